From an optimization exercise on the open Yosys and OpenROAD flow, aimed at small area; shortcuts taken in it are not production practice. In this exercise RTL edits were held to simulation tests only and were not proved equivalent to the original. Order is by start time. A run may have started before the one above it ended, and the first run may already hold edits. The series may have gaps, and a smaller design here may also do less where the tests do not look. Power and IR drop assume default switching activity.

==> flow/design.v <==
package dsi_pkg;
	typedef struct packed {
		logic [7:0] b;
		logic [7:0] g;
		logic [7:0] r;
	} rgb_t;
	typedef logic [95:0] pixel_quad_t;
	typedef logic [7:0][7:0] dsi_word_t;
endpackage
`timescale 1ns/1ps
module lcd_power_seq #(
	parameter int MS_CYCLES = 62500
) (
	input  logic clk,
	input  logic i_rst_n,
	output logic o_lcd_en_vcc,
	output logic o_lcd_en_vsp,
	output logic o_lcd_en_vsn,
	output logic o_lcd_reset,
	output logic o_lp_en,
	output logic o_hs_en,
	output logic o_video_en
);
	localparam int CNT_MAX = 26 * MS_CYCLES;
	localparam int CNT_W = $clog2(CNT_MAX + 1);
	localparam logic [CNT_W-1:0] T_VCC = CNT_W'(1 * MS_CYCLES);
	localparam logic [CNT_W-1:0] T_VSP = CNT_W'(2 * MS_CYCLES);
	localparam logic [CNT_W-1:0] T_VSN = CNT_W'(3 * MS_CYCLES);
	localparam logic [CNT_W-1:0] T_RST = CNT_W'(6 * MS_CYCLES);
	localparam logic [CNT_W-1:0] T_HS = CNT_W'(CNT_MAX);
	logic [CNT_W-1:0] count;
	always_ff @(posedge clk or negedge i_rst_n) begin
		if (!i_rst_n) begin
			count <= '0;
		end else if (count != T_HS) begin
			count <= count + 1'b1;
		end
	end
	always_ff @(posedge clk or negedge i_rst_n) begin
		if (!i_rst_n) begin
			o_lcd_en_vcc <= 1'b0;
			o_lcd_en_vsp <= 1'b0;
			o_lcd_en_vsn <= 1'b0;
			o_lcd_reset <= 1'b0;
			o_lp_en <= 1'b0;
			o_hs_en <= 1'b0;
		end else begin
			o_lcd_en_vcc <= count > T_VCC;
			o_lcd_en_vsp <= count > T_VSP;
			o_lcd_en_vsn <= count > T_VSN;
			o_lcd_reset <= count > T_RST;
			o_lp_en <= (count > T_VSN) && (count < T_HS);
			o_hs_en <= count >= T_HS;
		end
	end
	assign o_video_en = o_hs_en;
endmodule
`timescale 1ns/1ps
module video_timing #(
	parameter int HALF_WIDTH = 800,
	parameter int HEIGHT = 1600,
	parameter int V_BACK = 150,
	parameter int V_TOTAL = 1779,
	parameter int H_BLANK = 45,
	parameter int LINE_WORDS = 390
) (
	input  logic        clk,
	input  logic        i_rst_n,
	input  logic        i_video_en,
	output logic [15:0] o_word_idx,
	output logic [15:0] o_line_idx,
	output logic        o_first_frame,
	output logic        o_vsync,
	output logic        o_hsync,
	output logic        o_line_active,
	output logic        o_payload,
	output logic        o_pix_active,
	output logic [2:0]  o_phase
);
	localparam int PAY_WORDS = HALF_WIDTH * 3 / 8;
	localparam int PIX_LAT = 3;
	localparam logic [15:0] WORD_LAST = 16'(LINE_WORDS - 1);
	localparam logic [15:0] LINE_LAST = 16'(V_TOTAL - 1);
	localparam logic [15:0] ACT_FIRST = 16'(V_BACK);
	localparam logic [15:0] ACT_END = 16'(V_BACK + HEIGHT);
	localparam logic [15:0] PAY_FIRST = 16'(H_BLANK);
	localparam logic [15:0] PAY_END = 16'(H_BLANK + PAY_WORDS);
	localparam logic [15:0] PIX_FIRST = 16'(H_BLANK - PIX_LAT);
	localparam logic [15:0] PIX_END = 16'(H_BLANK + PAY_WORDS - PIX_LAT);
	localparam logic [2:0] PH_WORD0 = 3'b001 << ((3 - H_BLANK % 3) % 3);
	logic line_end;
	logic frame_end;
	assign line_end = (o_word_idx == WORD_LAST);
	assign frame_end = line_end && (o_line_idx == LINE_LAST);
	always_ff @(posedge clk or negedge i_rst_n) begin
		if (!i_rst_n) begin
			o_word_idx <= '0;
			o_line_idx <= '0;
			o_first_frame <= 1'b1;
			o_phase <= PH_WORD0;
		end else if (!i_video_en) begin
			o_word_idx <= '0;
			o_line_idx <= '0;
			o_phase <= PH_WORD0;
		end else if (line_end) begin
			o_word_idx <= '0;
			o_phase <= PH_WORD0;
			if (frame_end) begin
				o_line_idx <= '0;
				o_first_frame <= 1'b0;
			end else begin
				o_line_idx <= o_line_idx + 16'd1;
			end
		end else begin
			o_word_idx <= o_word_idx + 16'd1;
			o_phase <= {o_phase[1:0], o_phase[2]};
		end
	end
	assign o_vsync = i_video_en && (o_word_idx == '0) && (o_line_idx == '0);
	assign o_hsync = i_video_en && (o_word_idx == '0);
	assign o_line_active = i_video_en && (o_line_idx >= ACT_FIRST) && (o_line_idx < ACT_END);
	assign o_payload = i_video_en && (o_word_idx >= PAY_FIRST) && (o_word_idx < PAY_END);
	assign o_pix_active = o_line_active && (o_word_idx >= PIX_FIRST) && (o_word_idx < PIX_END);
endmodule
`timescale 1ns/1ps
module smpte_pattern #(
	parameter int HALF_WIDTH = 800,
	parameter int HEIGHT = 1600
) (
	input  logic                 clk,
	input  logic                 i_rst_n,
	input  logic                 i_vsync,
	input  logic                 i_hsync,
	input  logic                 i_pix_active,
	input  logic [2:0]           i_phase,
	output dsi_pkg::pixel_quad_t o_left,
	output dsi_pkg::pixel_quad_t o_right
);
	localparam int WIDTH = 2 * HALF_WIDTH;
	localparam int X_W = $clog2(WIDTH + 1);
	localparam int Y_W = $clog2(HEIGHT + 1);
	localparam logic [23:0] WHITE = 24'hffffff;
	localparam logic [23:0] UPPER_0 = 24'hc0c0c0;
	localparam logic [23:0] UPPER_1 = 24'hc0c000;
	localparam logic [23:0] UPPER_2 = 24'h00c0c0;
	localparam logic [23:0] UPPER_3 = 24'h00c000;
	localparam logic [23:0] UPPER_4 = 24'hc000c0;
	localparam logic [23:0] UPPER_5 = 24'hc00000;
	localparam logic [23:0] UPPER_6 = 24'h0000c0;
	localparam logic [23:0] LOWER_0 = 24'h00214c;
	localparam logic [23:0] LOWER_1 = 24'hffffff;
	localparam logic [23:0] LOWER_2 = 24'h32006a;
	localparam logic [23:0] LOWER_3 = 24'h1d1d1d;
	localparam logic [23:0] LOWER_4 = 24'h131313;
	localparam logic [23:0] LOWER_5 = 24'h090909;
	localparam int C_W = 13;
	localparam logic [C_W-1:0] UPPER_X1 = C_W'((WIDTH * 1) / 7);
	localparam logic [C_W-1:0] UPPER_X2 = C_W'((WIDTH * 2) / 7);
	localparam logic [C_W-1:0] UPPER_X3 = C_W'((WIDTH * 3) / 7);
	localparam logic [C_W-1:0] UPPER_X4 = C_W'((WIDTH * 4) / 7);
	localparam logic [C_W-1:0] UPPER_X5 = C_W'((WIDTH * 5) / 7);
	localparam logic [C_W-1:0] UPPER_X6 = C_W'((WIDTH * 6) / 7);
	localparam logic [C_W-1:0] LOWER_X1 = C_W'((WIDTH * 1) / 6);
	localparam logic [C_W-1:0] LOWER_X2 = C_W'((WIDTH * 2) / 6);
	localparam logic [C_W-1:0] LOWER_X3 = C_W'((WIDTH * 3) / 6);
	localparam logic [C_W-1:0] LOWER_X4 = C_W'((WIDTH * 4) / 6);
	localparam logic [C_W-1:0] LOWER_X5 = C_W'((WIDTH * 5) / 6);
	logic [X_W-1:0] col;
	logic [Y_W-1:0] row;
	logic           pix_d1;
	logic           act2;
	logic [X_W-1:0] x1;
	logic [X_W-1:0] x2;
	logic [Y_W-1:0] y1;
	logic [Y_W-1:0] y2;
	function automatic logic [23:0] colour_at(input logic [C_W-1:0] x, input logic [C_W-1:0] y);
		logic [23:0] c;
		if (x == '0 || y == '0 || x == C_W'(WIDTH - 1) || y == C_W'(HEIGHT - 1)) begin
			c = WHITE;
		end else if (x == y || x + y == C_W'(HEIGHT - 1)) begin
			c = WHITE;
		end else if (y <= C_W'((HEIGHT * 3) / 4)) begin
			if (x >= UPPER_X6)
				c = UPPER_6;
			else if (x >= UPPER_X5)
				c = UPPER_5;
			else if (x >= UPPER_X4)
				c = UPPER_4;
			else if (x >= UPPER_X3)
				c = UPPER_3;
			else if (x >= UPPER_X2)
				c = UPPER_2;
			else if (x >= UPPER_X1)
				c = UPPER_1;
			else
				c = UPPER_0;
		end else begin
			if (x >= LOWER_X5)
				c = LOWER_5;
			else if (x >= LOWER_X4)
				c = LOWER_4;
			else if (x >= LOWER_X3)
				c = LOWER_3;
			else if (x >= LOWER_X2)
				c = LOWER_2;
			else if (x >= LOWER_X1)
				c = LOWER_1;
			else
				c = LOWER_0;
		end
		colour_at = {c[7:0], c[15:8], c[23:16]};
	endfunction
	always_ff @(posedge clk or negedge i_rst_n) begin
		if (!i_rst_n) begin
			col <= '0;
			row <= '0;
			pix_d1 <= 1'b0;
			act2 <= 1'b0;
		end else begin
			pix_d1 <= i_pix_active;
			act2 <= pix_d1;
			if (i_hsync)
				col <= '0;
			else if (i_pix_active && |i_phase[1:0])
				col <= col + X_W'(4);
			if (i_vsync)
				row <= '0;
			else if (pix_d1 && !i_pix_active)
				row <= row + 1'b1;
		end
	end
	always_ff @(posedge clk) begin
		x1 <= col;
		y1 <= row;
		x2 <= x1;
		y2 <= y1;
	end
	logic [95:0] left_c;
	logic [95:0] right_c;
	logic [95:0] left_q;
	logic [95:0] right_q;
	for (genvar g = 0; g < 4; g++) begin : g_pix
		assign left_c[g*24 +: 24] = colour_at(C_W'(x2) + C_W'(g), C_W'(y2));
		assign right_c[g*24 +: 24] = colour_at(C_W'(x2) + C_W'(HALF_WIDTH + g), C_W'(y2));
	end
	always_ff @(posedge clk) begin
		if (act2) begin
			left_q <= left_c;
			right_q <= right_c;
		end else begin
			left_q <= '0;
			right_q <= '0;
		end
	end
	assign o_left = left_q;
	assign o_right = right_q;
endmodule
`timescale 1ns/1ps
module dsi_framer #(
	parameter int HALF_WIDTH = 800,
	parameter int H_BLANK = 45
) (
	input  logic                 clk,
	input  logic                 i_rst_n,
	input  logic                 i_video_en,
	input  logic                 i_first_frame,
	input  logic                 i_line_active,
	input  logic                 i_payload,
	input  logic [15:0]          i_word_idx,
	input  logic [15:0]          i_line_idx,
	input  logic [2:0]           i_phase,
	input  dsi_pkg::pixel_quad_t i_left,
	input  dsi_pkg::pixel_quad_t i_right,
	output dsi_pkg::dsi_word_t   o_link_a,
	output dsi_pkg::dsi_word_t   o_link_b
);
	localparam int PAY_WORDS = HALF_WIDTH * 3 / 8;
	localparam logic [15:0] W_PRE0 = 16'(H_BLANK - 2);
	localparam logic [15:0] W_PRE1 = 16'(H_BLANK - 1);
	localparam logic [15:0] W_POST = 16'(H_BLANK + PAY_WORDS);
	localparam logic [15:0] W_DISP_ON = 16'd8;
	function automatic logic [63:0] pack(input logic [95:0] c, input logic [95:0] h,
		input logic [2:0] ph);
		if (ph[0])
			pack = c[63:0];
		else if (ph[1])
			pack = {c[31:0], h[95:64]};
		else
			pack = h[95:32];
	endfunction
	localparam dsi_pkg::dsi_word_t PKT_BLANK = 64'hf0b8000006000219;
	localparam dsi_pkg::dsi_word_t PKT_VSS = 64'h2500061907000001;
	localparam dsi_pkg::dsi_word_t PKT_HSS = 64'h2500061912000021;
	localparam dsi_pkg::dsi_word_t PKT_POST_SHORT = 64'h0870000000000000;
	localparam dsi_pkg::dsi_word_t PKT_DISP_ON = 64'h360011051c002905;
	localparam dsi_pkg::dsi_word_t PKT_PRE_RGB0 = 64'h0000000025000619;
	localparam dsi_pkg::dsi_word_t PKT_PRE_RGB1 = 64'h0409603e08700000;
	localparam dsi_pkg::dsi_word_t PKT_POST_RGB = 64'hffff1a0000190000;
	dsi_pkg::pixel_quad_t held_l;
	dsi_pkg::pixel_quad_t held_r;
	always_ff @(posedge clk) begin
		held_l <= i_left;
		held_r <= i_right;
	end
	always_ff @(posedge clk or negedge i_rst_n) begin
		if (!i_rst_n) begin
			o_link_a <= '0;
			o_link_b <= '0;
		end else if (!i_video_en) begin
			o_link_a <= '0;
			o_link_b <= '0;
		end else if (i_word_idx == '0) begin
			o_link_a <= (i_line_idx == '0) ? PKT_VSS : PKT_HSS;
			o_link_b <= (i_line_idx == '0) ? PKT_VSS : PKT_HSS;
		end else if (i_word_idx == 16'd1) begin
			o_link_a <= PKT_POST_SHORT;
			o_link_b <= PKT_POST_SHORT;
		end else if (i_first_frame && i_line_idx == '0 && i_word_idx == W_DISP_ON) begin
			o_link_a <= PKT_DISP_ON;
			o_link_b <= PKT_DISP_ON;
		end else if (i_line_active && i_word_idx == W_PRE0) begin
			o_link_a <= PKT_PRE_RGB0;
			o_link_b <= PKT_PRE_RGB0;
		end else if (i_line_active && i_word_idx == W_PRE1) begin
			o_link_a <= PKT_PRE_RGB1;
			o_link_b <= PKT_PRE_RGB1;
		end else if (i_line_active && i_payload) begin
			o_link_a <= pack(i_left, held_l, i_phase);
			o_link_b <= pack(i_right, held_r, i_phase);
		end else if (i_line_active && i_word_idx == W_POST) begin
			o_link_a <= PKT_POST_RGB;
			o_link_b <= PKT_POST_RGB;
		end else begin
			o_link_a <= PKT_BLANK;
			o_link_b <= PKT_BLANK;
		end
	end
endmodule
`timescale 1ns/1ps
module dsi_pattern_top #(
	parameter int MS_CYCLES = 62500,
	parameter int HALF_WIDTH = 800,
	parameter int HEIGHT = 1600,
	parameter int V_BACK = 150,
	parameter int V_TOTAL = 1779,
	parameter int H_BLANK = 45,
	parameter int LINE_WORDS = 390
) (
	input  logic               clk,
	input  logic               i_rst_n,
	output logic               o_lcd_en_vcc,
	output logic               o_lcd_en_vsp,
	output logic               o_lcd_en_vsn,
	output logic               o_lcd_reset,
	output logic               o_lp_en,
	output logic               o_hs_en,
	output dsi_pkg::dsi_word_t o_link_a,
	output dsi_pkg::dsi_word_t o_link_b
);
	logic                 video_en;
	logic [15:0]          word_idx;
	logic [15:0]          line_idx;
	logic                 first_frame;
	logic                 vsync;
	logic                 hsync;
	logic                 line_active;
	logic                 payload;
	logic                 pix_active;
	logic [2:0]           phase;
	dsi_pkg::pixel_quad_t left_quad;
	dsi_pkg::pixel_quad_t right_quad;
	lcd_power_seq #(
		.MS_CYCLES(MS_CYCLES)
	) power_seq_inst (
		.clk(clk),
		.i_rst_n(i_rst_n),
		.o_lcd_en_vcc(o_lcd_en_vcc),
		.o_lcd_en_vsp(o_lcd_en_vsp),
		.o_lcd_en_vsn(o_lcd_en_vsn),
		.o_lcd_reset(o_lcd_reset),
		.o_lp_en(o_lp_en),
		.o_hs_en(o_hs_en),
		.o_video_en(video_en)
	);
	video_timing #(
		.HALF_WIDTH(HALF_WIDTH),
		.HEIGHT(HEIGHT),
		.V_BACK(V_BACK),
		.V_TOTAL(V_TOTAL),
		.H_BLANK(H_BLANK),
		.LINE_WORDS(LINE_WORDS)
	) timing_inst (
		.clk(clk),
		.i_rst_n(i_rst_n),
		.i_video_en(video_en),
		.o_word_idx(word_idx),
		.o_line_idx(line_idx),
		.o_first_frame(first_frame),
		.o_vsync(vsync),
		.o_hsync(hsync),
		.o_line_active(line_active),
		.o_payload(payload),
		.o_pix_active(pix_active),
		.o_phase(phase)
	);
	smpte_pattern #(
		.HALF_WIDTH(HALF_WIDTH),
		.HEIGHT(HEIGHT)
	) pattern_inst (
		.clk(clk),
		.i_rst_n(i_rst_n),
		.i_vsync(vsync),
		.i_hsync(hsync),
		.i_pix_active(pix_active),
		.i_phase(phase),
		.o_left(left_quad),
		.o_right(right_quad)
	);
	dsi_framer #(
		.HALF_WIDTH(HALF_WIDTH),
		.H_BLANK(H_BLANK)
	) framer_inst (
		.clk(clk),
		.i_rst_n(i_rst_n),
		.i_video_en(video_en),
		.i_first_frame(first_frame),
		.i_line_active(line_active),
		.i_payload(payload),
		.i_word_idx(word_idx),
		.i_line_idx(line_idx),
		.i_phase(phase),
		.i_left(left_quad),
		.i_right(right_quad),
		.o_link_a(o_link_a),
		.o_link_b(o_link_b)
	);
endmodule
==> flow/run.sh <==
#!/bin/bash
# synth_recipe.tcl (not shown) runs the flow's synth.tcl, then flattens the netlist and writes it again
# the make line also repeats each setting of config.mk as NAME=value (left out here)
make -C /OpenROAD-flow-scripts/flow DESIGN_CONFIG=/design/flow/config.mk WORK_HOME=/design/flow/orfs CLKGATE_MAP_FILE= SYNTH_SCRIPT=/design/flow/synth_recipe.tcl finish
==> flow/config.mk <==
export PLATFORM = sky130hd
export DESIGN_NAME = dsi_pattern_top
export DESIGN_NICKNAME = dsi_pattern_top
export VERILOG_FILES = /design/flow/design.v
export SDC_FILE = /design/flow/constraint.sdc
export NUM_CORES = 4
export LEC_CHECK = 0
export CAP_MARGIN = 20
export CORE_MARGIN = 2
export CORE_UTILIZATION = 40
export SLEW_MARGIN = 20
==> flow/constraint.sdc <==
create_clock -name core_clock -period 16.0 [get_ports {clk}]
set_input_delay 3.2000 -clock core_clock [delete_from_list [all_inputs] [get_ports {clk}]]
set_output_delay 3.2000 -clock core_clock [all_outputs]
set_load 0.01 [all_outputs]
==> results of run 1 <==
==> stage by stage <==
stage                     std cells  hold WS [ps]  worst slack, ps
after CTS                      3319           308            10870
after detailed placement       3229           312            10490
after floorplan                2493           310            12380
final                          3319           312            10900
after global placement         3229           311            10600
after global routing           3319           318            10800
==> per-layer routing <==
metal / vias to the layer above / GRT usage (%) / routed length, um
met5: - / 0 / 0
met4: 0 / 9.80 / 2790
met3: 122 / 2.96 / 3580
met2: 692 / 38.2 / 31800
met1: 9183 / 32.1 / 30900
li1: 8964 / - / -
==> worst min-delay path by stage <==
stage,startpoint,to,slack [ps],cells after the start
global route,pattern_inst.left_q[80],framer_inst.held_l[80],320,0
floorplan,pattern_inst.left_q[66],framer_inst.held_l[66],310,0
global placement,pattern_inst.left_q[85],framer_inst.held_l[85],310,0
finish,pattern_inst.right_q[92],framer_inst.held_r[92],310,0
CTS,pattern_inst.left_q[80],framer_inst.held_l[80],310,0
detailed placement,pattern_inst.right_q[83],framer_inst.held_r[83],310,0
==> Yosys cell counts (19+ instances only) <==
| cell type | number | area (sq um) |
|---|---|---|
| a21oi_1 | 286 | 1430 |
| dfxtp_1 | 260 | 5200 |
| nor2_1 | 231 | 867 |
| nand2_1 | 219 | 822 |
| dfrtp_1 | 211 | 5280 |
| clkbuf_1 | 132 | 495 |
| o21ai_0 | 124 | 621 |
| nand3_1 | 88 | 440 |
| ha_1 | 64 | 801 |
| inv_1 | 54 | 203 |
| a31oi_1 | 52 | 325 |
| nor3_1 | 51 | 255 |
| xor2_1 | 51 | 447 |
| a211oi_1 | 38 | 285 |
| nand2b_1 | 37 | 231 |
| mux2i_1 | 36 | 360 |
| xnor2_1 | 36 | 315 |
| o211ai_1 | 35 | 263 |
| o21a_1 | 32 | 240 |
| nor2b_1 | 31 | 194 |
| and2_1 | 27 | 169 |
| o31ai_1 | 25 | 188 |
| buf_2 | 23 | 115 |
| nor4_1 | 23 | 144 |
| and3_1 | 22 | 138 |
| nand4_1 | 20 | 125 |
| buf_1 | 19 | 71.3 |
==> cell type report <==
class	count	area [sq um]	area share, %
clock buffers	64	1330	5.12
repair buffers	168	1600	6.17
clock inverters	26	393	1.51
flip-flops and latches	473	10500	40.5
multi-input cells	1783	11000	42.2
inverters	57	216	0.832
well taps	748	936	3.60
==> cell families (layout without fill, tap and decap cells) <==
group                    count (synthesis)  count (layout)  synth area share [%]
AND/OR/NAND/NOR                        840             840                  18.2
XOR/XNOR                                90              90                  3.61
flip-flops                             473             473                  46.9
multiplexers                            42              42                  1.90
AO/OA/AOI/OAI                          746             746                  21.4
buffers and inverters                  237             315                  4.25
adder cells (fa/ha/maj)                 65              65                  3.65
==> flow_summary_export.csv, run 1 <==
group,metric,value,unit
status,status,"timing/DRC/antenna clean",
yosys,synth_area,0.0225,sq mm
critical_path,cp_slowest_stage_delay,670,ps
timing,finalHoldViolations,0,
yosys,ys_ff_latch,473,
critical_path,startpoint_type,"flop",
drt,vias,18961,
critical_path,crit_slowest_cell,"dfrtp_1",
critical_path,path_delay_family,"flip-flops",
die,fp.dieH,241,um
placed_design,gp_congestion,0.924,
final_layout,layout_common_cells,"285 x a21oi_1, 260 x dfxtp_1, 229 x nor2_1",
global_route,antenna_found_initial,1,
clocking,cts_tree,"built",
critical_path,crit_fanout,15,
timing,rsz0062_at_grt,"no",
global_route,grt_max_degree,84,
drt,remaining_drc_errors,0,
critical_path,r2r_slack,11780,ps
yosys,synthCells,2493,
timing,fin_tns_setup,0,ps
yosys,yosysWarningCount,4,
job,drv_cap,0,
timing,slew_violations,0,
die,fp.dieArea,0.0581,sq mm
placed_design,io_buffers,135,
critical_path,worstSetupPathType,"flop to primary output",
clocking,cts_inserted_buffers,48,
final_layout,area_delta_synth_final,15.8,%
clocking,cts_sinks,473,
final_layout,fin_util,47.0,%
clocking,cts-hold-fix-buffers,0,
clocking,clock_latency,590,ps
timing,finClkSkew,26.9,ps
clocking,postCtsSetupBuffers,0,
clocking,h-tree-depth,2,
worst_hold_path,hold_class,"flop to flop",
drt,drt_pre_antenna_iters,6,
clocking,cts_resized,0,
critical_path,arrival,1900,ps
timing,fin_crit_sh,31.9,%
placed_design,place_area,0.0243,sq mm
final_layout,diodes,0,
critical_path,r2r_cells,11,
die,start_util,40.6,%
die,pin_count,136,
drt,dr.first_iter.drc_count,1678,
die,die_w,241,um
critical_path,r2r_start,"pattern_inst.x2[5]",
timing,slew_headroom,33.0,%
critical_path,cp_num_buf_inv,1,
critical_path,cp-startpoint,"power_seq_inst.o_hs_en",
critical_path,cp.depth,1,
drt,avgRoutedWirePerCell,20.8,um
yosys,ys.flop_type,"dfxtp_1",
global_route,grt_pass1_wl,107000,um
critical_path,reg2reg_to,"pattern_inst.right_q[32]",
global_route,grt-ovfl-total,0,
clocking,clock_path_buffers,3,
yosys,synth_cell_types,108,
drt,final_antenna_net_count,0,
die,core,0.0553,sq mm
yosys,synth_edf_count,0,
placed_design,dp_hpwl,50400,um
global_route,grt.total_usage,23.7,%
timing,fin_crit,5100,ps
yosys,seq_area_frac_synth,46.9,%
final_layout,final_common_cell,"a21oi_1",
yosys,ys_async_sr_fraction,45.0,%
clocking,root_buffer,"clkbuf_16",
critical_path,cp_cell_sequence,"clkdlybuf4s50_1",
drt,vias_per_cell,5.71,
critical_path,worstPathRequired,12800,ps
timing,tightest_slew,993,ps
critical_path,critPathCaptureType,"primary output",
critical_path,crit_end,"o_hs_en",
yosys,synth_nets,2560,
final_layout,fillers,5261,
die,rows,86,
global_route,grt_pass1_vias,18384,
clocking,clkTransAtPathRegs,60,ps
yosys,avgSynthCellArea,9.01,sq um
final_layout,drive_above_1_share,7.39,%
timing,setup_viol,0,
drt,finalWirelength,69100,um
final_layout,fin_nets,2598,
final_layout,design_area,0.0260,sq mm
timing,timing.fmax,0.196,GHz
Power of run 1 is not shown: the default activity estimate is doubtful for this run.
==> run 2, diff against run 1 <==
==> flow/design.v (replaced) <==
package dsi_pkg;
	typedef struct packed {
		logic [7:0] b;
		logic [7:0] g;
		logic [7:0] r;
	} rgb_t;
	typedef logic [95:0] pixel_quad_t;
	typedef logic [7:0][7:0] dsi_word_t;
endpackage
`timescale 1ns/1ps
module dsi_pattern_top (
	input  logic               clk,
	input  logic               i_rst_n,
	output logic               o_lcd_en_vcc,
	output logic               o_lcd_en_vsp,
	output logic               o_lcd_en_vsn,
	output logic               o_lcd_reset,
	output logic               o_lp_en,
	output logic               o_hs_en,
	output dsi_pkg::dsi_word_t o_link_a,
	output dsi_pkg::dsi_word_t o_link_b
);
	localparam logic [63:0] PKT_BLANK = 64'hf0b8000006000219;
	localparam logic [63:0] PKT_VSS = 64'h2500061907000001;
	localparam logic [63:0] PKT_HSS = 64'h2500061912000021;
	localparam logic [63:0] PKT_POST_SHORT = 64'h0870000000000000;
	localparam logic [63:0] PKT_DISP_ON = 64'h360011051c002905;
	localparam logic [63:0] PKT_PRE_RGB0 = 64'h0000000025000619;
	localparam logic [63:0] PKT_PRE_RGB1 = 64'h0409603e08700000;
	localparam logic [63:0] PKT_POST_RGB = 64'hffff1a0000190000;
	logic [7:0] g;
	logic [1:0] p;
	logic [9:0] c;
	logic       act;
	logic       dn;
	logic       x_frame;
	logic       video;
	logic       nff;
	logic line_end;
	logic frame_end;
	logic line0;
	assign line_end = (g == 8'd114) && (p == 2'd2);
	assign frame_end = line_end && !act && (c == 10'd28);
	assign line0 = !act && (c == 10'd29);
	always_ff @(posedge clk or negedge i_rst_n) begin
		if (!i_rst_n) begin
			g <= 8'd27;
			p <= 2'd2;
			c <= 10'd579;
			act <= 1'b1;
			dn <= 1'b1;
		end else begin
			if (line_end) begin
				g <= 8'd241;
				p <= 2'd0;
				if (!act) begin
					if (c == 10'd178) begin
						act <= 1'b1;
						dn <= 1'b0;
						c <= '0;
					end else begin
						c <= c + 10'd1;
					end
				end else if (!dn) begin
					if (c == 10'd799)
						dn <= 1'b1;
					else
						c <= c + 10'd1;
				end else begin
					if (c == '0)
						act <= 1'b0;
					else
						c <= c - 10'd1;
				end
			end else if (p == 2'd2) begin
				g <= g + 8'd1;
				p <= 2'd0;
			end else begin
				p <= p + 2'd1;
			end
		end
	end
	logic [21:0] st;
	assign st = {g, p, c, act, dn};
	always_ff @(posedge clk or negedge i_rst_n) begin
		if (!i_rst_n) begin
			o_lcd_en_vcc <= 1'b0;
			o_lcd_en_vsp <= 1'b0;
			o_lcd_en_vsn <= 1'b0;
			o_lcd_reset <= 1'b0;
			x_frame <= 1'b0;
			video <= 1'b0;
			nff <= 1'b0;
		end else begin
			if (st == {8'd61, 2'd1, 10'd419, 1'b1, 1'b1})
				o_lcd_en_vcc <= 1'b1;
			if (st == {8'd94, 2'd2, 10'd259, 1'b1, 1'b1})
				o_lcd_en_vsp <= 1'b1;
			if (st == {8'd254, 2'd0, 10'd98, 1'b1, 1'b1})
				o_lcd_en_vsn <= 1'b1;
			if (st == {8'd98, 2'd0, 10'd202, 1'b1, 1'b0})
				o_lcd_reset <= 1'b1;
			if (frame_end && o_lcd_reset)
				x_frame <= 1'b1;
			if (frame_end && x_frame)
				video <= 1'b1;
			if (frame_end && video)
				nff <= 1'b1;
		end
	end
	assign o_hs_en = video || (x_frame && frame_end);
	assign o_lp_en = o_lcd_en_vsn && !o_hs_en;
	logic       yw;
	logic       upper;
	logic       dmatch_l;
	logic       dmatch_r;
	logic [6:0] gx;
	assign gx = g[6:0];
	assign yw = (c == '0);
	assign upper = !dn || (c >= 10'd399);
	assign dmatch_l = (gx == c[9:3]);
	assign dmatch_r = ((gx + c[9:3]) == 7'd99);
	logic [191:0] lpix;
	logic [191:0] rpix;
	for (genvar j = 0; j < 8; j++) begin : g_pix
		logic [9:0] x;
		logic wl;
		logic wr;
		assign x = {gx, 3'(j)};
		assign wl = yw || (gx == 7'd0 && j == 0) || (dmatch_l && c[2:0] == 3'(j));
		assign wr = yw || (gx == 7'd99 && j == 7) || (dmatch_r && c[2:0] == 3'(7 - j));
		always_comb begin
			if (wl)
				lpix[24*j +: 24] = 24'hffffff;
			else if (upper)
				lpix[24*j +: 24] = {(x < 10'd228 || (x >= 10'd457 && x < 10'd685)) ? 8'hc0 : 8'h00,
					8'hc0, (x < 10'd457) ? 8'hc0 : 8'h00};
			else if (x < 10'd266)
				lpix[24*j +: 24] = 24'h4c2100;
			else if (x < 10'd533)
				lpix[24*j +: 24] = 24'hffffff;
			else
				lpix[24*j +: 24] = 24'h6a0032;
			if (wr)
				rpix[24*j +: 24] = 24'hffffff;
			else if (upper) begin
				if (x < 10'd114)
					rpix[24*j +: 24] = 24'h00c000;
				else if (x < 10'd342)
					rpix[24*j +: 24] = 24'hc000c0;
				else if (x < 10'd571)
					rpix[24*j +: 24] = 24'h0000c0;
				else
					rpix[24*j +: 24] = 24'hc00000;
			end else if (x < 10'd266)
				rpix[24*j +: 24] = 24'h1d1d1d;
			else if (x < 10'd533)
				rpix[24*j +: 24] = 24'h131313;
			else
				rpix[24*j +: 24] = 24'h090909;
		end
	end
	logic [63:0] pay_a;
	logic [63:0] pay_b;
	for (genvar i = 0; i < 8; i++) begin : g_lane
		localparam int B0 = i;
		localparam int B1 = 8 + i;
		localparam int B2 = 16 + i;
		always_comb begin
			case (p)
				2'd0: begin
					pay_a[8*i +: 8] = lpix[8*B0 +: 8];
					pay_b[8*i +: 8] = rpix[8*B0 +: 8];
				end
				2'd1: begin
					pay_a[8*i +: 8] = lpix[8*B1 +: 8];
					pay_b[8*i +: 8] = rpix[8*B1 +: 8];
				end
				default: begin
					pay_a[8*i +: 8] = lpix[8*B2 +: 8];
					pay_b[8*i +: 8] = rpix[8*B2 +: 8];
				end
			endcase
		end
	end
	logic [63:0] ctl;
	logic        pay;
	always_comb begin
		pay = 1'b0;
		ctl = PKT_BLANK;
		if (g == 8'd241 && p == 2'd0)
			ctl = line0 ? PKT_VSS : PKT_HSS;
		else if (g == 8'd241 && p == 2'd1)
			ctl = PKT_POST_SHORT;
		else if (line0 && !nff && g == 8'd243 && p == 2'd2)
			ctl = PKT_DISP_ON;
		else if (act && g == 8'd255 && p == 2'd1)
			ctl = PKT_PRE_RGB0;
		else if (act && g == 8'd255 && p == 2'd2)
			ctl = PKT_PRE_RGB1;
		else if (act && !g[7] && gx < 7'd100)
			pay = 1'b1;
		else if (act && g == 8'd100 && p == 2'd0)
			ctl = PKT_POST_RGB;
	end
	assign o_link_a = !video ? '0 : pay ? pay_a : ctl;
	assign o_link_b = !video ? '0 : pay ? pay_b : ctl;
endmodule
--- a/flow/config.mk
+++ b/flow/config.mk
@@ -6,6 +6,7 @@
 export NUM_CORES = 4
 export LEC_CHECK = 0
+export ABC_AREA = 1
 export CAP_MARGIN = 20
 export CORE_MARGIN = 2
-export CORE_UTILIZATION = 40
+export CORE_UTILIZATION = 60
 export SLEW_MARGIN = 20
==> run 2 against run 1 <==
Synthesized cell count shrank 55%. Global-route usage grew 25 points. Critical path depth grew 7. Die area shrank 82%. Worst setup slack lost 2400 ps. Flip-flop and latch count shrank 444. First-iteration DRC count shrank 25%. Highest routed layer unchanged.
==> flow_summary_export.csv, run 2 <==
group,metric,value,unit
placed_design,dp_hpwl,19900,um
final_layout,biggestRegsByFlops,"c (10), g (8), p (2)",
timing,finClkSkew,7.22,ps
clocking,cts-hold-fix-buffers,0,
global_route,grt.total_usage,48.3,%
die,core,0.00968,sq mm
yosys,synth_xor_area_share,1.18,%
clocking,clkTransAtPathRegs,70,ps
timing,fin_crit,7520,ps
die,die_w,103,um
placed_design,gp_congestion,1.13,
yosys,yosysMostFrequentCell,"nand2_1",
yosys,synthCells,1115,
yosys,ys_async_sr_fraction,100,%
drt,vias_per_cell,6.53,
drt,finalWirelength,25900,um
yosys,ys_ff_latch,29,
worst_hold_path,hold_class,"flop to flop",
timing,tightest_slew,958,ps
status,status,"timing/DRC/antenna clean",
clocking,cts_tree,"built",
timing,fin_tns_setup,0,ps
final_layout,stdcell_count,1346,
yosys,synth_compound_area_share,22.7,%
global_route,grt_max_degree,102,
global_route,grt_pass1_wl,39800,um
yosys,muxShareOfSynthArea,0,%
critical_path,cp_slowest_stage_delay,700,ps
clocking,cts_resized,0,
yosys,netlist.area_leader.share,19.9,%
clocking,clock_latency,300,ps
die,fp.dieH,103,um
final_layout,final_common_cell,"nand2_1",
critical_path,cp_num_buf_inv,3,
yosys,avgSynthCellArea,5.31,sq um
clocking,clock_path_buffers,2,
yosys,synth_area,0.00592,sq mm
die,start_util,61.1,%
timing,slew_violations,0,
critical_path,startpoint_type,"flop",
yosys,ys.flop_type,"dfrtp_1",
die,fp.dieArea,0.0107,sq mm
critical_path,path_delay_family,"buffers and inverters",
clocking,postCtsSetupBuffers,0,
critical_path,worstPathRequired,12800,ps
timing,finalHoldViolations,0,
yosys,yosysWarningCount,1,
final_layout,drive_above_1_share,6.76,%
final_layout,fillers,872,
global_route,grt_pass1_vias,7811,
drt,vias,8789,
final_layout,regMostFlops,"c",
final_layout,layout_common_cells,"314 x nand2_1, 135 x clkdlybuf4s50_1, 133 x a21oi_1",
yosys,synth_cell_types,56,
critical_path,crit_slowest_cell,"nor2_4",
drt,avgRoutedWirePerCell,19.2,um
global_route,grt-ovfl-total,0,
timing,fin_crit_sh,47.0,%
critical_path,critPathCaptureType,"primary output",
timing,layout_setup_ws,8480,ps
clocking,h-tree-depth,2,
yosys,synth_top_area_cell,"nand2_1",
timing,slew_headroom,36.1,%
timing,holdWs,474,ps
die,pin_count,136,
drt,drt_pre_antenna_iters,10,
yosys,synthTopCellsByCount,"314 x nand2_1, 133 x a21oi_1, 131 x nand3_1, 115 x inv_1, 99 x nor2_1",
clocking,cts_sinks,29,
final_layout,area_delta_synth_final,24.3,%
drt,remaining_drc_errors,0,
drt,final_antenna_net_count,0,
die,rows,36,
critical_path,cp_cell_sequence,"inv_2, nor2_4, inv_1, nor4_1, o21ai_0, o31a_1, a21oi_1, clkdlybuf4s50_1",
placed_design,dp_cells,1338,
critical_path,crit_fanout,37,
yosys,synthTopCellsByArea,"nand2_1 20%, a21oi_1 11%, nand3_1 11%",
global_route,antenna_found_initial,0,
timing,rsz0062_at_grt,"no",
yosys,synth_comb_area_leader,"simple AND/OR/NAND/NOR gates",
placed_design,place_ws,9050,ps
yosys,seq_area_frac_synth,12.5,%
clocking,cts_inserted_buffers,5,
placed_design,io_buffers,135,
drt,dr.first_iter.drc_count,1261,
final_layout,fin_nets,1232,
yosys,yosys.area_share.simple,46.9,%
timing,setup_viol,0,
yosys,synth_nets,1135,
job,drv_cap,0,
clocking,root_buffer,"clkbuf_8",
yosys,synth_edf_count,0,
yosys,yosys.area_share.adder,3.93,%
critical_path,worstSetupPathType,"flop to primary output",
final_layout,diodes,0,
timing,timing.fmax,0.133,GHz
critical_path,arrival,4320,ps
final_layout,largest_reg_flops,10,
-- run 2: changes by cell type in the layout (fill, tap and decap cells not counted), moves of 44 or more --
cell and delta:
clkbuf_16 -49, dfrtp_1 -192, inv_1 +63, dfxtp_1 -260
nand2_1 +95, ha_1 -47, a31oi_1 -48, o21ai_0 -61
nor2_1 -130, xor2_1 -44, a21oi_1 -152
-- run 2: kinds of logic after synthesis --
logic type,after synthesis
buffers and inverters,189
XOR/XNOR,8
adder cells (fa/ha/maj),18
flip-flops,29
AO/OA/AOI/OAI,248
AND/OR/NAND/NOR,623
-- run 2: per-stage QoR --
step / instance area (sq um) / utilization (%)
final: 7350 / 75.9
after global routing: 7350 / 75.9
after CTS: 7350 / 75.9
after detailed placement: 7230 / 74.7
after global placement: 7230 / 74.7
after floorplan: 5920 / -
-- run 2: layout make-up --
| type | instances | area (sq um) | area share [%] |
|---|---|---|---|
| inverters | 141 | 529 | 7.20 |
| clock inverters | 2 | 37.5 | 0.510 |
| well taps | 133 | 166 | 2.26 |
| multi-input cells | 897 | 4430 | 60.2 |
| clock buffers | 6 | 82.6 | 1.12 |
| flip-flops and latches | 29 | 739 | 10.1 |
| repair buffers | 138 | 1370 | 18.7 |
-- run 2: path summary, 6_finish.rpt --
check | endpoint | depth (start not counted) | start | slack (ps)
setup / recovery | o_link_a[24] | 8 | p[0] | 8480
setup reg to reg | c[8] | 8 | p[1] | 13090
hold reg to reg | o_lcd_en_vsp | 1 | o_lcd_en_vsp | 470
hold / removal | o_lcd_en_vsp | 1 | o_lcd_en_vsp | 470
max in group asynchronous | p[1] | 2 | i_rst_n | 12380
min in group asynchronous | o_lcd_en_vsn | 2 | i_rst_n | 3300
-- run 2: layer usage --
| metal | global-route usage (%) | routed length (um) | up-vias |
|---|---|---|---|
| met1 | 63.7 | 9460 | 3864 |
| met4 | 24.7 | 1540 | 0 |
| met3 | 16.1 | 4080 | 163 |
| met5 | 0 | 0 | - |
| met2 | 70.2 | 10800 | 876 |
| li1 | - | - | 3886 |
Power of run 2 is not shown: the default activity estimate is doubtful for this run.
==> run 3, diff against run 2 <==
==> flow/design.v (replaced) <==
package dsi_pkg;
	typedef struct packed {
		logic [7:0] b;
		logic [7:0] g;
		logic [7:0] r;
	} rgb_t;
	typedef logic [95:0] pixel_quad_t;
	typedef logic [7:0][7:0] dsi_word_t;
endpackage
module dsi_pattern_top(clk, i_rst_n, o_lcd_en_vcc, o_lcd_en_vsp, o_lcd_en_vsn, o_lcd_reset, o_lp_en, o_hs_en, o_link_a, o_link_b);
  input clk;
  wire clk;
  input i_rst_n;
  wire i_rst_n;
  output o_lcd_en_vcc;
  wire o_lcd_en_vcc;
  output o_lcd_en_vsp;
  wire o_lcd_en_vsp;
  output o_lcd_en_vsn;
  wire o_lcd_en_vsn;
  output o_lcd_reset;
  reg o_lcd_reset;
  output o_lp_en;
  wire o_lp_en;
  output o_hs_en;
  wire o_hs_en;
  output [63:0] o_link_a;
  wire [63:0] o_link_a;
  output [63:0] o_link_b;
  wire [63:0] o_link_b;
  wire [7:0] gn0000;
  wire [1:0] gn0001;
  wire gn0002;
  wire gn0003;
  wire gn0004;
  wire gn0005;
  wire gn0006;
  wire gn0007;
  wire gn0008;
  wire gn0009;
  wire gn0010;
  wire gn0011;
  wire gn0012;
  wire gn0013;
  wire gn0014;
  wire gn0015;
  wire gn0016;
  wire gn0017;
  wire gn0018;
  wire gn0019;
  wire gn0020;
  wire gn0021;
  wire gn0022;
  wire gn0023;
  wire gn0024;
  wire gn0025;
  wire gn0026;
  wire gn0027;
  wire gn0028;
  wire gn0029;
  wire gn0030;
  wire gn0031;
  wire gn0032;
  wire gn0033;
  wire gn0034;
  wire gn0035;
  wire gn0036;
  wire gn0037;
  wire gn0038;
  wire gn0039;
  wire gn0040;
  wire gn0041;
  wire gn0042;
  wire gn0043;
  wire gn0044;
  wire gn0045;
  wire gn0046;
  wire gn0047;
  wire gn0048;
  wire gn0049;
  wire gn0050;
  wire gn0051;
  wire gn0052;
  wire gn0053;
  wire gn0054;
  wire gn0055;
  wire gn0056;
  wire gn0057;
  wire gn0058;
  wire gn0059;
  wire gn0060;
  wire gn0061;
  wire gn0062;
  wire gn0063;
  wire gn0064;
  wire gn0065;
  wire gn0066;
  wire gn0067;
  wire gn0068;
  wire gn0069;
  wire gn0070;
  wire gn0071;
  wire gn0072;
  wire gn0073;
  wire gn0074;
  wire gn0075;
  wire gn0076;
  wire gn0077;
  wire gn0078;
  wire gn0079;
  wire gn0080;
  wire gn0081;
  wire gn0082;
  wire gn0083;
  wire gn0084;
  wire gn0085;
  wire gn0086;
  wire gn0087;
  wire gn0088;
  wire gn0089;
  wire gn0090;
  wire gn0091;
  wire gn0092;
  wire gn0093;
  wire gn0094;
  wire gn0095;
  wire gn0096;
  wire gn0097;
  wire gn0098;
  wire gn0099;
  wire gn0100;
  wire gn0101;
  wire gn0102;
  wire gn0103;
  wire gn0104;
  wire gn0105;
  wire gn0106;
  wire gn0107;
  wire gn0108;
  wire gn0109;
  wire gn0110;
  wire gn0111;
  wire gn0112;
  wire gn0113;
  wire gn0114;
  wire gn0115;
  wire gn0116;
  wire gn0117;
  wire gn0118;
  wire gn0119;
  wire gn0120;
  wire gn0121;
  wire gn0122;
  wire gn0123;
  wire gn0124;
  wire gn0125;
  wire gn0126;
  wire gn0127;
  wire gn0128;
  wire gn0129;
  wire gn0130;
  wire gn0131;
  wire gn0132;
  wire gn0133;
  wire gn0134;
  wire gn0135;
  wire gn0136;
  wire gn0137;
  wire gn0138;
  wire gn0139;
  wire gn0140;
  wire gn0141;
  wire gn0142;
  wire gn0143;
  wire gn0144;
  wire gn0145;
  wire gn0146;
  wire gn0147;
  wire gn0148;
  wire gn0149;
  wire gn0150;
  wire gn0151;
  wire gn0152;
  wire gn0153;
  wire gn0154;
  wire gn0155;
  wire gn0156;
  wire gn0157;
  wire gn0158;
  wire gn0159;
  wire gn0160;
  wire gn0161;
  wire gn0162;
  wire gn0163;
  wire gn0164;
  wire gn0165;
  wire gn0166;
  wire gn0167;
  wire gn0168;
  wire gn0169;
  wire gn0170;
  wire gn0171;
  wire gn0172;
  wire gn0173;
  wire gn0174;
  wire gn0175;
  wire gn0176;
  wire gn0177;
  wire gn0178;
  wire gn0179;
  wire gn0180;
  wire gn0181;
  wire gn0182;
  wire gn0183;
  wire gn0184;
  wire gn0185;
  wire gn0186;
  wire gn0187;
  wire gn0188;
  wire gn0189;
  wire gn0190;
  wire gn0191;
  wire gn0192;
  wire gn0193;
  wire gn0194;
  wire gn0195;
  wire gn0196;
  wire gn0197;
  wire gn0198;
  wire gn0199;
  wire gn0200;
  wire gn0201;
  wire gn0202;
  wire gn0203;
  wire gn0204;
  wire gn0205;
  wire gn0206;
  wire gn0207;
  wire gn0208;
  wire gn0209;
  wire gn0210;
  wire gn0211;
  wire gn0212;
  wire gn0213;
  wire gn0214;
  wire gn0215;
  wire gn0216;
  wire gn0217;
  wire gn0218;
  wire gn0219;
  wire gn0220;
  wire gn0221;
  wire gn0222;
  wire gn0223;
  wire gn0224;
  wire gn0225;
  wire gn0226;
  wire gn0227;
  wire gn0228;
  wire gn0229;
  wire gn0230;
  wire gn0231;
  wire gn0232;
  wire gn0233;
  wire gn0234;
  wire gn0235;
  wire gn0236;
  wire gn0237;
  wire gn0238;
  wire gn0239;
  wire gn0240;
  wire gn0241;
  wire gn0242;
  wire gn0243;
  wire gn0244;
  wire gn0245;
  wire gn0246;
  wire gn0247;
  wire gn0248;
  wire gn0249;
  wire gn0250;
  wire gn0251;
  wire gn0252;
  wire gn0253;
  wire gn0254;
  wire gn0255;
  wire gn0256;
  wire gn0257;
  wire gn0258;
  wire gn0259;
  wire gn0260;
  wire gn0261;
  wire gn0262;
  wire gn0263;
  wire gn0264;
  wire gn0265;
  wire gn0266;
  wire gn0267;
  wire gn0268;
  wire gn0269;
  wire gn0270;
  wire gn0271;
  wire gn0272;
  wire gn0273;
  wire gn0274;
  wire gn0275;
  wire gn0276;
  wire gn0277;
  wire gn0278;
  wire gn0279;
  wire gn0280;
  wire gn0281;
  wire gn0282;
  wire gn0283;
  wire gn0284;
  wire gn0285;
  wire gn0286;
  wire gn0287;
  wire gn0288;
  wire gn0289;
  wire gn0290;
  wire gn0291;
  wire gn0292;
  wire gn0293;
  wire gn0294;
  wire gn0295;
  wire gn0296;
  wire gn0297;
  wire gn0298;
  wire gn0299;
  wire gn0300;
  wire gn0301;
  wire gn0302;
  wire gn0303;
  wire gn0304;
  wire gn0305;
  wire gn0306;
  wire gn0307;
  wire gn0308;
  wire gn0309;
  wire gn0310;
  wire gn0311;
  wire gn0312;
  wire gn0313;
  wire gn0314;
  wire gn0315;
  wire gn0316;
  wire gn0317;
  wire gn0318;
  wire gn0319;
  wire gn0320;
  wire gn0321;
  wire gn0322;
  wire gn0323;
  wire gn0324;
  wire gn0325;
  wire gn0326;
  wire gn0327;
  wire gn0328;
  wire gn0329;
  wire gn0330;
  wire gn0331;
  wire gn0332;
  wire gn0333;
  wire gn0334;
  wire gn0335;
  wire gn0336;
  wire gn0337;
  wire gn0338;
  wire gn0339;
  wire gn0340;
  wire gn0341;
  wire gn0342;
  wire gn0343;
  wire gn0344;
  wire gn0345;
  wire gn0346;
  wire gn0347;
  wire gn0348;
  wire gn0349;
  wire gn0350;
  wire gn0351;
  wire gn0352;
  wire gn0353;
  wire gn0354;
  wire gn0355;
  wire gn0356;
  wire gn0357;
  wire gn0358;
  wire gn0359;
  wire gn0360;
  wire gn0361;
  wire gn0362;
  wire gn0363;
  wire gn0364;
  wire gn0365;
  wire gn0366;
  wire gn0367;
  wire gn0368;
  wire gn0369;
  wire gn0370;
  wire gn0371;
  wire gn0372;
  wire gn0373;
  wire gn0374;
  wire gn0375;
  wire gn0376;
  wire gn0377;
  wire gn0378;
  wire gn0379;
  wire gn0380;
  wire gn0381;
  wire gn0382;
  wire gn0383;
  wire gn0384;
  wire gn0385;
  wire gn0386;
  wire gn0387;
  wire gn0388;
  wire gn0389;
  wire gn0390;
  wire gn0391;
  wire gn0392;
  wire gn0393;
  wire gn0394;
  wire gn0395;
  wire gn0396;
  wire gn0397;
  wire gn0398;
  wire gn0399;
  wire gn0400;
  wire gn0401;
  wire gn0402;
  wire gn0403;
  wire gn0404;
  wire gn0405;
  wire gn0406;
  wire gn0407;
  wire gn0408;
  wire gn0409;
  wire gn0410;
  wire gn0411;
  wire gn0412;
  wire gn0413;
  wire gn0414;
  wire gn0415;
  wire gn0416;
  wire gn0417;
  wire gn0418;
  wire gn0419;
  wire gn0420;
  wire gn0421;
  wire gn0422;
  wire gn0423;
  wire gn0424;
  wire gn0425;
  wire gn0426;
  wire gn0427;
  wire gn0428;
  wire gn0429;
  wire gn0430;
  wire gn0431;
  wire gn0432;
  wire gn0433;
  wire gn0434;
  wire gn0435;
  wire gn0436;
  wire gn0437;
  wire gn0438;
  wire gn0439;
  wire gn0440;
  wire gn0441;
  wire gn0442;
  wire gn0443;
  wire gn0444;
  wire gn0445;
  wire gn0446;
  wire gn0447;
  wire gn0448;
  wire gn0449;
  wire gn0450;
  wire gn0451;
  wire gn0452;
  wire gn0453;
  wire gn0454;
  wire gn0455;
  wire gn0456;
  wire gn0457;
  wire gn0458;
  wire gn0459;
  wire gn0460;
  wire gn0461;
  wire gn0462;
  wire gn0463;
  wire gn0464;
  wire gn0465;
  wire gn0466;
  wire gn0467;
  wire gn0468;
  wire gn0469;
  wire gn0470;
  wire gn0471;
  wire gn0472;
  wire gn0473;
  wire gn0474;
  wire gn0475;
  wire gn0476;
  wire gn0477;
  wire gn0478;
  wire gn0479;
  wire gn0480;
  wire gn0481;
  wire gn0482;
  wire gn0483;
  wire gn0484;
  wire gn0485;
  wire gn0486;
  wire gn0487;
  wire gn0488;
  wire gn0489;
  wire gn0490;
  wire gn0491;
  wire gn0492;
  wire gn0493;
  wire gn0494;
  wire gn0495;
  wire gn0496;
  wire gn0497;
  wire gn0498;
  wire gn0499;
  wire gn0500;
  wire gn0501;
  wire gn0502;
  wire gn0503;
  wire gn0504;
  wire gn0505;
  wire gn0506;
  wire gn0507;
  wire gn0508;
  wire gn0509;
  wire gn0510;
  wire gn0511;
  wire gn0512;
  wire gn0513;
  wire gn0514;
  wire gn0515;
  wire gn0516;
  wire gn0517;
  wire gn0518;
  wire gn0519;
  wire gn0520;
  wire gn0521;
  wire gn0522;
  wire gn0523;
  wire gn0524;
  wire gn0525;
  wire gn0526;
  wire gn0527;
  wire gn0528;
  wire gn0529;
  wire gn0530;
  wire gn0531;
  wire gn0532;
  wire gn0533;
  wire gn0534;
  wire gn0535;
  wire gn0536;
  wire gn0537;
  wire gn0538;
  wire gn0539;
  wire gn0540;
  wire gn0541;
  wire gn0542;
  wire gn0543;
  wire gn0544;
  wire gn0545;
  wire gn0546;
  wire gn0547;
  wire gn0548;
  wire gn0549;
  wire gn0550;
  wire gn0551;
  wire gn0552;
  wire gn0553;
  wire gn0554;
  wire gn0555;
  wire gn0556;
  wire gn0557;
  wire gn0558;
  wire gn0559;
  wire gn0560;
  wire gn0561;
  wire gn0562;
  wire gn0563;
  wire gn0564;
  wire gn0565;
  wire gn0566;
  wire gn0567;
  wire gn0568;
  wire gn0569;
  wire gn0570;
  wire gn0571;
  wire gn0572;
  wire gn0573;
  wire [2:0] gn0574;
  wire [2:0] gn0575;
  reg act;
  reg [9:0] c;
  reg dn;
  reg [7:0] g;
  wire line_end;
  reg [1:0] p;
  wire [2:0] ph;
  wire step;
  assign gn0016 = ~c[5];
  assign gn0017 = act & dn;
  assign gn0018 = ~gn0017;
  assign gn0019 = ~c[4];
  assign gn0020 = ~c[3];
  assign gn0021 = c[0] | c[1];
  assign gn0022 = gn0021 | c[2];
  assign gn0023 = gn0020 & ~(gn0022);
  assign gn0024 = ~(gn0023 & gn0019);
  assign gn0025 = gn0024 | gn0018;
  assign gn0026 = gn0023 | gn0019;
  assign gn0027 = gn0026 & gn0024;
  assign gn0028 = gn0017 & ~(gn0027);
  assign gn0029 = ~c[2];
  assign gn0030 = ~(c[0] & c[1]);
  assign gn0031 = gn0030 | gn0029;
  assign gn0032 = gn0031 | gn0020;
  assign gn0033 = gn0032 | gn0019;
  assign gn0034 = c[4] & ~(act);
  assign gn0035 = ~c[7];
  assign gn0036 = ~(c[5] & c[1]);
  assign gn0037 = gn0036 | gn0035;
  assign gn0038 = gn0034 & ~(gn0037);
  assign gn0039 = gn0038 | gn0017;
  assign gn0040 = gn0032 & ~(c[4]);
  assign gn0041 = gn0040 | gn0039;
  assign gn0042 = gn0033 & ~(gn0041);
  assign gn0010 = gn0042 | gn0028;
  assign gn0043 = gn0010 | gn0026;
  assign gn0044 = gn0016 ? gn0025 : gn0043;
  assign gn0045 = ~(gn0038 | c[6]);
  assign gn0012 = gn0044 ? c[6] : gn0045;
  assign gn0046 = ~(g[6] & g[5]);
  assign gn0047 = g[1] & ~(gn0046);
  assign gn0048 = g[4] & p[1];
  assign gn0049 = g[7] | ~(gn0048);
  assign line_end = gn0047 & ~(gn0049);
  assign gn0050 = g[2] & g[3];
  assign gn0051 = ~(gn0050 & g[1]);
  assign gn0052 = g[0] & ~(gn0051);
  assign gn0053 = ~g[3];
  assign gn0054 = ~g[2];
  assign gn0055 = g[0] & g[1];
  assign gn0056 = gn0055 & ~(gn0054);
  assign gn0057 = gn0053 & ~(gn0056);
  assign gn0058 = gn0057 | line_end;
  assign gn0000[3] = ~(gn0058 | gn0052);
  assign gn0059 = gn0055 | g[2];
  assign gn0060 = gn0056 | ~(gn0059);
  assign gn0000[2] = ~(gn0060 | line_end);
  assign gn0061 = ~(g[0] | g[1]);
  assign gn0062 = gn0061 | gn0055;
  assign gn0000[1] = ~(gn0062 | line_end);
  assign gn0063 = ~g[0];
  assign gn0000[0] = line_end | gn0063;
  assign gn0001[0] = ~(p[0] | p[1]);
  assign gn0006 = ~(gn0038 | c[0]);
  assign gn0064 = ~gn0039;
  assign gn0065 = ~(gn0030 & gn0021);
  assign gn0007 = gn0065 ? gn0017 : gn0064;
  assign gn0066 = ph[0] & ph[1];
  assign gn0575[2] = gn0066 ^ o_lcd_reset;
  assign gn0067 = gn0043 | gn0016;
  assign gn0068 = gn0045 | gn0067;
  assign gn0069 = gn0025 | c[5];
  assign gn0070 = gn0069 | c[6];
  assign gn0071 = gn0070 & gn0068;
  assign gn0013 = gn0071 ^ gn0035;
  assign o_lcd_en_vsp = ph[1] | o_lcd_reset;
  assign o_lcd_en_vcc = o_lcd_en_vsp | ph[0];
  assign gn0574[0] = ~ph[0];
  assign gn0072 = ~(c[7] & c[6]);
  assign gn0073 = ~(c[3] & c[1]);
  assign gn0074 = o_lcd_reset | g[4];
  assign gn0075 = gn0074 | gn0073;
  assign gn0076 = gn0075 | gn0072;
  assign gn0077 = gn0047 & ~(gn0076);
  assign gn0078 = c[1] | ~(c[3]);
  assign gn0079 = c[7] | ~(c[2]);
  assign gn0080 = gn0079 | gn0078;
  assign gn0081 = c[6] | c[5];
  assign gn0082 = gn0081 | ~(gn0034);
  assign gn0083 = gn0082 | gn0080;
  assign gn0084 = c[0] | ~(o_lcd_reset);
  assign gn0085 = gn0084 | ~(line_end);
  assign gn0086 = ~(gn0085 | gn0083);
  assign gn0087 = gn0066 ? gn0077 : gn0086;
  assign gn0088 = p[0] & ~(g[6]);
  assign gn0089 = gn0088 & ~(ph[1]);
  assign gn0090 = ph[0] | ~(g[0]);
  assign gn0091 = c[7] & g[4];
  assign gn0092 = g[5] & ~(c[6]);
  assign gn0093 = ~(gn0092 & gn0091);
  assign gn0094 = gn0093 | gn0090;
  assign gn0095 = gn0089 & ~(gn0094);
  assign gn0096 = ph[1] & ~(ph[0]);
  assign gn0097 = c[0] | ~(c[5]);
  assign gn0098 = gn0096 & ~(gn0097);
  assign gn0099 = g[5] | ~(g[6]);
  assign gn0100 = gn0048 & ~(gn0099);
  assign gn0101 = ph[1] | ~(ph[0]);
  assign gn0102 = gn0101 | gn0081;
  assign gn0103 = gn0100 & ~(gn0102);
  assign gn0104 = gn0103 | gn0098;
  assign gn0105 = c[7] | ~(g[1]);
  assign gn0106 = gn0104 & ~(gn0105);
  assign gn0107 = gn0106 | gn0095;
  assign gn0108 = c[3] | c[4];
  assign gn0109 = o_lcd_reset | c[2];
  assign gn0110 = ~(gn0109 | gn0108);
  assign gn0111 = ~(gn0110 & gn0050);
  assign gn0112 = gn0107 & ~(gn0111);
  assign step = gn0112 | gn0087;
  assign gn0575[1] = gn0096 | ~(gn0101);
  assign gn0113 = gn0030 ^ gn0029;
  assign gn0114 = gn0113 & ~(gn0039);
  assign gn0115 = ~(gn0021 & gn0029);
  assign gn0116 = c[2] & ~(gn0021);
  assign gn0117 = gn0116 | gn0018;
  assign gn0118 = gn0115 & ~(gn0117);
  assign gn0008 = gn0118 | gn0114;
  assign gn0119 = gn0043 & gn0025;
  assign gn0011 = gn0119 ^ gn0016;
  assign gn0120 = gn0022 ^ c[3];
  assign gn0121 = gn0017 & ~(gn0120);
  assign gn0122 = gn0031 ^ gn0020;
  assign gn0123 = gn0122 & ~(gn0039);
  assign gn0009 = gn0123 | gn0121;
  assign gn0124 = ~(g[3] & g[4]);
  assign gn0125 = gn0056 & ~(gn0124);
  assign gn0126 = line_end | ~(gn0125);
  assign gn0127 = g[5] & ~(gn0126);
  assign gn0128 = gn0127 | g[6];
  assign gn0129 = gn0125 & ~(gn0046);
  assign gn0130 = gn0129 & ~(line_end);
  assign gn0000[6] = gn0128 & ~(gn0130);
  assign gn0131 = ph[1] & o_lcd_reset;
  assign gn0132 = ~gn0131;
  assign gn0133 = g[3] | g[4];
  assign gn0134 = gn0054 & ~(gn0133);
  assign gn0135 = ~(gn0134 | gn0046);
  assign gn0136 = g[7] | ~(act);
  assign gn0137 = gn0136 | gn0135;
  assign gn0138 = gn0137 | gn0132;
  assign gn0139 = p[1] & ~(gn0138);
  assign gn0140 = gn0081 | ~(gn0040);
  assign gn0141 = ~(c[8] & c[7]);
  assign gn0142 = gn0140 & ~(gn0141);
  assign gn0143 = c[9] | ~(dn);
  assign gn0144 = gn0143 | gn0142;
  assign gn0145 = ~g[5];
  assign gn0146 = g[2] & ~(gn0061);
  assign gn0147 = gn0146 | g[3];
  assign gn0148 = ~g[4];
  assign gn0149 = ~g[6];
  assign gn0150 = gn0149 & ~(gn0050);
  assign gn0151 = gn0150 | gn0148;
  assign gn0152 = gn0147 & ~(gn0151);
  assign gn0153 = gn0145 & ~(gn0152);
  assign gn0154 = ~(g[2] | g[1]);
  assign gn0155 = gn0154 & ~(g[0]);
  assign gn0156 = gn0155 | gn0145;
  assign gn0157 = ~(gn0156 | gn0124);
  assign gn0158 = gn0157 | gn0153;
  assign gn0159 = gn0144 & ~(gn0158);
  assign gn0160 = gn0139 & ~(gn0159);
  assign gn0161 = g[6] & ~(gn0154);
  assign gn0162 = p[0] & ~(gn0138);
  assign gn0163 = g[6] | g[5];
  assign gn0164 = ~(gn0154 & gn0149);
  assign gn0165 = ~(gn0164 | gn0133);
  assign gn0166 = gn0163 & ~(gn0165);
  assign gn0167 = gn0166 | ~(gn0156);
  assign gn0168 = gn0059 & ~(gn0149);
  assign gn0169 = gn0133 & ~(gn0149);
  assign gn0170 = gn0169 | ~(gn0046);
  assign gn0171 = ~(gn0170 | gn0168);
  assign gn0172 = ~gn0171;
  assign gn0173 = gn0167 & ~(gn0172);
  assign gn0174 = ~(gn0173 | gn0144);
  assign gn0175 = gn0162 & ~(gn0174);
  assign gn0176 = gn0149 & ~(gn0157);
  assign gn0177 = gn0176 | ~(gn0144);
  assign gn0178 = gn0177 & gn0175;
  assign gn0179 = gn0178 & ~(gn0161);
  assign gn0180 = g[3] ^ c[6];
  assign gn0181 = ~(g[1] ^ c[4]);
  assign gn0182 = ~(g[0] ^ c[3]);
  assign gn0183 = ~(gn0182 & gn0181);
  assign gn0184 = gn0183 | gn0180;
  assign gn0185 = ~(g[2] & c[5]);
  assign gn0186 = g[2] | c[5];
  assign gn0187 = gn0186 & gn0185;
  assign gn0188 = c[7] | g[4];
  assign gn0189 = gn0188 & ~(gn0091);
  assign gn0190 = gn0189 | gn0187;
  assign gn0191 = ~(c[9] ^ g[6]);
  assign gn0192 = ~(c[8] ^ g[5]);
  assign gn0193 = ~(gn0192 & gn0191);
  assign gn0194 = gn0193 | gn0190;
  assign gn0195 = gn0194 | gn0184;
  assign gn0196 = gn0162 & ~(gn0195);
  assign gn0197 = c[1] | ~(c[0]);
  assign gn0198 = c[2] & ~(gn0197);
  assign gn0199 = gn0198 & gn0196;
  assign gn0200 = ~gn0031;
  assign gn0201 = gn0195 | ~(gn0139);
  assign gn0202 = gn0200 & ~(gn0201);
  assign gn0203 = c[8] | c[7];
  assign gn0204 = gn0203 | c[9];
  assign gn0205 = gn0204 | gn0081;
  assign gn0206 = gn0205 | gn0024;
  assign gn0207 = ~(gn0206 | gn0138);
  assign gn0208 = gn0138 | ~(gn0001[0]);
  assign gn0209 = ~(gn0208 | gn0195);
  assign gn0210 = c[0] | ~(c[1]);
  assign gn0211 = gn0029 & ~(gn0210);
  assign gn0212 = ~gn0211;
  assign gn0213 = gn0209 & ~(gn0212);
  assign gn0214 = gn0213 | gn0207;
  assign gn0215 = gn0214 | gn0202;
  assign gn0216 = gn0215 | gn0199;
  assign gn0217 = g[7] & act;
  assign gn0218 = ~(gn0217 & gn0052);
  assign gn0219 = gn0218 | gn0132;
  assign gn0220 = p[0] & ~(gn0219);
  assign gn0221 = ~(gn0131 & gn0001[0]);
  assign gn0222 = g[3] | ~(g[7]);
  assign gn0223 = gn0222 | ~(gn0154);
  assign gn0224 = ~(gn0223 | gn0221);
  assign gn0225 = ~(gn0224 | gn0220);
  assign gn0226 = c[0] & ~(gn0083);
  assign gn0227 = gn0090 | g[2];
  assign gn0228 = ~(g[1] & p[1]);
  assign gn0229 = gn0228 | gn0222;
  assign gn0230 = gn0229 | gn0227;
  assign gn0231 = gn0226 & ~(gn0230);
  assign gn0232 = gn0225 & ~(gn0231);
  assign gn0233 = ~(gn0218 | gn0001[0]);
  assign gn0234 = p[0] & ~(gn0223);
  assign gn0235 = gn0132 | ~(gn0137);
  assign gn0236 = gn0235 | gn0234;
  assign gn0237 = gn0236 | gn0233;
  assign gn0238 = gn0232 & ~(gn0237);
  assign gn0239 = gn0208 | gn0174;
  assign gn0240 = gn0238 | ~(gn0239);
  assign gn0241 = gn0240 | gn0216;
  assign gn0242 = gn0241 | gn0179;
  assign o_link_a[62] = gn0242 | gn0160;
  assign gn0243 = gn0144 | gn0138;
  assign gn0244 = gn0243 | gn0172;
  assign gn0245 = gn0001[0] & ~(gn0244);
  assign gn0246 = gn0167 & ~(gn0001[0]);
  assign gn0247 = gn0246 & ~(gn0243);
  assign gn0248 = gn0247 | gn0245;
  assign gn0249 = ~gn0237;
  assign gn0250 = gn0249 | gn0216;
  assign o_link_a[61] = gn0250 | gn0248;
  assign gn0251 = gn0225 & ~(gn0237);
  assign gn0252 = p[1] & ~(gn0243);
  assign gn0253 = gn0170 | gn0161;
  assign gn0254 = gn0253 | ~(gn0252);
  assign gn0255 = gn0167 & ~(gn0254);
  assign gn0256 = gn0255 | gn0251;
  assign gn0257 = gn0243 | ~(p[0]);
  assign gn0258 = gn0167 & ~(gn0257);
  assign gn0259 = gn0208 | gn0144;
  assign gn0260 = gn0167 & ~(gn0259);
  assign gn0261 = gn0260 & ~(gn0172);
  assign gn0262 = gn0261 | gn0258;
  assign gn0263 = gn0262 | gn0216;
  assign o_link_a[60] = gn0263 | gn0256;
  assign gn0264 = gn0161 & ~(gn0001[0]);
  assign gn0265 = ~(gn0264 | gn0244);
  assign gn0266 = gn0265 & gn0167;
  assign gn0267 = gn0266 | gn0216;
  assign gn0268 = p[0] | ~(p[1]);
  assign gn0269 = ~(gn0268 | gn0219);
  assign gn0270 = ~(gn0061 & act);
  assign gn0271 = gn0270 | gn0133;
  assign gn0272 = gn0271 | gn0221;
  assign gn0273 = gn0135 & ~(gn0272);
  assign gn0274 = gn0273 | gn0269;
  assign gn0275 = ~(gn0274 | gn0236);
  assign gn0276 = gn0235 | gn0052;
  assign gn0277 = ~(gn0276 | gn0275);
  assign gn0278 = gn0277 | gn0252;
  assign o_link_a[59] = gn0278 | gn0267;
  assign gn0279 = gn0231 & ~(gn0235);
  assign gn0280 = gn0279 | gn0224;
  assign gn0281 = gn0280 | gn0274;
  assign gn0282 = gn0281 | ~(gn0254);
  assign o_link_a[58] = gn0282 | gn0267;
  assign gn0283 = gn0279 | gn0273;
  assign gn0284 = gn0252 & gn0167;
  assign gn0285 = gn0284 | gn0283;
  assign o_link_a[57] = gn0285 | gn0263;
  assign gn0286 = gn0273 | gn0224;
  assign gn0287 = gn0286 | gn0245;
  assign o_link_a[56] = gn0287 | gn0267;
  assign gn0288 = gn0144 & gn0139;
  assign gn0289 = ~(gn0288 | gn0255);
  assign gn0290 = gn0196 & gn0116;
  assign gn0291 = gn0290 | gn0215;
  assign gn0292 = gn0177 & ~(gn0239);
  assign gn0293 = gn0292 | gn0291;
  assign gn0294 = gn0293 | ~(gn0289);
  assign gn0295 = g[1] | g[5];
  assign gn0296 = gn0053 & ~(gn0295);
  assign gn0297 = gn0159 & ~(gn0296);
  assign gn0298 = gn0175 & ~(gn0297);
  assign gn0299 = gn0298 | gn0238;
  assign o_link_a[55] = gn0299 | gn0294;
  assign gn0300 = gn0162 & ~(gn0297);
  assign gn0301 = gn0300 | gn0277;
  assign o_link_a[54] = gn0301 | gn0294;
  assign gn0302 = gn0291 | gn0260;
  assign gn0303 = gn0235 | gn0233;
  assign gn0304 = ~(gn0303 | gn0280);
  assign gn0305 = gn0304 | gn0302;
  assign gn0306 = gn0258 | ~(gn0254);
  assign o_link_a[53] = gn0306 | gn0305;
  assign gn0307 = gn0173 & ~(gn0257);
  assign gn0308 = gn0307 | gn0255;
  assign o_link_a[52] = gn0308 | gn0305;
  assign gn0309 = gn0291 | gn0261;
  assign gn0310 = gn0232 & ~(gn0236);
  assign gn0311 = gn0310 | ~(gn0257);
  assign gn0312 = gn0311 | gn0255;
  assign o_link_a[51] = gn0312 | gn0309;
  assign gn0313 = gn0308 | gn0273;
  assign gn0314 = gn0171 & ~(gn0257);
  assign gn0315 = gn0314 | gn0313;
  assign o_link_a[50] = gn0315 | gn0309;
  assign gn0316 = gn0258 | gn0255;
  assign gn0317 = gn0302 | gn0273;
  assign o_link_a[49] = gn0317 | gn0316;
  assign gn0318 = gn0306 & ~(gn0172);
  assign gn0319 = gn0309 | gn0274;
  assign o_link_a[48] = gn0319 | gn0318;
  assign gn0320 = gn0177 & ~(gn0289);
  assign gn0321 = gn0320 | gn0175;
  assign gn0322 = gn0029 & ~(gn0197);
  assign gn0323 = gn0322 & gn0209;
  assign gn0324 = gn0323 | gn0207;
  assign gn0325 = gn0324 | gn0290;
  assign gn0326 = gn0325 | gn0202;
  assign gn0327 = gn0326 | gn0321;
  assign gn0328 = gn0061 & ~(gn0163);
  assign gn0329 = gn0297 & ~(gn0328);
  assign gn0330 = ~(gn0329 | gn0208);
  assign gn0331 = gn0330 | gn0269;
  assign o_link_a[46] = gn0331 | gn0327;
  assign gn0332 = gn0314 | gn0269;
  assign gn0333 = gn0307 | gn0284;
  assign gn0334 = gn0259 | ~(gn0166);
  assign gn0335 = ~gn0334;
  assign gn0336 = gn0335 | gn0333;
  assign gn0337 = gn0336 | gn0326;
  assign o_link_a[45] = gn0337 | gn0332;
  assign gn0338 = gn0171 & ~(gn0334);
  assign gn0339 = gn0338 | gn0307;
  assign gn0340 = gn0326 | gn0285;
  assign o_link_a[44] = gn0340 | gn0339;
  assign gn0341 = gn0313 | ~(gn0259);
  assign o_link_a[43] = gn0341 | gn0326;
  assign gn0342 = gn0308 | gn0245;
  assign gn0343 = gn0326 | gn0224;
  assign o_link_a[42] = gn0343 | gn0342;
  assign o_link_a[41] = gn0337 | gn0286;
  assign gn0344 = gn0339 | gn0255;
  assign gn0345 = gn0344 | gn0314;
  assign gn0346 = gn0345 | gn0279;
  assign o_link_a[40] = gn0346 | gn0326;
  assign gn0347 = c[2] & ~(gn0210);
  assign gn0348 = gn0347 & ~(gn0201);
  assign gn0349 = gn0348 | gn0325;
  assign gn0350 = gn0349 | gn0269;
  assign o_link_a[37] = gn0350 | gn0248;
  assign gn0351 = gn0338 | gn0316;
  assign gn0352 = gn0350 | gn0224;
  assign o_link_a[36] = gn0352 | gn0351;
  assign gn0353 = gn0339 | gn0252;
  assign o_link_a[35] = gn0353 | gn0352;
  assign gn0354 = gn0338 | gn0318;
  assign gn0355 = gn0279 | gn0269;
  assign gn0356 = gn0355 | gn0349;
  assign o_link_a[34] = gn0356 | gn0354;
  assign gn0357 = gn0338 | gn0247;
  assign o_link_a[33] = gn0357 | gn0350;
  assign gn0358 = gn0349 | gn0280;
  assign o_link_a[32] = gn0358 | gn0342;
  assign gn0359 = gn0220 | ~(gn0254);
  assign gn0360 = gn0029 & ~(gn0030);
  assign gn0361 = gn0360 & gn0196;
  assign gn0362 = gn0361 | gn0348;
  assign gn0363 = gn0362 | gn0324;
  assign gn0364 = gn0363 | gn0335;
  assign gn0365 = gn0364 | gn0258;
  assign o_link_a[29] = gn0365 | gn0359;
  assign gn0366 = gn0224 & ~(gn0226);
  assign gn0367 = gn0366 | gn0279;
  assign gn0368 = gn0367 | gn0364;
  assign o_link_a[28] = gn0368 | gn0308;
  assign gn0369 = gn0363 | gn0345;
  assign gn0370 = gn0355 | ~(gn0257);
  assign o_link_a[27] = gn0370 | gn0369;
  assign gn0371 = gn0275 & ~(gn0366);
  assign o_link_a[26] = gn0371 | gn0369;
  assign gn0372 = gn0256 & ~(gn0281);
  assign gn0373 = gn0372 | gn0224;
  assign o_link_a[25] = gn0373 | gn0365;
  assign gn0374 = gn0224 ? gn0226 : gn0220;
  assign gn0375 = gn0374 | gn0363;
  assign o_link_a[24] = gn0375 | gn0354;
  assign gn0376 = ~(gn0328 & gn0134);
  assign gn0377 = ~(gn0195 | gn0022);
  assign gn0378 = gn0376 & ~(gn0377);
  assign gn0379 = ~(gn0378 | gn0208);
  assign gn0380 = gn0379 | gn0207;
  assign gn0381 = gn0380 | gn0362;
  assign gn0382 = gn0381 | gn0321;
  assign gn0383 = ~(gn0154 & g[5]);
  assign gn0384 = gn0144 & ~(gn0383);
  assign gn0385 = gn0331 & ~(gn0384);
  assign o_link_a[22] = gn0385 | gn0382;
  assign o_link_a[17] = gn0381 | gn0336;
  assign o_link_a[21] = o_link_a[17] | gn0332;
  assign gn0386 = gn0381 | gn0338;
  assign gn0387 = gn0333 | gn0274;
  assign o_link_a[20] = gn0387 | gn0386;
  assign o_link_a[19] = gn0381 | gn0341;
  assign o_link_a[16] = gn0386 | gn0315;
  assign gn0388 = gn0198 & ~(gn0201);
  assign gn0389 = gn0388 | gn0380;
  assign gn0390 = gn0389 | gn0361;
  assign gn0391 = gn0390 | gn0279;
  assign o_link_a[13] = gn0391 | gn0248;
  assign o_link_a[11] = gn0391 | gn0353;
  assign gn0392 = gn0359 | gn0339;
  assign o_link_a[10] = gn0392 | gn0390;
  assign gn0393 = ~(gn0281 | gn0236);
  assign gn0394 = gn0393 | gn0357;
  assign o_link_a[9] = gn0394 | gn0390;
  assign o_link_a[8] = gn0391 | gn0342;
  assign gn0395 = gn0196 & ~(gn0212);
  assign gn0396 = gn0395 | gn0389;
  assign gn0397 = gn0396 | gn0335;
  assign gn0398 = gn0366 | gn0306;
  assign o_link_a[5] = gn0398 | gn0397;
  assign gn0399 = gn0393 | gn0344;
  assign o_link_a[4] = gn0399 | gn0397;
  assign gn0400 = gn0396 | ~(gn0257);
  assign o_link_a[3] = gn0400 | gn0399;
  assign o_link_a[2] = gn0396 | gn0346;
  assign gn0401 = gn0396 | gn0275;
  assign o_link_a[0] = gn0401 | gn0354;
  assign gn0402 = g[3] | c[6];
  assign gn0403 = gn0402 & ~(gn0189);
  assign gn0404 = gn0182 | gn0181;
  assign gn0405 = gn0404 | gn0403;
  assign gn0406 = gn0180 ? gn0185 : gn0186;
  assign gn0407 = gn0406 | gn0405;
  assign gn0408 = gn0035 & ~(gn0402);
  assign gn0409 = c[8] & ~(gn0408);
  assign gn0410 = gn0191 & ~(gn0409);
  assign gn0411 = gn0192 | gn0188;
  assign gn0412 = gn0402 | gn0091;
  assign gn0413 = g[5] ? c[9] : c[8];
  assign gn0414 = gn0412 & ~(gn0413);
  assign gn0415 = gn0411 & ~(gn0414);
  assign gn0416 = gn0415 | gn0410;
  assign gn0417 = gn0416 | gn0407;
  assign gn0418 = gn0417 | gn0208;
  assign gn0419 = gn0198 & ~(gn0418);
  assign gn0420 = gn0417 | gn0022;
  assign gn0421 = gn0047 & ~(gn0063);
  assign gn0422 = gn0420 & ~(gn0421);
  assign gn0423 = gn0139 & ~(gn0422);
  assign gn0424 = gn0423 | gn0207;
  assign gn0425 = gn0424 | gn0419;
  assign gn0426 = gn0417 | ~(gn0162);
  assign gn0427 = gn0360 & ~(gn0426);
  assign gn0428 = gn0427 | gn0425;
  assign o_link_b[53] = gn0428 | gn0304;
  assign gn0429 = gn0347 & ~(gn0418);
  assign gn0430 = gn0429 | gn0427;
  assign gn0431 = gn0430 | gn0424;
  assign o_link_b[45] = gn0431 | gn0269;
  assign gn0432 = gn0417 | ~(gn0139);
  assign gn0433 = gn0322 & ~(gn0432);
  assign gn0434 = gn0433 | gn0207;
  assign gn0435 = gn0434 | gn0430;
  assign o_link_b[37] = gn0435 | gn0269;
  assign gn0436 = gn0116 & ~(gn0426);
  assign gn0437 = gn0436 | gn0434;
  assign gn0438 = gn0437 | gn0429;
  assign o_link_b[29] = gn0438 | gn0220;
  assign gn0439 = gn0200 & ~(gn0418);
  assign gn0440 = gn0439 | gn0437;
  assign o_link_b[21] = gn0440 | gn0269;
  assign gn0441 = gn0211 & ~(gn0432);
  assign gn0442 = gn0439 | gn0207;
  assign gn0443 = gn0442 | gn0441;
  assign gn0444 = gn0443 | gn0436;
  assign o_link_b[13] = gn0444 | gn0279;
  assign gn0445 = gn0198 & ~(gn0426);
  assign gn0446 = gn0445 | gn0443;
  assign o_link_b[5] = gn0446 | gn0366;
  assign gn0447 = gn0211 & ~(gn0426);
  assign gn0448 = gn0447 | gn0425;
  assign gn0449 = gn0162 & gn0144;
  assign gn0450 = gn0056 & ~(gn0149);
  assign gn0451 = ~gn0450;
  assign gn0452 = gn0163 | g[4];
  assign gn0453 = gn0051 & ~(gn0452);
  assign gn0454 = ~(gn0453 | gn0170);
  assign gn0455 = ~(gn0454 & gn0451);
  assign gn0456 = gn0449 & ~(gn0455);
  assign gn0457 = g[3] & ~(gn0154);
  assign gn0458 = gn0457 | g[4];
  assign gn0459 = gn0458 & ~(gn0145);
  assign gn0460 = gn0145 & ~(gn0458);
  assign gn0461 = gn0460 | gn0453;
  assign gn0462 = gn0461 | gn0459;
  assign gn0463 = gn0450 | gn0169;
  assign gn0464 = gn0462 & ~(gn0463);
  assign gn0465 = gn0288 & ~(gn0464);
  assign gn0466 = gn0465 | gn0456;
  assign gn0467 = gn0144 & ~(gn0208);
  assign gn0468 = gn0467 & gn0453;
  assign gn0469 = gn0468 | gn0238;
  assign gn0470 = gn0469 | gn0466;
  assign o_link_b[62] = gn0470 | gn0448;
  assign gn0471 = gn0265 | gn0251;
  assign o_link_b[60] = gn0471 | gn0448;
  assign gn0472 = ~gn0243;
  assign gn0473 = gn0472 & ~(gn0266);
  assign gn0474 = gn0448 | gn0277;
  assign o_link_b[59] = gn0474 | gn0473;
  assign gn0475 = ~(gn0243 | gn0167);
  assign gn0476 = gn0475 | gn0281;
  assign o_link_b[58] = gn0476 | gn0448;
  assign gn0477 = gn0283 | gn0266;
  assign o_link_b[57] = gn0477 | gn0448;
  assign gn0478 = gn0286 | ~(gn0243);
  assign o_link_b[56] = gn0478 | gn0448;
  assign gn0479 = gn0467 & gn0454;
  assign gn0480 = gn0052 | g[4];
  assign gn0481 = gn0480 | g[5];
  assign gn0482 = gn0148 & ~(gn0059);
  assign gn0483 = gn0459 & ~(gn0482);
  assign gn0484 = gn0481 & ~(gn0483);
  assign gn0485 = gn0484 | gn0169;
  assign gn0486 = gn0462 & ~(gn0485);
  assign gn0487 = gn0449 & ~(gn0486);
  assign gn0488 = gn0453 & gn0288;
  assign gn0489 = gn0488 | gn0487;
  assign gn0490 = gn0449 & ~(gn0451);
  assign gn0491 = gn0490 | gn0489;
  assign gn0492 = gn0491 | gn0479;
  assign gn0493 = gn0492 | gn0428;
  assign o_link_b[55] = gn0493 | gn0238;
  assign o_link_b[54] = gn0493 | gn0277;
  assign gn0494 = gn0314 | gn0265;
  assign o_link_b[52] = gn0494 | o_link_b[53];
  assign gn0495 = g[6] & ~(gn0228);
  assign gn0496 = gn0495 | ~(gn0173);
  assign gn0497 = gn0496 & ~(gn0243);
  assign gn0498 = gn0497 | gn0310;
  assign o_link_b[51] = gn0498 | gn0428;
  assign gn0499 = gn0475 | gn0273;
  assign o_link_b[50] = gn0499 | gn0428;
  assign gn0500 = gn0428 | gn0261;
  assign o_link_b[49] = gn0500 | gn0313;
  assign gn0501 = gn0273 | ~(gn0243);
  assign gn0502 = gn0501 | gn0269;
  assign o_link_b[48] = gn0502 | gn0428;
  assign gn0503 = gn0288 & ~(gn0455);
  assign gn0504 = gn0485 & gn0467;
  assign gn0505 = gn0453 & gn0449;
  assign gn0506 = gn0505 | gn0504;
  assign gn0507 = gn0506 | gn0503;
  assign o_link_b[47] = gn0507 | gn0431;
  assign o_link_b[46] = gn0507 | o_link_b[45];
  assign gn0508 = gn0431 | gn0283;
  assign o_link_b[44] = gn0508 | gn0494;
  assign gn0509 = ~(gn0259 | gn0166);
  assign gn0510 = gn0509 | gn0497;
  assign gn0511 = gn0510 | gn0273;
  assign o_link_b[43] = gn0511 | gn0431;
  assign gn0512 = gn0510 & ~(g[6]);
  assign gn0513 = gn0431 | gn0224;
  assign o_link_b[42] = gn0513 | gn0512;
  assign gn0514 = gn0431 | gn0286;
  assign o_link_b[41] = gn0514 | gn0344;
  assign gn0515 = gn0279 | ~(gn0243);
  assign o_link_b[40] = gn0515 | gn0431;
  assign gn0516 = o_link_b[37] | gn0224;
  assign o_link_b[36] = gn0516 | gn0494;
  assign o_link_b[35] = gn0516 | gn0510;
  assign gn0517 = gn0512 | gn0279;
  assign o_link_b[34] = gn0517 | o_link_b[37];
  assign o_link_b[33] = o_link_b[37] | gn0344;
  assign gn0518 = gn0280 | ~(gn0243);
  assign o_link_b[32] = gn0518 | gn0435;
  assign gn0519 = gn0438 | gn0367;
  assign o_link_b[28] = gn0519 | gn0494;
  assign gn0520 = gn0510 | gn0355;
  assign o_link_b[27] = gn0520 | gn0438;
  assign gn0521 = gn0438 | gn0371;
  assign o_link_b[26] = gn0521 | gn0512;
  assign gn0522 = gn0438 | gn0339;
  assign o_link_b[25] = gn0522 | gn0373;
  assign gn0523 = gn0374 | ~(gn0243);
  assign o_link_b[24] = gn0523 | gn0438;
  assign o_link_b[23] = gn0507 | gn0440;
  assign o_link_b[22] = gn0507 | o_link_b[21];
  assign gn0524 = gn0494 | gn0273;
  assign o_link_b[20] = gn0524 | o_link_b[21];
  assign o_link_b[19] = gn0511 | gn0440;
  assign o_link_b[16] = gn0501 | gn0440;
  assign o_link_b[11] = gn0510 | o_link_b[13];
  assign gn0525 = gn0444 | gn0220;
  assign o_link_b[10] = gn0525 | gn0512;
  assign o_link_b[9] = gn0444 | gn0399;
  assign o_link_b[8] = o_link_b[13] | gn0472;
  assign gn0526 = gn0446 | gn0393;
  assign o_link_b[4] = gn0526 | gn0494;
  assign o_link_b[3] = gn0526 | gn0510;
  assign o_link_b[2] = gn0517 | gn0446;
  assign gn0527 = gn0275 | ~(gn0243);
  assign o_link_b[0] = gn0527 | gn0446;
  assign gn0528 = ~(gn0072 | gn0067);
  assign gn0529 = gn0035 & ~(gn0070);
  assign gn0530 = ~(gn0529 | gn0528);
  assign gn0531 = c[8] | ~(gn0530);
  assign gn0532 = c[8] & ~(gn0530);
  assign gn0533 = gn0532 | gn0038;
  assign gn0014 = gn0531 & ~(gn0533);
  assign o_link_b[12] = gn0494 | gn0444;
  assign gn0534 = ~(gn0452 | gn0052);
  assign gn0535 = gn0534 | gn0170;
  assign gn0536 = gn0467 & ~(gn0535);
  assign gn0537 = gn0536 | gn0438;
  assign o_link_b[30] = gn0537 | gn0491;
  assign o_link_a[18] = gn0381 | gn0342;
  assign o_link_b[1] = gn0446 | gn0344;
  assign gn0538 = ~(gn0467 | gn0338);
  assign gn0539 = gn0178 | ~(gn0538);
  assign gn0540 = ~(gn0289 | gn0159);
  assign gn0541 = gn0540 | gn0539;
  assign o_link_a[15] = gn0541 | gn0390;
  assign gn0542 = gn0162 & ~(gn0329);
  assign gn0543 = gn0542 | ~(gn0289);
  assign gn0544 = gn0543 & ~(gn0174);
  assign gn0545 = gn0177 & ~(gn0538);
  assign gn0546 = gn0545 | gn0363;
  assign o_link_a[31] = gn0546 | gn0544;
  assign gn0547 = gn0539 | gn0160;
  assign o_link_a[14] = gn0547 | gn0390;
  assign o_link_a[39] = gn0541 | gn0349;
  assign o_link_a[12] = gn0390 | gn0351;
  assign gn0548 = gn0536 | gn0489;
  assign o_link_b[6] = gn0548 | gn0446;
  assign o_link_a[30] = gn0546 | gn0543;
  assign o_link_a[38] = gn0547 | gn0349;
  assign o_link_b[61] = gn0448 | gn0249;
  assign gn0549 = gn0534 & gn0467;
  assign gn0550 = gn0549 | gn0466;
  assign o_link_b[38] = gn0550 | gn0435;
  assign gn0551 = ~dn;
  assign gn0552 = c[9] & c[8];
  assign gn0553 = gn0552 & ~(gn0033);
  assign gn0554 = gn0551 & ~(gn0553);
  assign gn0004 = act & ~(gn0554);
  assign gn0555 = ~(gn0538 | gn0164);
  assign gn0556 = gn0545 | gn0396;
  assign gn0557 = gn0556 | gn0555;
  assign o_link_a[7] = gn0557 | gn0544;
  assign gn0558 = gn0206 & ~(gn0551);
  assign gn0559 = gn0004 & ~(gn0558);
  assign gn0002 = line_end & ~(gn0559);
  assign o_link_a[6] = gn0557 | gn0543;
  assign gn0560 = c[8] ? gn0528 : gn0529;
  assign gn0561 = ~(gn0560 & c[9]);
  assign gn0562 = ~(gn0560 | c[9]);
  assign gn0563 = gn0562 | gn0038;
  assign gn0015 = gn0561 & ~(gn0563);
  assign gn0564 = gn0484 & gn0288;
  assign gn0565 = gn0564 | gn0444;
  assign o_link_b[14] = gn0565 | gn0550;
  assign o_link_a[63] = gn0540 | gn0242;
  assign gn0566 = ~(gn0038 | act);
  assign gn0003 = line_end & ~(gn0566);
  assign gn0567 = gn0206 | ~(gn0017);
  assign gn0005 = gn0567 & ~(gn0566);
  assign o_link_a[1] = gn0397 | gn0316;
  assign gn0568 = gn0129 & ~(g[7]);
  assign gn0569 = g[7] & ~(gn0129);
  assign gn0570 = gn0569 | line_end;
  assign gn0000[7] = gn0570 | gn0568;
  assign gn0571 = gn0538 | gn0329;
  assign o_link_a[47] = gn0327 | ~(gn0571);
  assign gn0000[5] = gn0145 ? gn0125 : gn0126;
  assign gn0001[1] = p[0] & ~(p[1]);
  assign gn0572 = ~(gn0571 | gn0384);
  assign o_link_a[23] = gn0572 | gn0382;
  assign o_lcd_en_vsn = gn0066 | o_lcd_reset;
  assign gn0573 = gn0086 & ~(gn0574[0]);
  assign o_hs_en = gn0573 | gn0131;
  assign o_lp_en = o_lcd_en_vsn & ~(o_hs_en);
  assign gn0000[4] = gn0480 & gn0126;
  assign o_link_b[18] = gn0512 | gn0440;
  assign o_link_b[17] = gn0440 | gn0344;
  always @(posedge clk, negedge i_rst_n)
    if (!i_rst_n) act <= 1'h1;
    else if (line_end) act <= gn0005;
  always @(posedge clk, negedge i_rst_n)
    if (!i_rst_n) g[0] <= 1'h1;
    else if (p[1]) g[0] <= gn0000[0];
  always @(posedge clk, negedge i_rst_n)
    if (!i_rst_n) g[1] <= 1'h1;
    else if (p[1]) g[1] <= gn0000[1];
  always @(posedge clk, negedge i_rst_n)
    if (!i_rst_n) g[2] <= 1'h0;
    else if (p[1]) g[2] <= gn0000[2];
  always @(posedge clk, negedge i_rst_n)
    if (!i_rst_n) g[3] <= 1'h1;
    else if (p[1]) g[3] <= gn0000[3];
  always @(posedge clk, negedge i_rst_n)
    if (!i_rst_n) g[4] <= 1'h1;
    else if (p[1]) g[4] <= gn0000[4];
  always @(posedge clk, negedge i_rst_n)
    if (!i_rst_n) g[5] <= 1'h0;
    else if (p[1]) g[5] <= gn0000[5];
  always @(posedge clk, negedge i_rst_n)
    if (!i_rst_n) g[6] <= 1'h0;
    else if (p[1]) g[6] <= gn0000[6];
  always @(posedge clk, negedge i_rst_n)
    if (!i_rst_n) g[7] <= 1'h0;
    else if (p[1]) g[7] <= gn0000[7];
  always @(posedge clk, negedge i_rst_n)
    if (!i_rst_n) dn <= 1'h1;
    else if (gn0003) dn <= gn0004;
  reg \ph_reg[0] ;
  always @(posedge clk, negedge i_rst_n)
    if (!i_rst_n) \ph_reg[0]  <= 1'h0;
    else if (step) \ph_reg[0]  <= gn0574[0];
  assign ph[0] = \ph_reg[0] ;
  reg \ph_reg[1] ;
  always @(posedge clk, negedge i_rst_n)
    if (!i_rst_n) \ph_reg[1]  <= 1'h0;
    else if (step) \ph_reg[1]  <= gn0575[1];
  assign ph[1] = \ph_reg[1] ;
  always @(posedge clk, negedge i_rst_n)
    if (!i_rst_n) o_lcd_reset <= 1'h0;
    else if (step) o_lcd_reset <= gn0575[2];
  always @(posedge clk, negedge i_rst_n)
    if (!i_rst_n) c[0] <= 1'h1;
    else if (gn0002) c[0] <= gn0006;
  always @(posedge clk, negedge i_rst_n)
    if (!i_rst_n) c[1] <= 1'h1;
    else if (gn0002) c[1] <= gn0007;
  always @(posedge clk, negedge i_rst_n)
    if (!i_rst_n) c[2] <= 1'h0;
    else if (gn0002) c[2] <= gn0008;
  always @(posedge clk, negedge i_rst_n)
    if (!i_rst_n) c[3] <= 1'h0;
    else if (gn0002) c[3] <= gn0009;
  always @(posedge clk, negedge i_rst_n)
    if (!i_rst_n) c[4] <= 1'h0;
    else if (gn0002) c[4] <= gn0010;
  always @(posedge clk, negedge i_rst_n)
    if (!i_rst_n) c[5] <= 1'h0;
    else if (gn0002) c[5] <= gn0011;
  always @(posedge clk, negedge i_rst_n)
    if (!i_rst_n) c[6] <= 1'h1;
    else if (gn0002) c[6] <= gn0012;
  always @(posedge clk, negedge i_rst_n)
    if (!i_rst_n) c[7] <= 1'h0;
    else if (gn0002) c[7] <= gn0013;
  always @(posedge clk, negedge i_rst_n)
    if (!i_rst_n) c[8] <= 1'h0;
    else if (gn0002) c[8] <= gn0014;
  always @(posedge clk, negedge i_rst_n)
    if (!i_rst_n) c[9] <= 1'h1;
    else if (gn0002) c[9] <= gn0015;
  always @(posedge clk, negedge i_rst_n)
    if (!i_rst_n) p[0] <= 1'h0;
    else p[0] <= gn0001[0];
  always @(posedge clk, negedge i_rst_n)
    if (!i_rst_n) p[1] <= 1'h1;
    else p[1] <= gn0001[1];
  assign gn0575[0] = gn0574[0];
  assign gn0574[2:1] = { o_lcd_reset, ph[1] };
  assign ph[2] = o_lcd_reset;
  assign { o_link_b[63], o_link_b[39], o_link_b[31], o_link_b[15], o_link_b[7] } = { o_link_b[62], o_link_b[38], o_link_b[30], o_link_b[14], o_link_b[6] };
endmodule
==> flow/flow/run.sh (new file) <==
#!/bin/bash
# Standard layout, with two changes:
#  - after the standard synthesis, its combinational logic is mapped again for
#    area (the flip-flops, their names and cell types are left as they are);
#  - the port buffers are the smallest buffer cell, not the one buffer_ports
#    picks by default.
# Each tool's output goes to a log of its own in the work folder.
set -euo pipefail
W=$(pwd)
R=$W/orfs/results/$FLOW_PLATFORM/dsi_pattern_top/base
LIB=$FLOW_HOME/platforms/$FLOW_PLATFORM/lib/sky130_fd_sc_hd__tt_025C_1v80.lib

bash standard.sh synth > "$W/log_1_synth.log" 2>&1
cp "$R/1_2_yosys.v" "$W/std_synth.v"

mkdir -p "$W/remap"
cp "$W/flow/remap.abc" "$W/remap/remap.abc"
sed -e "s#@LIB@#$LIB#g" -e "s#@IN@#$W/std_synth.v#" -e "s#@OUT@#$W/remap/remapped.v#" \
	-e "s#@TOP@#$FLOW_TOP#" -e "s#@ABC@#$W/remap/remap.abc#" "$W/flow/remap.ys" > "$W/remap/remap.ys"
yosys -s "$W/remap/remap.ys" > "$W/log_1_remap.log" 2>&1
cp "$W/remap/remapped.v" "$R/1_2_yosys.v"
rm -f "$R/1_synth.odb" "$R/1_synth.sdc"

BUFFER_PORTS_ARGS="-buffer_cell sky130_fd_sc_hd__buf_1" bash standard.sh finish > "$W/log_2_layout.log" 2>&1
==> flow/flow/remap.abc (new file) <==
strash
&get -n
&deepsyn -T 60
&put
dch
map -a
==> flow/flow/remap.ys (new file) <==
# Map the standard synthesis's combinational logic again, for area. The
# flip-flop cells stay black boxes, so they keep their names and types.
read_liberty -ignore_miss_func @LIB@
blackbox sky130_fd_sc_hd__df* sky130_fd_sc_hd__edf* sky130_fd_sc_hd__sdf* sky130_fd_sc_hd__dl* sky130_fd_sc_hd__sedf* sky130_fd_sc_hd__sdl*
read_verilog @IN@
hierarchy -top @TOP@
flatten
opt -purge
abc -liberty @LIB@ -dont_use sky130_fd_sc_hd__probe_p_8 -dont_use sky130_fd_sc_hd__probec_p_8 -dont_use sky130_fd_sc_hd__lpflow_* -script @ABC@
opt_clean -purge
splitnets
opt_clean -purge
hilomap -singleton -hicell sky130_fd_sc_hd__conb_1 HI -locell sky130_fd_sc_hd__conb_1 LO
insbuf -buf sky130_fd_sc_hd__buf_4 A X
read_liberty -lib @LIB@
stat -liberty @LIB@
write_verilog -noattr -nohex -nodec @OUT@
==> flow/standard.sh (new file) <==
#!/bin/bash
# synth_recipe.tcl (not shown) runs the flow's synth.tcl, then flattens the netlist and writes it again
# the make line also repeats each setting of config.mk as NAME=value (left out here)
make -C /OpenROAD-flow-scripts/flow DESIGN_CONFIG=/design/flow/config.mk WORK_HOME=/design/flow/orfs CLKGATE_MAP_FILE= SYNTH_SCRIPT=/design/flow/synth_recipe.tcl "${@:-finish}"
--- a/flow/config.mk
+++ b/flow/config.mk
@@ -9,4 +9,4 @@
 export CAP_MARGIN = 20
 export CORE_MARGIN = 2
-export CORE_UTILIZATION = 60
+export CORE_UTILIZATION = 55
 export SLEW_MARGIN = 20
removed: flow/run.sh
==> run 3 against run 2 <==
Flip-flop and latch count decreased by 4. First-iteration DRC count decreased by 27%. Worst hold slack improved by 51 ps. Still clean on timing, DRC and antenna. Count of clock-buffer cells in the layout decreased by 3. Register-to-register slack got worse by 430 ps. Cell count is 37% lower. Critical endpoint is now o_link_a[27]. Core utilization is 8.3 points lower.
==> flow_summary_export.csv, run 3 <==
group,metric,value,unit
status,status,"timing/DRC/antenna clean",
final_layout,diodes,0,
drt,finalWirelength,15300,um
yosys,yosysWarningCount,1,
final_layout,biggestRegsByFlops,"c (10), g (8)",
critical_path,startpoint_type,"flop",
die,fp.dieArea,0.00679,sq mm
critical_path,worstSetupPathType,"flop to primary output",
timing,setup_viol,0,
die,core,0.00592,sq mm
timing,finalHoldViolations,0,
critical_path,critPathCaptureType,"primary output",
timing,slew_violations,0,
global_route,grt_max_degree,26,
final_layout,final_common_cell,"nor2_1",
drt,final_antenna_net_count,0,
clocking,clock_latency,280,ps
global_route,grt.total_usage,44.5,%
critical_path,worstPathRequired,12800,ps
timing,rsz0062_at_grt,"no",
critical_path,crit_fanout,8,
critical_path,cp-startpoint,"c[1]",
timing,timing.fmax,0.129,GHz
timing,fin_tns_setup,0,ps
drt,vias_per_cell,6.39,
clocking,clock_path_buffers,2,
placed_design,dp_hpwl,12300,um
worst_hold_path,hold_class,"flop to flop",
placed_design,io_buffers,135,
critical_path,r2r_start,"g[6]",
global_route,antenna_found_initial,0,
placed_design,place_area,0.00396,sq mm
timing,fin_crit_sh,48.3,%
die,rows,28,
final_layout,area_delta_synth_final,18.5,%
worst_hold_path,holdCritStartpoint,"dn",
final_layout,fin_nets,774,
die,die_w,82.4,um
drt,remaining_drc_errors,0,
clocking,clkTransAtPathRegs,90,ps
clocking,cts_resized,0,
placed_design,gp_congestion,1.10,
yosys,avgSynthCellArea,5.33,sq um
final_layout,largest_reg_flops,10,
die,fp.dieH,82.4,um
clocking,cts_sinks,25,
die,pin_count,136,
drt,vias,5406,
job,drv_cap,0,
clocking,postCtsSetupBuffers,0,
final_layout,drive_above_1_share,2.85,%
clocking,cts_inserted_buffers,3,
global_route,grt-ovfl-total,0,
drt,drt_pre_antenna_iters,7,
final_layout,regMostFlops,"c",
timing,slew_headroom,30.6,%
timing,tightest_slew,1030,ps
timing,finClkSkew,6.42,ps
global_route,grt_pass1_vias,4726,
final_layout,layout_common_cells,"151 x nor2_1, 135 x buf_1, 124 x nand2_1",
yosys,synth_area,0.00338,sq mm
drt,avgRoutedWirePerCell,18.1,um
yosys,synthCells,635,
final_layout,design_area,0.00401,sq mm
die,start_util,57.1,%
clocking,h-tree-depth,1,
global_route,grt_pass1_wl,23100,um
drt,dr.first_iter.drc_count,919,
clocking,cts_tree,"built",
clocking,root_buffer,"clkbuf_8",
timing,holdWs,526,ps
clocking,cts-hold-fix-buffers,0,
critical_path,arrival,4520,ps
yosys,synth_nets,637,
timing,fin_crit,7720,ps
-- run 3: per-stage QoR --
| step | utilization (%) | cells | setup slack, ps |
|---|---|---|---|
| after detailed placement | 66.9 | 842 | 8850 |
| after global placement | 66.9 | 842 | 8820 |
| final | 67.7 | 846 | 8280 |
| after global routing | 67.7 | 846 | 7880 |
| after CTS | 67.7 | 846 | 8530 |
| after floorplan | - | 635 | 9720 |
-- run 3: routing by layer --
layer	part of all wire [%]	routed length (um)	vias up	track usage, %
met5	0	0	-	0
met4	4.8	739	0	20.8
met3	16	2460	109	14.1
met2	43	6520	547	66.9
met1	37	5590	2381	57.7
li1	-	-	2369	-
-- run 3: final timing paths --
path | endpoint | slack, ps | cells past startpoint
max | o_link_a[27] | 8280 | 22
min in group asynchronous | c[4] | 2890 | 2
max reg2reg | c[8] | 12660 | 11
max in group asynchronous | g[1] | 12800 | 2
min | dn | 530 | 2
min reg2reg | dn | 530 | 2
-- run 3: area by class of cell --
class,instances,area (sq um)
sequential,25,639
tap,75,93.8
clock inverter,1,5.00
fill,571,1910
clock buffer,3,41.3
inverter,108,405
timing repair buffer,137,522
multi-input combinational,497,2300
-- run 3: critical path: stages, from the launching register on --
cell      delay [ps]
dfstp_2          610
clkinv_1         210
nor2_1           160
clkinv_1         100
nor2_1           190
nand2_1          110
a311oi_1         310
nor2_1           230
clkinv_1         190
nor2_1            80
clkinv_1         110
nor2_1           140
clkinv_1          90
nor2_1            70
a21oi_1          200
clkinv_1         150
nor2_1           480
clkinv_1         180
nor2_1           130
clkinv_1          90
nor2_1           130
nand3_1          110
buf_1            140
Power of run 3 is not shown: the default activity estimate is doubtful for this run.
==> run 4, diff against run 3 <==
==> flow/design.v (replaced) <==
package dsi_pkg;
	typedef struct packed {
		logic [7:0] b;
		logic [7:0] g;
		logic [7:0] r;
	} rgb_t;
	typedef logic [95:0] pixel_quad_t;
	typedef logic [7:0][7:0] dsi_word_t;
endpackage
`timescale 1ns/1ps
module dsi_pattern_top (
	input  logic               clk,
	input  logic               i_rst_n,
	output logic               o_lcd_en_vcc,
	output logic               o_lcd_en_vsp,
	output logic               o_lcd_en_vsn,
	output logic               o_lcd_reset,
	output logic               o_lp_en,
	output logic               o_hs_en,
	output dsi_pkg::dsi_word_t o_link_a,
	output dsi_pkg::dsi_word_t o_link_b
);
	localparam logic [63:0] PKT_BLANK = 64'hf0b8000006000219;
	localparam logic [63:0] PKT_VSS = 64'h2500061907000001;
	localparam logic [63:0] PKT_HSS = 64'h2500061912000021;
	localparam logic [63:0] PKT_POST_SHORT = 64'h0870000000000000;
	localparam logic [63:0] PKT_DISP_ON = 64'h360011051c002905;
	localparam logic [63:0] PKT_PRE_RGB0 = 64'h0000000025000619;
	localparam logic [63:0] PKT_PRE_RGB1 = 64'h0409603e08700000;
	localparam logic [63:0] PKT_POST_RGB = 64'hffff1a0000190000;
	logic [7:0] g;
	logic [1:0] p;
	logic [9:0] c;
	logic       act;
	logic       dn;
	logic [2:0] ph;
	logic       video;
	logic       nff;
	logic line_end;
	logic frame_end;
	logic line0;
	assign line_end = !g[7] && g[6] && g[5] && g[4] && g[1] && p[1];
	assign frame_end = line_end && !act && c[7:0] == 8'd28;
	assign line0 = !act && c[7:0] == 8'd29;
	always_ff @(posedge clk) begin
		if (!i_rst_n) begin
			g <= 8'd27;
			p <= 2'd2;
			c <= 10'd579;
			act <= 1'b1;
			dn <= 1'b1;
		end else begin
			if (line_end) begin
				g <= 8'd241;
				p <= 2'd0;
				if (!act) begin
					if (c[7] && c[5] && c[4] && c[1]) begin
						act <= 1'b1;
						dn <= 1'b0;
						c <= '0;
					end else begin
						c <= c + 10'd1;
					end
				end else if (!dn) begin
					if (c[9] && c[8] && c[4] && c[3] && c[2] && c[1] && c[0])
						dn <= 1'b1;
					else
						c <= c + 10'd1;
				end else begin
					if (c == '0)
						act <= 1'b0;
					else
						c <= c - 10'd1;
				end
			end else if (p[1]) begin
				g <= g + 8'd1;
				p <= 2'd0;
			end else begin
				p <= {p[0], !p[0]};
			end
		end
	end
	logic step;
	always_comb begin
		case (ph)
			3'd0: step = !g[6] && g[5] && g[4] && g[3] && g[2] && g[0] && p[0] && c[7] && !c[6] && !c[4] && !c[3] && !c[2];
			3'd1: step = g[6] && !g[5] && g[4] && g[3] && g[2] && g[1] && p[1] && !c[7] && !c[6] && !c[5] && !c[4] && !c[3] && !c[2];
			3'd2: step = g[3] && g[2] && g[1] && !c[7] && c[5] && !c[4] && !c[3] && !c[2] && !c[0];
			3'd3: step = g[6] && g[5] && !g[4] && g[1] && c[7] && c[6] && c[3] && c[1];
			3'd7: step = 1'b0;
			default: step = frame_end;
		endcase
	end
	always_ff @(posedge clk or negedge i_rst_n) begin
		if (!i_rst_n)
			ph <= '0;
		else if (step)
			ph <= ph + 3'd1;
	end
	assign video = ph[2] && ph[1];
	assign nff = (ph == 3'd7);
	assign o_lcd_en_vcc = (ph != 3'd0);
	assign o_lcd_en_vsp = ph[2] || ph[1];
	assign o_lcd_en_vsn = ph[2] || (ph[1] && ph[0]);
	assign o_lcd_reset = ph[2];
	assign o_hs_en = video || (ph == 3'd5 && frame_end);
	assign o_lp_en = o_lcd_en_vsn && !o_hs_en;
	logic       yw;
	logic       up;
	logic       dmatch_l;
	logic       dmatch_r;
	logic [6:0] gx;
	logic       pay;
	logic       pp0;
	logic       pp1;
	logic       pp2;
	logic       pw;
	assign gx = g[6:0];
	assign yw = (c == '0);
	assign up = !dn || (c >= 10'd399);
	assign dmatch_l = (gx == c[9:3]);
	assign dmatch_r = ((gx + c[9:3]) == 7'd99);
	assign pay = video && act && !g[7] && (gx < 7'd100);
	assign pp0 = pay && !p[1] && !p[0];
	assign pp1 = pay && p[0];
	assign pp2 = pay && p[1];
	assign pw = pay && yw;
	logic p0;
	logic plo;
	logic pup;
	assign p0 = !p[1] && !p[0];
	assign plo = pay && !up;
	assign pup = pay && up;
	logic [63:0] pay_a;
	logic [63:0] pay_b;
	wire cR_0 = p0;
	wire cG_0 = p[1];
	wire cB_0 = p[0];
	wire cR_1 = p[0];
	wire cG_1 = p0;
	wire cB_1 = p[1];
	wire cR_2 = p[1];
	wire cG_2 = p[0];
	wire cB_2 = p0;
	wire a228_0 = (p0 && (gx <= 7'd28)) || (p[0] && (gx <= 7'd28)) || (p[1] && (gx < 7'd28));
	wire a457_0 = (p0 && (gx <= 7'd57)) || (p[0] && (gx < 7'd57)) || (p[1] && (gx < 7'd57));
	wire a685_0 = (p0 && (gx <= 7'd85)) || (p[0] && (gx <= 7'd85)) || (p[1] && (gx < 7'd85));
	wire a266_0 = (p0 && (gx <= 7'd33)) || (p[0] && (gx < 7'd33)) || (p[1] && (gx < 7'd33));
	wire a533_0 = (p0 && (gx <= 7'd66)) || (p[0] && (gx <= 7'd66)) || (p[1] && (gx < 7'd66));
	wire am_0 = (p0 && ml_0) || (p[0] && ml_2) || (p[1] && ml_5);
	wire aw_0 = pay && (yw || am_0);
	wire amid_0 = a533_0 && !a266_0;
	wire aon_0 = (cR_0 && a457_0) || cG_0 || (cB_0 && (a228_0 || (!a457_0 && a685_0)));
	assign pay_a[0] = aw_0 || (plo && (amid_0 || (a266_0 && cG_0)));
	assign pay_a[1] = aw_0 || (plo && (amid_0 || (!a533_0 && !cG_0)));
	assign pay_a[2] = aw_0 || (plo && (amid_0 || (a266_0 && cB_0)));
	assign pay_a[3] = aw_0 || (plo && (amid_0 || cB_0));
	assign pay_a[4] = aw_0 || (plo && (amid_0 || (!a533_0 && cR_0)));
	assign pay_a[5] = aw_0 || (plo && (amid_0 || (a266_0 && cG_0) || (!a533_0 && !cG_0)));
	assign pay_a[6] = aw_0 || (plo && (amid_0 || cB_0)) || (pup && aon_0);
	assign pay_a[7] = aw_0 || (plo && (amid_0)) || (pup && aon_0);
	wire b114_0 = (p0 && (gx <= 7'd14)) || (p[0] && (gx < 7'd14)) || (p[1] && (gx < 7'd14));
	wire b342_0 = (p0 && (gx <= 7'd42)) || (p[0] && (gx <= 7'd42)) || (p[1] && (gx <= 7'd42));
	wire b571_0 = (p0 && (gx <= 7'd71)) || (p[0] && (gx <= 7'd71)) || (p[1] && (gx < 7'd71));
	wire b266_0 = (p0 && (gx <= 7'd33)) || (p[0] && (gx < 7'd33)) || (p[1] && (gx < 7'd33));
	wire b533_0 = (p0 && (gx <= 7'd66)) || (p[0] && (gx <= 7'd66)) || (p[1] && (gx < 7'd66));
	wire bm_0 = (p0 && mr_0) || (p[0] && mr_2) || (p[1] && mr_5);
	wire bw_0 = pay && (yw || bm_0);
	wire bmid_0 = b533_0 && !b266_0;
	wire bon_0 = (cR_0 && !b114_0 && b571_0) || (cG_0 && b114_0) || (cB_0 && ((!b114_0 && b342_0) || !b571_0));
	assign pay_b[0] = bw_0 || (plo && 1'b1);
	assign pay_b[1] = bw_0 || (plo && bmid_0);
	assign pay_b[2] = bw_0 || (plo && b266_0);
	assign pay_b[3] = bw_0 || (plo && !bmid_0);
	assign pay_b[4] = bw_0 || (plo && b533_0);
	assign pay_b[5] = bw_0;
	assign pay_b[6] = bw_0 || (pup && bon_0);
	assign pay_b[7] = bw_0 || (pup && bon_0);
	wire a228_1 = (p0 && (gx <= 7'd28)) || (p[0] && (gx <= 7'd28)) || (p[1] && (gx < 7'd28));
	wire a457_1 = (p0 && (gx <= 7'd57)) || (p[0] && (gx < 7'd57)) || (p[1] && (gx < 7'd57));
	wire a685_1 = (p0 && (gx <= 7'd85)) || (p[0] && (gx <= 7'd85)) || (p[1] && (gx < 7'd85));
	wire a266_1 = (p0 && (gx <= 7'd33)) || (p[0] && (gx < 7'd33)) || (p[1] && (gx < 7'd33));
	wire a533_1 = (p0 && (gx <= 7'd66)) || (p[0] && (gx <= 7'd66)) || (p[1] && (gx < 7'd66));
	wire am_1 = (p0 && ml_0) || (p[0] && ml_3) || (p[1] && ml_5);
	wire aw_1 = pay && (yw || am_1);
	wire amid_1 = a533_1 && !a266_1;
	wire aon_1 = (cR_1 && a457_1) || cG_1 || (cB_1 && (a228_1 || (!a457_1 && a685_1)));
	assign pay_a[8] = aw_1 || (plo && (amid_1 || (a266_1 && cG_1)));
	assign pay_a[9] = aw_1 || (plo && (amid_1 || (!a533_1 && !cG_1)));
	assign pay_a[10] = aw_1 || (plo && (amid_1 || (a266_1 && cB_1)));
	assign pay_a[11] = aw_1 || (plo && (amid_1 || cB_1));
	assign pay_a[12] = aw_1 || (plo && (amid_1 || (!a533_1 && cR_1)));
	assign pay_a[13] = aw_1 || (plo && (amid_1 || (a266_1 && cG_1) || (!a533_1 && !cG_1)));
	assign pay_a[14] = aw_1 || (plo && (amid_1 || cB_1)) || (pup && aon_1);
	assign pay_a[15] = aw_1 || (plo && (amid_1)) || (pup && aon_1);
	wire b114_1 = (p0 && (gx <= 7'd14)) || (p[0] && (gx < 7'd14)) || (p[1] && (gx < 7'd14));
	wire b342_1 = (p0 && (gx <= 7'd42)) || (p[0] && (gx <= 7'd42)) || (p[1] && (gx <= 7'd42));
	wire b571_1 = (p0 && (gx <= 7'd71)) || (p[0] && (gx < 7'd71)) || (p[1] && (gx < 7'd71));
	wire b266_1 = (p0 && (gx <= 7'd33)) || (p[0] && (gx < 7'd33)) || (p[1] && (gx < 7'd33));
	wire b533_1 = (p0 && (gx <= 7'd66)) || (p[0] && (gx <= 7'd66)) || (p[1] && (gx < 7'd66));
	wire bm_1 = (p0 && mr_0) || (p[0] && mr_3) || (p[1] && mr_5);
	wire bw_1 = pay && (yw || bm_1);
	wire bmid_1 = b533_1 && !b266_1;
	wire bon_1 = (cR_1 && !b114_1 && b571_1) || (cG_1 && b114_1) || (cB_1 && ((!b114_1 && b342_1) || !b571_1));
	assign pay_b[8] = bw_1 || (plo && 1'b1);
	assign pay_b[9] = bw_1 || (plo && bmid_1);
	assign pay_b[10] = bw_1 || (plo && b266_1);
	assign pay_b[11] = bw_1 || (plo && !bmid_1);
	assign pay_b[12] = bw_1 || (plo && b533_1);
	assign pay_b[13] = bw_1;
	assign pay_b[14] = bw_1 || (pup && bon_1);
	assign pay_b[15] = bw_1 || (pup && bon_1);
	wire a228_2 = (p0 && (gx <= 7'd28)) || (p[0] && (gx <= 7'd28)) || (p[1] && (gx < 7'd28));
	wire a457_2 = (p0 && (gx <= 7'd57)) || (p[0] && (gx < 7'd57)) || (p[1] && (gx < 7'd57));
	wire a685_2 = (p0 && (gx <= 7'd85)) || (p[0] && (gx <= 7'd85)) || (p[1] && (gx < 7'd85));
	wire a266_2 = (p0 && (gx <= 7'd33)) || (p[0] && (gx < 7'd33)) || (p[1] && (gx < 7'd33));
	wire a533_2 = (p0 && (gx <= 7'd66)) || (p[0] && (gx <= 7'd66)) || (p[1] && (gx < 7'd66));
	wire am_2 = (p0 && ml_0) || (p[0] && ml_3) || (p[1] && ml_6);
	wire aw_2 = pay && (yw || am_2);
	wire amid_2 = a533_2 && !a266_2;
	wire aon_2 = (cR_2 && a457_2) || cG_2 || (cB_2 && (a228_2 || (!a457_2 && a685_2)));
	assign pay_a[16] = aw_2 || (plo && (amid_2 || (a266_2 && cG_2)));
	assign pay_a[17] = aw_2 || (plo && (amid_2 || (!a533_2 && !cG_2)));
	assign pay_a[18] = aw_2 || (plo && (amid_2 || (a266_2 && cB_2)));
	assign pay_a[19] = aw_2 || (plo && (amid_2 || cB_2));
	assign pay_a[20] = aw_2 || (plo && (amid_2 || (!a533_2 && cR_2)));
	assign pay_a[21] = aw_2 || (plo && (amid_2 || (a266_2 && cG_2) || (!a533_2 && !cG_2)));
	assign pay_a[22] = aw_2 || (plo && (amid_2 || cB_2)) || (pup && aon_2);
	assign pay_a[23] = aw_2 || (plo && (amid_2)) || (pup && aon_2);
	wire b114_2 = (p0 && (gx <= 7'd14)) || (p[0] && (gx < 7'd14)) || (p[1] && (gx < 7'd14));
	wire b342_2 = (p0 && (gx <= 7'd42)) || (p[0] && (gx <= 7'd42)) || (p[1] && (gx < 7'd42));
	wire b571_2 = (p0 && (gx <= 7'd71)) || (p[0] && (gx < 7'd71)) || (p[1] && (gx < 7'd71));
	wire b266_2 = (p0 && (gx <= 7'd33)) || (p[0] && (gx < 7'd33)) || (p[1] && (gx < 7'd33));
	wire b533_2 = (p0 && (gx <= 7'd66)) || (p[0] && (gx <= 7'd66)) || (p[1] && (gx < 7'd66));
	wire bm_2 = (p0 && mr_0) || (p[0] && mr_3) || (p[1] && mr_6);
	wire bw_2 = pay && (yw || bm_2);
	wire bmid_2 = b533_2 && !b266_2;
	wire bon_2 = (cR_2 && !b114_2 && b571_2) || (cG_2 && b114_2) || (cB_2 && ((!b114_2 && b342_2) || !b571_2));
	assign pay_b[16] = bw_2 || (plo && 1'b1);
	assign pay_b[17] = bw_2 || (plo && bmid_2);
	assign pay_b[18] = bw_2 || (plo && b266_2);
	assign pay_b[19] = bw_2 || (plo && !bmid_2);
	assign pay_b[20] = bw_2 || (plo && b533_2);
	assign pay_b[21] = bw_2;
	assign pay_b[22] = bw_2 || (pup && bon_2);
	assign pay_b[23] = bw_2 || (pup && bon_2);
	wire a228_3 = (p0 && (gx <= 7'd28)) || (p[0] && (gx <= 7'd28)) || (p[1] && (gx < 7'd28));
	wire a457_3 = (p0 && (gx < 7'd57)) || (p[0] && (gx < 7'd57)) || (p[1] && (gx < 7'd57));
	wire a685_3 = (p0 && (gx <= 7'd85)) || (p[0] && (gx <= 7'd85)) || (p[1] && (gx < 7'd85));
	wire a266_3 = (p0 && (gx <= 7'd33)) || (p[0] && (gx < 7'd33)) || (p[1] && (gx < 7'd33));
	wire a533_3 = (p0 && (gx <= 7'd66)) || (p[0] && (gx <= 7'd66)) || (p[1] && (gx < 7'd66));
	wire am_3 = (p0 && ml_1) || (p[0] && ml_3) || (p[1] && ml_6);
	wire aw_3 = pay && (yw || am_3);
	wire amid_3 = a533_3 && !a266_3;
	wire aon_3 = (cR_0 && a457_3) || cG_0 || (cB_0 && (a228_3 || (!a457_3 && a685_3)));
	assign pay_a[24] = aw_3 || (plo && (amid_3 || (a266_3 && cG_0)));
	assign pay_a[25] = aw_3 || (plo && (amid_3 || (!a533_3 && !cG_0)));
	assign pay_a[26] = aw_3 || (plo && (amid_3 || (a266_3 && cB_0)));
	assign pay_a[27] = aw_3 || (plo && (amid_3 || cB_0));
	assign pay_a[28] = aw_3 || (plo && (amid_3 || (!a533_3 && cR_0)));
	assign pay_a[29] = aw_3 || (plo && (amid_3 || (a266_3 && cG_0) || (!a533_3 && !cG_0)));
	assign pay_a[30] = aw_3 || (plo && (amid_3 || cB_0)) || (pup && aon_3);
	assign pay_a[31] = aw_3 || (plo && (amid_3)) || (pup && aon_3);
	wire b114_3 = (p0 && (gx <= 7'd14)) || (p[0] && (gx < 7'd14)) || (p[1] && (gx < 7'd14));
	wire b342_3 = (p0 && (gx <= 7'd42)) || (p[0] && (gx <= 7'd42)) || (p[1] && (gx < 7'd42));
	wire b571_3 = (p0 && (gx <= 7'd71)) || (p[0] && (gx < 7'd71)) || (p[1] && (gx < 7'd71));
	wire b266_3 = (p0 && (gx <= 7'd33)) || (p[0] && (gx < 7'd33)) || (p[1] && (gx < 7'd33));
	wire b533_3 = (p0 && (gx <= 7'd66)) || (p[0] && (gx <= 7'd66)) || (p[1] && (gx < 7'd66));
	wire bm_3 = (p0 && mr_1) || (p[0] && mr_3) || (p[1] && mr_6);
	wire bw_3 = pay && (yw || bm_3);
	wire bmid_3 = b533_3 && !b266_3;
	wire bon_3 = (cR_0 && !b114_3 && b571_3) || (cG_0 && b114_3) || (cB_0 && ((!b114_3 && b342_3) || !b571_3));
	assign pay_b[24] = bw_3 || (plo && 1'b1);
	assign pay_b[25] = bw_3 || (plo && bmid_3);
	assign pay_b[26] = bw_3 || (plo && b266_3);
	assign pay_b[27] = bw_3 || (plo && !bmid_3);
	assign pay_b[28] = bw_3 || (plo && b533_3);
	assign pay_b[29] = bw_3;
	assign pay_b[30] = bw_3 || (pup && bon_3);
	assign pay_b[31] = bw_3 || (pup && bon_3);
	wire a228_4 = (p0 && (gx <= 7'd28)) || (p[0] && (gx < 7'd28)) || (p[1] && (gx < 7'd28));
	wire a457_4 = (p0 && (gx < 7'd57)) || (p[0] && (gx < 7'd57)) || (p[1] && (gx < 7'd57));
	wire a685_4 = (p0 && (gx <= 7'd85)) || (p[0] && (gx <= 7'd85)) || (p[1] && (gx < 7'd85));
	wire a266_4 = (p0 && (gx <= 7'd33)) || (p[0] && (gx < 7'd33)) || (p[1] && (gx < 7'd33));
	wire a533_4 = (p0 && (gx <= 7'd66)) || (p[0] && (gx <= 7'd66)) || (p[1] && (gx < 7'd66));
	wire am_4 = (p0 && ml_1) || (p[0] && ml_4) || (p[1] && ml_6);
	wire aw_4 = pay && (yw || am_4);
	wire amid_4 = a533_4 && !a266_4;
	wire aon_4 = (cR_1 && a457_4) || cG_1 || (cB_1 && (a228_4 || (!a457_4 && a685_4)));
	assign pay_a[32] = aw_4 || (plo && (amid_4 || (a266_4 && cG_1)));
	assign pay_a[33] = aw_4 || (plo && (amid_4 || (!a533_4 && !cG_1)));
	assign pay_a[34] = aw_4 || (plo && (amid_4 || (a266_4 && cB_1)));
	assign pay_a[35] = aw_4 || (plo && (amid_4 || cB_1));
	assign pay_a[36] = aw_4 || (plo && (amid_4 || (!a533_4 && cR_1)));
	assign pay_a[37] = aw_4 || (plo && (amid_4 || (a266_4 && cG_1) || (!a533_4 && !cG_1)));
	assign pay_a[38] = aw_4 || (plo && (amid_4 || cB_1)) || (pup && aon_4);
	assign pay_a[39] = aw_4 || (plo && (amid_4)) || (pup && aon_4);
	wire b114_4 = (p0 && (gx <= 7'd14)) || (p[0] && (gx < 7'd14)) || (p[1] && (gx < 7'd14));
	wire b342_4 = (p0 && (gx <= 7'd42)) || (p[0] && (gx <= 7'd42)) || (p[1] && (gx < 7'd42));
	wire b571_4 = (p0 && (gx <= 7'd71)) || (p[0] && (gx < 7'd71)) || (p[1] && (gx < 7'd71));
	wire b266_4 = (p0 && (gx <= 7'd33)) || (p[0] && (gx < 7'd33)) || (p[1] && (gx < 7'd33));
	wire b533_4 = (p0 && (gx <= 7'd66)) || (p[0] && (gx <= 7'd66)) || (p[1] && (gx < 7'd66));
	wire bm_4 = (p0 && mr_1) || (p[0] && mr_4) || (p[1] && mr_6);
	wire bw_4 = pay && (yw || bm_4);
	wire bmid_4 = b533_4 && !b266_4;
	wire bon_4 = (cR_1 && !b114_4 && b571_4) || (cG_1 && b114_4) || (cB_1 && ((!b114_4 && b342_4) || !b571_4));
	assign pay_b[32] = bw_4 || (plo && 1'b1);
	assign pay_b[33] = bw_4 || (plo && bmid_4);
	assign pay_b[34] = bw_4 || (plo && b266_4);
	assign pay_b[35] = bw_4 || (plo && !bmid_4);
	assign pay_b[36] = bw_4 || (plo && b533_4);
	assign pay_b[37] = bw_4;
	assign pay_b[38] = bw_4 || (pup && bon_4);
	assign pay_b[39] = bw_4 || (pup && bon_4);
	wire a228_5 = (p0 && (gx <= 7'd28)) || (p[0] && (gx < 7'd28)) || (p[1] && (gx < 7'd28));
	wire a457_5 = (p0 && (gx < 7'd57)) || (p[0] && (gx < 7'd57)) || (p[1] && (gx < 7'd57));
	wire a685_5 = (p0 && (gx <= 7'd85)) || (p[0] && (gx <= 7'd85)) || (p[1] && (gx < 7'd85));
	wire a266_5 = (p0 && (gx <= 7'd33)) || (p[0] && (gx < 7'd33)) || (p[1] && (gx < 7'd33));
	wire a533_5 = (p0 && (gx <= 7'd66)) || (p[0] && (gx <= 7'd66)) || (p[1] && (gx < 7'd66));
	wire am_5 = (p0 && ml_1) || (p[0] && ml_4) || (p[1] && ml_7);
	wire aw_5 = pay && (yw || am_5);
	wire amid_5 = a533_5 && !a266_5;
	wire aon_5 = (cR_2 && a457_5) || cG_2 || (cB_2 && (a228_5 || (!a457_5 && a685_5)));
	assign pay_a[40] = aw_5 || (plo && (amid_5 || (a266_5 && cG_2)));
	assign pay_a[41] = aw_5 || (plo && (amid_5 || (!a533_5 && !cG_2)));
	assign pay_a[42] = aw_5 || (plo && (amid_5 || (a266_5 && cB_2)));
	assign pay_a[43] = aw_5 || (plo && (amid_5 || cB_2));
	assign pay_a[44] = aw_5 || (plo && (amid_5 || (!a533_5 && cR_2)));
	assign pay_a[45] = aw_5 || (plo && (amid_5 || (a266_5 && cG_2) || (!a533_5 && !cG_2)));
	assign pay_a[46] = aw_5 || (plo && (amid_5 || cB_2)) || (pup && aon_5);
	assign pay_a[47] = aw_5 || (plo && (amid_5)) || (pup && aon_5);
	wire b114_5 = (p0 && (gx <= 7'd14)) || (p[0] && (gx < 7'd14)) || (p[1] && (gx < 7'd14));
	wire b342_5 = (p0 && (gx <= 7'd42)) || (p[0] && (gx <= 7'd42)) || (p[1] && (gx < 7'd42));
	wire b571_5 = (p0 && (gx <= 7'd71)) || (p[0] && (gx < 7'd71)) || (p[1] && (gx < 7'd71));
	wire b266_5 = (p0 && (gx <= 7'd33)) || (p[0] && (gx < 7'd33)) || (p[1] && (gx < 7'd33));
	wire b533_5 = (p0 && (gx <= 7'd66)) || (p[0] && (gx <= 7'd66)) || (p[1] && (gx < 7'd66));
	wire bm_5 = (p0 && mr_1) || (p[0] && mr_4) || (p[1] && mr_7);
	wire bw_5 = pay && (yw || bm_5);
	wire bmid_5 = b533_5 && !b266_5;
	wire bon_5 = (cR_2 && !b114_5 && b571_5) || (cG_2 && b114_5) || (cB_2 && ((!b114_5 && b342_5) || !b571_5));
	assign pay_b[40] = bw_5 || (plo && 1'b1);
	assign pay_b[41] = bw_5 || (plo && bmid_5);
	assign pay_b[42] = bw_5 || (plo && b266_5);
	assign pay_b[43] = bw_5 || (plo && !bmid_5);
	assign pay_b[44] = bw_5 || (plo && b533_5);
	assign pay_b[45] = bw_5;
	assign pay_b[46] = bw_5 || (pup && bon_5);
	assign pay_b[47] = bw_5 || (pup && bon_5);
	wire a228_6 = (p0 && (gx <= 7'd28)) || (p[0] && (gx < 7'd28)) || (p[1] && (gx < 7'd28));
	wire a457_6 = (p0 && (gx < 7'd57)) || (p[0] && (gx < 7'd57)) || (p[1] && (gx < 7'd57));
	wire a685_6 = (p0 && (gx <= 7'd85)) || (p[0] && (gx <= 7'd85)) || (p[1] && (gx < 7'd85));
	wire a266_6 = (p0 && (gx < 7'd33)) || (p[0] && (gx < 7'd33)) || (p[1] && (gx < 7'd33));
	wire a533_6 = (p0 && (gx <= 7'd66)) || (p[0] && (gx <= 7'd66)) || (p[1] && (gx < 7'd66));
	wire am_6 = (p0 && ml_2) || (p[0] && ml_4) || (p[1] && ml_7);
	wire aw_6 = pay && (yw || am_6);
	wire amid_6 = a533_6 && !a266_6;
	wire aon_6 = (cR_0 && a457_6) || cG_0 || (cB_0 && (a228_6 || (!a457_6 && a685_6)));
	assign pay_a[48] = aw_6 || (plo && (amid_6 || (a266_6 && cG_0)));
	assign pay_a[49] = aw_6 || (plo && (amid_6 || (!a533_6 && !cG_0)));
	assign pay_a[50] = aw_6 || (plo && (amid_6 || (a266_6 && cB_0)));
	assign pay_a[51] = aw_6 || (plo && (amid_6 || cB_0));
	assign pay_a[52] = aw_6 || (plo && (amid_6 || (!a533_6 && cR_0)));
	assign pay_a[53] = aw_6 || (plo && (amid_6 || (a266_6 && cG_0) || (!a533_6 && !cG_0)));
	assign pay_a[54] = aw_6 || (plo && (amid_6 || cB_0)) || (pup && aon_6);
	assign pay_a[55] = aw_6 || (plo && (amid_6)) || (pup && aon_6);
	wire b114_6 = (p0 && (gx < 7'd14)) || (p[0] && (gx < 7'd14)) || (p[1] && (gx < 7'd14));
	wire b342_6 = (p0 && (gx <= 7'd42)) || (p[0] && (gx <= 7'd42)) || (p[1] && (gx < 7'd42));
	wire b571_6 = (p0 && (gx <= 7'd71)) || (p[0] && (gx < 7'd71)) || (p[1] && (gx < 7'd71));
	wire b266_6 = (p0 && (gx < 7'd33)) || (p[0] && (gx < 7'd33)) || (p[1] && (gx < 7'd33));
	wire b533_6 = (p0 && (gx <= 7'd66)) || (p[0] && (gx <= 7'd66)) || (p[1] && (gx < 7'd66));
	wire bm_6 = (p0 && mr_2) || (p[0] && mr_4) || (p[1] && mr_7);
	wire bw_6 = pay && (yw || bm_6);
	wire bmid_6 = b533_6 && !b266_6;
	wire bon_6 = (cR_0 && !b114_6 && b571_6) || (cG_0 && b114_6) || (cB_0 && ((!b114_6 && b342_6) || !b571_6));
	assign pay_b[48] = bw_6 || (plo && 1'b1);
	assign pay_b[49] = bw_6 || (plo && bmid_6);
	assign pay_b[50] = bw_6 || (plo && b266_6);
	assign pay_b[51] = bw_6 || (plo && !bmid_6);
	assign pay_b[52] = bw_6 || (plo && b533_6);
	assign pay_b[53] = bw_6;
	assign pay_b[54] = bw_6 || (pup && bon_6);
	assign pay_b[55] = bw_6 || (pup && bon_6);
	wire a228_7 = (p0 && (gx <= 7'd28)) || (p[0] && (gx < 7'd28)) || (p[1] && (gx < 7'd28));
	wire a457_7 = (p0 && (gx < 7'd57)) || (p[0] && (gx < 7'd57)) || (p[1] && (gx < 7'd57));
	wire a685_7 = (p0 && (gx <= 7'd85)) || (p[0] && (gx < 7'd85)) || (p[1] && (gx < 7'd85));
	wire a266_7 = (p0 && (gx < 7'd33)) || (p[0] && (gx < 7'd33)) || (p[1] && (gx < 7'd33));
	wire a533_7 = (p0 && (gx <= 7'd66)) || (p[0] && (gx < 7'd66)) || (p[1] && (gx < 7'd66));
	wire am_7 = (p0 && ml_2) || (p[0] && ml_5) || (p[1] && ml_7);
	wire aw_7 = pay && (yw || am_7);
	wire amid_7 = a533_7 && !a266_7;
	wire aon_7 = (cR_1 && a457_7) || cG_1 || (cB_1 && (a228_7 || (!a457_7 && a685_7)));
	assign pay_a[56] = aw_7 || (plo && (amid_7 || (a266_7 && cG_1)));
	assign pay_a[57] = aw_7 || (plo && (amid_7 || (!a533_7 && !cG_1)));
	assign pay_a[58] = aw_7 || (plo && (amid_7 || (a266_7 && cB_1)));
	assign pay_a[59] = aw_7 || (plo && (amid_7 || cB_1));
	assign pay_a[60] = aw_7 || (plo && (amid_7 || (!a533_7 && cR_1)));
	assign pay_a[61] = aw_7 || (plo && (amid_7 || (a266_7 && cG_1) || (!a533_7 && !cG_1)));
	assign pay_a[62] = aw_7 || (plo && (amid_7 || cB_1)) || (pup && aon_7);
	assign pay_a[63] = aw_7 || (plo && (amid_7)) || (pup && aon_7);
	wire b114_7 = (p0 && (gx < 7'd14)) || (p[0] && (gx < 7'd14)) || (p[1] && (gx < 7'd14));
	wire b342_7 = (p0 && (gx <= 7'd42)) || (p[0] && (gx <= 7'd42)) || (p[1] && (gx < 7'd42));
	wire b571_7 = (p0 && (gx <= 7'd71)) || (p[0] && (gx < 7'd71)) || (p[1] && (gx < 7'd71));
	wire b266_7 = (p0 && (gx < 7'd33)) || (p[0] && (gx < 7'd33)) || (p[1] && (gx < 7'd33));
	wire b533_7 = (p0 && (gx <= 7'd66)) || (p[0] && (gx < 7'd66)) || (p[1] && (gx < 7'd66));
	wire bm_7 = (p0 && mr_2) || (p[0] && mr_5) || (p[1] && mr_7);
	wire bw_7 = pay && (yw || bm_7);
	wire bmid_7 = b533_7 && !b266_7;
	wire bon_7 = (cR_1 && !b114_7 && b571_7) || (cG_1 && b114_7) || (cB_1 && ((!b114_7 && b342_7) || !b571_7));
	assign pay_b[56] = bw_7 || (plo && 1'b1);
	assign pay_b[57] = bw_7 || (plo && bmid_7);
	assign pay_b[58] = bw_7 || (plo && b266_7);
	assign pay_b[59] = bw_7 || (plo && !bmid_7);
	assign pay_b[60] = bw_7 || (plo && b533_7);
	assign pay_b[61] = bw_7;
	assign pay_b[62] = bw_7 || (pup && bon_7);
	assign pay_b[63] = bw_7 || (pup && bon_7);
	wire ml_0 = (dmatch_l && c[2:0] == 3'd0) || gx == 7'd0;
	wire mr_0 = (dmatch_r && c[2:0] == 3'd7);
	wire ml_1 = (dmatch_l && c[2:0] == 3'd1);
	wire mr_1 = (dmatch_r && c[2:0] == 3'd6);
	wire ml_2 = (dmatch_l && c[2:0] == 3'd2);
	wire mr_2 = (dmatch_r && c[2:0] == 3'd5);
	wire ml_3 = (dmatch_l && c[2:0] == 3'd3);
	wire mr_3 = (dmatch_r && c[2:0] == 3'd4);
	wire ml_4 = (dmatch_l && c[2:0] == 3'd4);
	wire mr_4 = (dmatch_r && c[2:0] == 3'd3);
	wire ml_5 = (dmatch_l && c[2:0] == 3'd5);
	wire mr_5 = (dmatch_r && c[2:0] == 3'd2);
	wire ml_6 = (dmatch_l && c[2:0] == 3'd6);
	wire mr_6 = (dmatch_r && c[2:0] == 3'd1);
	wire ml_7 = (dmatch_l && c[2:0] == 3'd7);
	wire mr_7 = (dmatch_r && c[2:0] == 3'd0) || gx == 7'd99;
	logic [63:0] ctl;
	always_comb begin
		ctl = PKT_BLANK;
		if (!video || pay)
			ctl = '0;
		else if (g[7] && !g[3] && !g[2] && !g[1] && !p[1] && !p[0])
			ctl = line0 ? PKT_VSS : PKT_HSS;
		else if (g[7] && !g[3] && !g[2] && !g[1] && p[0])
			ctl = PKT_POST_SHORT;
		else if (line0 && !nff && g[7] && !g[3] && !g[2] && g[1] && g[0] && p[1])
			ctl = PKT_DISP_ON;
		else if (act && g[7] && g[3] && g[2] && g[1] && g[0] && p[0])
			ctl = PKT_PRE_RGB0;
		else if (act && g[7] && g[3] && g[2] && g[1] && g[0] && p[1])
			ctl = PKT_PRE_RGB1;
		else if (act && g[6] && g[5] && !g[4] && !g[3] && g[2] && !g[1] && !g[0] && !p[1] && !p[0])
			ctl = PKT_POST_RGB;
	end
	assign o_link_a = pay_a | ctl;
	assign o_link_b = pay_b | ctl;
endmodule
==> flow/flow/run.sh (replaced) <==
#!/bin/bash
# Standard layout, with two changes:
#  - after the standard synthesis, its combinational logic is mapped again for
#    area (the flip-flops, their names and cell types are left as they are):
#    four ABC runs with different seeds, the smallest result is kept;
#  - the port buffers are the smallest buffer cell, not the one buffer_ports
#    picks by default.
# Each tool's output goes to a log of its own in the work folder.
set -euo pipefail
W=$(pwd)
R=$W/orfs/results/$FLOW_PLATFORM/dsi_pattern_top/base
LIB=$FLOW_HOME/platforms/$FLOW_PLATFORM/lib/sky130_fd_sc_hd__tt_025C_1v80.lib

bash standard.sh synth > "$W/log_1_synth.log" 2>&1
cp "$R/1_2_yosys.v" "$W/std_synth.v"

mkdir -p "$W/remap"
for s in 1 2 3 4; do
	sed -e "s/@S1@/$s/" -e "s/@S2@/$((s + 10))/" "$W/flow/remap.abc" > "$W/remap/remap_$s.abc"
	sed -e "s#@LIB@#$LIB#g" -e "s#@IN@#$W/std_synth.v#" -e "s#@OUT@#$W/remap/remapped_$s.v#" \
		-e "s#@TOP@#$FLOW_TOP#" -e "s#@ABC@#$W/remap/remap_$s.abc#" "$W/flow/remap.ys" > "$W/remap/remap_$s.ys"
	yosys -s "$W/remap/remap_$s.ys" > "$W/log_1_remap_$s.log" 2>&1 &
done
wait
best=""
best_area=""
for s in 1 2 3 4; do
	a=$(grep "Chip area for module" "$W/log_1_remap_$s.log" | tail -1 | awk '{print $NF}')
	[[ -n "$a" && -f "$W/remap/remapped_$s.v" ]] || continue
	if [[ -z "$best" ]] || awk -v a="$a" -v b="$best_area" 'BEGIN { exit !(a < b) }'; then
		best=$s
		best_area=$a
	fi
done
[[ -n "$best" ]]
echo "remap: kept run $best, area $best_area" > "$W/log_1_remap_choice.log"
cp "$W/remap/remapped_$best.v" "$R/1_2_yosys.v"
rm -f "$R/1_synth.odb" "$R/1_synth.sdc"

BUFFER_PORTS_ARGS="-buffer_cell sky130_fd_sc_hd__buf_1" bash standard.sh finish > "$W/log_2_layout.log" 2>&1
==> flow/flow/remap.abc (replaced) <==
strash
&get -n
&deepsyn -T 60 -S @S1@
&put
dch
map -a
strash
&get -n
&deepsyn -T 60 -S @S2@
&put
dch
map -a
--- a/flow/flow/remap.ys
+++ b/flow/flow/remap.ys
@@ -12,5 +12,5 @@
 opt_clean -purge
 hilomap -singleton -hicell sky130_fd_sc_hd__conb_1 HI -locell sky130_fd_sc_hd__conb_1 LO
-insbuf -buf sky130_fd_sc_hd__buf_4 A X
+insbuf -buf sky130_fd_sc_hd__buf_1 A X
 read_liberty -lib @LIB@
 stat -liberty @LIB@
--- a/flow/config.mk
+++ b/flow/config.mk
@@ -9,4 +9,4 @@
 export CAP_MARGIN = 20
 export CORE_MARGIN = 2
-export CORE_UTILIZATION = 55
+export CORE_UTILIZATION = 60
 export SLEW_MARGIN = 20
==> run 4 against run 3 <==
Cell count shrank 1.2%. Register-to-register slack lost 1300 ps. Die area shrank 11%. Count of clock-buffer cells in the layout grew 1. Synthesized cell count shrank 0.47%. Worst hold slack gained 17 ps. Clock skew shrank 3.9 ps. Critical endpoint is now o_link_b[7].
==> flow_summary_export.csv, run 4 <==
group,metric,value,unit
status,status,"timing/DRC/antenna clean",
clocking,cts-hold-fix-buffers,0,
final_layout,regMostFlops,"c",
power,power,0.133,mW
drt,remaining_drc_errors,0,
timing,fin_crit,8240,ps
power,power.leakage,2.00,nW
clocking,clock_latency,270,ps
yosys,synth_area,0.00325,sq mm
die,core,0.00517,sq mm
final_layout,layout_common_cells,"141 x nor2_1, 135 x buf_1, 133 x nand2_1",
timing,fin_crit_sh,51.5,%
placed_design,dp_hpwl,11400,um
die,fp.dieH,77.6,um
clocking,root_buffer,"clkbuf_8",
drt,vias_per_cell,6.52,
final_layout,fin_nets,769,
yosys,synth_nets,634,
global_route,grt.total_usage,47.1,%
final_layout,area_delta_synth_final,19.1,%
drt,dr.first_iter.drc_count,1067,
die,rows,26,
clocking,clock_path_buffers,2,
timing,finClkSkew,2.49,ps
worst_hold_path,hold_depth,2,
global_route,grt_pass1_wl,23300,um
timing,slew_headroom,25.6,%
die,fp.dieArea,0.00602,sq mm
job,drv_cap,0,
placed_design,gp_congestion,1.15,
drt,avgRoutedWirePerCell,17.5,um
die,pin_count,136,
critical_path,arrival,5040,ps
timing,finalHoldViolations,0,
critical_path,crit_fanout,12,
clocking,clkTransAtPathRegs,90,ps
final_layout,drive_above_1_share,1.44,%
clocking,cts_tree,"built",
global_route,antenna_found_initial,0,
power,cellPowerDensity,34.4,mW/mm^2
timing,tightest_slew,1110,ps
timing,slew_violations,0,
final_layout,diodes,0,
yosys,avgSynthCellArea,5.15,sq um
timing,setup_viol,0,
final_layout,final_common_cell,"nor2_1",
critical_path,r2r_cells,14,
drt,finalWirelength,14700,um
die,start_util,62.9,%
global_route,grt-ovfl-total,0,
global_route,grt_pass1_vias,4957,
timing,rsz0062_at_grt,"no",
final_layout,largest_reg_flops,10,
placed_design,io_buffers,135,
drt,vias,5447,
final_layout,biggestRegsByFlops,"c (10), g (8), ph (3)",
critical_path,critPathCaptureType,"primary output",
global_route,grt_max_degree,18,
clocking,cts_sinks,25,
yosys,yosysWarningCount,1,
timing,fin_tns_setup,0,ps
clocking,cts_resized,0,
drt,drt_pre_antenna_iters,12,
timing,timing.fmax,0.121,GHz
clocking,postCtsSetupBuffers,0,
yosys,synthCells,632,
critical_path,worstPathRequired,12800,ps
clocking,cts_inserted_buffers,3,
critical_path,startpoint_type,"flop",
clocking,h-tree-depth,1,
worst_hold_path,hold_class,"flop to flop",
critical_path,worstSetupPathType,"flop to primary output",
timing,holdWs,543,ps
power,peakVddDrop,57.3,uV
die,die_w,77.6,um
drt,final_antenna_net_count,0,
-- run 4: path summary, 6_finish.rpt --
| kind | slack (ps) | from | to |
|---|---|---|---|
| hold reg to reg | 540 | g[7] | g[7] |
| hold / removal | 540 | g[7] | g[7] |
| setup / recovery | 7760 | g[6] | o_link_b[7] |
| setup reg to reg | 11400 | g[6] | c[5] |
| max in group asynchronous | 12650 | i_rst_n | ph[2] |
| min in group asynchronous | 2920 | i_rst_n | ph[0] |
-- run 4: metrics by stage --
stage / setup slack [ps] / util (%) / instances / cell area (sq um)
global placement: 8770 / 74.0 / 832 / 3830
global route: 7470 / 74.9 / 836 / 3870
floorplan: 9260 / - / 632 / 3250
detailed placement: 8430 / 74.0 / 832 / 3830
CTS: 8110 / 74.9 / 836 / 3870
finish: 7760 / 74.9 / 836 / 3870
-- run 4: power breakdown --
| part | leakage (nW) | internal (mW) | switching [mW] |
|---|---|---|---|
| registers | 0.221 | 0.0640 | 0.00475 |
| logic | 1.76 | 0.00665 | 0.0189 |
| clock network | 0.0228 | 0.0179 | 0.0211 |
-- run 4: layout make-up --
type | count | area, sq um
timing repair buffer | 135 | 507
clock buffer | 4 | 45.0
sequential | 25 | 515
fill | 475 | 1300
tap | 70 | 87.6
multi-input combinational | 497 | 2320
inverter | 105 | 394
-- run 4: per-layer routing --
layer  global-route usage, %  routed length, um
met1                    61.0               5300
met4                    21.6                852
met3                    13.4               2460
met2                    72.0               6060
met5                       0                  0
-- run 4: worst max-delay path, stage by stage (launching register included) --
cell,delay [ps]
dfxtp_1,600
clkinv_1,350
nor2_1,180
clkinv_1,90
a21oi_1,190
nor3_1,100
clkinv_1,50
nor2_1,80
clkinv_1,100
a2111oi_0,70
nand2_1,130
clkinv_1,110
a41oi_1,300
nand3_1,200
a21oi_1,560
nand2_1,130
nand2_1,270
nor2_1,70
a21oi_1,500
a21oi_1,210
clkinv_1,180
o21ai_0,140
buf_1,160
==> run 5, diff against run 4 <==
==> flow/design.v (replaced) <==
package dsi_pkg;
	typedef struct packed {
		logic [7:0] b;
		logic [7:0] g;
		logic [7:0] r;
	} rgb_t;
	typedef logic [95:0] pixel_quad_t;
	typedef logic [7:0][7:0] dsi_word_t;
endpackage
`timescale 1ns/1ps
module dsi_pattern_top (
	input  logic               clk,
	input  logic               i_rst_n,
	output logic               o_lcd_en_vcc,
	output logic               o_lcd_en_vsp,
	output logic               o_lcd_en_vsn,
	output logic               o_lcd_reset,
	output logic               o_lp_en,
	output logic               o_hs_en,
	output dsi_pkg::dsi_word_t o_link_a,
	output dsi_pkg::dsi_word_t o_link_b
);
	localparam logic [63:0] PKT_BLANK = 64'hf0b8000006000219;
	localparam logic [63:0] PKT_VSS = 64'h2500061907000001;
	localparam logic [63:0] PKT_HSS = 64'h2500061912000021;
	localparam logic [63:0] PKT_POST_SHORT = 64'h0870000000000000;
	localparam logic [63:0] PKT_DISP_ON = 64'h360011051c002905;
	localparam logic [63:0] PKT_PRE_RGB0 = 64'h0000000025000619;
	localparam logic [63:0] PKT_PRE_RGB1 = 64'h0409603e08700000;
	localparam logic [63:0] PKT_POST_RGB = 64'hffff1a0000190000;
	logic [7:0] g;
	logic [1:0] p;
	logic [9:0] c;
	logic       act;
	logic       dn;
	logic [2:0] ph;
	logic       video;
	logic       nff;
	logic line_end;
	logic frame_end;
	logic line0;
	assign line_end = g[7] && !g[0] && p[1];
	assign frame_end = line_end && !c[7] && c[6] && c[4] && !c[3] && !c[2] && c[1] && c[0] && !act;
	assign line0 = !c[7] && c[6] && c[4] && !c[3] && !c[2] && c[1] && !c[0] && !act;
	always_ff @(posedge clk) begin
		if (!i_rst_n) begin
			g <= 8'd41;
			p <= 2'd2;
			c <= 10'd691;
			act <= 1'b1;
			dn <= 1'b1;
		end else begin
			if (line_end) begin
				g <= 8'd255;
				p <= 2'd0;
				if (!act) begin
					if (c[7] && !c[6] && !c[1]) begin
						act <= 1'b1;
						dn <= 1'b0;
						c <= 10'd112;
					end else begin
						c <= c - 10'd1;
					end
				end else if (!dn) begin
					if (c[9] && c[8] && c[7] && c[3] && c[2] && c[1] && c[0])
						dn <= 1'b1;
					else
						c <= c + 10'd1;
				end else begin
					if (!c[9] && !c[8] && !c[7] && !c[3] && !c[2] && !c[1] && !c[0])
						act <= 1'b0;
					c <= c - 10'd1;
				end
			end else if (p[1]) begin
				g <= g + 8'd1;
				p <= 2'd0;
			end else begin
				p <= {p[0], !p[0]};
			end
		end
	end
	logic step;
	always_comb begin
		case (ph)
			3'd0: step = g[6] && g[3] && !g[2] && g[1] && g[0] && p[0] && !c[7] && !c[6] && !c[5] && !c[3] && !c[2];
			3'd1: step = g[6] && g[5] && g[3] && g[2] && !g[0] && p[1] && !c[7] && c[5] && !c[3] && !c[2];
			3'd2: step = g[3] && g[2] && !g[0] && c[7] && !c[5] && !c[3] && !c[2] && !c[0];
			3'd3: step = g[6] && g[5] && g[4] && !g[0] && c[8] && c[5] && c[4] && c[3] && c[1] && !dn;
			3'd7: step = 1'b0;
			default: step = frame_end;
		endcase
	end
	always_ff @(posedge clk or negedge i_rst_n) begin
		if (!i_rst_n)
			ph <= '0;
		else if (step)
			ph <= ph + 3'd1;
	end
	assign video = ph[2] && ph[1];
	assign nff = (ph == 3'd7);
	assign o_lcd_en_vcc = (ph != 3'd0);
	assign o_lcd_en_vsp = ph[2] || ph[1];
	assign o_lcd_en_vsn = ph[2] || (ph[1] && ph[0]);
	assign o_lcd_reset = ph[2];
	assign o_hs_en = video || (ph == 3'd5 && frame_end);
	assign o_lp_en = o_lcd_en_vsn && !o_hs_en;
	logic       yw;
	logic       up;
	logic       dmatch_l;
	logic       dmatch_r;
	logic [6:0] gx;
	logic       pay;
	logic       p0;
	logic       plo;
	logic       pup;
	assign gx = g[6:0];
	assign yw = ((!c[9] && !c[8] && !c[7] && !c[3] && !c[2] && !c[1] && !c[0]));
	assign up = !dn || (c >= 10'd511);
	assign dmatch_l = (gx == c[9:3]);
	assign dmatch_r = (gx == ~c[9:3]);
	assign pay = video && act && ((!g[6] && g[5]) || (g[6] && !g[4]) || (!g[5] && g[4]) || (!g[6] && g[3] && g[2] && g[1]) || (g[6] && !g[3] && !g[2] && !g[1]));
	assign p0 = !p[1] && !p[0];
	assign plo = pay && !up;
	assign pup = pay && up;
	logic [63:0] pay_a;
	logic [63:0] pay_b;
	wire cR_0 = p0;
	wire cG_0 = p[1];
	wire cB_0 = p[0];
	wire cR_1 = p[0];
	wire cG_1 = p0;
	wire cB_1 = p[1];
	wire cR_2 = p[1];
	wire cG_2 = p[0];
	wire cB_2 = p0;
	wire ml_0 = (dmatch_l && c[2:0] == 3'd0) || ((!gx[6] && !gx[5] && !gx[4] && !gx[0]));
	wire mr_0 = (dmatch_r && c[2:0] == 3'd7);
	wire ml_1 = (dmatch_l && c[2:0] == 3'd1);
	wire mr_1 = (dmatch_r && c[2:0] == 3'd6);
	wire ml_2 = (dmatch_l && c[2:0] == 3'd2);
	wire mr_2 = (dmatch_r && c[2:0] == 3'd5);
	wire ml_3 = (dmatch_l && c[2:0] == 3'd3);
	wire mr_3 = (dmatch_r && c[2:0] == 3'd4);
	wire ml_4 = (dmatch_l && c[2:0] == 3'd4);
	wire mr_4 = (dmatch_r && c[2:0] == 3'd3);
	wire ml_5 = (dmatch_l && c[2:0] == 3'd5);
	wire mr_5 = (dmatch_r && c[2:0] == 3'd2);
	wire ml_6 = (dmatch_l && c[2:0] == 3'd6);
	wire mr_6 = (dmatch_r && c[2:0] == 3'd1);
	wire ml_7 = (dmatch_l && c[2:0] == 3'd7);
	wire mr_7 = (dmatch_r && c[2:0] == 3'd0) || ((gx[6] && gx[5] && gx[4] && gx[0]));
	wire a228_0 = (p0 && ((!gx[6] && !gx[5]) || (!gx[6] && !gx[4] && !gx[3]) || (!gx[6] && !gx[4] && !gx[2] && !gx[1]) || (!gx[6] && !gx[4] && !gx[2] && !gx[0]))) || (p[0] && ((!gx[6] && !gx[5]) || (!gx[6] && !gx[4] && !gx[3]) || (!gx[6] && !gx[4] && !gx[2] && !gx[1]) || (!gx[6] && !gx[4] && !gx[2] && !gx[0]))) || (p[1] && ((!gx[6] && !gx[5]) || (!gx[6] && !gx[4] && !gx[3]) || (!gx[6] && !gx[4] && !gx[2] && !gx[1])));
	wire a457_0 = (p0 && ((!gx[6]) || (!gx[5] && !gx[4] && !gx[3]))) || (p[0] && ((!gx[6]) || (!gx[5] && !gx[4] && !gx[3] && !gx[0]) || (!gx[5] && !gx[4] && !gx[3] && !gx[1]) || (!gx[5] && !gx[4] && !gx[3] && !gx[2]))) || (p[1] && ((!gx[6]) || (!gx[5] && !gx[4] && !gx[3] && !gx[0]) || (!gx[5] && !gx[4] && !gx[3] && !gx[1]) || (!gx[5] && !gx[4] && !gx[3] && !gx[2])));
	wire a685_0 = (p0 && ((!gx[5]) || (!gx[6]) || (!gx[4] && !gx[3] && !gx[2]))) || (p[0] && ((!gx[5]) || (!gx[6]) || (!gx[4] && !gx[3] && !gx[2]))) || (p[1] && ((!gx[5]) || (!gx[6]) || (!gx[4] && !gx[3] && !gx[2] && !gx[1]) || (!gx[3] && !gx[2] && gx[1] && !gx[0])));
	wire a266_0 = (p0 && ((!gx[6] && !gx[4]) || (!gx[6] && !gx[5]))) || (p[0] && ((!gx[6] && !gx[5]) || (!gx[6] && !gx[4] && !gx[0]) || (!gx[6] && !gx[4] && !gx[2]) || (!gx[6] && !gx[4] && !gx[3]) || (!gx[6] && !gx[4] && !gx[1]))) || (p[1] && ((!gx[6] && !gx[5]) || (!gx[6] && !gx[4] && !gx[0]) || (!gx[6] && !gx[4] && !gx[2]) || (!gx[6] && !gx[4] && !gx[3]) || (!gx[6] && !gx[4] && !gx[1])));
	wire a533_0 = (p0 && ((!gx[6]) || (!gx[5] && !gx[4]) || (!gx[5] && !gx[3] && !gx[2] && !gx[1] && !gx[0]))) || (p[0] && ((!gx[6]) || (!gx[5] && !gx[4]) || (!gx[5] && !gx[3] && !gx[2] && !gx[1] && !gx[0]))) || (p[1] && ((!gx[6]) || (!gx[5] && !gx[4])));
	wire am_0 = (p0 && ml_0) || (p[0] && ml_2) || (p[1] && ml_5);
	wire aw_0 = pay && (yw || am_0);
	wire amid_0 = a533_0 && !a266_0;
	wire aon_0 = (cR_0 && a457_0) || cG_0 || (cB_0 && (a228_0 || (!a457_0 && a685_0)));
	assign pay_a[0] = aw_0 || (plo && (amid_0 || (a266_0 && cG_0)));
	assign pay_a[1] = aw_0 || (plo && (amid_0 || (!a533_0 && !cG_0)));
	assign pay_a[2] = aw_0 || (plo && (amid_0 || (a266_0 && cB_0)));
	assign pay_a[3] = aw_0 || (plo && (amid_0 || cB_0));
	assign pay_a[4] = aw_0 || (plo && (amid_0 || (!a533_0 && cR_0)));
	assign pay_a[5] = aw_0 || (plo && (amid_0 || (a266_0 && cG_0) || (!a533_0 && !cG_0)));
	assign pay_a[6] = aw_0 || (plo && (amid_0 || cB_0)) || (pup && aon_0);
	assign pay_a[7] = aw_0 || (plo && (amid_0)) || (pup && aon_0);
	wire b114_0 = (p0 && ((!gx[6] && !gx[5] && !gx[3]) || (!gx[6] && !gx[5] && !gx[2]) || (!gx[6] && !gx[5] && !gx[4]) || (!gx[6] && !gx[5] && !gx[1] && !gx[0]))) || (p[0] && ((!gx[6] && !gx[5] && !gx[3]) || (!gx[6] && !gx[5] && !gx[2]) || (!gx[6] && !gx[5] && !gx[4]))) || (p[1] && ((!gx[6] && !gx[5] && !gx[3]) || (!gx[6] && !gx[5] && !gx[2]) || (!gx[6] && !gx[5] && !gx[4])));
	wire b342_0 = (p0 && ((!gx[6] && !gx[3]) || (!gx[6] && !gx[4]) || (!gx[6] && !gx[5]) || (!gx[6] && !gx[2] && !gx[1] && !gx[0]))) || (p[0] && ((!gx[6] && !gx[3]) || (!gx[6] && !gx[4]) || (!gx[6] && !gx[5]) || (!gx[6] && !gx[2] && !gx[1] && !gx[0]))) || (p[1] && ((!gx[6] && !gx[3]) || (!gx[6] && !gx[4]) || (!gx[6] && !gx[5]) || (!gx[6] && !gx[2] && !gx[1] && !gx[0])));
	wire b571_0 = (p0 && ((!gx[6]) || (!gx[5] && !gx[4]) || (!gx[5] && !gx[3] && !gx[2]) || (!gx[5] && !gx[3] && !gx[1]))) || (p[0] && ((!gx[6]) || (!gx[5] && !gx[4]) || (!gx[5] && !gx[3] && !gx[2]) || (!gx[5] && !gx[3] && !gx[1]))) || (p[1] && ((!gx[6]) || (!gx[5] && !gx[4]) || (!gx[5] && !gx[3] && !gx[2]) || (!gx[5] && !gx[3] && !gx[1] && !gx[0])));
	wire b266_0 = (p0 && ((!gx[6] && !gx[4]) || (!gx[6] && !gx[5]))) || (p[0] && ((!gx[6] && !gx[5]) || (!gx[6] && !gx[4] && !gx[0]) || (!gx[6] && !gx[4] && !gx[2]) || (!gx[6] && !gx[4] && !gx[3]) || (!gx[6] && !gx[4] && !gx[1]))) || (p[1] && ((!gx[6] && !gx[5]) || (!gx[6] && !gx[4] && !gx[0]) || (!gx[6] && !gx[4] && !gx[2]) || (!gx[6] && !gx[4] && !gx[3]) || (!gx[6] && !gx[4] && !gx[1])));
	wire b533_0 = (p0 && ((!gx[6]) || (!gx[5] && !gx[4]) || (!gx[5] && !gx[3] && !gx[2] && !gx[1] && !gx[0]))) || (p[0] && ((!gx[6]) || (!gx[5] && !gx[4]) || (!gx[5] && !gx[3] && !gx[2] && !gx[1] && !gx[0]))) || (p[1] && ((!gx[6]) || (!gx[5] && !gx[4])));
	wire bm_0 = (p0 && mr_0) || (p[0] && mr_2) || (p[1] && mr_5);
	wire bw_0 = pay && (yw || bm_0);
	wire bmid_0 = b533_0 && !b266_0;
	wire bon_0 = (cR_0 && !b114_0 && b571_0) || (cG_0 && b114_0) || (cB_0 && ((!b114_0 && b342_0) || !b571_0));
	assign pay_b[0] = bw_0 || (plo && 1'b1);
	assign pay_b[1] = bw_0 || (plo && bmid_0);
	assign pay_b[2] = bw_0 || (plo && b266_0);
	assign pay_b[3] = bw_0 || (plo && !bmid_0);
	assign pay_b[4] = bw_0 || (plo && b533_0);
	assign pay_b[5] = bw_0;
	assign pay_b[6] = bw_0 || (pup && bon_0);
	assign pay_b[7] = bw_0 || (pup && bon_0);
	wire a228_1 = (p0 && ((!gx[6] && !gx[5]) || (!gx[6] && !gx[4] && !gx[3]) || (!gx[6] && !gx[4] && !gx[2] && !gx[1]) || (!gx[6] && !gx[4] && !gx[2] && !gx[0]))) || (p[0] && ((!gx[6] && !gx[5]) || (!gx[6] && !gx[4] && !gx[3]) || (!gx[6] && !gx[4] && !gx[2] && !gx[1]) || (!gx[6] && !gx[4] && !gx[2] && !gx[0]))) || (p[1] && ((!gx[6] && !gx[5]) || (!gx[6] && !gx[4] && !gx[3]) || (!gx[6] && !gx[4] && !gx[2] && !gx[1])));
	wire a457_1 = (p0 && ((!gx[6]) || (!gx[5] && !gx[4] && !gx[3]))) || (p[0] && ((!gx[6]) || (!gx[5] && !gx[4] && !gx[3] && !gx[0]) || (!gx[5] && !gx[4] && !gx[3] && !gx[1]) || (!gx[5] && !gx[4] && !gx[3] && !gx[2]))) || (p[1] && ((!gx[6]) || (!gx[5] && !gx[4] && !gx[3] && !gx[0]) || (!gx[5] && !gx[4] && !gx[3] && !gx[1]) || (!gx[5] && !gx[4] && !gx[3] && !gx[2])));
	wire a685_1 = (p0 && ((!gx[5]) || (!gx[6]) || (!gx[4] && !gx[3] && !gx[2]))) || (p[0] && ((!gx[5]) || (!gx[6]) || (!gx[4] && !gx[3] && !gx[2]))) || (p[1] && ((!gx[5]) || (!gx[6]) || (!gx[4] && !gx[3] && !gx[2] && !gx[1]) || (!gx[3] && !gx[2] && gx[1] && !gx[0])));
	wire a266_1 = (p0 && ((!gx[6] && !gx[4]) || (!gx[6] && !gx[5]))) || (p[0] && ((!gx[6] && !gx[5]) || (!gx[6] && !gx[4] && !gx[0]) || (!gx[6] && !gx[4] && !gx[2]) || (!gx[6] && !gx[4] && !gx[3]) || (!gx[6] && !gx[4] && !gx[1]))) || (p[1] && ((!gx[6] && !gx[5]) || (!gx[6] && !gx[4] && !gx[0]) || (!gx[6] && !gx[4] && !gx[2]) || (!gx[6] && !gx[4] && !gx[3]) || (!gx[6] && !gx[4] && !gx[1])));
	wire a533_1 = (p0 && ((!gx[6]) || (!gx[5] && !gx[4]) || (!gx[5] && !gx[3] && !gx[2] && !gx[1] && !gx[0]))) || (p[0] && ((!gx[6]) || (!gx[5] && !gx[4]) || (!gx[5] && !gx[3] && !gx[2] && !gx[1] && !gx[0]))) || (p[1] && ((!gx[6]) || (!gx[5] && !gx[4])));
	wire am_1 = (p0 && ml_0) || (p[0] && ml_3) || (p[1] && ml_5);
	wire aw_1 = pay && (yw || am_1);
	wire amid_1 = a533_1 && !a266_1;
	wire aon_1 = (cR_1 && a457_1) || cG_1 || (cB_1 && (a228_1 || (!a457_1 && a685_1)));
	assign pay_a[8] = aw_1 || (plo && (amid_1 || (a266_1 && cG_1)));
	assign pay_a[9] = aw_1 || (plo && (amid_1 || (!a533_1 && !cG_1)));
	assign pay_a[10] = aw_1 || (plo && (amid_1 || (a266_1 && cB_1)));
	assign pay_a[11] = aw_1 || (plo && (amid_1 || cB_1));
	assign pay_a[12] = aw_1 || (plo && (amid_1 || (!a533_1 && cR_1)));
	assign pay_a[13] = aw_1 || (plo && (amid_1 || (a266_1 && cG_1) || (!a533_1 && !cG_1)));
	assign pay_a[14] = aw_1 || (plo && (amid_1 || cB_1)) || (pup && aon_1);
	assign pay_a[15] = aw_1 || (plo && (amid_1)) || (pup && aon_1);
	wire b114_1 = (p0 && ((!gx[6] && !gx[5] && !gx[3]) || (!gx[6] && !gx[5] && !gx[2]) || (!gx[6] && !gx[5] && !gx[4]) || (!gx[6] && !gx[5] && !gx[1] && !gx[0]))) || (p[0] && ((!gx[6] && !gx[5] && !gx[3]) || (!gx[6] && !gx[5] && !gx[2]) || (!gx[6] && !gx[5] && !gx[4]))) || (p[1] && ((!gx[6] && !gx[5] && !gx[3]) || (!gx[6] && !gx[5] && !gx[2]) || (!gx[6] && !gx[5] && !gx[4])));
	wire b342_1 = (p0 && ((!gx[6] && !gx[3]) || (!gx[6] && !gx[4]) || (!gx[6] && !gx[5]) || (!gx[6] && !gx[2] && !gx[1] && !gx[0]))) || (p[0] && ((!gx[6] && !gx[3]) || (!gx[6] && !gx[4]) || (!gx[6] && !gx[5]) || (!gx[6] && !gx[2] && !gx[1] && !gx[0]))) || (p[1] && ((!gx[6] && !gx[3]) || (!gx[6] && !gx[4]) || (!gx[6] && !gx[5]) || (!gx[6] && !gx[2] && !gx[1] && !gx[0])));
	wire b571_1 = (p0 && ((!gx[6]) || (!gx[5] && !gx[4]) || (!gx[5] && !gx[3] && !gx[2]) || (!gx[5] && !gx[3] && !gx[1]))) || (p[0] && ((!gx[6]) || (!gx[5] && !gx[4]) || (!gx[5] && !gx[3] && !gx[2]) || (!gx[5] && !gx[3] && !gx[1] && !gx[0]))) || (p[1] && ((!gx[6]) || (!gx[5] && !gx[4]) || (!gx[5] && !gx[3] && !gx[2]) || (!gx[5] && !gx[3] && !gx[1] && !gx[0])));
	wire b266_1 = (p0 && ((!gx[6] && !gx[4]) || (!gx[6] && !gx[5]))) || (p[0] && ((!gx[6] && !gx[5]) || (!gx[6] && !gx[4] && !gx[0]) || (!gx[6] && !gx[4] && !gx[2]) || (!gx[6] && !gx[4] && !gx[3]) || (!gx[6] && !gx[4] && !gx[1]))) || (p[1] && ((!gx[6] && !gx[5]) || (!gx[6] && !gx[4] && !gx[0]) || (!gx[6] && !gx[4] && !gx[2]) || (!gx[6] && !gx[4] && !gx[3]) || (!gx[6] && !gx[4] && !gx[1])));
	wire b533_1 = (p0 && ((!gx[6]) || (!gx[5] && !gx[4]) || (!gx[5] && !gx[3] && !gx[2] && !gx[1] && !gx[0]))) || (p[0] && ((!gx[6]) || (!gx[5] && !gx[4]) || (!gx[5] && !gx[3] && !gx[2] && !gx[1] && !gx[0]))) || (p[1] && ((!gx[6]) || (!gx[5] && !gx[4])));
	wire bm_1 = (p0 && mr_0) || (p[0] && mr_3) || (p[1] && mr_5);
	wire bw_1 = pay && (yw || bm_1);
	wire bmid_1 = b533_1 && !b266_1;
	wire bon_1 = (cR_1 && !b114_1 && b571_1) || (cG_1 && b114_1) || (cB_1 && ((!b114_1 && b342_1) || !b571_1));
	assign pay_b[8] = bw_1 || (plo && 1'b1);
	assign pay_b[9] = bw_1 || (plo && bmid_1);
	assign pay_b[10] = bw_1 || (plo && b266_1);
	assign pay_b[11] = bw_1 || (plo && !bmid_1);
	assign pay_b[12] = bw_1 || (plo && b533_1);
	assign pay_b[13] = bw_1;
	assign pay_b[14] = bw_1 || (pup && bon_1);
	assign pay_b[15] = bw_1 || (pup && bon_1);
	wire a228_2 = (p0 && ((!gx[6] && !gx[5]) || (!gx[6] && !gx[4] && !gx[3]) || (!gx[6] && !gx[4] && !gx[2] && !gx[1]) || (!gx[6] && !gx[4] && !gx[2] && !gx[0]))) || (p[0] && ((!gx[6] && !gx[5]) || (!gx[6] && !gx[4] && !gx[3]) || (!gx[6] && !gx[4] && !gx[2] && !gx[1]) || (!gx[6] && !gx[4] && !gx[2] && !gx[0]))) || (p[1] && ((!gx[6] && !gx[5]) || (!gx[6] && !gx[4] && !gx[3]) || (!gx[6] && !gx[4] && !gx[2] && !gx[1])));
	wire a457_2 = (p0 && ((!gx[6]) || (!gx[5] && !gx[4] && !gx[3]))) || (p[0] && ((!gx[6]) || (!gx[5] && !gx[4] && !gx[3] && !gx[0]) || (!gx[5] && !gx[4] && !gx[3] && !gx[1]) || (!gx[5] && !gx[4] && !gx[3] && !gx[2]))) || (p[1] && ((!gx[6]) || (!gx[5] && !gx[4] && !gx[3] && !gx[0]) || (!gx[5] && !gx[4] && !gx[3] && !gx[1]) || (!gx[5] && !gx[4] && !gx[3] && !gx[2])));
	wire a685_2 = (p0 && ((!gx[5]) || (!gx[6]) || (!gx[4] && !gx[3] && !gx[2]))) || (p[0] && ((!gx[5]) || (!gx[6]) || (!gx[4] && !gx[3] && !gx[2]))) || (p[1] && ((!gx[5]) || (!gx[6]) || (!gx[4] && !gx[3] && !gx[2] && !gx[1]) || (!gx[3] && !gx[2] && gx[1] && !gx[0])));
	wire a266_2 = (p0 && ((!gx[6] && !gx[4]) || (!gx[6] && !gx[5]))) || (p[0] && ((!gx[6] && !gx[5]) || (!gx[6] && !gx[4] && !gx[0]) || (!gx[6] && !gx[4] && !gx[2]) || (!gx[6] && !gx[4] && !gx[3]) || (!gx[6] && !gx[4] && !gx[1]))) || (p[1] && ((!gx[6] && !gx[5]) || (!gx[6] && !gx[4] && !gx[0]) || (!gx[6] && !gx[4] && !gx[2]) || (!gx[6] && !gx[4] && !gx[3]) || (!gx[6] && !gx[4] && !gx[1])));
	wire a533_2 = (p0 && ((!gx[6]) || (!gx[5] && !gx[4]) || (!gx[5] && !gx[3] && !gx[2] && !gx[1] && !gx[0]))) || (p[0] && ((!gx[6]) || (!gx[5] && !gx[4]) || (!gx[5] && !gx[3] && !gx[2] && !gx[1] && !gx[0]))) || (p[1] && ((!gx[6]) || (!gx[5] && !gx[4])));
	wire am_2 = (p0 && ml_0) || (p[0] && ml_3) || (p[1] && ml_6);
	wire aw_2 = pay && (yw || am_2);
	wire amid_2 = a533_2 && !a266_2;
	wire aon_2 = (cR_2 && a457_2) || cG_2 || (cB_2 && (a228_2 || (!a457_2 && a685_2)));
	assign pay_a[16] = aw_2 || (plo && (amid_2 || (a266_2 && cG_2)));
	assign pay_a[17] = aw_2 || (plo && (amid_2 || (!a533_2 && !cG_2)));
	assign pay_a[18] = aw_2 || (plo && (amid_2 || (a266_2 && cB_2)));
	assign pay_a[19] = aw_2 || (plo && (amid_2 || cB_2));
	assign pay_a[20] = aw_2 || (plo && (amid_2 || (!a533_2 && cR_2)));
	assign pay_a[21] = aw_2 || (plo && (amid_2 || (a266_2 && cG_2) || (!a533_2 && !cG_2)));
	assign pay_a[22] = aw_2 || (plo && (amid_2 || cB_2)) || (pup && aon_2);
	assign pay_a[23] = aw_2 || (plo && (amid_2)) || (pup && aon_2);
	wire b114_2 = (p0 && ((!gx[6] && !gx[5] && !gx[3]) || (!gx[6] && !gx[5] && !gx[2]) || (!gx[6] && !gx[5] && !gx[4]) || (!gx[6] && !gx[5] && !gx[1] && !gx[0]))) || (p[0] && ((!gx[6] && !gx[5] && !gx[3]) || (!gx[6] && !gx[5] && !gx[2]) || (!gx[6] && !gx[5] && !gx[4]))) || (p[1] && ((!gx[6] && !gx[5] && !gx[3]) || (!gx[6] && !gx[5] && !gx[2]) || (!gx[6] && !gx[5] && !gx[4])));
	wire b342_2 = (p0 && ((!gx[6] && !gx[3]) || (!gx[6] && !gx[4]) || (!gx[6] && !gx[5]) || (!gx[6] && !gx[2] && !gx[1] && !gx[0]))) || (p[0] && ((!gx[6] && !gx[3]) || (!gx[6] && !gx[4]) || (!gx[6] && !gx[5]) || (!gx[6] && !gx[2] && !gx[1] && !gx[0]))) || (p[1] && ((!gx[6] && !gx[3]) || (!gx[6] && !gx[4]) || (!gx[6] && !gx[5])));
	wire b571_2 = (p0 && ((!gx[6]) || (!gx[5] && !gx[4]) || (!gx[5] && !gx[3] && !gx[2]) || (!gx[5] && !gx[3] && !gx[1]))) || (p[0] && ((!gx[6]) || (!gx[5] && !gx[4]) || (!gx[5] && !gx[3] && !gx[2]) || (!gx[5] && !gx[3] && !gx[1] && !gx[0]))) || (p[1] && ((!gx[6]) || (!gx[5] && !gx[4]) || (!gx[5] && !gx[3] && !gx[2]) || (!gx[5] && !gx[3] && !gx[1] && !gx[0])));
	wire b266_2 = (p0 && ((!gx[6] && !gx[4]) || (!gx[6] && !gx[5]))) || (p[0] && ((!gx[6] && !gx[5]) || (!gx[6] && !gx[4] && !gx[0]) || (!gx[6] && !gx[4] && !gx[2]) || (!gx[6] && !gx[4] && !gx[3]) || (!gx[6] && !gx[4] && !gx[1]))) || (p[1] && ((!gx[6] && !gx[5]) || (!gx[6] && !gx[4] && !gx[0]) || (!gx[6] && !gx[4] && !gx[2]) || (!gx[6] && !gx[4] && !gx[3]) || (!gx[6] && !gx[4] && !gx[1])));
	wire b533_2 = (p0 && ((!gx[6]) || (!gx[5] && !gx[4]) || (!gx[5] && !gx[3] && !gx[2] && !gx[1] && !gx[0]))) || (p[0] && ((!gx[6]) || (!gx[5] && !gx[4]) || (!gx[5] && !gx[3] && !gx[2] && !gx[1] && !gx[0]))) || (p[1] && ((!gx[6]) || (!gx[5] && !gx[4])));
	wire bm_2 = (p0 && mr_0) || (p[0] && mr_3) || (p[1] && mr_6);
	wire bw_2 = pay && (yw || bm_2);
	wire bmid_2 = b533_2 && !b266_2;
	wire bon_2 = (cR_2 && !b114_2 && b571_2) || (cG_2 && b114_2) || (cB_2 && ((!b114_2 && b342_2) || !b571_2));
	assign pay_b[16] = bw_2 || (plo && 1'b1);
	assign pay_b[17] = bw_2 || (plo && bmid_2);
	assign pay_b[18] = bw_2 || (plo && b266_2);
	assign pay_b[19] = bw_2 || (plo && !bmid_2);
	assign pay_b[20] = bw_2 || (plo && b533_2);
	assign pay_b[21] = bw_2;
	assign pay_b[22] = bw_2 || (pup && bon_2);
	assign pay_b[23] = bw_2 || (pup && bon_2);
	wire a228_3 = (p0 && ((!gx[6] && !gx[5]) || (!gx[6] && !gx[4] && !gx[3]) || (!gx[6] && !gx[4] && !gx[2] && !gx[1]) || (!gx[6] && !gx[4] && !gx[2] && !gx[0]))) || (p[0] && ((!gx[6] && !gx[5]) || (!gx[6] && !gx[4] && !gx[3]) || (!gx[6] && !gx[4] && !gx[2] && !gx[1]) || (!gx[6] && !gx[4] && !gx[2] && !gx[0]))) || (p[1] && ((!gx[6] && !gx[5]) || (!gx[6] && !gx[4] && !gx[3]) || (!gx[6] && !gx[4] && !gx[2] && !gx[1])));
	wire a457_3 = (p0 && ((!gx[6]) || (!gx[5] && !gx[4] && !gx[3] && !gx[0]) || (!gx[5] && !gx[4] && !gx[3] && !gx[1]) || (!gx[5] && !gx[4] && !gx[3] && !gx[2]))) || (p[0] && ((!gx[6]) || (!gx[5] && !gx[4] && !gx[3] && !gx[0]) || (!gx[5] && !gx[4] && !gx[3] && !gx[1]) || (!gx[5] && !gx[4] && !gx[3] && !gx[2]))) || (p[1] && ((!gx[6]) || (!gx[5] && !gx[4] && !gx[3] && !gx[0]) || (!gx[5] && !gx[4] && !gx[3] && !gx[1]) || (!gx[5] && !gx[4] && !gx[3] && !gx[2])));
	wire a685_3 = (p0 && ((!gx[5]) || (!gx[6]) || (!gx[4] && !gx[3] && !gx[2]))) || (p[0] && ((!gx[5]) || (!gx[6]) || (!gx[4] && !gx[3] && !gx[2]))) || (p[1] && ((!gx[5]) || (!gx[6]) || (!gx[4] && !gx[3] && !gx[2] && !gx[1]) || (!gx[3] && !gx[2] && gx[1] && !gx[0])));
	wire a266_3 = (p0 && ((!gx[6] && !gx[4]) || (!gx[6] && !gx[5]))) || (p[0] && ((!gx[6] && !gx[5]) || (!gx[6] && !gx[4] && !gx[0]) || (!gx[6] && !gx[4] && !gx[2]) || (!gx[6] && !gx[4] && !gx[3]) || (!gx[6] && !gx[4] && !gx[1]))) || (p[1] && ((!gx[6] && !gx[5]) || (!gx[6] && !gx[4] && !gx[0]) || (!gx[6] && !gx[4] && !gx[2]) || (!gx[6] && !gx[4] && !gx[3]) || (!gx[6] && !gx[4] && !gx[1])));
	wire a533_3 = (p0 && ((!gx[6]) || (!gx[5] && !gx[4]) || (!gx[5] && !gx[3] && !gx[2] && !gx[1] && !gx[0]))) || (p[0] && ((!gx[6]) || (!gx[5] && !gx[4]) || (!gx[5] && !gx[3] && !gx[2] && !gx[1] && !gx[0]))) || (p[1] && ((!gx[6]) || (!gx[5] && !gx[4])));
	wire am_3 = (p0 && ml_1) || (p[0] && ml_3) || (p[1] && ml_6);
	wire aw_3 = pay && (yw || am_3);
	wire amid_3 = a533_3 && !a266_3;
	wire aon_3 = (cR_0 && a457_3) || cG_0 || (cB_0 && (a228_3 || (!a457_3 && a685_3)));
	assign pay_a[24] = aw_3 || (plo && (amid_3 || (a266_3 && cG_0)));
	assign pay_a[25] = aw_3 || (plo && (amid_3 || (!a533_3 && !cG_0)));
	assign pay_a[26] = aw_3 || (plo && (amid_3 || (a266_3 && cB_0)));
	assign pay_a[27] = aw_3 || (plo && (amid_3 || cB_0));
	assign pay_a[28] = aw_3 || (plo && (amid_3 || (!a533_3 && cR_0)));
	assign pay_a[29] = aw_3 || (plo && (amid_3 || (a266_3 && cG_0) || (!a533_3 && !cG_0)));
	assign pay_a[30] = aw_3 || (plo && (amid_3 || cB_0)) || (pup && aon_3);
	assign pay_a[31] = aw_3 || (plo && (amid_3)) || (pup && aon_3);
	wire b114_3 = (p0 && ((!gx[6] && !gx[5] && !gx[3]) || (!gx[6] && !gx[5] && !gx[2]) || (!gx[6] && !gx[5] && !gx[4]) || (!gx[6] && !gx[5] && !gx[1] && !gx[0]))) || (p[0] && ((!gx[6] && !gx[5] && !gx[3]) || (!gx[6] && !gx[5] && !gx[2]) || (!gx[6] && !gx[5] && !gx[4]))) || (p[1] && ((!gx[6] && !gx[5] && !gx[3]) || (!gx[6] && !gx[5] && !gx[2]) || (!gx[6] && !gx[5] && !gx[4])));
	wire b342_3 = (p0 && ((!gx[6] && !gx[3]) || (!gx[6] && !gx[4]) || (!gx[6] && !gx[5]) || (!gx[6] && !gx[2] && !gx[1] && !gx[0]))) || (p[0] && ((!gx[6] && !gx[3]) || (!gx[6] && !gx[4]) || (!gx[6] && !gx[5]) || (!gx[6] && !gx[2] && !gx[1] && !gx[0]))) || (p[1] && ((!gx[6] && !gx[3]) || (!gx[6] && !gx[4]) || (!gx[6] && !gx[5])));
	wire b571_3 = (p0 && ((!gx[6]) || (!gx[5] && !gx[4]) || (!gx[5] && !gx[3] && !gx[2]) || (!gx[5] && !gx[3] && !gx[1]))) || (p[0] && ((!gx[6]) || (!gx[5] && !gx[4]) || (!gx[5] && !gx[3] && !gx[2]) || (!gx[5] && !gx[3] && !gx[1] && !gx[0]))) || (p[1] && ((!gx[6]) || (!gx[5] && !gx[4]) || (!gx[5] && !gx[3] && !gx[2]) || (!gx[5] && !gx[3] && !gx[1] && !gx[0])));
	wire b266_3 = (p0 && ((!gx[6] && !gx[4]) || (!gx[6] && !gx[5]))) || (p[0] && ((!gx[6] && !gx[5]) || (!gx[6] && !gx[4] && !gx[0]) || (!gx[6] && !gx[4] && !gx[2]) || (!gx[6] && !gx[4] && !gx[3]) || (!gx[6] && !gx[4] && !gx[1]))) || (p[1] && ((!gx[6] && !gx[5]) || (!gx[6] && !gx[4] && !gx[0]) || (!gx[6] && !gx[4] && !gx[2]) || (!gx[6] && !gx[4] && !gx[3]) || (!gx[6] && !gx[4] && !gx[1])));
	wire b533_3 = (p0 && ((!gx[6]) || (!gx[5] && !gx[4]) || (!gx[5] && !gx[3] && !gx[2] && !gx[1] && !gx[0]))) || (p[0] && ((!gx[6]) || (!gx[5] && !gx[4]) || (!gx[5] && !gx[3] && !gx[2] && !gx[1] && !gx[0]))) || (p[1] && ((!gx[6]) || (!gx[5] && !gx[4])));
	wire bm_3 = (p0 && mr_1) || (p[0] && mr_3) || (p[1] && mr_6);
	wire bw_3 = pay && (yw || bm_3);
	wire bmid_3 = b533_3 && !b266_3;
	wire bon_3 = (cR_0 && !b114_3 && b571_3) || (cG_0 && b114_3) || (cB_0 && ((!b114_3 && b342_3) || !b571_3));
	assign pay_b[24] = bw_3 || (plo && 1'b1);
	assign pay_b[25] = bw_3 || (plo && bmid_3);
	assign pay_b[26] = bw_3 || (plo && b266_3);
	assign pay_b[27] = bw_3 || (plo && !bmid_3);
	assign pay_b[28] = bw_3 || (plo && b533_3);
	assign pay_b[29] = bw_3;
	assign pay_b[30] = bw_3 || (pup && bon_3);
	assign pay_b[31] = bw_3 || (pup && bon_3);
	wire a228_4 = (p0 && ((!gx[6] && !gx[5]) || (!gx[6] && !gx[4] && !gx[3]) || (!gx[6] && !gx[4] && !gx[2] && !gx[1]) || (!gx[6] && !gx[4] && !gx[2] && !gx[0]))) || (p[0] && ((!gx[6] && !gx[5]) || (!gx[6] && !gx[4] && !gx[3]) || (!gx[6] && !gx[4] && !gx[2] && !gx[1]))) || (p[1] && ((!gx[6] && !gx[5]) || (!gx[6] && !gx[4] && !gx[3]) || (!gx[6] && !gx[4] && !gx[2] && !gx[1])));
	wire a457_4 = (p0 && ((!gx[6]) || (!gx[5] && !gx[4] && !gx[3] && !gx[0]) || (!gx[5] && !gx[4] && !gx[3] && !gx[1]) || (!gx[5] && !gx[4] && !gx[3] && !gx[2]))) || (p[0] && ((!gx[6]) || (!gx[5] && !gx[4] && !gx[3] && !gx[0]) || (!gx[5] && !gx[4] && !gx[3] && !gx[1]) || (!gx[5] && !gx[4] && !gx[3] && !gx[2]))) || (p[1] && ((!gx[6]) || (!gx[5] && !gx[4] && !gx[3] && !gx[0]) || (!gx[5] && !gx[4] && !gx[3] && !gx[1]) || (!gx[5] && !gx[4] && !gx[3] && !gx[2])));
	wire a685_4 = (p0 && ((!gx[5]) || (!gx[6]) || (!gx[4] && !gx[3] && !gx[2]))) || (p[0] && ((!gx[5]) || (!gx[6]) || (!gx[4] && !gx[3] && !gx[2]))) || (p[1] && ((!gx[5]) || (!gx[6]) || (!gx[4] && !gx[3] && !gx[2] && !gx[1]) || (!gx[3] && !gx[2] && gx[1] && !gx[0])));
	wire a266_4 = (p0 && ((!gx[6] && !gx[4]) || (!gx[6] && !gx[5]))) || (p[0] && ((!gx[6] && !gx[5]) || (!gx[6] && !gx[4] && !gx[0]) || (!gx[6] && !gx[4] && !gx[2]) || (!gx[6] && !gx[4] && !gx[3]) || (!gx[6] && !gx[4] && !gx[1]))) || (p[1] && ((!gx[6] && !gx[5]) || (!gx[6] && !gx[4] && !gx[0]) || (!gx[6] && !gx[4] && !gx[2]) || (!gx[6] && !gx[4] && !gx[3]) || (!gx[6] && !gx[4] && !gx[1])));
	wire a533_4 = (p0 && ((!gx[6]) || (!gx[5] && !gx[4]) || (!gx[5] && !gx[3] && !gx[2] && !gx[1] && !gx[0]))) || (p[0] && ((!gx[6]) || (!gx[5] && !gx[4]) || (!gx[5] && !gx[3] && !gx[2] && !gx[1] && !gx[0]))) || (p[1] && ((!gx[6]) || (!gx[5] && !gx[4])));
	wire am_4 = (p0 && ml_1) || (p[0] && ml_4) || (p[1] && ml_6);
	wire aw_4 = pay && (yw || am_4);
	wire amid_4 = a533_4 && !a266_4;
	wire aon_4 = (cR_1 && a457_4) || cG_1 || (cB_1 && (a228_4 || (!a457_4 && a685_4)));
	assign pay_a[32] = aw_4 || (plo && (amid_4 || (a266_4 && cG_1)));
	assign pay_a[33] = aw_4 || (plo && (amid_4 || (!a533_4 && !cG_1)));
	assign pay_a[34] = aw_4 || (plo && (amid_4 || (a266_4 && cB_1)));
	assign pay_a[35] = aw_4 || (plo && (amid_4 || cB_1));
	assign pay_a[36] = aw_4 || (plo && (amid_4 || (!a533_4 && cR_1)));
	assign pay_a[37] = aw_4 || (plo && (amid_4 || (a266_4 && cG_1) || (!a533_4 && !cG_1)));
	assign pay_a[38] = aw_4 || (plo && (amid_4 || cB_1)) || (pup && aon_4);
	assign pay_a[39] = aw_4 || (plo && (amid_4)) || (pup && aon_4);
	wire b114_4 = (p0 && ((!gx[6] && !gx[5] && !gx[3]) || (!gx[6] && !gx[5] && !gx[2]) || (!gx[6] && !gx[5] && !gx[4]) || (!gx[6] && !gx[5] && !gx[1] && !gx[0]))) || (p[0] && ((!gx[6] && !gx[5] && !gx[3]) || (!gx[6] && !gx[5] && !gx[2]) || (!gx[6] && !gx[5] && !gx[4]))) || (p[1] && ((!gx[6] && !gx[5] && !gx[3]) || (!gx[6] && !gx[5] && !gx[2]) || (!gx[6] && !gx[5] && !gx[4])));
	wire b342_4 = (p0 && ((!gx[6] && !gx[3]) || (!gx[6] && !gx[4]) || (!gx[6] && !gx[5]) || (!gx[6] && !gx[2] && !gx[1] && !gx[0]))) || (p[0] && ((!gx[6] && !gx[3]) || (!gx[6] && !gx[4]) || (!gx[6] && !gx[5]) || (!gx[6] && !gx[2] && !gx[1] && !gx[0]))) || (p[1] && ((!gx[6] && !gx[3]) || (!gx[6] && !gx[4]) || (!gx[6] && !gx[5])));
	wire b571_4 = (p0 && ((!gx[6]) || (!gx[5] && !gx[4]) || (!gx[5] && !gx[3] && !gx[2]) || (!gx[5] && !gx[3] && !gx[1]))) || (p[0] && ((!gx[6]) || (!gx[5] && !gx[4]) || (!gx[5] && !gx[3] && !gx[2]) || (!gx[5] && !gx[3] && !gx[1] && !gx[0]))) || (p[1] && ((!gx[6]) || (!gx[5] && !gx[4]) || (!gx[5] && !gx[3] && !gx[2]) || (!gx[5] && !gx[3] && !gx[1] && !gx[0])));
	wire b266_4 = (p0 && ((!gx[6] && !gx[4]) || (!gx[6] && !gx[5]))) || (p[0] && ((!gx[6] && !gx[5]) || (!gx[6] && !gx[4] && !gx[0]) || (!gx[6] && !gx[4] && !gx[2]) || (!gx[6] && !gx[4] && !gx[3]) || (!gx[6] && !gx[4] && !gx[1]))) || (p[1] && ((!gx[6] && !gx[5]) || (!gx[6] && !gx[4] && !gx[0]) || (!gx[6] && !gx[4] && !gx[2]) || (!gx[6] && !gx[4] && !gx[3]) || (!gx[6] && !gx[4] && !gx[1])));
	wire b533_4 = (p0 && ((!gx[6]) || (!gx[5] && !gx[4]) || (!gx[5] && !gx[3] && !gx[2] && !gx[1] && !gx[0]))) || (p[0] && ((!gx[6]) || (!gx[5] && !gx[4]) || (!gx[5] && !gx[3] && !gx[2] && !gx[1] && !gx[0]))) || (p[1] && ((!gx[6]) || (!gx[5] && !gx[4])));
	wire bm_4 = (p0 && mr_1) || (p[0] && mr_4) || (p[1] && mr_6);
	wire bw_4 = pay && (yw || bm_4);
	wire bmid_4 = b533_4 && !b266_4;
	wire bon_4 = (cR_1 && !b114_4 && b571_4) || (cG_1 && b114_4) || (cB_1 && ((!b114_4 && b342_4) || !b571_4));
	assign pay_b[32] = bw_4 || (plo && 1'b1);
	assign pay_b[33] = bw_4 || (plo && bmid_4);
	assign pay_b[34] = bw_4 || (plo && b266_4);
	assign pay_b[35] = bw_4 || (plo && !bmid_4);
	assign pay_b[36] = bw_4 || (plo && b533_4);
	assign pay_b[37] = bw_4;
	assign pay_b[38] = bw_4 || (pup && bon_4);
	assign pay_b[39] = bw_4 || (pup && bon_4);
	wire a228_5 = (p0 && ((!gx[6] && !gx[5]) || (!gx[6] && !gx[4] && !gx[3]) || (!gx[6] && !gx[4] && !gx[2] && !gx[1]) || (!gx[6] && !gx[4] && !gx[2] && !gx[0]))) || (p[0] && ((!gx[6] && !gx[5]) || (!gx[6] && !gx[4] && !gx[3]) || (!gx[6] && !gx[4] && !gx[2] && !gx[1]))) || (p[1] && ((!gx[6] && !gx[5]) || (!gx[6] && !gx[4] && !gx[3]) || (!gx[6] && !gx[4] && !gx[2] && !gx[1])));
	wire a457_5 = (p0 && ((!gx[6]) || (!gx[5] && !gx[4] && !gx[3] && !gx[0]) || (!gx[5] && !gx[4] && !gx[3] && !gx[1]) || (!gx[5] && !gx[4] && !gx[3] && !gx[2]))) || (p[0] && ((!gx[6]) || (!gx[5] && !gx[4] && !gx[3] && !gx[0]) || (!gx[5] && !gx[4] && !gx[3] && !gx[1]) || (!gx[5] && !gx[4] && !gx[3] && !gx[2]))) || (p[1] && ((!gx[6]) || (!gx[5] && !gx[4] && !gx[3] && !gx[0]) || (!gx[5] && !gx[4] && !gx[3] && !gx[1]) || (!gx[5] && !gx[4] && !gx[3] && !gx[2])));
	wire a685_5 = (p0 && ((!gx[5]) || (!gx[6]) || (!gx[4] && !gx[3] && !gx[2]))) || (p[0] && ((!gx[5]) || (!gx[6]) || (!gx[4] && !gx[3] && !gx[2]))) || (p[1] && ((!gx[5]) || (!gx[6]) || (!gx[4] && !gx[3] && !gx[2] && !gx[1]) || (!gx[3] && !gx[2] && gx[1] && !gx[0])));
	wire a266_5 = (p0 && ((!gx[6] && !gx[4]) || (!gx[6] && !gx[5]))) || (p[0] && ((!gx[6] && !gx[5]) || (!gx[6] && !gx[4] && !gx[0]) || (!gx[6] && !gx[4] && !gx[2]) || (!gx[6] && !gx[4] && !gx[3]) || (!gx[6] && !gx[4] && !gx[1]))) || (p[1] && ((!gx[6] && !gx[5]) || (!gx[6] && !gx[4] && !gx[0]) || (!gx[6] && !gx[4] && !gx[2]) || (!gx[6] && !gx[4] && !gx[3]) || (!gx[6] && !gx[4] && !gx[1])));
	wire a533_5 = (p0 && ((!gx[6]) || (!gx[5] && !gx[4]) || (!gx[5] && !gx[3] && !gx[2] && !gx[1] && !gx[0]))) || (p[0] && ((!gx[6]) || (!gx[5] && !gx[4]) || (!gx[5] && !gx[3] && !gx[2] && !gx[1] && !gx[0]))) || (p[1] && ((!gx[6]) || (!gx[5] && !gx[4])));
	wire am_5 = (p0 && ml_1) || (p[0] && ml_4) || (p[1] && ml_7);
	wire aw_5 = pay && (yw || am_5);
	wire amid_5 = a533_5 && !a266_5;
	wire aon_5 = (cR_2 && a457_5) || cG_2 || (cB_2 && (a228_5 || (!a457_5 && a685_5)));
	assign pay_a[40] = aw_5 || (plo && (amid_5 || (a266_5 && cG_2)));
	assign pay_a[41] = aw_5 || (plo && (amid_5 || (!a533_5 && !cG_2)));
	assign pay_a[42] = aw_5 || (plo && (amid_5 || (a266_5 && cB_2)));
	assign pay_a[43] = aw_5 || (plo && (amid_5 || cB_2));
	assign pay_a[44] = aw_5 || (plo && (amid_5 || (!a533_5 && cR_2)));
	assign pay_a[45] = aw_5 || (plo && (amid_5 || (a266_5 && cG_2) || (!a533_5 && !cG_2)));
	assign pay_a[46] = aw_5 || (plo && (amid_5 || cB_2)) || (pup && aon_5);
	assign pay_a[47] = aw_5 || (plo && (amid_5)) || (pup && aon_5);
	wire b114_5 = (p0 && ((!gx[6] && !gx[5] && !gx[3]) || (!gx[6] && !gx[5] && !gx[2]) || (!gx[6] && !gx[5] && !gx[4]) || (!gx[6] && !gx[5] && !gx[1] && !gx[0]))) || (p[0] && ((!gx[6] && !gx[5] && !gx[3]) || (!gx[6] && !gx[5] && !gx[2]) || (!gx[6] && !gx[5] && !gx[4]))) || (p[1] && ((!gx[6] && !gx[5] && !gx[3]) || (!gx[6] && !gx[5] && !gx[2]) || (!gx[6] && !gx[5] && !gx[4])));
	wire b342_5 = (p0 && ((!gx[6] && !gx[3]) || (!gx[6] && !gx[4]) || (!gx[6] && !gx[5]) || (!gx[6] && !gx[2] && !gx[1] && !gx[0]))) || (p[0] && ((!gx[6] && !gx[3]) || (!gx[6] && !gx[4]) || (!gx[6] && !gx[5]) || (!gx[6] && !gx[2] && !gx[1] && !gx[0]))) || (p[1] && ((!gx[6] && !gx[3]) || (!gx[6] && !gx[4]) || (!gx[6] && !gx[5])));
	wire b571_5 = (p0 && ((!gx[6]) || (!gx[5] && !gx[4]) || (!gx[5] && !gx[3] && !gx[2]) || (!gx[5] && !gx[3] && !gx[1]))) || (p[0] && ((!gx[6]) || (!gx[5] && !gx[4]) || (!gx[5] && !gx[3] && !gx[2]) || (!gx[5] && !gx[3] && !gx[1] && !gx[0]))) || (p[1] && ((!gx[6]) || (!gx[5] && !gx[4]) || (!gx[5] && !gx[3] && !gx[2]) || (!gx[5] && !gx[3] && !gx[1] && !gx[0])));
	wire b266_5 = (p0 && ((!gx[6] && !gx[4]) || (!gx[6] && !gx[5]))) || (p[0] && ((!gx[6] && !gx[5]) || (!gx[6] && !gx[4] && !gx[0]) || (!gx[6] && !gx[4] && !gx[2]) || (!gx[6] && !gx[4] && !gx[3]) || (!gx[6] && !gx[4] && !gx[1]))) || (p[1] && ((!gx[6] && !gx[5]) || (!gx[6] && !gx[4] && !gx[0]) || (!gx[6] && !gx[4] && !gx[2]) || (!gx[6] && !gx[4] && !gx[3]) || (!gx[6] && !gx[4] && !gx[1])));
	wire b533_5 = (p0 && ((!gx[6]) || (!gx[5] && !gx[4]) || (!gx[5] && !gx[3] && !gx[2] && !gx[1] && !gx[0]))) || (p[0] && ((!gx[6]) || (!gx[5] && !gx[4]) || (!gx[5] && !gx[3] && !gx[2] && !gx[1] && !gx[0]))) || (p[1] && ((!gx[6]) || (!gx[5] && !gx[4])));
	wire bm_5 = (p0 && mr_1) || (p[0] && mr_4) || (p[1] && mr_7);
	wire bw_5 = pay && (yw || bm_5);
	wire bmid_5 = b533_5 && !b266_5;
	wire bon_5 = (cR_2 && !b114_5 && b571_5) || (cG_2 && b114_5) || (cB_2 && ((!b114_5 && b342_5) || !b571_5));
	assign pay_b[40] = bw_5 || (plo && 1'b1);
	assign pay_b[41] = bw_5 || (plo && bmid_5);
	assign pay_b[42] = bw_5 || (plo && b266_5);
	assign pay_b[43] = bw_5 || (plo && !bmid_5);
	assign pay_b[44] = bw_5 || (plo && b533_5);
	assign pay_b[45] = bw_5;
	assign pay_b[46] = bw_5 || (pup && bon_5);
	assign pay_b[47] = bw_5 || (pup && bon_5);
	wire a228_6 = (p0 && ((!gx[6] && !gx[5]) || (!gx[6] && !gx[4] && !gx[3]) || (!gx[6] && !gx[4] && !gx[2] && !gx[1]) || (!gx[6] && !gx[4] && !gx[2] && !gx[0]))) || (p[0] && ((!gx[6] && !gx[5]) || (!gx[6] && !gx[4] && !gx[3]) || (!gx[6] && !gx[4] && !gx[2] && !gx[1]))) || (p[1] && ((!gx[6] && !gx[5]) || (!gx[6] && !gx[4] && !gx[3]) || (!gx[6] && !gx[4] && !gx[2] && !gx[1])));
	wire a457_6 = (p0 && ((!gx[6]) || (!gx[5] && !gx[4] && !gx[3] && !gx[0]) || (!gx[5] && !gx[4] && !gx[3] && !gx[1]) || (!gx[5] && !gx[4] && !gx[3] && !gx[2]))) || (p[0] && ((!gx[6]) || (!gx[5] && !gx[4] && !gx[3] && !gx[0]) || (!gx[5] && !gx[4] && !gx[3] && !gx[1]) || (!gx[5] && !gx[4] && !gx[3] && !gx[2]))) || (p[1] && ((!gx[6]) || (!gx[5] && !gx[4] && !gx[3] && !gx[0]) || (!gx[5] && !gx[4] && !gx[3] && !gx[1]) || (!gx[5] && !gx[4] && !gx[3] && !gx[2])));
	wire a685_6 = (p0 && ((!gx[5]) || (!gx[6]) || (!gx[4] && !gx[3] && !gx[2]))) || (p[0] && ((!gx[5]) || (!gx[6]) || (!gx[4] && !gx[3] && !gx[2]))) || (p[1] && ((!gx[5]) || (!gx[6]) || (!gx[4] && !gx[3] && !gx[2] && !gx[1]) || (!gx[3] && !gx[2] && gx[1] && !gx[0])));
	wire a266_6 = (p0 && ((!gx[6] && !gx[5]) || (!gx[6] && !gx[4] && !gx[0]) || (!gx[6] && !gx[4] && !gx[2]) || (!gx[6] && !gx[4] && !gx[3]) || (!gx[6] && !gx[4] && !gx[1]))) || (p[0] && ((!gx[6] && !gx[5]) || (!gx[6] && !gx[4] && !gx[0]) || (!gx[6] && !gx[4] && !gx[2]) || (!gx[6] && !gx[4] && !gx[3]) || (!gx[6] && !gx[4] && !gx[1]))) || (p[1] && ((!gx[6] && !gx[5]) || (!gx[6] && !gx[4] && !gx[0]) || (!gx[6] && !gx[4] && !gx[2]) || (!gx[6] && !gx[4] && !gx[3]) || (!gx[6] && !gx[4] && !gx[1])));
	wire a533_6 = (p0 && ((!gx[6]) || (!gx[5] && !gx[4]) || (!gx[5] && !gx[3] && !gx[2] && !gx[1] && !gx[0]))) || (p[0] && ((!gx[6]) || (!gx[5] && !gx[4]) || (!gx[5] && !gx[3] && !gx[2] && !gx[1] && !gx[0]))) || (p[1] && ((!gx[6]) || (!gx[5] && !gx[4])));
	wire am_6 = (p0 && ml_2) || (p[0] && ml_4) || (p[1] && ml_7);
	wire aw_6 = pay && (yw || am_6);
	wire amid_6 = a533_6 && !a266_6;
	wire aon_6 = (cR_0 && a457_6) || cG_0 || (cB_0 && (a228_6 || (!a457_6 && a685_6)));
	assign pay_a[48] = aw_6 || (plo && (amid_6 || (a266_6 && cG_0)));
	assign pay_a[49] = aw_6 || (plo && (amid_6 || (!a533_6 && !cG_0)));
	assign pay_a[50] = aw_6 || (plo && (amid_6 || (a266_6 && cB_0)));
	assign pay_a[51] = aw_6 || (plo && (amid_6 || cB_0));
	assign pay_a[52] = aw_6 || (plo && (amid_6 || (!a533_6 && cR_0)));
	assign pay_a[53] = aw_6 || (plo && (amid_6 || (a266_6 && cG_0) || (!a533_6 && !cG_0)));
	assign pay_a[54] = aw_6 || (plo && (amid_6 || cB_0)) || (pup && aon_6);
	assign pay_a[55] = aw_6 || (plo && (amid_6)) || (pup && aon_6);
	wire b114_6 = (p0 && ((!gx[6] && !gx[5] && !gx[3]) || (!gx[6] && !gx[5] && !gx[2]) || (!gx[6] && !gx[5] && !gx[4]))) || (p[0] && ((!gx[6] && !gx[5] && !gx[3]) || (!gx[6] && !gx[5] && !gx[2]) || (!gx[6] && !gx[5] && !gx[4]))) || (p[1] && ((!gx[6] && !gx[5] && !gx[3]) || (!gx[6] && !gx[5] && !gx[2]) || (!gx[6] && !gx[5] && !gx[4])));
	wire b342_6 = (p0 && ((!gx[6] && !gx[3]) || (!gx[6] && !gx[4]) || (!gx[6] && !gx[5]) || (!gx[6] && !gx[2] && !gx[1] && !gx[0]))) || (p[0] && ((!gx[6] && !gx[3]) || (!gx[6] && !gx[4]) || (!gx[6] && !gx[5]) || (!gx[6] && !gx[2] && !gx[1] && !gx[0]))) || (p[1] && ((!gx[6] && !gx[3]) || (!gx[6] && !gx[4]) || (!gx[6] && !gx[5])));
	wire b571_6 = (p0 && ((!gx[6]) || (!gx[5] && !gx[4]) || (!gx[5] && !gx[3] && !gx[2]) || (!gx[5] && !gx[3] && !gx[1]))) || (p[0] && ((!gx[6]) || (!gx[5] && !gx[4]) || (!gx[5] && !gx[3] && !gx[2]) || (!gx[5] && !gx[3] && !gx[1] && !gx[0]))) || (p[1] && ((!gx[6]) || (!gx[5] && !gx[4]) || (!gx[5] && !gx[3] && !gx[2]) || (!gx[5] && !gx[3] && !gx[1] && !gx[0])));
	wire b266_6 = (p0 && ((!gx[6] && !gx[5]) || (!gx[6] && !gx[4] && !gx[0]) || (!gx[6] && !gx[4] && !gx[2]) || (!gx[6] && !gx[4] && !gx[3]) || (!gx[6] && !gx[4] && !gx[1]))) || (p[0] && ((!gx[6] && !gx[5]) || (!gx[6] && !gx[4] && !gx[0]) || (!gx[6] && !gx[4] && !gx[2]) || (!gx[6] && !gx[4] && !gx[3]) || (!gx[6] && !gx[4] && !gx[1]))) || (p[1] && ((!gx[6] && !gx[5]) || (!gx[6] && !gx[4] && !gx[0]) || (!gx[6] && !gx[4] && !gx[2]) || (!gx[6] && !gx[4] && !gx[3]) || (!gx[6] && !gx[4] && !gx[1])));
	wire b533_6 = (p0 && ((!gx[6]) || (!gx[5] && !gx[4]) || (!gx[5] && !gx[3] && !gx[2] && !gx[1] && !gx[0]))) || (p[0] && ((!gx[6]) || (!gx[5] && !gx[4]) || (!gx[5] && !gx[3] && !gx[2] && !gx[1] && !gx[0]))) || (p[1] && ((!gx[6]) || (!gx[5] && !gx[4])));
	wire bm_6 = (p0 && mr_2) || (p[0] && mr_4) || (p[1] && mr_7);
	wire bw_6 = pay && (yw || bm_6);
	wire bmid_6 = b533_6 && !b266_6;
	wire bon_6 = (cR_0 && !b114_6 && b571_6) || (cG_0 && b114_6) || (cB_0 && ((!b114_6 && b342_6) || !b571_6));
	assign pay_b[48] = bw_6 || (plo && 1'b1);
	assign pay_b[49] = bw_6 || (plo && bmid_6);
	assign pay_b[50] = bw_6 || (plo && b266_6);
	assign pay_b[51] = bw_6 || (plo && !bmid_6);
	assign pay_b[52] = bw_6 || (plo && b533_6);
	assign pay_b[53] = bw_6;
	assign pay_b[54] = bw_6 || (pup && bon_6);
	assign pay_b[55] = bw_6 || (pup && bon_6);
	wire a228_7 = (p0 && ((!gx[6] && !gx[5]) || (!gx[6] && !gx[4] && !gx[3]) || (!gx[6] && !gx[4] && !gx[2] && !gx[1]) || (!gx[6] && !gx[4] && !gx[2] && !gx[0]))) || (p[0] && ((!gx[6] && !gx[5]) || (!gx[6] && !gx[4] && !gx[3]) || (!gx[6] && !gx[4] && !gx[2] && !gx[1]))) || (p[1] && ((!gx[6] && !gx[5]) || (!gx[6] && !gx[4] && !gx[3]) || (!gx[6] && !gx[4] && !gx[2] && !gx[1])));
	wire a457_7 = (p0 && ((!gx[6]) || (!gx[5] && !gx[4] && !gx[3] && !gx[0]) || (!gx[5] && !gx[4] && !gx[3] && !gx[1]) || (!gx[5] && !gx[4] && !gx[3] && !gx[2]))) || (p[0] && ((!gx[6]) || (!gx[5] && !gx[4] && !gx[3] && !gx[0]) || (!gx[5] && !gx[4] && !gx[3] && !gx[1]) || (!gx[5] && !gx[4] && !gx[3] && !gx[2]))) || (p[1] && ((!gx[6]) || (!gx[5] && !gx[4] && !gx[3] && !gx[0]) || (!gx[5] && !gx[4] && !gx[3] && !gx[1]) || (!gx[5] && !gx[4] && !gx[3] && !gx[2])));
	wire a685_7 = (p0 && ((!gx[5]) || (!gx[6]) || (!gx[4] && !gx[3] && !gx[2]))) || (p[0] && ((!gx[5]) || (!gx[6]) || (!gx[4] && !gx[3] && !gx[2] && !gx[1]) || (!gx[3] && !gx[2] && gx[1] && !gx[0]))) || (p[1] && ((!gx[5]) || (!gx[6]) || (!gx[4] && !gx[3] && !gx[2] && !gx[1]) || (!gx[3] && !gx[2] && gx[1] && !gx[0])));
	wire a266_7 = (p0 && ((!gx[6] && !gx[5]) || (!gx[6] && !gx[4] && !gx[0]) || (!gx[6] && !gx[4] && !gx[2]) || (!gx[6] && !gx[4] && !gx[3]) || (!gx[6] && !gx[4] && !gx[1]))) || (p[0] && ((!gx[6] && !gx[5]) || (!gx[6] && !gx[4] && !gx[0]) || (!gx[6] && !gx[4] && !gx[2]) || (!gx[6] && !gx[4] && !gx[3]) || (!gx[6] && !gx[4] && !gx[1]))) || (p[1] && ((!gx[6] && !gx[5]) || (!gx[6] && !gx[4] && !gx[0]) || (!gx[6] && !gx[4] && !gx[2]) || (!gx[6] && !gx[4] && !gx[3]) || (!gx[6] && !gx[4] && !gx[1])));
	wire a533_7 = (p0 && ((!gx[6]) || (!gx[5] && !gx[4]) || (!gx[5] && !gx[3] && !gx[2] && !gx[1] && !gx[0]))) || (p[0] && ((!gx[6]) || (!gx[5] && !gx[4]))) || (p[1] && ((!gx[6]) || (!gx[5] && !gx[4])));
	wire am_7 = (p0 && ml_2) || (p[0] && ml_5) || (p[1] && ml_7);
	wire aw_7 = pay && (yw || am_7);
	wire amid_7 = a533_7 && !a266_7;
	wire aon_7 = (cR_1 && a457_7) || cG_1 || (cB_1 && (a228_7 || (!a457_7 && a685_7)));
	assign pay_a[56] = aw_7 || (plo && (amid_7 || (a266_7 && cG_1)));
	assign pay_a[57] = aw_7 || (plo && (amid_7 || (!a533_7 && !cG_1)));
	assign pay_a[58] = aw_7 || (plo && (amid_7 || (a266_7 && cB_1)));
	assign pay_a[59] = aw_7 || (plo && (amid_7 || cB_1));
	assign pay_a[60] = aw_7 || (plo && (amid_7 || (!a533_7 && cR_1)));
	assign pay_a[61] = aw_7 || (plo && (amid_7 || (a266_7 && cG_1) || (!a533_7 && !cG_1)));
	assign pay_a[62] = aw_7 || (plo && (amid_7 || cB_1)) || (pup && aon_7);
	assign pay_a[63] = aw_7 || (plo && (amid_7)) || (pup && aon_7);
	wire b114_7 = (p0 && ((!gx[6] && !gx[5] && !gx[3]) || (!gx[6] && !gx[5] && !gx[2]) || (!gx[6] && !gx[5] && !gx[4]))) || (p[0] && ((!gx[6] && !gx[5] && !gx[3]) || (!gx[6] && !gx[5] && !gx[2]) || (!gx[6] && !gx[5] && !gx[4]))) || (p[1] && ((!gx[6] && !gx[5] && !gx[3]) || (!gx[6] && !gx[5] && !gx[2]) || (!gx[6] && !gx[5] && !gx[4])));
	wire b342_7 = (p0 && ((!gx[6] && !gx[3]) || (!gx[6] && !gx[4]) || (!gx[6] && !gx[5]) || (!gx[6] && !gx[2] && !gx[1] && !gx[0]))) || (p[0] && ((!gx[6] && !gx[3]) || (!gx[6] && !gx[4]) || (!gx[6] && !gx[5]) || (!gx[6] && !gx[2] && !gx[1] && !gx[0]))) || (p[1] && ((!gx[6] && !gx[3]) || (!gx[6] && !gx[4]) || (!gx[6] && !gx[5])));
	wire b571_7 = (p0 && ((!gx[6]) || (!gx[5] && !gx[4]) || (!gx[5] && !gx[3] && !gx[2]) || (!gx[5] && !gx[3] && !gx[1]))) || (p[0] && ((!gx[6]) || (!gx[5] && !gx[4]) || (!gx[5] && !gx[3] && !gx[2]) || (!gx[5] && !gx[3] && !gx[1] && !gx[0]))) || (p[1] && ((!gx[6]) || (!gx[5] && !gx[4]) || (!gx[5] && !gx[3] && !gx[2]) || (!gx[5] && !gx[3] && !gx[1] && !gx[0])));
	wire b266_7 = (p0 && ((!gx[6] && !gx[5]) || (!gx[6] && !gx[4] && !gx[0]) || (!gx[6] && !gx[4] && !gx[2]) || (!gx[6] && !gx[4] && !gx[3]) || (!gx[6] && !gx[4] && !gx[1]))) || (p[0] && ((!gx[6] && !gx[5]) || (!gx[6] && !gx[4] && !gx[0]) || (!gx[6] && !gx[4] && !gx[2]) || (!gx[6] && !gx[4] && !gx[3]) || (!gx[6] && !gx[4] && !gx[1]))) || (p[1] && ((!gx[6] && !gx[5]) || (!gx[6] && !gx[4] && !gx[0]) || (!gx[6] && !gx[4] && !gx[2]) || (!gx[6] && !gx[4] && !gx[3]) || (!gx[6] && !gx[4] && !gx[1])));
	wire b533_7 = (p0 && ((!gx[6]) || (!gx[5] && !gx[4]) || (!gx[5] && !gx[3] && !gx[2] && !gx[1] && !gx[0]))) || (p[0] && ((!gx[6]) || (!gx[5] && !gx[4]))) || (p[1] && ((!gx[6]) || (!gx[5] && !gx[4])));
	wire bm_7 = (p0 && mr_2) || (p[0] && mr_5) || (p[1] && mr_7);
	wire bw_7 = pay && (yw || bm_7);
	wire bmid_7 = b533_7 && !b266_7;
	wire bon_7 = (cR_1 && !b114_7 && b571_7) || (cG_1 && b114_7) || (cB_1 && ((!b114_7 && b342_7) || !b571_7));
	assign pay_b[56] = bw_7 || (plo && 1'b1);
	assign pay_b[57] = bw_7 || (plo && bmid_7);
	assign pay_b[58] = bw_7 || (plo && b266_7);
	assign pay_b[59] = bw_7 || (plo && !bmid_7);
	assign pay_b[60] = bw_7 || (plo && b533_7);
	assign pay_b[61] = bw_7;
	assign pay_b[62] = bw_7 || (pup && bon_7);
	assign pay_b[63] = bw_7 || (pup && bon_7);
	logic [63:0] ctl;
	always_comb begin
		ctl = PKT_BLANK;
		if (!video || pay)
			ctl = '0;
		else if (g[7] && g[0] && !p[1] && !p[0])
			ctl = line0 ? PKT_VSS : PKT_HSS;
		else if (g[7] && g[0] && p[0])
			ctl = PKT_POST_SHORT;
		else if (line0 && !nff && !g[6] && !g[5] && !g[4] && !g[3] && !g[2] && !g[1] && g[0] && p[1])
			ctl = PKT_DISP_ON;
		else if (act && !g[6] && !g[5] && !g[4] && g[3] && g[2] && !g[1] && g[0] && p[0])
			ctl = PKT_PRE_RGB0;
		else if (act && !g[6] && !g[5] && !g[4] && g[3] && g[2] && !g[1] && g[0] && p[1])
			ctl = PKT_PRE_RGB1;
		else if (act && g[6] && g[5] && g[4] && !g[3] && !g[2] && g[1] && !g[0] && !p[1] && !p[0])
			ctl = PKT_POST_RGB;
	end
	assign o_link_a = pay_a | ctl;
	assign o_link_b = pay_b | ctl;
endmodule
--- a/flow/flow/run.sh
+++ b/flow/flow/run.sh
@@ -3,5 +3,6 @@
 #  - after the standard synthesis, its combinational logic is mapped again for
 #    area (the flip-flops, their names and cell types are left as they are):
-#    four ABC runs with different seeds, the smallest result is kept;
+#    eight ABC runs with different seeds, four at a time, the smallest result
+#    is kept;
 #  - the port buffers are the smallest buffer cell, not the one buffer_ports
 #    picks by default.
@@ -16,14 +17,17 @@
 
 mkdir -p "$W/remap"
-for s in 1 2 3 4; do
+for s in 1 2 3 4 5 6 7 8; do
 	sed -e "s/@S1@/$s/" -e "s/@S2@/$((s + 10))/" "$W/flow/remap.abc" > "$W/remap/remap_$s.abc"
 	sed -e "s#@LIB@#$LIB#g" -e "s#@IN@#$W/std_synth.v#" -e "s#@OUT@#$W/remap/remapped_$s.v#" \
 		-e "s#@TOP@#$FLOW_TOP#" -e "s#@ABC@#$W/remap/remap_$s.abc#" "$W/flow/remap.ys" > "$W/remap/remap_$s.ys"
 	yosys -s "$W/remap/remap_$s.ys" > "$W/log_1_remap_$s.log" 2>&1 &
+	if [[ $s == 4 ]]; then
+		wait
+	fi
 done
 wait
 best=""
 best_area=""
-for s in 1 2 3 4; do
+for s in 1 2 3 4 5 6 7 8; do
 	a=$(grep "Chip area for module" "$W/log_1_remap_$s.log" | tail -1 | awk '{print $NF}')
 	[[ -n "$a" && -f "$W/remap/remapped_$s.v" ]] || continue
==> run 5 against run 4 <==
Still clean. First-iteration DRC count is 26% lower. Total power is 11% lower. Clock power down 4%. Count of clock-buffer cells in the layout stayed put. Critical path depth shrank 5. Via count fell by 6.8%. Clock skew rose by 3.0 ps. Die area decreased by 3.4%. Non-clock buffer count unchanged. Flip-flop and latch count is the same. Synthesized cell count is 4.1% lower. Combinational power fell by 41%. Largest cell class unchanged.
==> flow_summary_export.csv, run 5 <==
group,metric,value,unit
placed_design,place_area,0.00371,sq mm
yosys,synth_area,0.00314,sq mm
power,p_int,0.0851,mW
clocking,cts_resized,0,
power,seq_power_share,55.6,%
die,start_util,61.8,%
timing,setup_viol,0,
timing,rsz0062_at_grt,"no",
global_route,grt_pass1_vias,4516,
drt,vias_per_cell,6.27,
critical_path,arrival,4490,ps
die,rows,26,
final_layout,fillers,473,
final_layout,regArea,515,sq um
drt,avgRoutedWirePerCell,17.0,um
yosys,avgSynthCellArea,5.18,sq um
drt,final_antenna_net_count,0,
timing,tightest_slew,1010,ps
global_route,grt-ovfl-total,0,
timing,timing.fmax,0.130,GHz
critical_path,crit_fanout,13,
yosys,yosysWarningCount,1,
final_layout,multiInputGateArea,0.00219,sq mm
power,peakVddDrop,71.9,uV
clocking,postCtsSetupBuffers,0,
placed_design,dp_hpwl,10900,um
clocking,cts-hold-fix-buffers,0,
clocking,root_buffer,"clkbuf_8",
global_route,use_met2,75.0,%
global_route,use_met3,4.86,%
timing,slew_violations,0,
yosys,synth_nets,608,
clocking,cts_sinks,25,
power,cellPowerDensity,31.7,mW/mm^2
clocking,clkTransAtPathRegs,80,ps
timing,fin_crit,7690,ps
job,drv_cap,0,
global_route,grt.total_usage,45.4,%
clocking,cts_tree,"built",
die,core,0.00507,sq mm
power,swShare,28.5,%
critical_path,worstSetupPathType,"flop to primary output",
placed_design,gp_congestion,1.15,
die,fp.dieH,76.3,um
global_route,top_usage_layer,"met2",
global_route,use_met1,55.1,%
status,status,"timing/DRC/antenna clean",
timing,fin_tns_setup,0,ps
clocking,clock_latency,270,ps
final_layout,design_area,0.00376,sq mm
power,combPwrFrac,12.8,%
drt,vias,5079,
die,die_w,76.3,um
clocking,clock_path_buffers,2,
final_layout,biggestRegsByFlops,"c (10), g (8), ph (3)",
final_layout,regMostFlops,"c",
global_route,antenna_found_initial,0,
die,pin_count,136,
power,p_sw,0.0339,mW
final_layout,largest_reg_flops,10,
critical_path,critPathCaptureType,"primary output",
timing,finalHoldViolations,0,
power,clkPwrFrac,31.6,%
drt,remaining_drc_errors,0,
global_route,grt_pass1_wl,21700,um
worst_hold_path,hold_class,"flop to flop",
final_layout,diodes,0,
clocking,cts_inserted_buffers,3,
placed_design,io_buffers,135,
final_layout,area_delta_synth_final,19.8,%
critical_path,worstPathRequired,12800,ps
yosys,synthCells,606,
final_layout,layout_common_cells,"135 x buf_1, 123 x nor2_1, 115 x nand2_1",
power,power.leakage,1.93,nW
drt,dr.first_iter.drc_count,790,
drt,finalWirelength,13800,um
final_layout,drive_above_1_share,1.22,%
drt,drt_pre_antenna_iters,7,
timing,fin_crit_sh,48.1,%
final_layout,fin_nets,743,
final_layout,final_common_cell,"buf_1",
critical_path,startpoint_type,"flop",
global_route,grt_max_degree,16,
die,fp.dieArea,0.00582,sq mm
worst_hold_path,hold_depth,1,
clocking,h-tree-depth,1,
timing,slew_headroom,31.8,%
critical_path,r2r_cells,11,
timing,finClkSkew,5.49,ps
==> run 5: cell count changes in the layout (fill, tap and decap cells not counted), moves of 4 or more <==
cell | before | now
nand2_1 | 133 | 115
nor2_1 | 141 | 123
nand3_1 | 58 | 67
nor3_1 | 28 | 20
clkinv_1 | 105 | 111
o21ai_0 | 32 | 38
o211ai_1 | 4 | 8
==> run 5: final timing paths <==
kind / endpoint / start / slack [ps]
max: o_link_a[0] / g[6] / 8310
min: g[7] / g[7] / 500
max reg2reg: c[8] / p[1] / 12390
min reg2reg: g[7] / g[7] / 500
max in group asynchronous: ph[2] / i_rst_n / 12800
min in group asynchronous: ph[0] / i_rst_n / 2860
==> run 5: metrics by stage <==
step | power [mW] | cells | hold WS [ps] | setup slack [ps] | utilization [%]
2_1_floorplan | 0.0769 | 606 | 447 | 9740 | -
3_3_place_gp | 0.0812 | 806 | 474 | 9060 | 73.2
3_5_place_dp | 0.0816 | 806 | 484 | 8830 | 73.2
4_1_cts | 0.118 | 810 | 503 | 8520 | 74.0
5_1_grt | 0.123 | 810 | 532 | 7990 | 74.0
6_report | 0.119 | 810 | 498 | 8310 | 74.0
==> run 5: final cells by class <==
class / count / area share, %
Clock buffer: 4 / 1.20
Multi-Input combinational cell: 465 / 58.2
Tap cell: 70 / 2.33
Timing Repair Buffer: 135 / 13.5
Inverter: 111 / 11.1
Sequential cell: 25 / 13.7
==> run 5: per-layer routing <==
metal / share of wire [%] / wire length (um)
met1: 35 / 4880
met2: 45 / 6150
met3: 12 / 1650
met4: 7.8 / 1080
met5: 0 / 0
==> run 5: power groups by stage <==
| stage | sequential [mW] | combinational [mW] | clock (mW) |
|---|---|---|---|
| floorplan | 0.0666 | 0.0102 | 0 |
| global placement | 0.0674 | 0.0138 | 0 |
| detailed placement | 0.0675 | 0.0141 | 0 |
| CTS | 0.0660 | 0.0142 | 0.0380 |
| global route | 0.0664 | 0.0163 | 0.0408 |
| finish | 0.0662 | 0.0152 | 0.0376 |
==> run 5: critical path, stage by stage (launching register included) <==
cell and delay [ps]:
dfxtp_1 580, nor2_1 150, clkinv_1 80, nor2_1 70, a21oi_1 130, o21ai_0 120, nor2_1 360, clkinv_1 160
nor2_1 210, clkinv_1 340, nor2_1 300, clkinv_1 340, nor2_1 610, a21oi_1 110, nand2_1 140, clkinv_1 180
nand3_1 150, buf_1 160
==> run 6, diff against run 5 <==
--- a/flow/flow/run.sh
+++ b/flow/flow/run.sh
@@ -3,5 +3,5 @@
 #  - after the standard synthesis, its combinational logic is mapped again for
 #    area (the flip-flops, their names and cell types are left as they are):
-#    eight ABC runs with different seeds, four at a time, the smallest result
+#    twelve ABC runs with different seeds, four at a time, the smallest result
 #    is kept;
 #  - the port buffers are the smallest buffer cell, not the one buffer_ports
@@ -17,10 +17,10 @@
 
 mkdir -p "$W/remap"
-for s in 1 2 3 4 5 6 7 8; do
-	sed -e "s/@S1@/$s/" -e "s/@S2@/$((s + 10))/" "$W/flow/remap.abc" > "$W/remap/remap_$s.abc"
+for s in 1 2 3 4 5 6 7 8 9 10 11 12; do
+	sed -e "s/@S1@/$s/" -e "s/@S2@/$((s + 20))/" "$W/flow/remap.abc" > "$W/remap/remap_$s.abc"
 	sed -e "s#@LIB@#$LIB#g" -e "s#@IN@#$W/std_synth.v#" -e "s#@OUT@#$W/remap/remapped_$s.v#" \
 		-e "s#@TOP@#$FLOW_TOP#" -e "s#@ABC@#$W/remap/remap_$s.abc#" "$W/flow/remap.ys" > "$W/remap/remap_$s.ys"
 	yosys -s "$W/remap/remap_$s.ys" > "$W/log_1_remap_$s.log" 2>&1 &
-	if [[ $s == 4 ]]; then
+	if (( s % 4 == 0 )); then
 		wait
 	fi
@@ -29,5 +29,5 @@
 best=""
 best_area=""
-for s in 1 2 3 4 5 6 7 8; do
+for s in 1 2 3 4 5 6 7 8 9 10 11 12; do
 	a=$(grep "Chip area for module" "$W/log_1_remap_$s.log" | tail -1 | awk '{print $NF}')
 	[[ -n "$a" && -f "$W/remap/remapped_$s.v" ]] || continue
==> run 6 against run 5 <==
Total power decreased by 2.1%. Sequential power is essentially flat. Sequential share of layout area decreased by 0.14 points. Still clean. Critical path type unchanged. Maximum frequency barely moved. Clock skew fell by 4.0 ps. Cell count grew 2.2%. Highest routed layer unchanged. Wire length shrank 2.5%. Worst setup slack got worse by 4.4 ps. Global-route usage is 0.30 points lower.
==> flow_summary_export.csv, run 6 <==
group,metric,value,unit
job,drv_cap,0,
die,fp.dieH,76.8,um
final_layout,stdcell_count,828,
drt,final_antenna_net_count,0,
timing,finClkSkew,1.46,ps
clocking,cts_sinks,25,
placed_design,io_buffers,135,
drt,drt_pre_antenna_iters,6,
timing,finalHoldViolations,0,
placed_design,dp_hpwl,10700,um
clocking,cts_resized,0,
critical_path,arrival,4500,ps
die,pin_count,136,
final_layout,fin_util,74.4,%
timing,fin_crit_sh,48.1,%
drt,remaining_drc_errors,0,
final_layout,biggestRegsByFlops,"c (10), g (8), ph (3)",
yosys,yosysWarningCount,1,
timing,slew_headroom,39.9,%
global_route,grt_pass1_wl,22000,um
clocking,cts-hold-fix-buffers,0,
yosys,synthCells,624,
final_layout,fin_nets,761,
yosys,synth_area,0.00318,sq mm
final_layout,fillers,499,
placed_design,gp_congestion,1.19,
status,status,"timing/DRC/antenna clean",
clocking,cts_tree,"built",
clocking,h-tree-depth,1,
die,start_util,62.2,%
final_layout,regMostFlops,"c",
power,power.leakage,1.97,nW
critical_path,crit_fanout,12,
global_route,grt_pass1_vias,4778,
power,cellPowerDensity,30.7,mW/mm^2
final_layout,largest_reg_flops,10,
global_route,grt.total_usage,45.1,%
final_layout,area_delta_synth_final,19.5,%
die,rows,26,
final_layout,final_common_cell,"nand2_1",
critical_path,critPathCaptureType,"primary output",
yosys,avgSynthCellArea,5.09,sq um
die,die_w,76.8,um
timing,slew_violations,0,
die,fp.dieArea,0.00589,sq mm
power,peakVddDrop,48.5,uV
drt,vias,5185,
placed_design,place_ws,8850,ps
clocking,cts_inserted_buffers,3,
critical_path,worstSetupPathType,"flop to primary output",
timing,rsz0062_at_grt,"no",
clocking,postCtsSetupBuffers,0,
global_route,grt_max_degree,14,
clocking,root_buffer,"clkbuf_8",
clocking,clock_path_buffers,2,
critical_path,startpoint_type,"flop",
timing,setup_viol,0,
timing,tightest_slew,901,ps
critical_path,r2r_slack,12960,ps
final_layout,drive_above_1_share,0.792,%
drt,avgRoutedWirePerCell,16.2,um
die,core,0.00511,sq mm
timing,fin_crit,7700,ps
global_route,grt-ovfl-total,0,
clocking,clock_latency,270,ps
clocking,clkTransAtPathRegs,80,ps
drt,dr.first_iter.drc_count,925,
global_route,antenna_found_initial,0,
drt,vias_per_cell,6.26,
placed_design,dp_cells,824,
drt,finalWirelength,13400,um
timing,layout_setup_ws,8300,ps
worst_hold_path,hold_class,"flop to flop",
critical_path,worstPathRequired,12800,ps
timing,timing.fmax,0.130,GHz
timing,fin_tns_setup,0,ps
final_layout,diodes,0,
final_layout,layout_common_cells,"137 x nand2_1, 135 x buf_1, 127 x nor2_1",
yosys,synth_nets,626,
==> run 6: changes by cell type in the layout (fill, tap and decap cells not counted), moves of 3 or more <==
cell,before,now
xor2_1,3,0
o22ai_1,1,4
a21oi_1,32,40
o21ai_0,38,33
nor2_1,123,127
nand3_1,67,61
o211ai_1,8,5
nor4_1,10,7
nand2_1,115,137
==> run 6: final cells by class <==
cell class | count | area [sq um] | area share (%)
Inverter | 113 | 424 | 11.2
Clock buffer | 4 | 45.0 | 1.19
Timing Repair Buffer | 135 | 507 | 13.3
Multi-Input combinational cell | 481 | 2220 | 58.4
Tap cell | 70 | 87.6 | 2.31
Sequential cell | 25 | 515 | 13.6
==> run 6: final timing paths <==
kind / startpoint / end / cells after the start
max: g[2] / o_link_a[23] / 13
min: g[7] / g[7] / 1
max reg2reg: c[1] / c[8] / 14
min reg2reg: g[7] / g[7] / 1
max in group asynchronous: i_rst_n / ph[1] / 1
min in group asynchronous: i_rst_n / ph[2] / 1
==> run 6: metal layers <==
metal / share of wire [%] / up-vias / track usage (%)
met1: 37 / 2245 / 58.9
met5: 0 / - / 0
met2: 42 / 490 / 68.9
met4: 5.1 / 0 / 19.8
li1: - / 2338 / -
met3: 16 / 112 / 12.8
==> run 6: worst max-delay path, stage by stage (launching register included) <==
cell	delay (ps)
dfxtp_1	580
nand3_1	190
a21oi_1	170
o21ai_0	110
nor2_1	140
clkinv_1	190
nor2_1	270
clkinv_1	400
nor2_1	270
clkinv_1	360
nor2_1	660
clkinv_1	500
nand2_1	210
buf_1	170
==> run 6: report_power, final <==
group	internal, mW	switching (mW)	leakage (nW)
combinational	0.00318	0.00944	1.72
sequential	0.0634	0.00312	0.221
clock	0.0178	0.0197	0.0228
==> run 6: stage by stage <==
step	hold WS, ps	total power, mW	area (sq um)
after global placement	478	0.0794	3750
final	511	0.117	3800
after detailed placement	488	0.0797	3750
after floorplan	447	0.0751	3180
after global routing	550	0.120	3800
after CTS	504	0.116	3800
==> run 7, diff against run 6 <==
--- a/flow/flow/run.sh
+++ b/flow/flow/run.sh
@@ -3,5 +3,5 @@
 #  - after the standard synthesis, its combinational logic is mapped again for
 #    area (the flip-flops, their names and cell types are left as they are):
-#    twelve ABC runs with different seeds, four at a time, the smallest result
+#    twenty ABC runs with different seeds, four at a time, the smallest result
 #    is kept;
 #  - the port buffers are the smallest buffer cell, not the one buffer_ports
@@ -17,6 +17,6 @@
 
 mkdir -p "$W/remap"
-for s in 1 2 3 4 5 6 7 8 9 10 11 12; do
-	sed -e "s/@S1@/$s/" -e "s/@S2@/$((s + 20))/" "$W/flow/remap.abc" > "$W/remap/remap_$s.abc"
+for s in $(seq 1 20); do
+	sed -e "s/@S1@/$s/" -e "s/@S2@/$((s + 10))/" "$W/flow/remap.abc" > "$W/remap/remap_$s.abc"
 	sed -e "s#@LIB@#$LIB#g" -e "s#@IN@#$W/std_synth.v#" -e "s#@OUT@#$W/remap/remapped_$s.v#" \
 		-e "s#@TOP@#$FLOW_TOP#" -e "s#@ABC@#$W/remap/remap_$s.abc#" "$W/flow/remap.ys" > "$W/remap/remap_$s.ys"
@@ -29,5 +29,5 @@
 best=""
 best_area=""
-for s in 1 2 3 4 5 6 7 8 9 10 11 12; do
+for s in $(seq 1 20); do
 	a=$(grep "Chip area for module" "$W/log_1_remap_$s.log" | tail -1 | awk '{print $NF}')
 	[[ -n "$a" && -f "$W/remap/remapped_$s.v" ]] || continue
--- a/flow/config.mk
+++ b/flow/config.mk
@@ -9,4 +9,4 @@
 export CAP_MARGIN = 20
 export CORE_MARGIN = 2
-export CORE_UTILIZATION = 60
+export CORE_UTILIZATION = 66
 export SLEW_MARGIN = 20
==> run 7 against run 6 <==
Global-route usage increased by 3.8 points. First-iteration DRC count increased by 17%. Clock power decreased by 2%. Cell count decreased by 4.1%. Clock skew increased by 1.2 ps. Worst setup slack got worse by 52 ps. Core utilization increased by 5.9 points. Via count decreased by 2.0%. Critical path depth increased by 4. Register-to-register slack got worse by 610 ps. Critical path type unchanged. Critical endpoint is now o_link_a[5]. Highest routed layer unchanged.
==> flow_summary_export.csv, run 7 <==
group,metric,value,unit
clocking,root_buffer,"clkbuf_8",
power,seq_power_share,56.2,%
clocking,cts_inserted_buffers,3,
placed_design,io_buffers,135,
power,swShare,28.2,%
drt,routed.top_layer,"met4",
die,pin_count,136,
global_route,grt_pass1_vias,4395,
drt,drt_pre_antenna_iters,9,
critical_path,crit_slowest_cell,"nor2_1",
timing,fin_crit,7750,ps
power,peakVddDrop,80.1,uV
power,cellPowerDensity,31.6,mW/mm^2
critical_path,worstPathRequired,12800,ps
placed_design,place_ws,8820,ps
final_layout,largest_reg_flops,10,
timing,fin_tns_setup,0,ps
yosys,synth_nets,608,
global_route,grt-ovfl-total,0,
job,drv_cap,0,
die,fp.dieH,72.9,um
die,rows,25,
global_route,grt.total_usage,48.9,%
critical_path,path_delay_family,"simple AND/OR/NAND/NOR gates",
final_layout,diodes,0,
timing,setup_viol,0,
critical_path,critPathCaptureType,"primary output",
final_layout,fillers,373,
timing,finClkSkew,2.70,ps
timing,timing.fmax,0.129,GHz
power,p_sw,0.0332,mW
drt,dr_wl_met3,1750,um
global_route,antenna_found_initial,0,
critical_path,cp_num_buf_inv,6,
final_layout,final_common_cell,"buf_1",
power,power.leakage,1.93,nW
drt,vias_per_cell,6.40,
timing,rsz0062_at_grt,"no",
drt,remaining_drc_errors,0,
critical_path,cp_slowest_stage_delay,610,ps
die,core,0.00466,sq mm
yosys,yosysWarningCount,1,
timing,holdWs,502,ps
yosys,synth_area,0.00314,sq mm
global_route,grt_pass1_wl,20500,um
global_route,grt_max_degree,16,
critical_path,arrival,4550,ps
yosys,synthCells,606,
critical_path,cpMostUsedCell,"nor2_1",
final_layout,biggestRegsByFlops,"c (10), g (8), ph (3)",
timing,slew_violations,0,
timing,layout_setup_ws,8250,ps
clocking,cts_tree,"built",
final_layout,drive_above_1_share,1.35,%
clocking,clkTransAtPathRegs,80,ps
critical_path,cp_cell_sequence,"nor2_1, clkinv_1, nor2_1, a21oi_1, o21ai_0, nor2_1, clkinv_1, nor2_1, clkinv_1, nor2_1, clkinv_1, nor2_1, a21oi_1, nand2_1, clkinv_1, nand4_1, buf_1",
drt,wl_met1,4530,um
die,start_util,67.3,%
critical_path,crit_fanout,13,
clocking,clock_path_buffers,2,
final_layout,fin_nets,743,
critical_path,startpoint_type,"flop",
die,fp.dieArea,0.00532,sq mm
final_layout,area_delta_synth_final,19.2,%
drt,route.met2.wl,5720,um
clocking,cts_sinks,25,
timing,finalHoldViolations,0,
yosys,avgSynthCellArea,5.18,sq um
placed_design,dp_hpwl,10500,um
clocking,h-tree-depth,1,
clocking,postCtsSetupBuffers,0,
final_layout,regMostFlops,"c",
timing,slew_headroom,33.8,%
placed_design,gp_congestion,1.29,
power,clkPwrFrac,31.3,%
clocking,cts_resized,0,
die,die_w,72.9,um
drt,vias,5080,
status,status,"timing/DRC/antenna clean",
final_layout,layout_common_cells,"135 x buf_1, 123 x nor2_1, 115 x nand2_1",
timing,fin_crit_sh,48.4,%
power,combPwrFrac,12.5,%
power,p_int,0.0847,mW
worst_hold_path,hold_class,"flop to flop",
clocking,clock_latency,270,ps
drt,finalWirelength,13200,um
drt,avgRoutedWirePerCell,16.6,um
power,power,0.118,mW
drt,final_antenna_net_count,0,
clocking,cts-hold-fix-buffers,0,
critical_path,worstSetupPathType,"flop to primary output",
timing,tightest_slew,993,ps
drt,dr.first_iter.drc_count,1078,
[run 7: cell type report]
class                      count  area [sq um]  area share (%)
timing repair buffer         135           507            13.6
sequential                    25           515            13.8
tap                           54          67.6            1.81
inverter                     111           417            11.1
clock inverter                 1          5.00           0.134
clock buffer                   3          41.3            1.10
multi-input combinational    465          2190            58.5
[run 7: power by group through the flow]
stage / Sequential (mW) / Combinational (mW) / Clock (mW)
after floorplan: 0.0666 / 0.0102 / 0
after global placement: 0.0674 / 0.0136 / 0
after detailed placement: 0.0675 / 0.0139 / 0
after CTS: 0.0661 / 0.0140 / 0.0366
after global routing: 0.0663 / 0.0159 / 0.0393
final: 0.0663 / 0.0147 / 0.0369
[run 7: per-layer routing]
layer	track usage [%]	vias up
met5	0	-
li1	-	2278
met1	56.4	2137
met2	77.5	503
met3	14.2	162
met4	34.2	0
[run 7: path summary, 6_finish.rpt]
kind | cells past startpoint | end | slack [ps] | from
max | 17 | o_link_a[5] | 8250 | g[6]
min | 1 | g[7] | 500 | g[7]
max reg2reg | 11 | c[8] | 12350 | p[1]
min reg2reg | 1 | g[7] | 500 | g[7]
max in group asynchronous | 1 | ph[1] | 12810 | i_rst_n
min in group asynchronous | 1 | ph[2] | 2860 | i_rst_n
[run 7: stage by stage]
stage | cells | util, % | area [sq um]
floorplan | 606 | - | 3140
global placement | 790 | 79.2 | 3690
detailed placement | 790 | 79.2 | 3690
CTS | 794 | 80.2 | 3740
global route | 794 | 80.2 | 3740
finish | 794 | 80.2 | 3740
[run 7: worst register-to-register path, cell delays in order, from the launching register on]
cell,delay (ps)
dfxtp_1,520
clkinv_1,490
nor3_1,560
clkinv_1,320
nor2_1,250
nand2_1,170
a21oi_1,330
a21oi_1,160
nor2_1,300
clkinv_1,150
nor4_1,210
nor3_1,80
==> run 8, diff against run 7 <==
--- a/flow/flow/run.sh
+++ b/flow/flow/run.sh
@@ -3,6 +3,6 @@
 #  - after the standard synthesis, its combinational logic is mapped again for
 #    area (the flip-flops, their names and cell types are left as they are):
-#    twenty ABC runs with different seeds, four at a time, the smallest result
-#    is kept;
+#    twenty ABC runs, four at a time: twelve of two optimisation rounds and
+#    eight of three, each with its own seeds; the smallest result is kept;
 #  - the port buffers are the smallest buffer cell, not the one buffer_ports
 #    picks by default.
@@ -18,5 +18,9 @@
 mkdir -p "$W/remap"
 for s in $(seq 1 20); do
-	sed -e "s/@S1@/$s/" -e "s/@S2@/$((s + 10))/" "$W/flow/remap.abc" > "$W/remap/remap_$s.abc"
+	if (( s <= 12 )); then
+		sed -e "s/@S1@/$s/" -e "s/@S2@/$((s + 10))/" "$W/flow/remap.abc" > "$W/remap/remap_$s.abc"
+	else
+		sed -e "s/@S1@/$((s + 20))/" -e "s/@S2@/$((s + 40))/" -e "s/@S3@/$((s + 60))/" "$W/flow/remap3.abc" > "$W/remap/remap_$s.abc"
+	fi
 	sed -e "s#@LIB@#$LIB#g" -e "s#@IN@#$W/std_synth.v#" -e "s#@OUT@#$W/remap/remapped_$s.v#" \
 		-e "s#@TOP@#$FLOW_TOP#" -e "s#@ABC@#$W/remap/remap_$s.abc#" "$W/flow/remap.ys" > "$W/remap/remap_$s.ys"
==> flow/flow/remap3.abc (new file) <==
strash
&get -n
&deepsyn -T 40 -S @S1@
&put
dch
map -a
strash
&get -n
&deepsyn -T 40 -S @S2@
&put
dch
map -a
strash
&get -n
&deepsyn -T 40 -S @S3@
&put
dch
map -a
--- a/flow/config.mk
+++ b/flow/config.mk
@@ -9,4 +9,4 @@
 export CAP_MARGIN = 20
 export CORE_MARGIN = 2
-export CORE_UTILIZATION = 66
+export CORE_UTILIZATION = 60
 export SLEW_MARGIN = 20
==> run 8 against run 7 <==
Core utilization decreased by 6.0 points. Count of clock-buffer cells in the layout increased by 1. Combinational power decreased by 7%. Sequential share of layout area decreased by 0.11 points. Cell count increased by 2.5%.
==> flow_summary_export.csv, run 8 <==
group,metric,value,unit
status,status,"timing/DRC/antenna clean",
timing,tightest_slew,1130,ps
global_route,antenna_found_initial,0,
critical_path,cp-startpoint,"g[2]",
die,pin_count,136,
die,die_w,76.4,um
timing,fin_crit_sh,51.3,%
final_layout,area_delta_synth_final,19.7,%
final_layout,final_common_cell,"buf_1",
drt,wl_met1,5040,um
worst_hold_path,holdCritStartpoint,"g[7]",
global_route,grt-ovfl-total,0,
power,p_sw,0.0348,mW
timing,finClkSkew,3.40,ps
drt,avgRoutedWirePerCell,16.7,um
final_layout,fin_util,74.2,%
critical_path,crit_fanout,13,
power,cellPowerDensity,31.7,mW/mm^2
global_route,grt.total_usage,45.1,%
power,power.leakage,1.96,nW
yosys,yosysWarningCount,1,
timing,rsz0062_at_grt,"no",
drt,vias_per_cell,6.30,
die,core,0.00507,sq mm
timing,finalHoldViolations,0,
critical_path,worstSetupPathType,"flop to primary output",
yosys,synth_area,0.00315,sq mm
clocking,postCtsSetupBuffers,0,
critical_path,critPathCaptureType,"primary output",
job,drv_cap,0,
placed_design,io_buffers,135,
timing,slew_violations,0,
power,seq_power_share,55.9,%
clocking,clock_latency,270,ps
final_layout,regArea,515,sq um
clocking,h-tree-depth,1,
final_layout,layout_common_cells,"135 x buf_1, 123 x nand2_1, 117 x nor2_1",
power,peakVddDrop,49.2,uV
drt,remaining_drc_errors,0,
clocking,cts-hold-fix-buffers,0,
yosys,synthCells,610,
power,swShare,29.2,%
global_route,grt_pass1_wl,21800,um
die,fp.dieH,76.4,um
critical_path,worstPathRequired,12800,ps
placed_design,dp_hpwl,10800,um
drt,dr_wl_met3,2080,um
die,fp.dieArea,0.00584,sq mm
timing,fin_tns_setup,0,ps
drt,drt_pre_antenna_iters,9,
placed_design,gp_congestion,1.11,
global_route,grt_max_degree,14,
drt,final_antenna_net_count,0,
timing,timing.fmax,0.122,GHz
final_layout,design_area,0.00377,sq mm
critical_path,startpoint_type,"flop",
timing,slew_headroom,23.8,%
timing,setup_viol,0,
clocking,root_buffer,"clkbuf_8",
die,start_util,62.0,%
power,clkPwrFrac,32.6,%
clocking,cts_tree,"built",
drt,vias,5130,
timing,fin_crit,8210,ps
clocking,clock_path_buffers,2,
clocking,cts_inserted_buffers,3,
drt,route.met2.wl,5860,um
clocking,clkTransAtPathRegs,90,ps
critical_path,r2r_start,"c[0]",
final_layout,multiInputGateArea,0.00220,sq mm
power,p_int,0.0844,mW
final_layout,biggestRegsByFlops,"c (10), g (8), ph (3)",
drt,dr.first_iter.drc_count,829,
worst_hold_path,hold_class,"flop to flop",
drt,finalWirelength,13600,um
critical_path,arrival,5010,ps
final_layout,fin_nets,747,
final_layout,diodes,0,
final_layout,regMostFlops,"c",
placed_design,place_area,0.00372,sq mm
final_layout,fillers,450,
global_route,grt_pass1_vias,4535,
clocking,cts_resized,0,
final_layout,drive_above_1_share,1.34,%
power,combPwrFrac,11.4,%
die,rows,26,
yosys,avgSynthCellArea,5.16,sq um
clocking,cts_sinks,25,
final_layout,largest_reg_flops,10,
yosys,synth_nets,612,
drt,routed.top_layer,"met4",
-- run 8: per-layer routing --
metal / GRT usage (%) / up-vias
met5: 0 / -
met4: 18.9 / 0
met3: 9.60 / 106
met2: 71.0 / 505
met1: 59.6 / 2228
li1: - / 2291
-- run 8: path summary, 6_finish.rpt --
| kind | to | slack, ps | depth (start not counted) |
|---|---|---|---|
| min in group asynchronous | ph[0] | 2870 | 1 |
| max reg2reg | c[9] | 12630 | 17 |
| min reg2reg | g[7] | 500 | 1 |
| max in group asynchronous | ph[2] | 12780 | 1 |
| min | g[7] | 500 | 1 |
| max | o_link_a[4] | 7790 | 15 |
-- run 8: worst max-delay path: stages (launching register included) --
cell and delay (ps):
dfxtp_1 520, clkinv_1 270, nor2_1 200, clkinv_1 140, o21ai_0 190, nand3_1 120, nor2_1 200, clkinv_1 180
nor2_1 250, clkinv_1 390, nor2_1 370, clkinv_1 410, nor2_1 690, nor2_1 360, nand3_1 200, buf_1 210
-- run 8: stage by stage --
stage / power (mW) / instances / setup WS, ps / hold WS, ps
after detailed placement: 0.0807 / 810 / 8360 / 482
after floorplan: 0.0756 / 610 / 9680 / 447
after global placement: 0.0804 / 810 / 8330 / 471
after global routing: 0.121 / 814 / 7580 / 541
after CTS: 0.118 / 814 / 8060 / 501
final: 0.119 / 814 / 7790 / 496
-- run 8: power groups by stage --
stage | clock [mW] | combinational, mW | sequential [mW]
CTS | 0.0386 | 0.0130 | 0.0664
global route | 0.0401 | 0.0147 | 0.0666
floorplan | 0 | 0.00911 | 0.0665
global placement | 0 | 0.0126 | 0.0678
detailed placement | 0 | 0.0129 | 0.0678
finish | 0.0389 | 0.0137 | 0.0667
-- run 8: cell type report --
cell class                      instances  share of cell area [%]
Multi-Input combinational cell        470                    58.4
Sequential cell                        25                    13.7
Timing Repair Buffer                  135                    13.5
Inverter                              110                    11.0
Tap cell                               70                    2.32
Clock buffer                            4                    1.20

port drivers added, routing unchanged:
How much do the figures lean on ideal ports? The routed layouts below were timed once more, with nothing changed but the port constraints.
Step 1 sets driving cells, clkbuf_16 on the clock port and buf_2 on the other inputs (assumed; they add their load-dependent delay and slew).
Step 2 also shifts input and output timing later by t, the mid clock arrival at the registers, as if the neighbouring blocks saw the same clock.
Three values: ideal, step 1, step 2; two values: the first two.
| run | t (ns) | slack for setup (ns) | hold slack, ns | clock arrival spread, ns | cell pins on the clock port's net |
|---|---|---|---|---|---|
| run 1 | 0.641 | 10.899 / 10.837 / 10.621 | 0.312 / 0.312 / 0.312 | 0.028 / 0.028 | 1 |
| run 2 | 0.327 | 8.479 / 8.444 / 8.771 | 0.474 / 0.474 / 0.474 | 0.007 / 0.007 | 1 |
| run 3 | 0.298 | 8.277 / 8.252 / 8.550 | 0.526 / 0.526 / 0.526 | 0.006 / 0.006 | 1 |
| run 4 | 0.297 | 7.762 / 7.737 / 8.034 | 0.543 / 0.543 / 0.543 | 0.002 / 0.002 | 1 |
| run 5 | 0.298 | 8.309 / 8.283 / 8.581 | 0.498 / 0.498 / 0.498 | 0.005 / 0.006 | 1 |
| run 6 | 0.292 | 8.305 / 8.279 / 8.571 | 0.511 / 0.511 / 0.511 | 0.001 / 0.002 | 1 |
| run 7 | 0.290 | 8.253 / 8.228 / 8.518 | 0.502 / 0.502 / 0.502 | 0.003 / 0.003 | 1 |
| run 8 | 0.300 | 7.789 / 7.761 / 8.061 | 0.496 / 0.496 / 0.496 | 0.004 / 0.004 | 1 |
After both steps every run listed still meets setup and hold. For run 1, which loses most, drivers alone change the setup slack by -0.062 ns; drivers and shift together by -0.278 ns. The worst setup slack also covers recovery checks on asynchronous resets.
